This design comes from an exercise in tuning for small area and a short achievable clock period on the open sky130 flow, not from production work.
Function was checked by simulation only, so behaviour that the tests miss may differ from the original.
Runs are listed by start time; runs that overlapped did not see each other's results, and the first one shown may already differ from the original design.
Some runs may be left out. An edit can pass the tests and still lose a function that they never use.
Power is estimated from default activity; no workload was simulated.

File: flow/design.v
`default_nettype none
`timescale 1ns/1ps
package sparcPkg;
    localparam int WordWidth = 32;      
    localparam int RegAddrWidth = 5;
    localparam int RegCount = 32;       
    localparam logic [RegAddrWidth-1:0] ZeroReg = 5'd0;    
    localparam logic [RegAddrWidth-1:0] LinkReg = 5'd15;   
    typedef enum logic [1:0]
    {
        fmtBranch = 2'd0,    
        fmtCall   = 2'd1,
        fmtArith  = 2'd2,    
        fmtMemory = 2'd3     
    } instrFormat;
    typedef enum logic [3:0]
    {
        aluAdd   = 4'd0,
        aluAddc  = 4'd1,
        aluSub   = 4'd2,
        aluSubc  = 4'd3,
        aluAnd   = 4'd4,
        aluOr    = 4'd5,
        aluXor   = 4'd6,
        aluXnor  = 4'd7,
        aluAndn  = 4'd8,
        aluOrn   = 4'd9,
        aluSll   = 4'd10,
        aluSrl   = 4'd11,
        aluSra   = 4'd12,
        aluPassB = 4'd14     
    } aluOp;
    typedef enum logic [1:0]
    {
        sizeByte = 2'd0,
        sizeHalf = 2'd1,
        sizeWord = 2'd2
    } memSize;
endpackage
`default_nettype wire
`default_nettype none
`timescale 1ns/1ps
import sparcPkg::*;
module instructionDecoder
(
    input wire [WordWidth-1:0] instr,
    output logic jmplInstr,
    output logic storeInstr,
    output logic signExtend,
    output logic loadInstr,
    output logic regWrite,
    output logic modifyCc,
    output logic callInstr,
    output logic branchInstr,
    output logic annul,
    output logic dataMemEnable,
    output logic [3:0] aluSel,
    output logic [1:0] accessSize,
    output logic [RegAddrWidth-1:0] destReg
);
    logic [1:0] format;
    logic [5:0] op3;         
    logic [3:0] arithCode;   
    assign format = instr[31:30];
    assign op3 = instr[24:19];
    assign arithCode = instr[22:19];
    always_comb
    begin
        jmplInstr = 1'b0;
        storeInstr = 1'b0;
        signExtend = 1'b0;
        loadInstr = 1'b0;
        regWrite = 1'b0;
        modifyCc = 1'b0;
        callInstr = 1'b0;
        branchInstr = 1'b0;
        annul = 1'b0;
        dataMemEnable = 1'b0;
        aluSel = aluAdd;
        accessSize = sizeByte;
        destReg = instr[29:25];   
        case (format)
            fmtCall:
            begin
                callInstr = 1'b1;
                regWrite = 1'b1;
                destReg = LinkReg;   
            end
            fmtBranch:
            begin
                if (instr == '0)
                begin
                end
                else if (instr[24:22] != 3'd4)
                begin
                    branchInstr = 1'b1;
                    annul = instr[29];   
                end
                else
                begin
                    regWrite = 1'b1;   
                    aluSel = aluPassB;
                end
            end
            fmtArith:
            begin
                regWrite = 1'b1;
                if (op3 == 6'd56)
                begin
                    jmplInstr = 1'b1;   
                    aluSel = aluAdd;
                end
                else
                begin
                    modifyCc = instr[23];   
                    case (arithCode)
                        4'd0: aluSel = aluAdd;
                        4'd8: aluSel = aluAddc;
                        4'd4: aluSel = aluSub;
                        4'd12: aluSel = aluSubc;
                        4'd1: aluSel = aluAnd;
                        4'd2: aluSel = aluOr;
                        4'd3: aluSel = aluXor;
                        4'd5: aluSel = instr[24] ? aluSll : aluAndn;
                        4'd6: aluSel = instr[24] ? aluSrl : aluOrn;
                        4'd7: aluSel = instr[24] ? aluSra : aluXnor;
                        default: aluSel = aluAdd;   
                    endcase
                end
            end
            fmtMemory:
            begin
                dataMemEnable = 1'b1;
                case (op3)
                    6'd9:
                    begin
                        loadInstr = 1'b1;   
                        signExtend = 1'b1;
                        accessSize = sizeByte;
                    end
                    6'd10:
                    begin
                        loadInstr = 1'b1;   
                        signExtend = 1'b1;
                        accessSize = sizeHalf;
                    end
                    6'd0:
                    begin
                        loadInstr = 1'b1;
                        accessSize = sizeWord;
                    end
                    6'd1: loadInstr = 1'b1;   
                    6'd2:
                    begin
                        loadInstr = 1'b1;   
                        accessSize = sizeHalf;
                    end
                    6'd5: storeInstr = 1'b1;   
                    6'd6:
                    begin
                        storeInstr = 1'b1;
                        accessSize = sizeHalf;
                    end
                    6'd4:
                    begin
                        storeInstr = 1'b1;
                        accessSize = sizeWord;
                    end
                    default: accessSize = sizeByte;   
                endcase
                regWrite = loadInstr;   
            end
        endcase
    end
endmodule
`default_nettype wire
`default_nettype none
`timescale 1ns/1ps
import sparcPkg::*;
module registerWriteDecoder
(
    input wire writeEnable,
    input wire [RegAddrWidth-1:0] writeAddr,
    output logic [RegCount-1:0] slotWrite
);
    always_comb
    begin
        slotWrite = '0;
        if (writeEnable && writeAddr != ZeroReg)
        begin
            slotWrite[writeAddr] = 1'b1;   
        end
    end
endmodule
`default_nettype wire
`default_nettype none
`timescale 1ns/1ps
import sparcPkg::*;
module registerSlot
#(
    parameter int SlotIndex = 1   
)
(
    input wire Clk,
    input wire reset,
    input wire write,
    input wire [WordWidth-1:0] writeData,
    input wire [RegAddrWidth-1:0] readAddrA,
    input wire [RegAddrWidth-1:0] readAddrB,
    input wire [RegAddrWidth-1:0] readAddrC,
    output logic [WordWidth-1:0] slotA,
    output logic [WordWidth-1:0] slotB,
    output logic [WordWidth-1:0] slotC
);
    logic [WordWidth-1:0] word;
    always_ff @(posedge Clk)
    begin
        if (reset)
            word <= '0;
        else if (write)
            word <= writeData;
    end
    assign slotA = (readAddrA == RegAddrWidth'(SlotIndex)) ? word : '0;
    assign slotB = (readAddrB == RegAddrWidth'(SlotIndex)) ? word : '0;
    assign slotC = (readAddrC == RegAddrWidth'(SlotIndex)) ? word : '0;
endmodule
`default_nettype wire
`default_nettype none
`timescale 1ns/1ps
import sparcPkg::*;
module registerReadCombiner
(
    input wire [RegCount-1:0][WordWidth-1:0] slotA,
    input wire [RegCount-1:0][WordWidth-1:0] slotB,
    input wire [RegCount-1:0][WordWidth-1:0] slotC,
    output logic [WordWidth-1:0] portA,
    output logic [WordWidth-1:0] portB,
    output logic [WordWidth-1:0] portC
);
    always_comb
    begin
        portA = '0;
        portB = '0;
        portC = '0;
        for (int i = 0; i < RegCount; i++)
        begin
            portA = portA | slotA[i];
            portB = portB | slotB[i];
            portC = portC | slotC[i];
        end
    end
endmodule
`default_nettype wire
`default_nettype none
`timescale 1ns/1ps
import sparcPkg::*;
module registerFile
(
    input wire Clk,
    input wire reset,
    input wire writeEnable,
    input wire [RegAddrWidth-1:0] writeAddr,
    input wire [WordWidth-1:0] writeData,
    input wire [RegAddrWidth-1:0] readAddrA,
    input wire [RegAddrWidth-1:0] readAddrB,
    input wire [RegAddrWidth-1:0] readAddrC,
    output logic [WordWidth-1:0] portA,
    output logic [WordWidth-1:0] portB,
    output logic [WordWidth-1:0] portC
);
    logic [RegCount-1:0] slotWrite;
    wire [RegCount-1:0][WordWidth-1:0] slotA;
    wire [RegCount-1:0][WordWidth-1:0] slotB;
    wire [RegCount-1:0][WordWidth-1:0] slotC;
    registerWriteDecoder registerWriteDecoder_i (
        .writeEnable(writeEnable),
        .writeAddr(writeAddr),
        .slotWrite(slotWrite)
    );
    assign slotA[0] = '0;
    assign slotB[0] = '0;
    assign slotC[0] = '0;
    for (genvar i = 1; i < RegCount; i++)
    begin : gSlot
        registerSlot #(.SlotIndex(i)) registerSlot_i (
            .Clk(Clk),
            .reset(reset),
            .write(slotWrite[i]),
            .writeData(writeData),
            .readAddrA(readAddrA),
            .readAddrB(readAddrB),
            .readAddrC(readAddrC),
            .slotA(slotA[i]),
            .slotB(slotB[i]),
            .slotC(slotC[i])
        );
    end
    registerReadCombiner registerReadCombiner_i (
        .slotA(slotA),
        .slotB(slotB),
        .slotC(slotC),
        .portA(portA),
        .portB(portB),
        .portC(portC)
    );
endmodule
`default_nettype wire
`default_nettype none
`timescale 1ns/1ps
import sparcPkg::*;
module decodeStage
(
    input wire Clk,
    input wire reset,
    input wire [WordWidth-1:0] instr,
    input wire writeEnable,
    input wire [RegAddrWidth-1:0] writeAddr,
    input wire [WordWidth-1:0] writeData,
    input wire [RegAddrWidth-1:0] readAddrA,
    input wire [RegAddrWidth-1:0] readAddrB,
    input wire [RegAddrWidth-1:0] readAddrC,
    output logic jmplInstr,
    output logic storeInstr,
    output logic signExtend,
    output logic loadInstr,
    output logic regWrite,
    output logic modifyCc,
    output logic callInstr,
    output logic branchInstr,
    output logic annul,
    output logic dataMemEnable,
    output logic [3:0] aluSel,
    output logic [1:0] accessSize,
    output logic [RegAddrWidth-1:0] destReg,
    output logic [WordWidth-1:0] portA,
    output logic [WordWidth-1:0] portB,
    output logic [WordWidth-1:0] portC
);
    instructionDecoder instructionDecoder_i (
        .instr(instr),
        .jmplInstr(jmplInstr),
        .storeInstr(storeInstr),
        .signExtend(signExtend),
        .loadInstr(loadInstr),
        .regWrite(regWrite),
        .modifyCc(modifyCc),
        .callInstr(callInstr),
        .branchInstr(branchInstr),
        .annul(annul),
        .dataMemEnable(dataMemEnable),
        .aluSel(aluSel),
        .accessSize(accessSize),
        .destReg(destReg)
    );
    registerFile registerFile_i (
        .Clk(Clk),
        .reset(reset),
        .writeEnable(writeEnable),
        .writeAddr(writeAddr),
        .writeData(writeData),
        .readAddrA(readAddrA),
        .readAddrB(readAddrB),
        .readAddrC(readAddrC),
        .portA(portA),
        .portB(portB),
        .portC(portC)
    );
endmodule
`default_nettype wire
File: flow/run.sh
#!/bin/bash
# synth_recipe.tcl (not shown) runs the flow's synth.tcl, then flattens the netlist and writes it again
# the make line also repeats each setting of config.mk as NAME=value (left out here)
make -C /OpenROAD-flow-scripts/flow DESIGN_CONFIG=/design/flow/config.mk WORK_HOME=/design/flow/orfs CLKGATE_MAP_FILE= SYNTH_SCRIPT=/design/flow/synth_recipe.tcl finish
File: flow/config.mk
export PLATFORM = sky130hd
export DESIGN_NAME = decodeStage
export DESIGN_NICKNAME = decodeStage
export VERILOG_FILES = /design/flow/design.v
export SDC_FILE = /design/flow/constraint.sdc
export NUM_CORES = 8
export LEC_CHECK = 0
export CAP_MARGIN = 20
export CORE_MARGIN = 2
export CORE_UTILIZATION = 25
export PLACE_DENSITY = 0.3
export SLEW_MARGIN = 20
File: flow/constraint.sdc
create_clock -name core_clock -period 7.0 [get_ports {Clk}]
set_input_delay 1.4000 -clock core_clock [delete_from_list [all_inputs] [get_ports {Clk}]]
set_output_delay 1.4000 -clock core_clock [all_outputs]
set_load 0.01 [all_outputs]
==> results by group, run 1 <==
CTS
  • Htree depth: 4
  • Setup bufs post-CTS: 0
  • Root Driver: sky130_fd_sc_hd__clkbuf_16
  • Clock insertion delay at the later pin of the skew report: 0.81 ns
  • Count of instances resized after the clock tree is built: 0
  • Clock-pin slew on the worst setup and hold paths: 0.05 ns
  • Number of buffers between clock root and the deepest sink: 3
  • Number of buffers inserted for hold repair after clock tree synthesis: 0
  • Clock buffer count from CTS: 130
  • Clk sinks: 992
  • TritonCTS clock tree: done

Global routing
  • Wire length of the first global-routing pass: 739300 µm
  • Vias in the first global route: 65160
  • Maximum number of pins on one net before global-route repair: 197
  • Antenna violations before repair: 131
  • Tot GR Track Use: 0.4942
  • GR Overflow Total: 0

Critical path
  • Kind of start point of the critical path: input port
  • Crit. End Element: output port
  • Type of the setup path with the least slack: in -> out
  • Required time of the critical path: between 5 and 6 ns
  • CP Data Arrival Time: between 5 and 6 ns
  • Crit path max fanout: 19

Route
  • First-pass iteration count of the detailed router: 8
  • Routed vias: about 75000
  • Via density: 7.113
  • Final ANT Viol Nets: 0
  • Routed WL: 593900 µm
  • DRT iter0 DRCs: 14440
  • DRC: 0
  • Routed len/inst: between 50 and 60 µm

Place
  • Cell area after placement: 65790 µm²
  • Setup slack at placement: 0.2934 ns
  • Placed wire-length estimate: roughly 420000 µm
  • Input/output buffers: about 200
  • Placer Congestion: 1.071

Yosys
  • Most instantiated library cell after synthesis: sky130_fd_sc_hd__nand2_1
  • Largest family of logic cells by synthesized area: simple AND/OR/NAND/NOR gates
  • Count of flip-flops with a built-in enable after synthesis: 0
  • Multiplexer area fraction after synthesis: 0.1233
  • Adder-cell share of the synthesized area: 0.003099
  • Sequential cell area fraction in the yosys report: 0.3514
  • Average instance area after synthesis: 7.911 µm²
  • Most common flop cell mapped by yosys: sky130_fd_sc_hd__dfxtp_1
  • FFs w/ async S/R, synth: 0
  • Share of the synthesized area in compound gates (AO/OA/AOI/OAI): 0.2304
  • Area fraction in and, or, nand and nor cells after synthesis: 0.2367
  • Cell taking the most area after synthesis: sky130_fd_sc_hd__dfxtp_1
  • Synth Instances: 7144
  • Most instantiated cells after synthesis: sky130_fd_sc_hd__nand2_1 (1157), sky130_fd_sc_hd__dfxtp_1 (992), sky130_fd_sc_hd__a22oi_1 (785), sky130_fd_sc_hd__nor2_1 (632), sky130_fd_sc_hd__mux2i_1 (621)
  • Total number of yosys warnings: 34
  • Xor/xnor cell area share of the yosys netlist: 0.0003099
  • Leading cell types by total area after synthesis: sky130_fd_sc_hd__dfxtp_1 (35%), sky130_fd_sc_hd__mux2i_1 (11%), sky130_fd_sc_hd__a22oi_1 (10%)
  • Share of the synthesized area in the top cell type: 0.3514
  • Number of distinct library cell variants in the gate-level netlist after synthesis: 81
  • Net count after synthesis: 7245
  • Cell area after synthesis: 56520 µm²
  • Flip-flop and latch count after synthesis: 992

STA
  • Final cycle utilization of the critical path: 0.9952
  • Fmax: 143.5 MHz
  • Final period demand of the worst path: approximately 7 ns
  • Hold slack: 0.4933 ns
  • Unrepaired setup endpoints after global routing: no
  • Worst Setup Slack, final: 0.03362 ns
  • Worst slew pin tran: 1.360 ns
  • Final setup vio count: 0
  • Post-Route Skew: 0 ns
  • Worst slew slack as a fraction of its limit: 0.09156
  • Final Hold Violating Endpoints: 0
  • Final-report max-slew violation count: 0

Cells and area
  • Share of cells above drive strength 1: 0.1485
  • Post-layout instance area: 70640 µm²
  • Top register by number of flip-flops: registerFile_i.gSlot.registerSlot_i.word
  • Area of all sequential standard cells: about 20000 µm²
  • Utilization after layout: 0.3144
  • Growth of design area from synthesis to finish: 24.98%
  • Count of filler cells inserted in the layout: about 24000
  • Final Net Count: 7453
  • Footprint of the multi-input gates: 34880 µm²
  • Biggest registers after layout: registerFile_i.gSlot.registerSlot_i.word: 992 flops
  • Max reg flops: 992

Pwr
  • Pwr Total: 0.01494 W
  • PwrDens: 211.5 nW/µm²
  • Peak supply drop: 0.0002225 V
  • LEAKAGE: 28.59 nW

Die
  • Site Rows: between 150 and 200
  • Initial cell density of the core: 0.2516
  • Core region area: 224700 µm²
  • Die Span Y: 479.5 µm
  • # IOs: 204
  • Die span in x: 479.5 µm
  • DIE AREA: 229900 µm²

Run
  • # Max-Cap Violations: 0

Hold path
  • Type of the worst min-delay path: reg -> reg

Outcome
  • Result of the run: finished clean
==> report_power, final <==
group	total [W]	switching (W)	leakage [nW]	internal (W)
sequential	0.00579	0.0000986	7.99	0.00569
clock	0.00727	0.00297	2.18	0.00431
combinational	0.00188	0.00151	18.4	0.000372
==> routing by layer <==
metal | global-route usage | share of wire | up-vias
li1 | - | - | 27030
met1 | 0.6178 | 0.39 | 37960
met2 | 0.6820 | 0.40 | 7755
met3 | 0.1885 | 0.12 | 2435
met4 | 0.3684 | 0.085 | 36
met5 | 0.004764 | 0.00057 | -
==> cell type report <==
type,count,area share
antenna,136,0.004818
clock buffer,196,0.05618
clock inverter,31,0.006748
inverter,22,0.001169
multi-input combinational,5412,0.4938
sequential,992,0.2811
tap,2992,0.05300
timing repair buffer,794,0.1032
==> placed cells by master, fill, tap and decap left out, types with 26 or more instances in the layout <==
master                            netlist  final
sky130_fd_sc_hd__a2111oi_0            105    104
sky130_fd_sc_hd__a21oi_1              564    564
sky130_fd_sc_hd__a222oi_1              26     26
sky130_fd_sc_hd__a22o_1                97     97
sky130_fd_sc_hd__a22oi_1              785    785
sky130_fd_sc_hd__a32oi_1               58     58
sky130_fd_sc_hd__and3_1               365    362
sky130_fd_sc_hd__buf_12                 0     66
sky130_fd_sc_hd__buf_4                 14    527
sky130_fd_sc_hd__clkbuf_1             501     26
sky130_fd_sc_hd__clkbuf_16              0    136
sky130_fd_sc_hd__clkbuf_8               0     34
sky130_fd_sc_hd__clkdlybuf4s50_1        0    180
sky130_fd_sc_hd__dfxtp_1              992    992
sky130_fd_sc_hd__diode_2                0    136
sky130_fd_sc_hd__mux2_2                47     47
sky130_fd_sc_hd__mux2i_1              621    621
sky130_fd_sc_hd__nand2_1             1157   1141
sky130_fd_sc_hd__nand3_1              164    152
sky130_fd_sc_hd__nand4_1              186    186
sky130_fd_sc_hd__nor2_1               632    528
sky130_fd_sc_hd__nor2_4                 0    107
sky130_fd_sc_hd__nor3_1                74     66
sky130_fd_sc_hd__o21ai_0               36     36
sky130_fd_sc_hd__or4_1                 61     61
==> worst max-delay path, cell delays in order <==
cell and delay [ns]:
sky130_fd_sc_hd__buf_4 0.28, sky130_fd_sc_hd__buf_4 0.49, sky130_fd_sc_hd__buf_4 0.35, sky130_fd_sc_hd__mux2i_1 0.66
sky130_fd_sc_hd__nor3_1 0.24, sky130_fd_sc_hd__a21oi_1 0.63, sky130_fd_sc_hd__nand4_1 0.18, sky130_fd_sc_hd__or4_1 0.70
sky130_fd_sc_hd__clkdlybuf4s50_1 0.57
==> kinds of logic (layout without fill, tap and decap cells) <==
group | Yosys count | count (layout)
simple gates | 2859 | 2859
mux | 678 | 678
flops | 992 | 992
compound gates | 1859 | 1859
xor+xnor | 2 | 2
buf+inv | 740 | 1043
fa+ha+maj | 14 | 14
other cells | 0 | 136
==> metrics by stage <==
stage	TNS (ns)	instances
final	0	10580
after global routing	0	10460
after CTS	0	10440
after detailed placement	0	10210
after global placement	-0.03531	10200
after floorplan	0	7144
==> path summary, 6_finish.rpt <==
check | from | to | slack, ns | cells past startpoint
hold reg to reg | register | register | 0.49 | 2
setup / recovery | readAddrA[2] | portA[31] | 0.03 | 9
setup reg to reg | registerFile_i.gSlot[14].registerSlot_i.word[8] | registerFile_i.gSlot[14].registerSlot_i.word[8] | 5.90 | 2
hold / removal | register | register | 0.49 | 2
==> run 2: changes to the inputs <==
--- a/flow/design.v
+++ b/flow/design.v
@@ -178,64 +178,38 @@
 `timescale 1ns/1ps
 import sparcPkg::*;
-module registerWriteDecoder
-(
-    input wire writeEnable,
-    input wire [RegAddrWidth-1:0] writeAddr,
-    output logic [RegCount-1:0] slotWrite
-);
-    always_comb
-    begin
-        slotWrite = '0;
-        if (writeEnable && writeAddr != ZeroReg)
-        begin
-            slotWrite[writeAddr] = 1'b1;   
-        end
-    end
-endmodule
-`default_nettype wire
-`default_nettype none
-`timescale 1ns/1ps
-import sparcPkg::*;
-module registerSlot
-#(
-    parameter int SlotIndex = 1   
-)
+module registerFile
 (
     input wire Clk,
     input wire reset,
-    input wire write,
+    input wire writeEnable,
+    input wire [RegAddrWidth-1:0] writeAddr,
     input wire [WordWidth-1:0] writeData,
     input wire [RegAddrWidth-1:0] readAddrA,
     input wire [RegAddrWidth-1:0] readAddrB,
     input wire [RegAddrWidth-1:0] readAddrC,
-    output logic [WordWidth-1:0] slotA,
-    output logic [WordWidth-1:0] slotB,
-    output logic [WordWidth-1:0] slotC
-);
-    logic [WordWidth-1:0] word;
-    always_ff @(posedge Clk)
-    begin
-        if (reset)
-            word <= '0;
-        else if (write)
-            word <= writeData;
-    end
-    assign slotA = (readAddrA == RegAddrWidth'(SlotIndex)) ? word : '0;
-    assign slotB = (readAddrB == RegAddrWidth'(SlotIndex)) ? word : '0;
-    assign slotC = (readAddrC == RegAddrWidth'(SlotIndex)) ? word : '0;
-endmodule
-`default_nettype wire
-`default_nettype none
-`timescale 1ns/1ps
-import sparcPkg::*;
-module registerReadCombiner
-(
-    input wire [RegCount-1:0][WordWidth-1:0] slotA,
-    input wire [RegCount-1:0][WordWidth-1:0] slotB,
-    input wire [RegCount-1:0][WordWidth-1:0] slotC,
     output logic [WordWidth-1:0] portA,
     output logic [WordWidth-1:0] portB,
     output logic [WordWidth-1:0] portC
 );
+    logic [WordWidth-1:0] word [1:RegCount-1];
+    logic [RegCount-1:1] valid;
+    always_ff @(posedge Clk)
+    begin
+        for (int i = 1; i < RegCount; i++)
+        begin
+            if (reset)
+                valid[i] <= 1'b0;
+            else if (writeEnable && writeAddr == RegAddrWidth'(i))
+                valid[i] <= 1'b1;
+        end
+    end
+    always_ff @(posedge Clk)
+    begin
+        for (int i = 1; i < RegCount; i++)
+        begin
+            if (writeEnable && writeAddr == RegAddrWidth'(i))
+                word[i] <= writeData;
+        end
+    end
     always_comb
     begin
@@ -243,67 +217,13 @@
         portB = '0;
         portC = '0;
-        for (int i = 0; i < RegCount; i++)
+        for (int i = 1; i < RegCount; i++)
         begin
-            portA = portA | slotA[i];
-            portB = portB | slotB[i];
-            portC = portC | slotC[i];
+            portA = portA | ({WordWidth{valid[i] && readAddrA == RegAddrWidth'(i)}} & word[i]);
+            portB = portB | ({WordWidth{valid[i] && readAddrB == RegAddrWidth'(i)}} & word[i]);
+            portC = portC | ({WordWidth{valid[i] && readAddrC == RegAddrWidth'(i)}} & word[i]);
         end
     end
 endmodule
 `default_nettype wire
-`default_nettype none
-`timescale 1ns/1ps
-import sparcPkg::*;
-module registerFile
-(
-    input wire Clk,
-    input wire reset,
-    input wire writeEnable,
-    input wire [RegAddrWidth-1:0] writeAddr,
-    input wire [WordWidth-1:0] writeData,
-    input wire [RegAddrWidth-1:0] readAddrA,
-    input wire [RegAddrWidth-1:0] readAddrB,
-    input wire [RegAddrWidth-1:0] readAddrC,
-    output logic [WordWidth-1:0] portA,
-    output logic [WordWidth-1:0] portB,
-    output logic [WordWidth-1:0] portC
-);
-    logic [RegCount-1:0] slotWrite;
-    wire [RegCount-1:0][WordWidth-1:0] slotA;
-    wire [RegCount-1:0][WordWidth-1:0] slotB;
-    wire [RegCount-1:0][WordWidth-1:0] slotC;
-    registerWriteDecoder registerWriteDecoder_i (
-        .writeEnable(writeEnable),
-        .writeAddr(writeAddr),
-        .slotWrite(slotWrite)
-    );
-    assign slotA[0] = '0;
-    assign slotB[0] = '0;
-    assign slotC[0] = '0;
-    for (genvar i = 1; i < RegCount; i++)
-    begin : gSlot
-        registerSlot #(.SlotIndex(i)) registerSlot_i (
-            .Clk(Clk),
-            .reset(reset),
-            .write(slotWrite[i]),
-            .writeData(writeData),
-            .readAddrA(readAddrA),
-            .readAddrB(readAddrB),
-            .readAddrC(readAddrC),
-            .slotA(slotA[i]),
-            .slotB(slotB[i]),
-            .slotC(slotC[i])
-        );
-    end
-    registerReadCombiner registerReadCombiner_i (
-        .slotA(slotA),
-        .slotB(slotB),
-        .slotC(slotC),
-        .portA(portA),
-        .portB(portB),
-        .portC(portC)
-    );
-endmodule
-`default_nettype wire
 `default_nettype none
 `timescale 1ns/1ps
==> results by group, run 2 <==
CTS
  • Count of instances resized after the clock tree is built: 0 (unchanged)
  • Clock insertion delay at the later pin of the skew report: 0.81 ns (about the same)
  • Number of buffers inserted for hold repair after clock tree synthesis: 0 (unchanged)
  • Clk sinks: 1023 (+3.1%)
  • Clock buffer count from CTS: 135 (+3.8%)
  • Setup bufs post-CTS: 0 (unchanged)
  • TritonCTS clock tree: done
  • Clock-pin slew on the worst setup and hold paths: 0.06 ns (about the same)
  • Root Driver: sky130_fd_sc_hd__clkbuf_16
  • Htree depth: 4 (unchanged)
  • Number of buffers between clock root and the deepest sink: 3 (unchanged)

Yosys
  • Average instance area after synthesis: 9.998 µm² (+26%)
  • Number of distinct library cell variants in the gate-level netlist after synthesis: 59 (-27%)
  • Synth Instances: 5239 (-27%)
  • FFs w/ async S/R, synth: 0 (unchanged)
  • Most common flop cell mapped by yosys: sky130_fd_sc_hd__edfxtp_1
  • Share of the synthesized area in the top cell type: 0.5687 (+0.2173)
  • Total number of yosys warnings: 3 (-91%)
  • Most instantiated library cell after synthesis: sky130_fd_sc_hd__nand2_1
  • Most instantiated cells after synthesis: sky130_fd_sc_hd__nand2_1 (1016), sky130_fd_sc_hd__edfxtp_1 (992), sky130_fd_sc_hd__o22ai_1 (965), sky130_fd_sc_hd__clkbuf_1 (362), sky130_fd_sc_hd__nor2_1 (361)
  • Net count after synthesis: 5336 (-26%)
  • Count of flip-flops with a built-in enable after synthesis: 992 (+992)
  • Sequential cell area fraction in the yosys report: 0.5805 (+0.2292)
  • Cell taking the most area after synthesis: sky130_fd_sc_hd__edfxtp_1
  • Leading cell types by total area after synthesis: sky130_fd_sc_hd__edfxtp_1 (57%), sky130_fd_sc_hd__o22ai_1 (12%), sky130_fd_sc_hd__nand2_1 (7.3%)
  • Cell area after synthesis: 52380 µm² (-7.3%)
  • Flip-flop and latch count after synthesis: 1023 (+3.1%)

STA
  • Post-Route Skew: 0 ns (unchanged)
  • Final Hold Violating Endpoints: 0 (unchanged)
  • Final period demand of the worst path: 6.838 ns (-0.1287 ns)
  • Fin Setup TNS: 0 ns (unchanged)
  • Unrepaired setup endpoints after global routing: no
  • Final setup vio count: 0 (unchanged)
  • Worst slew slack as a fraction of its limit: 0.1621 (+0.07056)
  • Worst slew pin tran: 1.257 ns (-0.1030 ns)
  • Fmax: 146.2 MHz (+1.9%)
  • Final cycle utilization of the critical path: 0.9768 (-0.01839)
  • Final-report max-slew violation count: 0 (unchanged)
  • Hold slack: 0.7258 ns (+0.2325 ns)

Cells and area
  • Max reg flops: 992 (unchanged)
  • Most used cells in the layout excluding fill and tap cells: sky130_fd_sc_hd__edfxtp_1 (992), sky130_fd_sc_hd__o22ai_1 (965), sky130_fd_sc_hd__nand2_1 (939), sky130_fd_sc_hd__buf_4 (371), sky130_fd_sc_hd__nand3_1 (322)
  • Share of cells above drive strength 1: 0.1545 (+0.006018)
  • Top register by number of flip-flops: registerFile_i.word
  • Growth of design area from synthesis to finish: 25.17%
  • Most common cell after layout, fill and taps aside: sky130_fd_sc_hd__edfxtp_1
  • Final Net Count: 5688 (-24%)
  • Biggest registers after layout: registerFile_i.word: 992 flops, registerFile_i.valid: 31 flops

Place
  • Placer Congestion: 1.041 (-2.8%)
  • Placed wire-length estimate: 333700 µm (-20%)
  • Input/output buffers: 203 (unchanged)

Critical path
  • CP Data Arrival Time: 5.44 ns (-0.13 ns)
  • Required time of the critical path: 5.60 ns (about the same)
  • Kind of start point of the critical path: input port
  • Crit path max fanout: 12 (-7)
  • Crit. End Element: output port
  • Type of the setup path with the least slack: in -> out

Die
  • DIE AREA: 213200 µm² (-7.3%)
  • # IOs: 204 (unchanged)
  • Initial cell density of the core: 0.2507 (-0.0008587)
  • Die span in x: 461.7 µm (-3.7%)
  • Die Span Y: 461.7 µm (-3.7%)
  • Core region area: 208900 µm² (-7.0%)
  • Site Rows: 168 (-3.4%)

Run
  • # Max-Cap Violations: 0 (unchanged)

Global routing
  • Antenna violations before repair: 72 (-45%)
  • Maximum number of pins on one net before global-route repair: 46 (-77%)
  • GR Overflow Total: 0 (unchanged)
  • Vias in the first global route: 54860 (-16%)
  • Wire length of the first global-routing pass: 623600 µm (-16%)
  • Tot GR Track Use: 0.4577 (-0.03658)

Pwr
  • Peak supply drop: 0.0002689 V (+21%)
  • PwrDens: 225.3 nW/µm² (+6.5%)
  • LEAKAGE: 18.61 nW (-35%)

Route
  • Via density: 7.136 (+0.33%)
  • Final ANT Viol Nets: 0 (unchanged)
  • DRT iter0 DRCs: 12420 (-14%)
  • DRC: 0 (unchanged)
  • Routed WL: 504300 µm (-15%)
  • Routed len/inst: 59.07 µm (+5.2%)
  • Routed vias: 60920 (-19%)
  • First-pass iteration count of the detailed router: 9 (+1)

Hold path
  • Type of the worst min-delay path: reg -> reg

Outcome
  • Result of the run: finished clean
[run 2: changes by cell type after synthesis, moves of 139 or more]
cell | before | now
sky130_fd_sc_hd__edfxtp_1 | 0 | 992
sky130_fd_sc_hd__dfxtp_1 | 992 | 31
sky130_fd_sc_hd__o22ai_1 | 16 | 965
sky130_fd_sc_hd__a22oi_1 | 785 | 15
sky130_fd_sc_hd__mux2i_1 | 621 | 0
sky130_fd_sc_hd__a21oi_1 | 564 | 15
sky130_fd_sc_hd__and3_1 | 365 | 24
sky130_fd_sc_hd__nor2_1 | 632 | 361
sky130_fd_sc_hd__buf_2 | 188 | 11
sky130_fd_sc_hd__nand3_1 | 164 | 326
sky130_fd_sc_hd__o21ai_0 | 36 | 195
sky130_fd_sc_hd__nand2_1 | 1157 | 1016
sky130_fd_sc_hd__clkbuf_1 | 501 | 362
[run 2: worst paths after layout]
kind                                               start                  endpoint  slack, ns  depth (start not counted)
worst min-delay path            registerFile_i.valid[17]  registerFile_i.valid[17]       0.73                          2
worst max register to register  registerFile_i.valid[22]  registerFile_i.valid[22]       5.27                          3
worst min register to register  registerFile_i.valid[17]  registerFile_i.valid[17]       0.73                          2
worst max-delay path                        readAddrA[4]                  portA[6]       0.16                          8
[run 2: cell type report]
type / instances / area, µm²
fill: 21920 / 143400
sequential: 1023 / 30520
multi-input combinational: 3768 / 20820
timing repair buffer: 657 / 6399
clock buffer: 173 / 3670
tap: 2805 / 3510
clock inverter: 74 / 549.3
antenna: 31 / 77.57
inverter: 6 / 22.52
[run 2: logic make-up (layout without fill, tap and decap cells)]
group,Yosys count,count (layout),synth area share
buffers and inverters,448,910,0.03251
flip-flops,1023,1023,0.5805
AND/OR/NAND/NOR,2225,2225,0.1914
AO/OA/AOI/OAI,1533,1533,0.1931
other,0,31,0
adder cells (fa/ha/maj),10,10,0.002389
[run 2: metal layers]
metal | track usage | part of all wire
met2 | 0.6522 | 0.41
met1 | 0.5881 | 0.39
met4 | 0.3003 | 0.081
met3 | 0.1520 | 0.12
met5 | 0 | 0.00059
[run 2: worst max-delay path: stages]
cell                              delay (ns)
sky130_fd_sc_hd__clkdlybuf4s50_1        0.72
sky130_fd_sc_hd__buf_4                  0.34
sky130_fd_sc_hd__and3b_1                0.27
sky130_fd_sc_hd__nand2_2                0.70
sky130_fd_sc_hd__o22ai_1                0.13
sky130_fd_sc_hd__a2111oi_0              0.71
sky130_fd_sc_hd__nand4_1                0.51
sky130_fd_sc_hd__clkdlybuf4s50_1        0.62
[run 2: through the flow]
stage               cells  instance area, µm²  setup WS (ns)  power (W)  utilization
global route         8515               65510         0.2408    0.01497       0.3135
detailed placement   8259               61340         0.3802   0.007898       0.2936
CTS                  8506               65560         0.3699    0.01477       0.3138
floorplan            5239               52380          2.255   0.007183            -
global placement     8256               61310         0.3118   0.007908       0.2934
finish               8537               65560         0.1623    0.01477       0.3138
[run 2: where the power goes]
group | total, W | leakage (nW) | switching (W) | internal (W)
Combinational | 0.000985 | 7.34 | 0.000799 | 0.000187
Clock | 0.00694 | 2.06 | 0.00304 | 0.00390
Sequential | 0.00685 | 9.21 | 0.0000699 | 0.00678
==> run 3: changes to the inputs <==
--- a/flow/design.v
+++ b/flow/design.v
@@ -177,4 +177,67 @@
 `default_nettype none
 `timescale 1ns/1ps
+module readAoi222
+(
+    input wire a0, input wire b0,
+    input wire a1, input wire b1,
+    input wire a2, input wire b2,
+    output logic y
+);
+    assign y = ~((a0 & b0) | (a1 & b1) | (a2 & b2));
+endmodule
+module readNand2
+(
+    input wire a, input wire b,
+    output logic y
+);
+    assign y = ~(a & b);
+endmodule
+module readNand4
+(
+    input wire a, input wire b, input wire c, input wire d,
+    output logic y
+);
+    assign y = ~(a & b & c & d);
+endmodule
+module readNand3
+(
+    input wire a, input wire b, input wire c,
+    output logic y
+);
+    assign y = ~(a & b & c);
+endmodule
+module readOr3
+(
+    input wire a, input wire b, input wire c,
+    output logic y
+);
+    assign y = a | b | c;
+endmodule
+module registerReadCombiner
+(
+    input wire [31:1] sel,
+    input wire [31:1] data,
+    output logic y
+);
+    wire [10:0] n;   
+    for (genvar g = 0; g < 10; g++)
+    begin : gAoi
+        readAoi222 aoi (
+            .a0(sel[3*g+1]), .b0(data[3*g+1]),
+            .a1(sel[3*g+2]), .b1(data[3*g+2]),
+            .a2(sel[3*g+3]), .b2(data[3*g+3]),
+            .y(n[g])
+        );
+    end
+    readNand2 last (.a(sel[31]), .b(data[31]), .y(n[10]));
+    wire [2:0] m;
+    readNand4 c0 (.a(n[0]), .b(n[1]), .c(n[2]), .d(n[3]), .y(m[0]));
+    readNand4 c1 (.a(n[4]), .b(n[5]), .c(n[6]), .d(n[7]), .y(m[1]));
+    readNand3 c2 (.a(n[8]), .b(n[9]), .c(n[10]), .y(m[2]));
+    readOr3 c3 (.a(m[0]), .b(m[1]), .c(m[2]), .y(y));
+endmodule
+`default_nettype wire
+`default_nettype none
+`timescale 1ns/1ps
 import sparcPkg::*;
 module registerFile
@@ -212,15 +275,24 @@
         end
     end
+    logic [RegCount-1:1] selA, selB, selC;
     always_comb
     begin
-        portA = '0;
-        portB = '0;
-        portC = '0;
         for (int i = 1; i < RegCount; i++)
         begin
-            portA = portA | ({WordWidth{valid[i] && readAddrA == RegAddrWidth'(i)}} & word[i]);
-            portB = portB | ({WordWidth{valid[i] && readAddrB == RegAddrWidth'(i)}} & word[i]);
-            portC = portC | ({WordWidth{valid[i] && readAddrC == RegAddrWidth'(i)}} & word[i]);
+            selA[i] = valid[i] && readAddrA == RegAddrWidth'(i);
+            selB[i] = valid[i] && readAddrB == RegAddrWidth'(i);
+            selC[i] = valid[i] && readAddrC == RegAddrWidth'(i);
+        end
+    end
+    for (genvar b = 0; b < WordWidth; b++)
+    begin : gBit
+        wire [RegCount-1:1] column;
+        for (genvar i = 1; i < RegCount; i++)
+        begin : gReg
+            assign column[i] = word[i][b];
         end
+        registerReadCombiner readA (.sel(selA), .data(column), .y(portA[b]));
+        registerReadCombiner readB (.sel(selB), .data(column), .y(portB[b]));
+        registerReadCombiner readC (.sel(selC), .data(column), .y(portC[b]));
     end
 endmodule
--- a/flow/config.mk
+++ b/flow/config.mk
@@ -11,2 +11,3 @@
 export PLACE_DENSITY = 0.3
 export SLEW_MARGIN = 20
+export SYNTH_HIERARCHICAL = 1
==> results by group, run 3 <==
Critical path
  • Path depth of the worst reg2reg path: 2 (-1)
  • Type of the setup path with the least slack: in -> out
  • Worst reg2reg setup slack: 6.23 ns (+0.96 ns)
  • Kind of start point of the critical path: input port
  • Crit path max fanout: 17 (+5)
  • Crit. Startpoint: readAddrC[1]
  • Reg-to-Reg Start: registerFile_i.valid[22]
  • Crit. End Element: output port
  • Required time of the critical path: 5.60 ns (about the same)
  • CP Data Arrival Time: 5.23 ns (-0.21 ns)
  • Capture point of the worst path: portC[15]
  • Endpoint of the lowest-slack register-to-register path: registerFile_i.valid[22]

Hold path
  • Number of cells traversed by the worst hold path: 2 (unchanged)
  • Type of the worst min-delay path: reg -> reg

Yosys
  • Average instance area after synthesis: 15.95 µm² (+60%)
  • Multiplexer area fraction after synthesis: 0 (unchanged)
  • Net count after synthesis: 2900 (-46%)
  • Most instantiated cells after synthesis: sky130_fd_sc_hd__edfxtp_1 (992), sky130_fd_sc_hd__a222oi_1 (960), sky130_fd_sc_hd__nand4_1 (195), sky130_fd_sc_hd__nand2_1 (102)
  • Flip-flop and latch count after synthesis: 1023 (unchanged)
  • Count of flip-flops with a built-in enable after synthesis: 992 (unchanged)
  • Xor/xnor cell area share of the yosys netlist: 0 (unchanged)
  • Most common flop cell mapped by yosys: sky130_fd_sc_hd__edfxtp_1
  • Largest family of logic cells by synthesized area: compound AO/OA/AOI/OAI gates
  • Cell area after synthesis: 44710 µm² (-15%)
  • Area fraction in and, or, nand and nor cells after synthesis: 0.08925 (-0.1022)
  • Share of the synthesized area in compound gates (AO/OA/AOI/OAI): 0.2222 (+0.02907)
  • Leading cell types by total area after synthesis: sky130_fd_sc_hd__edfxtp_1 (67%), sky130_fd_sc_hd__a222oi_1 (21%), sky130_fd_sc_hd__nand4_1 (2.7%)
  • FFs w/ async S/R, synth: 0 (unchanged)
  • Cell taking the most area after synthesis: sky130_fd_sc_hd__edfxtp_1
  • Most instantiated library cell after synthesis: sky130_fd_sc_hd__edfxtp_1
  • Synth Instances: 2803 (-46%)
  • Adder-cell share of the synthesized area: 0.002799 (+0.0004101)
  • Number of distinct library cell variants in the gate-level netlist after synthesis: 45 (-24%)
  • Total number of yosys warnings: 9 (+6)
  • Sequential cell area fraction in the yosys report: 0.6802 (+0.09966)
  • Share of the synthesized area in the top cell type: 0.6663 (+0.09763)

Route
  • Via density: 7.059 (-1.1%)
  • Wire length on met2: 119200 µm (-42%)
  • Final ANT Viol Nets: 0 (unchanged)
  • Routed WL: 278000 µm (-45%)
  • M1 WL: 110100 µm (-44%)
  • Detailed-routed wire length on met3: 36240 µm (-40%)
  • DRT iter0 DRCs: 12120 (-2.5%)
  • First-pass iteration count of the detailed router: 17 (+8)
  • Routed vias: 41140 (-32%)
  • Top metal layer carrying routed signals: met5
  • DRC: 0 (unchanged)
  • Routed len/inst: 47.70 µm (-19%)

Global routing
  • Wire length of the first global-routing pass: 359100 µm (-42%)
  • GR Overflow Total: 0 (unchanged)
  • Antenna violations before repair: 27 (-63%)
  • Vias in the first global route: 40040 (-27%)
  • Maximum number of pins on one net before global-route repair: 36 (-22%)
  • Tot GR Track Use: 0.2935 (-0.1642)

Pwr
  • Portion of total power attributed to the clock network: 0.489 (+0.019)
  • Power spent charging and discharging nets: 0.003102 W (-21%)
  • Pwr Total: 0.01408 W (-4.7%)
  • Part of the power in registers: 0.487 (+0.023)
  • PwrDens: 247.2 nW/µm² (+9.7%)
  • Net switching fraction of the power: 0.2204 (-0.04392)
  • Fraction of power consumed by combinational cells: 0.025 (-0.042)
  • Peak supply drop: 0.0001603 V (-40%)
  • Cell internal pwr: 0.01097 W (+0.98%)
  • LEAKAGE: 18.03 nW (-3.1%)

Die
  • DIE AREA: 182200 µm² (-15%)
  • Core region area: 178000 µm² (-15%)
  • Die Span Y: 426.9 µm (-7.5%)
  • # IOs: 204 (unchanged)
  • Site Rows: 155 (-7.7%)
  • Initial cell density of the core: 0.2511 (+0.0004133)
  • Die span in x: 426.9 µm (-7.5%)

CTS
  • Clock insertion delay at the later pin of the skew report: 0.77 ns (-0.04 ns)
  • Count of instances resized after the clock tree is built: 0 (unchanged)
  • Htree depth: 4 (unchanged)
  • Number of buffers inserted for hold repair after clock tree synthesis: 0 (unchanged)
  • Root Driver: sky130_fd_sc_hd__clkbuf_16
  • Clock buffer count from CTS: 134 (-0.74%)
  • Number of buffers between clock root and the deepest sink: 3 (unchanged)
  • Setup bufs post-CTS: 0 (unchanged)
  • Clock-pin slew on the worst setup and hold paths: 0.05 ns (about the same)
  • TritonCTS clock tree: done
  • Clk sinks: 1023 (unchanged)

STA
  • Fin Setup TNS: 0 ns (unchanged)
  • Worst slew slack as a fraction of its limit: 0.2252 (+0.06308)
  • Worst slew pin tran: 1.162 ns (-0.09463 ns)
  • Post-Route Skew: 0 ns (unchanged)
  • Unrepaired setup endpoints after global routing: no
  • Final setup vio count: 0 (unchanged)
  • Final Hold Violating Endpoints: 0 (unchanged)
  • Final-report max-slew violation count: 0 (unchanged)
  • Final cycle utilization of the critical path: 0.9478 (-0.02896)
  • Final period demand of the worst path: 6.635 ns (-0.2027 ns)
  • Hold slack: 0.5080 ns (-0.2178 ns)
  • Fmax: 150.7 MHz (+3.1%)

Run
  • # Max-Cap Violations: 0 (unchanged)

Place
  • Placer Congestion: 0.8791 (-16%)
  • Input/output buffers: 203 (unchanged)
  • Placed wire-length estimate: 174000 µm (-48%)

Cells and area
  • Growth of design area from synthesis to finish: 27.38%
  • Top register by number of flip-flops: registerFile_i.word
  • Final Net Count: 3450 (-39%)
  • Biggest registers after layout: registerFile_i.word: 992 flops, registerFile_i.valid: 31 flops
  • Utilization after layout: 0.3199 (+0.006068)
  • Most used cells in the layout excluding fill and tap cells: sky130_fd_sc_hd__edfxtp_1 (992), sky130_fd_sc_hd__a222oi_1 (960), sky130_fd_sc_hd__nand4_1 (195), sky130_fd_sc_hd__clkdlybuf4s50_1 (184), sky130_fd_sc_hd__buf_4 (158)
  • Max reg flops: 992 (unchanged)
  • Share of cells above drive strength 1: 0.1677 (+0.01319)
  • Most common cell after layout, fill and taps aside: sky130_fd_sc_hd__edfxtp_1

Outcome
  • Result of the run: finished clean
run 3: cell types whose count changed after synthesis, moves of 68 or more:
cell / delta
sky130_fd_sc_hd__a222oi_1: +960
sky130_fd_sc_hd__and3_1: +72
sky130_fd_sc_hd__buf_1: -68
sky130_fd_sc_hd__clkbuf_1: -350
sky130_fd_sc_hd__nand2_1: -914
sky130_fd_sc_hd__nand3_1: -229
sky130_fd_sc_hd__nand4_1: +106
sky130_fd_sc_hd__nor2_1: -317
sky130_fd_sc_hd__nor3_1: -139
sky130_fd_sc_hd__nor4_1: -101
sky130_fd_sc_hd__o21ai_0: -193
sky130_fd_sc_hd__o22ai_1: -937
sky130_fd_sc_hd__or3_1: +93
run 3: worst min-delay path by stage:
stage                                        start                        to
after detailed placement   registerFile_i.valid[2]   registerFile_i.valid[2]
after CTS                  registerFile_i.valid[2]   registerFile_i.valid[2]
after floorplan           registerFile_i.valid[10]  registerFile_i.valid[10]
final                      registerFile_i.valid[1]   registerFile_i.valid[1]
after global routing       registerFile_i.valid[1]   registerFile_i.valid[1]
after global placement     registerFile_i.valid[2]   registerFile_i.valid[2]
run 3: kinds of logic after synthesis:
group | count (synthesis)
AND/OR/NAND/NOR | 704
adder cells (fa/ha/maj) | 10
buffers and inverters | 60
flip-flops | 1023
AO/OA/AOI/OAI | 1006
run 3: per-module statistics from Yosys (local to each module, per instance), excerpt:
module / flip-flops and latches / copies in the design / cell area, µm² / cells inside
instructionDecoder: 0 / 1 / 514.2 / 76
readNand4: 0 / 192 / 6.256 / 1
readOr3: 0 / 96 / 6.256 / 1
registerFile: 1023 / 1 / 31940 / 1287
readNand3: 0 / 96 / 5.005 / 1
readAoi222: 0 / 960 / 10.01 / 1
readNand2: 0 / 96 / 3.754 / 1
run 3: stage by stage:
step / area [µm²] / instances / worst slack, ns
4_1_cts: 56970 / 5813 / 0.5029
2_1_floorplan: 44710 / 2803 / 2.632
6_report: 56950 / 5828 / 0.3651
3_3_place_gp: 52590 / 5568 / 0.5302
5_1_grt: 56920 / 5817 / 0.3985
3_5_place_dp: 52660 / 5572 / 0.5160
run 3: worst max-delay path: stages:
cell and delay (ns):
sky130_fd_sc_hd__clkdlybuf4s50_1 0.60, sky130_fd_sc_hd__and3b_1 0.29, sky130_fd_sc_hd__and3_2 0.59, sky130_fd_sc_hd__buf_12 0.31
sky130_fd_sc_hd__a222oi_1 0.64, sky130_fd_sc_hd__nand4_1 0.31, sky130_fd_sc_hd__or3_1 0.53, sky130_fd_sc_hd__clkdlybuf4s50_1 0.53
run 3: power groups by stage:
stage	clock, W	sequential, W	combinational [W]
after floorplan	0	0.00696	0.0000857
after global placement	0	0.00697	0.000345
after detailed placement	0	0.00697	0.000350
after CTS	0.00701	0.00685	0.000350
after global routing	0.00724	0.00685	0.000365
final	0.00688	0.00685	0.000346
run 3: metal layers:
layer,global-route usage,vias up
met5,0.01296,-
met2,0.4318,3896
met4,0.1286,19
met1,0.3900,21180
li1,-,15350
met3,0.09776,696
run 3: final cells by class:
type                    instances  area (µm²)
well taps                    2355        2947
multi-input cells            1720       14480
diodes                         15       37.54
clock buffers                 173        3647
fillers                     17310      121100
flip-flops and latches       1023       30410
clock inverters                68       666.9
inverters                      39       146.4
repair buffers                435        4612
==> run 4: changes to the inputs <==
--- a/flow/design.v
+++ b/flow/design.v
@@ -177,4 +177,17 @@
 `default_nettype none
 `timescale 1ns/1ps
+module registerSlot
+(
+    input wire write,
+    input wire hold,
+    input wire d,
+    input wire q,
+    output logic y
+);
+    assign y = (write & d) | (hold & q);
+endmodule
+`default_nettype wire
+`default_nettype none
+`timescale 1ns/1ps
 module readAoi222
 (
@@ -256,22 +269,25 @@
 );
     logic [WordWidth-1:0] word [1:RegCount-1];
-    logic [RegCount-1:1] valid;
-    always_ff @(posedge Clk)
+    logic [WordWidth-1:0] writeValue;
+    logic [RegCount-1:1] wrSel, wrHold;
+    always_comb
     begin
+        writeValue = reset ? '0 : writeData;
         for (int i = 1; i < RegCount; i++)
         begin
-            if (reset)
-                valid[i] <= 1'b0;
-            else if (writeEnable && writeAddr == RegAddrWidth'(i))
-                valid[i] <= 1'b1;
+            wrSel[i] = reset || (writeEnable && writeAddr == RegAddrWidth'(i));
+            wrHold[i] = !wrSel[i];
         end
     end
-    always_ff @(posedge Clk)
-    begin
-        for (int i = 1; i < RegCount; i++)
-        begin
-            if (writeEnable && writeAddr == RegAddrWidth'(i))
-                word[i] <= writeData;
+    for (genvar i = 1; i < RegCount; i++)
+    begin : gWord
+        wire [WordWidth-1:0] next;
+        for (genvar b = 0; b < WordWidth; b++)
+        begin : gBit
+            registerSlot slot (.write(wrSel[i]), .hold(wrHold[i]), .d(writeValue[b]),
+                               .q(word[i][b]), .y(next[b]));
         end
+        always_ff @(posedge Clk)
+            word[i] <= next;
     end
     logic [RegCount-1:1] selA, selB, selC;
@@ -280,7 +296,7 @@
         for (int i = 1; i < RegCount; i++)
         begin
-            selA[i] = valid[i] && readAddrA == RegAddrWidth'(i);
-            selB[i] = valid[i] && readAddrB == RegAddrWidth'(i);
-            selC[i] = valid[i] && readAddrC == RegAddrWidth'(i);
+            selA[i] = readAddrA == RegAddrWidth'(i);
+            selB[i] = readAddrB == RegAddrWidth'(i);
+            selC[i] = readAddrC == RegAddrWidth'(i);
         end
     end
==> flow/flow/run.sh (new file) <==
#!/bin/bash
# The standard layout (standard.sh: the standard flow's synthesis and ORFS flow), with
# plain buffers, instead of delay cells, on the ports.
set -euo pipefail
bash standard.sh \
  "BUFFER_PORTS_ARGS=-buffer_cell sky130_fd_sc_hd__buf_4" \
  finish > standard_flow.log 2>&1
==> flow/standard.sh (new file) <==
#!/bin/bash
# synth_recipe.tcl (not shown) runs the flow's synth.tcl, then flattens the netlist and writes it again
# the make line also repeats each setting of config.mk as NAME=value (left out here)
make -C /OpenROAD-flow-scripts/flow DESIGN_CONFIG=/design/flow/config.mk WORK_HOME=/design/flow/orfs CLKGATE_MAP_FILE= SYNTH_SCRIPT=/design/flow/synth_recipe.tcl "${@:-finish}"
--- a/flow/config.mk
+++ b/flow/config.mk
@@ -8,6 +8,8 @@
 export CAP_MARGIN = 20
 export CORE_MARGIN = 2
-export CORE_UTILIZATION = 25
-export PLACE_DENSITY = 0.3
+export CORE_UTILIZATION = 32
+export CTS_BUF_LIST = sky130_fd_sc_hd__clkbuf_4 sky130_fd_sc_hd__clkbuf_8
+export PLACE_DENSITY = 0.4
+export SETUP_SLACK_MARGIN = 1.5
 export SLEW_MARGIN = 20
 export SYNTH_HIERARCHICAL = 1
removed: flow/run.sh
==> results by group, run 4 <==
Outcome
  • Result of the run: finished clean

Critical path
  • Reg-to-Reg Start: registerFile_i.word[10][16]
  • Required time of the critical path: 5.60 ns (about the same)
  • Crit. End Element: output port
  • Type of the setup path with the least slack: in -> out
  • Path depth of the worst reg2reg path: 1 (-1)
  • Crit path max fanout: 16 (-1)
  • Worst reg2reg setup slack: 6.24 ns (about the same)
  • CP Data Arrival Time: 4.30 ns (-0.93 ns)
  • Kind of start point of the critical path: input port
  • Endpoint of the lowest-slack register-to-register path: registerFile_i.word[10][16]

Cells and area
  • Post-layout instance area: 53710 µm² (-5.7%)
  • Share of cells above drive strength 1: 0.2195 (+0.05175)
  • Count of placed standard cells in the final layout, fillers left out: 6283 (+7.8%)
  • Max reg flops: 992 (unchanged)
  • Top register by number of flip-flops: registerFile_i.word
  • Growth of design area from synthesis to finish: 25.34%
  • Final Net Count: 4460 (+29%)
  • Most used cells in the layout excluding fill and tap cells: sky130_fd_sc_hd__a22o_1 (992), sky130_fd_sc_hd__dfxtp_1 (992), sky130_fd_sc_hd__a222oi_1 (960), sky130_fd_sc_hd__buf_4 (411), sky130_fd_sc_hd__clkbuf_8 (219)
  • Count of filler cells inserted in the layout: 12860 (-26%)
  • Biggest registers after layout: registerFile_i.word: 992 flops

Route
  • Final ANT Viol Nets: 0 (unchanged)
  • Routed vias: 53300 (+30%)
  • DRT iter0 DRCs: 17050 (+41%)
  • Via density: 8.483 (+20%)
  • DRC: 0 (unchanged)
  • Routed WL: 325200 µm (+17%)
  • Routed len/inst: 51.76 µm (+8.5%)
  • First-pass iteration count of the detailed router: 22 (+5)

STA
  • Final period demand of the worst path: 5.701 ns (-0.9337 ns)
  • Final-report max-slew violation count: 0 (unchanged)
  • Fmax: 175.4 MHz (+16%)
  • Fin Setup TNS: 0 ns (unchanged)
  • Final cycle utilization of the critical path: 0.8145 (-0.1334)
  • Post-Route Skew: 0 ns (unchanged)
  • Worst slew slack as a fraction of its limit: 0.1034 (-0.1218)
  • Final setup vio count: 0 (unchanged)
  • Worst slew pin tran: 1.342 ns (+0.1795 ns)
  • Final Hold Violating Endpoints: 0 (unchanged)
  • Unrepaired setup endpoints after global routing: yes

Yosys
  • Cell taking the most area after synthesis: sky130_fd_sc_hd__dfxtp_1
  • Average instance area after synthesis: 11.35 µm² (-29%)
  • Most instantiated cells after synthesis: sky130_fd_sc_hd__a22o_1 (992), sky130_fd_sc_hd__dfxtp_1 (992), sky130_fd_sc_hd__a222oi_1 (960), sky130_fd_sc_hd__nand4_1 (194), sky130_fd_sc_hd__nand2_1 (107)
  • Net count after synthesis: 3871 (+33%)
  • Number of distinct library cell variants in the gate-level netlist after synthesis: 49 (+8.9%)
  • FFs w/ async S/R, synth: 0 (unchanged)
  • Total number of yosys warnings: 10 (+1)
  • Most common flop cell mapped by yosys: sky130_fd_sc_hd__dfxtp_1
  • Flip-flop and latch count after synthesis: 992 (-3.0%)
  • Cell area after synthesis: 42850 µm² (-4.2%)
  • Count of flip-flops with a built-in enable after synthesis: 0 (-100%)
  • Share of the synthesized area in the top cell type: 0.4634 (-0.2029)
  • Leading cell types by total area after synthesis: sky130_fd_sc_hd__dfxtp_1 (46%), sky130_fd_sc_hd__a222oi_1 (22%), sky130_fd_sc_hd__a22o_1 (20%)
  • Sequential cell area fraction in the yosys report: 0.4634 (-0.2168)
  • Synth Instances: 3774 (+35%)

Place
  • Placed wire-length estimate: 184200 µm (+5.9%)
  • Input/output buffers: 203 (unchanged)
  • Total placed cells including tap cells: 5920 (+6.2%)
  • Cell area after placement: 49490 µm² (-6.0%)
  • Placer Congestion: 0.9686 (+10%)

Global routing
  • Maximum number of pins on one net before global-route repair: 71 (+97%)
  • Wire length of the first global-routing pass: 423200 µm (+18%)
  • Tot GR Track Use: 0.4474 (+0.1539)
  • Antenna violations before repair: 43 (+59%)
  • GR Overflow Total: 0 (unchanged)
  • Vias in the first global route: 49510 (+24%)

Die
  • DIE AREA: 136900 µm² (-25%)
  • Die span in x: 369.9 µm (-13%)
  • Core region area: 133100 µm² (-25%)
  • Die Span Y: 369.9 µm (-13%)
  • # IOs: 204 (unchanged)
  • Site Rows: 134 (-14%)
  • Initial cell density of the core: 0.3219 (+0.07078)

CTS
  • Clk sinks: 992 (-3.0%)
  • Number of buffers between clock root and the deepest sink: 3 (unchanged)
  • Root Driver: sky130_fd_sc_hd__clkbuf_8
  • Clock buffer count from CTS: 182 (+36%)
  • Number of buffers inserted for hold repair after clock tree synthesis: 0 (unchanged)
  • Htree depth: 4 (unchanged)
  • Clock-pin slew on the worst setup and hold paths: 0.06 ns (about the same)
  • Clock insertion delay at the later pin of the skew report: 0.92 ns (+0.15 ns)
  • TritonCTS clock tree: done

Pwr
  • PwrDens: 276.5 nW/µm² (+12%)
  • Peak supply drop: 0.0001981 V (+24%)
  • LEAKAGE: 20.21 nW (+12%)

Hold path
  • Worst hold start: registerFile_i.word[11][13]
  • Type of the worst min-delay path: reg -> reg
  • Hold worst-path end: registerFile_i.word[11][13]
  • Number of cells traversed by the worst hold path: 1 (-1)

Run
  • # Max-Cap Violations: 0 (unchanged)
## run 4: where the power goes
group	internal, W	leakage [nW]	total (W)	switching [W]
Combinational	0.000736	9.94	0.00216	0.00142
Sequential	0.00614	8.25	0.00670	0.000564
Clock	0.00325	2.02	0.00599	0.00274
## run 4: kinds of logic (layout without fill, tap and decap cells)
| family | count (synthesis) | after routing | synth area share |
|---|---|---|---|
| AO/OA/AOI/OAI | 2029 | 2029 | 0.4391 |
| buffers and inverters | 45 | 766 | 0.005051 |
| other | 0 | 18 | 0 |
| flip-flops | 992 | 992 | 0.4634 |
| AND/OR/NAND/NOR | 698 | 700 | 0.08947 |
| adder cells (fa/ha/maj) | 10 | 10 | 0.002920 |
## run 4: worst max-delay path, cell delays in order
cell and delay [ns]:
sky130_fd_sc_hd__buf_4 0.19, sky130_fd_sc_hd__or3b_4 0.32, sky130_fd_sc_hd__nor3_2 0.08, sky130_fd_sc_hd__buf_6 0.18, sky130_fd_sc_hd__a222oi_1 0.74, sky130_fd_sc_hd__nand4_1 0.66
sky130_fd_sc_hd__or3_4 0.55, sky130_fd_sc_hd__buf_4 0.15
## run 4: per-module statistics from Yosys, one instance, submodules excluded, excerpt
module / cell area, µm² / flops+latches
readNand3: 5.005 / 0
readNand2: 3.754 / 0
registerSlot: 8.758 / 0
instructionDecoder: 514.2 / 0
registerFile: 21400 / 992
readOr3: 6.256 / 0
readNand4: 6.256 / 0
readAoi222: 10.01 / 0
## run 4: stage by stage
step	total power [W]	hold slack, ns	setup WS (ns)	utilization
after floorplan	0.007554	0.4815	1.542	-
after global placement	0.008718	0.4945	1.145	0.3714
after detailed placement	0.008773	0.5051	1.184	0.3718
after CTS	0.01466	0.5240	1.323	0.4017
after global routing	0.01510	0.5384	1.452	0.4031
final	0.01485	0.5244	1.299	0.4034
## run 4: cell type report
class                           instances  area [µm²]  share of cell area
Antenna cell                           18       45.04           0.0008387
Clock buffer                          293        3570             0.06646
Clock inverter                         25       220.2            0.004100
Inverter                                8       30.03           0.0005591
Multi-Input combinational cell       2739       24150              0.4496
Sequential cell                       992       19860              0.3698
Tap cell                             1768        2212             0.04119
Timing Repair Buffer                  440        3625             0.06749
## run 4: worst max path at each step
stage                            start   endpoint  slack, ns  cells after the start
after global placement    readAddrC[0]  portC[15]       1.15                      8
after floorplan           readAddrA[2]   portA[0]       1.54                      5
final                     readAddrC[0]  portC[15]       1.30                      8
after detailed placement  readAddrC[0]  portC[15]       1.18                      8
after global routing      readAddrC[0]  portC[15]       1.45                      8
after CTS                 readAddrC[4]  portC[15]       1.32                      7
## run 4: what timing repair did
action,in CTS,in global routing
resized for setup,20,12
setup endpoints to repair,55,22
pin swaps,12,22
gates cloned,1,2
setup buffers,12,11
## run 4: layer usage
layer  GRT usage  up-vias  part of all wire
met3      0.2253     1702              0.16
met4      0.3222       40             0.084
li1            -    19350                 -
met5     0.01294        -            0.0015
met1      0.5279    26070              0.35
met2      0.6198     6144              0.40
==> run 5: changes to the inputs <==
--- a/flow/config.mk
+++ b/flow/config.mk
@@ -8,7 +8,7 @@
 export CAP_MARGIN = 20
 export CORE_MARGIN = 2
-export CORE_UTILIZATION = 32
+export CORE_UTILIZATION = 40
 export CTS_BUF_LIST = sky130_fd_sc_hd__clkbuf_4 sky130_fd_sc_hd__clkbuf_8
-export PLACE_DENSITY = 0.4
+export PLACE_DENSITY = 0.5
 export SETUP_SLACK_MARGIN = 1.5
 export SLEW_MARGIN = 20
==> results by group, run 5 <==
Outcome
  • Result of the run: complete, but fails checks
  • Layout check failures: max-capacitance violations, max-slew violations

Yosys
  • Flip-flop and latch count after synthesis: 992 (unchanged)
  • Cell area after synthesis: 42850 µm² (unchanged)
  • Net count after synthesis: 3871 (unchanged)
  • Number of distinct library cell variants in the gate-level netlist after synthesis: 49 (unchanged)
  • Count of flip-flops with a built-in enable after synthesis: 0 (unchanged)
  • Most instantiated cells after synthesis: sky130_fd_sc_hd__a22o_1 (992), sky130_fd_sc_hd__dfxtp_1 (992), sky130_fd_sc_hd__a222oi_1 (960), sky130_fd_sc_hd__nand4_1 (194), sky130_fd_sc_hd__nand2_1 (107)
  • FFs w/ async S/R, synth: 0 (unchanged)
  • Average instance area after synthesis: 11.35 µm² (unchanged)
  • Cell taking the most area after synthesis: sky130_fd_sc_hd__dfxtp_1
  • Share of the synthesized area in the top cell type: 0.4634 (unchanged)
  • Sequential cell area fraction in the yosys report: 0.4634 (unchanged)
  • Leading cell types by total area after synthesis: sky130_fd_sc_hd__dfxtp_1 (46%), sky130_fd_sc_hd__a222oi_1 (22%), sky130_fd_sc_hd__a22o_1 (20%)
  • Synth Instances: 3774 (unchanged)
  • Most common flop cell mapped by yosys: sky130_fd_sc_hd__dfxtp_1
  • Total number of yosys warnings: 10 (unchanged)

Cells and area
  • Post-layout instance area: 53040 µm² (-1.3%)
  • Growth of design area from synthesis to finish: 23.77%
  • Biggest registers after layout: registerFile_i.word: 992 flops
  • Most used cells in the layout excluding fill and tap cells: sky130_fd_sc_hd__a22o_1 (992), sky130_fd_sc_hd__dfxtp_1 (992), sky130_fd_sc_hd__a222oi_1 (960), sky130_fd_sc_hd__buf_4 (431), sky130_fd_sc_hd__clkbuf_8 (227)
  • Max reg flops: 992 (unchanged)
  • Footprint of the multi-input gates: 24090 µm² (-0.22%)
  • Share of cells above drive strength 1: 0.2175 (-0.001992)
  • Final Net Count: 4470 (+0.22%)
  • Count of filler cells inserted in the layout: 9620 (-25%)
  • Area of all sequential standard cells: 19860 µm² (unchanged)
  • Top register by number of flip-flops: registerFile_i.word

Die
  • Initial cell density of the core: 0.4020 (+0.08008)
  • Die span in x: 331.3 µm (-10%)
  • # IOs: 204 (unchanged)
  • Core region area: 106600 µm² (-20%)
  • DIE AREA: 109800 µm² (-20%)
  • Die Span Y: 331.3 µm (-10%)
  • Site Rows: 120 (-10%)

Route
  • DRC: 0 (unchanged)
  • Routed len/inst: 47.82 µm (-7.6%)
  • Wire length on met2: 108900 µm (-16%)
  • Routed WL: 283400 µm (-13%)
  • Detailed-routed wire length on met3: 50630 µm (-3.3%)
  • M1 WL: 98460 µm (-14%)
  • Final ANT Viol Nets: 0 (unchanged)
  • First-pass iteration count of the detailed router: 22 (unchanged)
  • DRT iter0 DRCs: 18920 (+11%)
  • Top metal layer carrying routed signals: met5
  • Via density: 8.827 (+4.1%)
  • Routed vias: 52310 (-1.9%)

CTS
  • Htree depth: 4 (unchanged)
  • Clk sinks: 992 (unchanged)
  • Number of buffers between clock root and the deepest sink: 3 (unchanged)
  • Root Driver: sky130_fd_sc_hd__clkbuf_8
  • Clock-pin slew on the worst setup and hold paths: 0.06 ns (about the same)
  • TritonCTS clock tree: done
  • Clock insertion delay at the later pin of the skew report: 0.91 ns (about the same)
  • Clock buffer count from CTS: 176 (-3.3%)

Pwr
  • Power spent charging and discharging nets: 0.004532 W (-4.1%)
  • PwrDens: 276.3 nW/µm² (about the same)
  • Net switching fraction of the power: 0.3092 (-0.009093)
  • Peak supply drop: 0.0001633 V (-18%)
  • Part of the power in registers: 0.456 (+0.005)
  • Fraction of power consumed by combinational cells: 0.141 (-0.004)
  • Cell internal pwr: 0.01012 W (about the same)
  • LEAKAGE: 20.18 nW (-0.15%)
  • Portion of total power attributed to the clock network: 0.403 (about the same)

Critical path
  • Longest individual stage delay on the worst path: 0.85 ns (+0.11 ns)
  • Worst-path cell with the longest stage delay: sky130_fd_sc_hd__a222oi_1
  • Cell breakdown of the critical path: buf_4, or3b_4, nor3_2, buf_4, a222oi_1, nand4_1, or3_1, buf_4
  • Crit. End Element: output port
  • Kind of start point of the critical path: input port
  • CP Data Arrival Time: 4.38 ns (+0.08 ns)
  • Required time of the critical path: 5.60 ns (about the same)
  • Path depth of the worst reg2reg path: 1 (unchanged)
  • Dominant cell type by count on the critical path: sky130_fd_sc_hd__buf_4
  • Crit path max fanout: 32 (+16)
  • Type of the setup path with the least slack: in -> out

STA
  • Post-Route Skew: 0 ns (unchanged)
  • Fin Setup TNS: 0 ns (unchanged)
  • Final-report max-slew violation count: 17 (+17)
  • Fmax: 173.1 MHz (-1.3%)
  • Worst slew slack as a fraction of its limit: -0.006229 (-0.1097)
  • Final cycle utilization of the critical path: 0.8252 (+0.01074)
  • Final Hold Violating Endpoints: 0 (unchanged)
  • Unrepaired setup endpoints after global routing: yes
  • Worst slew pin tran: 1.508 ns (+0.1660 ns)
  • Final period demand of the worst path: 5.776 ns (+0.07515 ns)
  • Final setup vio count: 0 (unchanged)

Global routing
  • Antenna violations before repair: 19 (-56%)
  • Maximum number of pins on one net before global-route repair: 55 (-23%)
  • Wire length of the first global-routing pass: 377300 µm (-11%)
  • GR Overflow Total: 0 (unchanged)
  • Vias in the first global route: 48460 (-2.1%)
  • Tot GR Track Use: 0.4767 (+0.02936)

Run
  • # Max-Cap Violations: 1 (+1)

Place
  • Placer Congestion: 1.017 (+5.0%)
  • Input/output buffers: 203 (unchanged)
  • Placed wire-length estimate: 156500 µm (-15%)
  • Cell area after placement: 48610 µm² (-1.8%)

Hold path
  • Type of the worst min-delay path: reg -> reg
  • Number of cells traversed by the worst hold path: 1 (unchanged)
run 5: cell counts after synthesis:
No cell type changed its count.
run 5: worst paths after layout:
kind,start,to,slack [ns]
worst max-delay path,readAddrC[0],portC[8],1.22
worst min-delay path,registerFile_i.word[20][18],registerFile_i.word[20][18],0.52
worst max register to register,registerFile_i.word[5][8],registerFile_i.word[5][8],6.24
worst min register to register,registerFile_i.word[20][18],registerFile_i.word[20][18],0.52
run 5: area by class of cell:
| class | instances | share of cell area |
|---|---|---|
| Antenna cell | 17 | 0.0008021 |
| Clock buffer | 280 | 0.06641 |
| Clock inverter | 31 | 0.004671 |
| Inverter | 8 | 0.0005662 |
| Multi-Input combinational cell | 2750 | 0.4543 |
| Sequential cell | 992 | 0.3744 |
| Tap cell | 1403 | 0.03310 |
| Timing Repair Buffer | 445 | 0.06570 |
run 5: kinds of logic after synthesis:
kind of cell             Yosys count  synth area share
AND/OR/NAND/NOR                  698           0.08947
buffers and inverters             45          0.005051
flip-flops                       992            0.4634
AO/OA/AOI/OAI                   2029            0.4391
adder cells (fa/ha/maj)           10          0.002920
run 5: repair_timing:
item                                    4_1_cts  5_1_grt
hold buffers                                  0        0
endpoints found under the setup margin       69       67
gates resized for setup                      18       17
pin swaps                                    21       46
setup buffers                                 2       39
gates cloned                                  7        6
run 5: Yosys stat by module, one instance, submodules excluded, a selection:
module              cells inside  cell area (µm²)  flops+latches
instructionDecoder            76            514.2              0
readAoi222                     1            10.01              0
readNand2                      1            3.754              0
readNand3                      1            5.005              0
readNand4                      1            6.256              0
readOr3                        1            6.256              0
registerFile                1266            21400            992
registerSlot                   1            8.758              0
run 5: stage by stage:
stage                     utilization  setup WS, ns  hold slack (ns)  std cells  power [W]
after floorplan                     -         1.542           0.4815       3774   0.007554
after global placement         0.4556         1.311           0.4936       5541   0.008565
after detailed placement       0.4560         1.302           0.5032       5543   0.008633
after CTS                      0.4924         1.487           0.5207       5863    0.01440
after global routing           0.4972         1.281           0.5401       5913    0.01490
final                          0.4975         1.224           0.5232       5926    0.01466
run 5: routing by layer:
layer,up-vias,global-route usage
met5,-,0.01737
met4,14,0.3435
met3,1542,0.2252
met2,6179,0.6404
met1,25220,0.5897
li1,19360,-
run 5: power by group through the flow:
stage | registers [W] | clock network (W) | logic (W)
6_report | 0.00669 | 0.00590 | 0.00207
5_1_grt | 0.00672 | 0.00613 | 0.00204
4_1_cts | 0.00664 | 0.00586 | 0.00190
3_5_place_dp | 0.00675 | 0 | 0.00188
3_3_place_gp | 0.00671 | 0 | 0.00185
2_1_floorplan | 0.00660 | 0 | 0.000952
run 5: critical path: cells and delay by family:
family | cells | cell delay (ns)
AO/OA/AOI/OAI | 1 | 0.85
buffers and inverters | 3 | 0.69
AND/OR/NAND/NOR | 4 | 1.39
==> run 6: changes to the inputs <==
==> flow/flow/run.sh (replaced) <==
#!/bin/bash
# The standard layout (standard.sh: the standard flow's synthesis and ORFS flow) with:
# - plain buffers, instead of delay cells, on the ports;
# - a clock tree of small buffers in larger clusters, without dummy loads.
set -euo pipefail
bash standard.sh \
  "BUFFER_PORTS_ARGS=-buffer_cell sky130_fd_sc_hd__buf_2" \
  "CTS_ARGS=-sink_clustering_enable -repair_clock_nets -dont_use_dummy_load -sink_clustering_size 24 -sink_clustering_max_diameter 60 -buf_list {sky130_fd_sc_hd__clkbuf_2 sky130_fd_sc_hd__clkbuf_8}" \
  finish > standard_flow.log 2>&1
==> flow/config.mk (replaced) <==
export PLATFORM = sky130hd
export DESIGN_NAME = decodeStage
export DESIGN_NICKNAME = decodeStage
export VERILOG_FILES = /design/flow/design.v
export SDC_FILE = /design/flow/constraint.sdc
export NUM_CORES = 8
export LEC_CHECK = 0
export CAP_MARGIN = 20
export CORE_MARGIN = 2
export CORE_UTILIZATION = 32
export PLACE_DENSITY = 0.4
export SETUP_SLACK_MARGIN = 2.0
export SLEW_MARGIN = 20
export SYNTH_HIERARCHICAL = 1
==> results by group, run 6 <==
Place
  • Placed wire-length estimate: 167800 µm (+7.2%)
  • Cell area after placement: 48920 µm² (+0.64%)
  • Total placed cells including tap cells: 5913 (+6.7%)
  • Placer Congestion: 0.8616 (-15%)
  • Input/output buffers: 203 (unchanged)

Route
  • Final ANT Viol Nets: 0 (unchanged)
  • Routed vias: 51570 (-1.4%)
  • Routed WL: 310800 µm (+9.7%)
  • DRC: 0 (unchanged)
  • DRT iter0 DRCs: 15690 (-17%)
  • Routed len/inst: 48.44 µm (+1.3%)
  • Via density: 8.038 (-8.9%)
  • First-pass iteration count of the detailed router: 15 (-32%)

STA
  • Final-report max-slew violation count: 0 (-17)
  • Unrepaired setup endpoints after global routing: yes
  • Fin Setup TNS: 0 ns (unchanged)
  • Final period demand of the worst path: 5.352 ns (-0.4247 ns)
  • Post-Route Skew: 0 ns (unchanged)
  • Worst slew slack as a fraction of its limit: 0.1659 (+0.1722)
  • Worst slew pin tran: 1.251 ns (-0.2566 ns)
  • Fmax: 186.9 MHz (+7.9%)
  • Final setup vio count: 0 (unchanged)
  • Final cycle utilization of the critical path: 0.7645 (-0.06067)
  • Final Hold Violating Endpoints: 0 (unchanged)

Yosys
  • Adder-cell share of the synthesized area: 0.002920 (unchanged)
  • Share of the synthesized area in the top cell type: 0.4634 (unchanged)
  • Flip-flop and latch count after synthesis: 992 (unchanged)
  • Xor/xnor cell area share of the yosys netlist: 0 (unchanged)
  • Most common flop cell mapped by yosys: sky130_fd_sc_hd__dfxtp_1
  • Sequential cell area fraction in the yosys report: 0.4634 (unchanged)
  • Count of flip-flops with a built-in enable after synthesis: 0 (unchanged)
  • Largest family of logic cells by synthesized area: compound AO/OA/AOI/OAI gates
  • Synth Instances: 3774 (unchanged)
  • Number of distinct library cell variants in the gate-level netlist after synthesis: 49 (unchanged)
  • Multiplexer area fraction after synthesis: 0 (unchanged)
  • Net count after synthesis: 3871 (unchanged)
  • Area fraction in and, or, nand and nor cells after synthesis: 0.08947 (unchanged)
  • FFs w/ async S/R, synth: 0 (unchanged)
  • Cell area after synthesis: 42850 µm² (unchanged)
  • Average instance area after synthesis: 11.35 µm² (unchanged)
  • Share of the synthesized area in compound gates (AO/OA/AOI/OAI): 0.4391 (unchanged)
  • Cell taking the most area after synthesis: sky130_fd_sc_hd__dfxtp_1
  • Leading cell types by total area after synthesis: sky130_fd_sc_hd__dfxtp_1 (46%), sky130_fd_sc_hd__a222oi_1 (22%), sky130_fd_sc_hd__a22o_1 (20%)
  • Total number of yosys warnings: 10 (unchanged)
  • Most instantiated cells after synthesis: sky130_fd_sc_hd__a22o_1 (992), sky130_fd_sc_hd__dfxtp_1 (992), sky130_fd_sc_hd__a222oi_1 (960), sky130_fd_sc_hd__nand4_1 (194), sky130_fd_sc_hd__nand2_1 (107)

Pwr
  • Pwr Total: 0.01262 W (-14%)
  • Net switching fraction of the power: 0.3294 (+0.02012)
  • Peak supply drop: 0.0001415 V (-13%)
  • Portion of total power attributed to the clock network: 0.289 (-0.114)
  • Fraction of power consumed by combinational cells: 0.182 (+0.041)
  • Part of the power in registers: 0.528 (+0.072)
  • LEAKAGE: 21.48 nW (+6.4%)
  • PwrDens: 222.0 nW/µm² (-20%)
  • Cell internal pwr: 0.008465 W (-16%)
  • Power spent charging and discharging nets: 0.004157 W (-8.3%)

Critical path
  • Buffer and inverter count on the worst path: 4 (+1)
  • Worst-path cell with the longest stage delay: sky130_fd_sc_hd__nand4_1
  • Kind of start point of the critical path: input port
  • Worst reg2reg setup slack: 6.29 ns (+0.05 ns)
  • Cell breakdown of the critical path: buf_16, or3b_4, buf_6, nor2_4, buf_12, a222oi_1, nand4_1, or3_1, buf_2
  • Path depth of the worst reg2reg path: 1 (unchanged)
  • Reg-to-Reg Start: registerFile_i.word[12][0]
  • Endpoint of the lowest-slack register-to-register path: registerFile_i.word[12][0]
  • Largest delay share family, worst path: simple AND/OR/NAND/NOR gates
  • Longest individual stage delay on the worst path: 0.58 ns (-0.27 ns)
  • CP Data Arrival Time: 3.95 ns (-0.43 ns)
  • Required time of the critical path: 5.60 ns (about the same)
  • Crit. End Element: output port
  • Type of the setup path with the least slack: in -> out
  • Crit path max fanout: 8 (-75%)

Hold path
  • Type of the worst min-delay path: reg -> reg
  • Number of cells traversed by the worst hold path: 1 (unchanged)
  • Hold worst-path end: registerFile_i.word[28][3]
  • Worst hold start: registerFile_i.word[28][3]

Global routing
  • Antenna violations before repair: 18 (-1)
  • Vias in the first global route: 46840 (-3.3%)
  • GR Overflow Total: 0 (unchanged)
  • Tot GR Track Use: 0.4255 (-0.05127)
  • Maximum number of pins on one net before global-route repair: 38 (-31%)
  • Wire length of the first global-routing pass: 406100 µm (+7.7%)

Cells and area
  • Most used cells in the layout excluding fill and tap cells: sky130_fd_sc_hd__a22o_1 (992), sky130_fd_sc_hd__dfxtp_1 (992), sky130_fd_sc_hd__a222oi_1 (960), sky130_fd_sc_hd__buf_4 (313), sky130_fd_sc_hd__nand4_1 (194)
  • Max reg flops: 992 (unchanged)
  • Final Net Count: 4728 (+5.8%)
  • Footprint of the multi-input gates: 24810 µm² (+3.0%)
  • Share of cells above drive strength 1: 0.2564 (+0.03894)
  • Growth of design area from synthesis to finish: 32.68%
  • Top register by number of flip-flops: registerFile_i.word
  • Biggest registers after layout: registerFile_i.word: 992 flops
  • Post-layout instance area: 56860 µm² (+7.2%)
  • Count of filler cells inserted in the layout: 12700 (+32%)
  • Area of all sequential standard cells: 19860 µm² (unchanged)
  • Count of placed standard cells in the final layout, fillers left out: 6415 (+8.3%)

Die
  • # IOs: 204 (unchanged)
  • Die Span Y: 369.9 µm (+12%)
  • Initial cell density of the core: 0.3219 (-0.08008)
  • Core region area: 133100 µm² (+25%)
  • DIE AREA: 136900 µm² (+25%)
  • Die span in x: 369.9 µm (+12%)
  • Site Rows: 134 (+12%)

CTS
  • Clock buffer count from CTS: 115 (-35%)
  • Htree depth: 3 (-1)
  • Number of buffers between clock root and the deepest sink: 3 (unchanged)
  • Root Driver: sky130_fd_sc_hd__clkbuf_8
  • Clock-pin slew on the worst setup and hold paths: 0.06 ns (about the same)
  • Clock insertion delay at the later pin of the skew report: 0.82 ns (-0.09 ns)
  • TritonCTS clock tree: done
  • Clk sinks: 992 (unchanged)

Outcome
  • Result of the run: finished clean

Run
  • # Max-Cap Violations: 0 (-1)
==> run 6: changes by cell type in the layout (fill, tap and decap cells not counted), moves of 53 or more <==
cell / delta
sky130_fd_sc_hd__buf_12: +114
sky130_fd_sc_hd__buf_2: +135
sky130_fd_sc_hd__buf_4: -118
sky130_fd_sc_hd__buf_6: +128
sky130_fd_sc_hd__clkbuf_4: -53
sky130_fd_sc_hd__clkbuf_8: -112
sky130_fd_sc_hd__or3_1: -61
sky130_fd_sc_hd__or3_4: +61
==> run 6: final cells by class <==
class,count,area share
antenna,18,0.0007922
sequential,992,0.3493
inverter,8,0.0005282
clock buffer,115,0.02784
timing repair buffer,760,0.1462
multi-input combinational,2754,0.4364
tap,1768,0.03891
==> run 6: through the flow <==
stage	worst slack, ns	utilization	hold WS (ns)
after floorplan	2.159	-	0.4815
final	1.648	0.4271	0.5240
after global routing	1.760	0.4270	0.5402
after CTS	1.858	0.4175	0.5236
after global placement	1.124	0.3671	0.5003
after detailed placement	1.119	0.3675	0.5045
==> run 6: logic make-up (layout without fill, tap and decap cells) <==
| group | count (synthesis) | count (layout) |
|---|---|---|
| AOI/OAI and AO/OA | 2029 | 2029 |
| DFF | 992 | 992 |
| and+or+nand+nor | 698 | 715 |
| buffers and inverters | 45 | 883 |
| adders and majority gates | 10 | 10 |
| other | 0 | 18 |
==> run 6: power groups by stage <==
stage / Sequential [W] / Clock, W / Combinational, W
2_1_floorplan: 0.00660 / 0 / 0.000957
3_3_place_gp: 0.00675 / 0 / 0.00187
3_5_place_dp: 0.00674 / 0 / 0.00189
4_1_cts: 0.00662 / 0.00367 / 0.00214
5_1_grt: 0.00671 / 0.00387 / 0.00231
6_report: 0.00667 / 0.00365 / 0.00230
==> run 6: Yosys stat by module, one instance, submodules excluded, a selection <==
module,cells,flops+latches,times used,area (µm²)
readNand2,1,0,96,3.754
readAoi222,1,0,960,10.01
readOr3,1,0,96,6.256
readNand4,1,0,192,6.256
registerSlot,1,0,992,8.758
instructionDecoder,76,0,1,514.2
readNand3,1,0,96,5.005
registerFile,1266,992,1,21400
==> run 6: repair_timing <==
| action | 4_1_cts | 5_1_grt |
|---|---|---|
| gates resized for setup | 344 | 114 |
| hold buffers | 0 | 0 |
| endpoints found under the setup margin | 96 | 95 |
| cloned | 44 | 8 |
| pin swaps | 432 | 226 |
| setup buffers | 255 | 61 |
==> run 6: worst max-delay path by stage <==
stage	from	end	slack, ns	depth (start not counted)
floorplan	readAddrA[4]	portA[0]	2.16	5
global placement	readAddrB[3]	portB[5]	1.12	8
detailed placement	readAddrB[3]	portB[25]	1.12	8
CTS	readAddrB[0]	portB[25]	1.86	9
global route	readAddrA[0]	portA[25]	1.76	9
finish	readAddrA[0]	portA[25]	1.65	9
==> run 6: layer usage <==
metal / track usage / up-vias / share of wire
met5: 0.006643 / - / 0.00065
met2: 0.5789 / 5227 / 0.39
met1: 0.5442 / 25430 / 0.38
met4: 0.2641 / 20 / 0.076
met3: 0.1870 / 1126 / 0.16
li1: - / 19760 / -
==> run 7: changes to the inputs <==
--- a/flow/design.v
+++ b/flow/design.v
@@ -206,24 +206,24 @@
     assign y = ~(a & b);
 endmodule
-module readNand4
+module readAnd4
 (
     input wire a, input wire b, input wire c, input wire d,
     output logic y
 );
-    assign y = ~(a & b & c & d);
+    assign y = a & b & c & d;
 endmodule
-module readNand3
+module readAnd3
 (
     input wire a, input wire b, input wire c,
     output logic y
 );
-    assign y = ~(a & b & c);
+    assign y = a & b & c;
 endmodule
-module readOr3
+module readNand3
 (
     input wire a, input wire b, input wire c,
     output logic y
 );
-    assign y = a | b | c;
+    assign y = ~(a & b & c);
 endmodule
 module registerReadCombiner
@@ -245,8 +245,8 @@
     readNand2 last (.a(sel[31]), .b(data[31]), .y(n[10]));
     wire [2:0] m;
-    readNand4 c0 (.a(n[0]), .b(n[1]), .c(n[2]), .d(n[3]), .y(m[0]));
-    readNand4 c1 (.a(n[4]), .b(n[5]), .c(n[6]), .d(n[7]), .y(m[1]));
-    readNand3 c2 (.a(n[8]), .b(n[9]), .c(n[10]), .y(m[2]));
-    readOr3 c3 (.a(m[0]), .b(m[1]), .c(m[2]), .y(y));
+    readAnd4 c0 (.a(n[0]), .b(n[1]), .c(n[2]), .d(n[3]), .y(m[0]));
+    readAnd4 c1 (.a(n[4]), .b(n[5]), .c(n[6]), .d(n[7]), .y(m[1]));
+    readAnd3 c2 (.a(n[8]), .b(n[9]), .c(n[10]), .y(m[2]));
+    readNand3 c3 (.a(m[0]), .b(m[1]), .c(m[2]), .y(y));
 endmodule
 `default_nettype wire
==> flow/flow/run.sh (replaced) <==
#!/bin/bash
# The standard layout (standard.sh: the standard flow's synthesis and ORFS flow) with:
# - plain buffers, instead of delay cells, on the ports;
# - a clock tree of small buffers in larger clusters, without dummy loads.
set -euo pipefail
bash standard.sh \
  "BUFFER_PORTS_ARGS=-buffer_cell sky130_fd_sc_hd__buf_4" \
  "CTS_ARGS=-sink_clustering_enable -repair_clock_nets -dont_use_dummy_load -sink_clustering_size 24 -sink_clustering_max_diameter 60 -buf_list {sky130_fd_sc_hd__clkbuf_4 sky130_fd_sc_hd__clkbuf_8}" \
  finish > standard_flow.log 2>&1
==> results by group, run 7 <==
Critical path
  • CP Data Arrival Time: 3.73 ns (-0.22 ns)
  • Dominant cell type by count on the critical path: sky130_fd_sc_hd__buf_4
  • Kind of start point of the critical path: input port
  • Crit path max fanout: 16 (+8)
  • Reg-to-Reg Start: registerFile_i.word[6][31]
  • Crit. End Element: output port
  • Cell breakdown of the critical path: buf_6, or3b_4, nor2_4, buf_4, a222oi_1, and4_1, nand3_1, buf_4
  • Longest individual stage delay on the worst path: 0.59 ns (about the same)
  • Crit. Startpoint: readAddrB[0]
  • Required time of the critical path: 5.60 ns (about the same)
  • Type of the setup path with the least slack: in -> out
  • Worst-path cell with the longest stage delay: sky130_fd_sc_hd__a222oi_1

Yosys
  • Synth Instances: 3774 (unchanged)
  • Share of the synthesized area in the top cell type: 0.4583 (-0.005139)
  • Most instantiated cells after synthesis: sky130_fd_sc_hd__a22o_1 (992), sky130_fd_sc_hd__dfxtp_1 (992), sky130_fd_sc_hd__a222oi_1 (960), sky130_fd_sc_hd__and4_1 (193), sky130_fd_sc_hd__nand2_1 (107)
  • Average instance area after synthesis: 11.48 µm² (+1.1%)
  • FFs w/ async S/R, synth: 0 (unchanged)
  • Cell area after synthesis: 43330 µm² (+1.1%)
  • Count of flip-flops with a built-in enable after synthesis: 0 (unchanged)
  • Cell taking the most area after synthesis: sky130_fd_sc_hd__dfxtp_1
  • Number of distinct library cell variants in the gate-level netlist after synthesis: 50 (+2.0%)
  • Leading cell types by total area after synthesis: sky130_fd_sc_hd__dfxtp_1 (46%), sky130_fd_sc_hd__a222oi_1 (22%), sky130_fd_sc_hd__a22o_1 (20%)
  • Flip-flop and latch count after synthesis: 992 (unchanged)
  • Sequential cell area fraction in the yosys report: 0.4583 (-0.005139)
  • Total number of yosys warnings: 10 (unchanged)
  • Net count after synthesis: 3871 (unchanged)
  • Most common flop cell mapped by yosys: sky130_fd_sc_hd__dfxtp_1

Place
  • Input/output buffers: 203 (unchanged)
  • Placer Congestion: 0.9359 (+8.6%)
  • Total placed cells including tap cells: 5953 (+0.68%)
  • Placed wire-length estimate: 171900 µm (+2.4%)
  • Cell area after placement: 50070 µm² (+2.4%)
  • Setup slack at placement: 1.159 ns (+0.03992 ns)

Die
  • Core region area: 135000 µm² (+1.4%)
  • Die span in x: 372.0 µm (+0.55%)
  • Die Span Y: 372.0 µm (+0.55%)
  • # IOs: 204 (unchanged)
  • Site Rows: 135 (+0.75%)
  • Initial cell density of the core: 0.3211 (-0.0008238)
  • DIE AREA: 138400 µm² (+1.1%)

STA
  • Final Hold Violating Endpoints: 0 (unchanged)
  • Post-Route Skew: 0 ns (unchanged)
  • Final cycle utilization of the critical path: 0.7336 (-0.03097)
  • Final-report max-slew violation count: 0 (unchanged)
  • Final period demand of the worst path: 5.135 ns (-0.2168 ns)
  • Worst slew slack as a fraction of its limit: 0.1409 (-0.02500)
  • Final setup vio count: 0 (unchanged)
  • Fmax: 194.7 MHz (+4.2%)
  • Worst slew pin tran: 1.289 ns (+0.03750 ns)
  • Unrepaired setup endpoints after global routing: yes
  • Fin Setup TNS: 0 ns (unchanged)
  • Worst Setup Slack, final: 1.865 ns (+0.2168 ns)

Route
  • Routed vias: 51870 (+0.59%)
  • M1 WL: 113000 µm (-3.4%)
  • Routed WL: 308400 µm (-0.75%)
  • First-pass iteration count of the detailed router: 22 (+7)
  • DRC: 0 (unchanged)
  • Final ANT Viol Nets: 0 (unchanged)
  • Top metal layer carrying routed signals: met5
  • Routed len/inst: 49.40 µm (+2.0%)
  • DRT iter0 DRCs: 16660 (+6.2%)
  • Wire length on met2: 124500 µm (+2.9%)
  • Via density: 8.308 (+3.4%)
  • Detailed-routed wire length on met3: 49480 µm (+0.84%)

Global routing
  • Wire length of the first global-routing pass: 407300 µm (+0.28%)
  • Maximum number of pins on one net before global-route repair: 61 (+61%)
  • Vias in the first global route: 48200 (+2.9%)
  • Antenna violations before repair: 30 (+12)
  • GR Overflow Total: 0 (unchanged)
  • Tot GR Track Use: 0.4213 (-0.004168)

Cells and area
  • Share of cells above drive strength 1: 0.2321 (-0.02429)
  • Final Net Count: 4549 (-3.8%)
  • Most used cells in the layout excluding fill and tap cells: sky130_fd_sc_hd__a22o_1 (992), sky130_fd_sc_hd__dfxtp_1 (992), sky130_fd_sc_hd__a222oi_1 (960), sky130_fd_sc_hd__buf_4 (516), sky130_fd_sc_hd__clkbuf_8 (115)
  • Top register by number of flip-flops: registerFile_i.word
  • Growth of design area from synthesis to finish: 24.28%
  • Max reg flops: 992 (unchanged)
  • Post-layout instance area: 53850 µm² (-5.3%)
  • Count of placed standard cells in the final layout, fillers left out: 6243 (-2.7%)
  • Utilization after layout: 0.3990 (-0.02808)
  • Biggest registers after layout: registerFile_i.word: 992 flops

Pwr
  • LEAKAGE: 18.99 nW (-12%)
  • Peak supply drop: 0.0001646 V (+16%)
  • PwrDens: 232.0 nW/µm² (+4.5%)

CTS
  • Clock buffer count from CTS: 115 (unchanged)
  • Clk sinks: 992 (unchanged)
  • Clock-pin slew on the worst setup and hold paths: 0.07 ns (about the same)
  • Number of buffers between clock root and the deepest sink: 3 (unchanged)
  • Root Driver: sky130_fd_sc_hd__clkbuf_8
  • TritonCTS clock tree: done
  • Htree depth: 3 (unchanged)
  • Number of buffers inserted for hold repair after clock tree synthesis: 0 (unchanged)
  • Clock insertion delay at the later pin of the skew report: 0.87 ns (+0.05 ns)

Run
  • # Max-Cap Violations: 0 (unchanged)

Outcome
  • Result of the run: finished clean

Hold path
  • Type of the worst min-delay path: reg -> reg
  • Worst hold start: registerFile_i.word[31][22]
[run 7: cell types whose count changed after synthesis]
cell / change
sky130_fd_sc_hd__and3_1: +96
sky130_fd_sc_hd__and4_1: +192
sky130_fd_sc_hd__or3_1: -96
sky130_fd_sc_hd__nand4_1: -192
[run 7: Yosys stat by module, one instance, submodules excluded, excerpt]
module / flip-flops and latches / times used / cell area, µm² / cells inside
registerFile: 992 / 1 / 21400 / 1266
instructionDecoder: 0 / 1 / 514.2 / 76
readAoi222: 0 / 960 / 10.01 / 1
readAnd4: 0 / 192 / 8.758 / 1
registerSlot: 0 / 992 / 8.758 / 1
readAnd3: 0 / 96 / 6.256 / 1
readNand3: 0 / 96 / 5.005 / 1
readNand2: 0 / 96 / 3.754 / 1
[run 7: per-layer routing]
| metal | vias to the layer above | GRT usage |
|---|---|---|
| li1 | 19370 | - |
| met1 | 25630 | 0.5229 |
| met2 | 5523 | 0.5968 |
| met3 | 1314 | 0.1908 |
| met4 | 30 | 0.2388 |
| met5 | - | 0.02063 |
[run 7: final cells by class]
type / instances / area (µm²)
Fill cell: 12920 / 81110
Clock buffer: 115 / 1583
Timing Repair Buffer: 586 / 5089
Multi-Input combinational cell: 2749 / 25030
Tap cell: 1781 / 2228
Inverter: 8 / 30.03
Antenna cell: 12 / 30.03
Sequential cell: 992 / 19860
[run 7: power breakdown]
part / internal (W) / switching, W
clock network: 0.00144 / 0.00220
registers: 0.00613 / 0.000538
logic: 0.000785 / 0.00140
total: 0.00836 / 0.00414
[run 7: final timing paths]
check / to / depth (start not counted) / slack, ns
max reg2reg: registerFile_i.word[6][31] / 1 / 6.32
min reg2reg: registerFile_i.word[31][22] / 1 / 0.53
max: portB[30] / 8 / 1.87
min: registerFile_i.word[31][22] / 1 / 0.53
[run 7: timing repair]
item	4_1_cts	5_1_grt
gates cloned	12	0
gates resized for setup	141	59
pin swaps	71	21
endpoints found under the setup margin	96	83
setup buffers	142	9
[run 7: per-stage QoR]
stage,power (W),hold WS [ns]
floorplan,0.007560,0.4815
global placement,0.008649,0.4948
detailed placement,0.008716,0.5026
CTS,0.01232,0.5222
global route,0.01274,0.5394
finish,0.01249,0.5270
[run 7: critical path: cells and delay by family]
kind	cells	cell delay (ns)
AND/OR/NAND/NOR	4	1.16
AO/OA/AOI/OAI	1	0.59
buffers and inverters	3	0.56
[run 7: kinds of logic (layout without fill, tap and decap cells)]
family | after synthesis | after routing | synth area share
AO/OA/AOI/OAI | 2029 | 2029 | 0.4343
adder cells (fa/ha/maj) | 10 | 10 | 0.002888
buffers and inverters | 45 | 709 | 0.004995
flip-flops | 992 | 992 | 0.4583
other | 0 | 12 | 0
AND/OR/NAND/NOR | 698 | 710 | 0.09956
==> run 8: changes to the inputs <==
--- a/flow/design.v
+++ b/flow/design.v
@@ -177,4 +177,19 @@
 `default_nettype none
 `timescale 1ns/1ps
+import sparcPkg::*;
+module readAddressDecoder
+(
+    input wire [RegAddrWidth-1:0] addr,
+    output logic [RegCount-1:1] sel
+);
+    always_comb
+    begin
+        for (int i = 1; i < RegCount; i++)
+            sel[i] = addr == RegAddrWidth'(i);
+    end
+endmodule
+`default_nettype wire
+`default_nettype none
+`timescale 1ns/1ps
 module registerSlot
 (
@@ -291,24 +306,24 @@
             word[i] <= next;
     end
-    logic [RegCount-1:1] selA, selB, selC;
-    always_comb
-    begin
-        for (int i = 1; i < RegCount; i++)
-        begin
-            selA[i] = readAddrA == RegAddrWidth'(i);
-            selB[i] = readAddrB == RegAddrWidth'(i);
-            selC[i] = readAddrC == RegAddrWidth'(i);
-        end
-    end
-    for (genvar b = 0; b < WordWidth; b++)
-    begin : gBit
-        wire [RegCount-1:1] column;
-        for (genvar i = 1; i < RegCount; i++)
-        begin : gReg
-            assign column[i] = word[i][b];
+    localparam int Groups = 4;
+    localparam int GroupBits = WordWidth / Groups;
+    for (genvar g = 0; g < Groups; g++)
+    begin : gGroup
+        wire [RegCount-1:1] selA, selB, selC;
+        readAddressDecoder decA (.addr(readAddrA), .sel(selA));
+        readAddressDecoder decB (.addr(readAddrB), .sel(selB));
+        readAddressDecoder decC (.addr(readAddrC), .sel(selC));
+        for (genvar k = 0; k < GroupBits; k++)
+        begin : gBit
+            localparam int b = g * GroupBits + k;
+            wire [RegCount-1:1] column;
+            for (genvar i = 1; i < RegCount; i++)
+            begin : gReg
+                assign column[i] = word[i][b];
+            end
+            registerReadCombiner readA (.sel(selA), .data(column), .y(portA[b]));
+            registerReadCombiner readB (.sel(selB), .data(column), .y(portB[b]));
+            registerReadCombiner readC (.sel(selC), .data(column), .y(portC[b]));
         end
-        registerReadCombiner readA (.sel(selA), .data(column), .y(portA[b]));
-        registerReadCombiner readB (.sel(selB), .data(column), .y(portB[b]));
-        registerReadCombiner readC (.sel(selC), .data(column), .y(portC[b]));
     end
 endmodule
==> flow/flow/run.sh (replaced) <==
#!/bin/bash
# The standard layout (standard.sh: the standard flow's synthesis and ORFS flow) with:
# - plain buffers, instead of delay cells, on the ports, the smallest one
#   on ports off the read paths (io_buffers.tcl);
# - a clock tree of small buffers in larger clusters, without dummy loads.
set -euo pipefail
here=$(cd "$(dirname "$0")" && pwd)
bash standard.sh \
  "BUFFER_PORTS_ARGS=-buffer_cell sky130_fd_sc_hd__buf_4" \
  "POST_GLOBAL_PLACE_TCL=$here/io_buffers.tcl" \
  "CTS_ARGS=-sink_clustering_enable -repair_clock_nets -dont_use_dummy_load -sink_clustering_size 20 -sink_clustering_max_diameter 50 -buf_list {sky130_fd_sc_hd__clkbuf_4 sky130_fd_sc_hd__clkbuf_8}" \
  finish > standard_flow.log 2>&1
==> flow/flow/io_buffers.tcl (new file) <==
# After global placement: the buffers of ports off the read paths (instr,
# the write port, reset, and the decoder's outputs) become the smallest
# buffer. The read addresses and read data keep their larger buffers.
set block [ord::get_db_block]
set n 0
foreach bterm [$block getBTerms] {
  set name [$bterm getName]
  if {[regexp {^(readAddr[ABC]|port[ABC]|Clk)} $name]} continue
  set net [$bterm getNet]
  if {$net eq "NULL"} continue
  foreach it [$net getITerms] {
    set inst [$it getInst]
    if {[[$inst getMaster] getName] eq "sky130_fd_sc_hd__buf_4"} {
      replace_cell [$inst getName] sky130_fd_sc_hd__buf_1
      incr n
    }
  }
}
puts "io_buffers.tcl: $n port buffers made buf_1"
--- a/flow/config.mk
+++ b/flow/config.mk
@@ -10,5 +10,5 @@
 export CORE_UTILIZATION = 32
 export PLACE_DENSITY = 0.4
-export SETUP_SLACK_MARGIN = 2.0
+export SETUP_SLACK_MARGIN = 2.2
 export SLEW_MARGIN = 20
 export SYNTH_HIERARCHICAL = 1
==> results by group, run 8 <==
Die
  • Initial cell density of the core: 0.3209 (about the same)
  • Core region area: 141100 µm² (+4.5%)
  • DIE AREA: 144500 µm² (+4.4%)
  • Die Span Y: 380.1 µm (+2.2%)
  • # IOs: 204 (unchanged)
  • Die span in x: 380.1 µm (+2.2%)
  • Site Rows: 138 (+2.2%)

Route
  • DRT iter0 DRCs: 12090 (-27%)
  • Via density: 7.646 (-8.0%)
  • Routed vias: 49620 (-4.3%)
  • First-pass iteration count of the detailed router: 22 (unchanged)
  • Routed WL: 272700 µm (-12%)
  • Final ANT Viol Nets: 0 (unchanged)
  • Routed len/inst: 42.02 µm (-15%)
  • DRC: 0 (unchanged)

Critical path
  • Worst-path cell with the longest stage delay: sky130_fd_sc_hd__a222oi_1
  • Kind of start point of the critical path: input port
  • Required time of the critical path: 5.60 ns (about the same)
  • Crit path max fanout: 16 (unchanged)
  • CP Data Arrival Time: 3.52 ns (-0.21 ns)
  • Crit. End Element: output port
  • Type of the setup path with the least slack: in -> out
  • Path depth of the worst reg2reg path: 1 (unchanged)
  • Longest individual stage delay on the worst path: 0.65 ns (+0.06 ns)
  • Cell breakdown of the critical path: buf_12, or2_2, nor2_2, a222oi_1, and4_1, nand3_1, buf_4
  • Worst reg2reg setup slack: 6.28 ns (-0.04 ns)

Place
  • Placed wire-length estimate: 182400 µm (+6.1%)
  • Input/output buffers: 203 (unchanged)
  • Setup slack at placement: 1.619 ns (+0.4594 ns)

STA
  • Final cycle utilization of the critical path: 0.7034 (-0.03019)
  • Hold slack: 0.5227 ns (-0.004274 ns)
  • Fin Setup TNS: 0 ns (unchanged)
  • Final period demand of the worst path: 4.924 ns (-0.2114 ns)
  • Post-Route Skew: 0 ns (unchanged)
  • Final-report max-slew violation count: 0 (unchanged)
  • Unrepaired setup endpoints after global routing: yes
  • Fmax: 203.1 MHz (+4.3%)
  • Final Hold Violating Endpoints: 0 (unchanged)
  • Worst slew slack as a fraction of its limit: 0.1691 (+0.02815)
  • Worst Setup Slack, final: 2.076 ns (+0.2114 ns)
  • Worst slew pin tran: 1.246 ns (-0.04222 ns)
  • Final setup vio count: 0 (unchanged)

Global routing
  • Vias in the first global route: 45470 (-5.7%)
  • Antenna violations before repair: 13 (-57%)
  • Busiest grt layer: met2
  • GR Overflow Total: 0 (unchanged)
  • Maximum number of pins on one net before global-route repair: 52 (-15%)
  • Fraction of met2 tracks used by global routing: 0.5435 (-0.05337)
  • Global routing usage on met3: 0.08065 (-0.1102)
  • Tot GR Track Use: 0.3543 (-0.06701)
  • Wire length of the first global-routing pass: 369500 µm (-9.3%)
  • Routing usage on met1: 0.4719 (-0.05108)

CTS
  • Clock insertion delay at the later pin of the skew report: 0.88 ns (about the same)
  • Clock buffer count from CTS: 142 (+23%)
  • Clk sinks: 992 (unchanged)
  • Clock-pin slew on the worst setup and hold paths: 0.05 ns (-0.02 ns)
  • Root Driver: sky130_fd_sc_hd__clkbuf_8
  • Number of buffers between clock root and the deepest sink: 3 (unchanged)
  • Htree depth: 4 (+1)
  • TritonCTS clock tree: done

Hold path
  • Number of cells traversed by the worst hold path: 1 (unchanged)
  • Type of the worst min-delay path: reg -> reg

Yosys
  • Total number of yosys warnings: 11 (+1)
  • Number of distinct library cell variants in the gate-level netlist after synthesis: 49 (-2.0%)
  • Most instantiated cells after synthesis: sky130_fd_sc_hd__a22o_1 (992), sky130_fd_sc_hd__dfxtp_1 (992), sky130_fd_sc_hd__a222oi_1 (960), sky130_fd_sc_hd__nor2_1 (382), sky130_fd_sc_hd__and4_1 (193)
  • Share of the synthesized area in the top cell type: 0.4387 (-0.01962)
  • Count of flip-flops with a built-in enable after synthesis: 0 (unchanged)
  • Cell taking the most area after synthesis: sky130_fd_sc_hd__dfxtp_1
  • Most common flop cell mapped by yosys: sky130_fd_sc_hd__dfxtp_1
  • Net count after synthesis: 4282 (+11%)
  • Leading cell types by total area after synthesis: sky130_fd_sc_hd__dfxtp_1 (44%), sky130_fd_sc_hd__a222oi_1 (21%), sky130_fd_sc_hd__a22o_1 (19%)
  • Synth Instances: 4185 (+11%)
  • FFs w/ async S/R, synth: 0 (unchanged)
  • Cell area after synthesis: 45270 µm² (+4.5%)
  • Flip-flop and latch count after synthesis: 992 (unchanged)
  • Sequential cell area fraction in the yosys report: 0.4387 (-0.01962)
  • Average instance area after synthesis: 10.82 µm² (-5.8%)

Pwr
  • PwrDens: 238.6 nW/µm² (+2.9%)
  • Cell internal pwr: 0.008685 W (+3.9%)
  • Fraction of power consumed by combinational cells: 0.162 (-0.013)
  • Peak supply drop: 0.0001221 V (-26%)
  • Net switching fraction of the power: 0.3226 (-0.008626)
  • Power spent charging and discharging nets: 0.004136 W (about the same)
  • Portion of total power attributed to the clock network: 0.313 (+0.021)
  • Part of the power in registers: 0.525 (-0.009)
  • LEAKAGE: 17.80 nW (-6.3%)

Cells and area
  • Growth of design area from synthesis to finish: 18.68%
  • Footprint of the multi-input gates: 27120 µm² (+8.3%)
  • Final Net Count: 4691 (+3.1%)
  • Most used cells in the layout excluding fill and tap cells: sky130_fd_sc_hd__a22o_1 (992), sky130_fd_sc_hd__dfxtp_1 (992), sky130_fd_sc_hd__a222oi_1 (960), sky130_fd_sc_hd__nor2_2 (280), sky130_fd_sc_hd__buf_4 (217)
  • Max reg flops: 992 (unchanged)
  • Count of filler cells inserted in the layout: 13990 (+8.3%)
  • Area of all sequential standard cells: 19860 µm² (unchanged)
  • Biggest registers after layout: registerFile_i.word: 992 flops
  • Top register by number of flip-flops: registerFile_i.word
  • Share of cells above drive strength 1: 0.2032 (-0.02896)

Run
  • # Max-Cap Violations: 0 (unchanged)

Outcome
  • Result of the run: finished clean
[run 8: kinds of logic after synthesis]
| group | count (synthesis) | share of synthesized area |
|---|---|---|
| AOI/OAI and AO/OA | 2029 | 0.4157 |
| and+or+nand+nor | 1082 | 0.1360 |
| DFF | 992 | 0.4387 |
| buffers and inverters | 72 | 0.006882 |
| adders and majority gates | 10 | 0.002764 |
[run 8: layer usage]
layer  share of wire  up-vias
li1                -    20080
met1            0.41    24960
met2            0.44     3877
met3            0.11      699
met4           0.051        6
met5         0.00048        -
[run 8: what timing repair did]
action / in CTS / in global routing
resized for setup: 413 / 113
setup endpoints to repair: 96 / 94
setup buffers: 49 / 16
hold buffers: 0 / 0
pin swaps: 57 / 42
[run 8: per-module statistics from Yosys, one instance, submodules excluded, excerpt]
module / cells / area, µm² / flops+latches
readAoi222: 1 / 10.01 / 0
readNand3: 1 / 5.005 / 0
readNand2: 1 / 3.754 / 0
readAnd3: 1 / 6.256 / 0
instructionDecoder: 76 / 514.2 / 0
registerFile: 1125 / 20720 / 992
registerSlot: 1 / 8.758 / 0
readAddressDecoder: 46 / 217.7 / 0
[run 8: power groups by stage]
stage	Sequential (W)	Clock (W)	Combinational, W
6_report	0.00673	0.00401	0.00208
3_3_place_gp	0.00682	0	0.00193
5_1_grt	0.00678	0.00429	0.00213
3_5_place_dp	0.00681	0	0.00192
4_1_cts	0.00669	0.00410	0.00199
2_1_floorplan	0.00660	0	0.00101
[run 8: worst paths after layout]
kind                          startpoint                     endpoint
min          registerFile_i.word[14][10]  registerFile_i.word[14][10]
max                         readAddrB[3]                    portB[24]
min reg2reg  registerFile_i.word[14][10]  registerFile_i.word[14][10]
max reg2reg   registerFile_i.word[2][16]   registerFile_i.word[2][16]
[run 8: area by class of cell]
| type | count | area share |
|---|---|---|
| Timing Repair Buffer | 329 | 0.04425 |
| Tap cell | 1890 | 0.04402 |
| Sequential cell | 992 | 0.3696 |
| Inverter | 8 | 0.0005589 |
| Clock buffer | 142 | 0.03638 |
| Antenna cell | 8 | 0.0003726 |
| Multi-Input combinational cell | 3121 | 0.5048 |
[run 8: stage by stage]
stage                       util  cells  instance area [µm²]  total power (W)
after floorplan                -   4185                45270         0.007614
after global placement    0.3542   6271                49960         0.008742
after detailed placement  0.3523   6274                49690         0.008725
after CTS                 0.3766   6465                53120          0.01278
after global routing      0.3807   6484                53710          0.01320
final                     0.3808   6490                53720          0.01282
[run 8: critical path: cells and delay by family]
kind / cells / cell delay, ns
and+or+nand+nor: 4 / 1.06
AOI/OAI and AO/OA: 1 / 0.65
buffers and inverters: 2 / 0.36
==> run 9: changes to the inputs <==
--- a/flow/design.v
+++ b/flow/design.v
@@ -306,5 +306,5 @@
             word[i] <= next;
     end
-    localparam int Groups = 4;
+    localparam int Groups = 2;
     localparam int GroupBits = WordWidth / Groups;
     for (genvar g = 0; g < Groups; g++)
==> results by group, run 9 <==
Outcome
  • Result of the run: finished clean

Cells and area
  • Utilization after layout: 0.3884 (+0.007607)
  • Max reg flops: 992 (unchanged)
  • Final Net Count: 4630 (-1.3%)
  • Count of placed standard cells in the final layout, fillers left out: 6335 (-2.4%)
  • Biggest registers after layout: registerFile_i.word: 992 flops
  • Most used cells in the layout excluding fill and tap cells: sky130_fd_sc_hd__a22o_1 (992), sky130_fd_sc_hd__dfxtp_1 (992), sky130_fd_sc_hd__a222oi_1 (960), sky130_fd_sc_hd__buf_4 (379), sky130_fd_sc_hd__nor2_1 (155)
  • Share of cells above drive strength 1: 0.1986 (-0.004548)
  • Top register by number of flip-flops: registerFile_i.word
  • Growth of design area from synthesis to finish: 21.03%

Place
  • Total placed cells including tap cells: 6128 (-2.3%)
  • Placed wire-length estimate: 168900 µm (-7.4%)
  • Input/output buffers: 203 (unchanged)

Route
  • Final ANT Viol Nets: 0 (unchanged)
  • Routed WL: 282500 µm (+3.6%)
  • Routed len/inst: 44.59 µm (+6.1%)
  • First-pass iteration count of the detailed router: 15 (-32%)
  • DRT iter0 DRCs: 13230 (+9.4%)
  • Routed vias: 49480 (-0.29%)
  • Via density: 7.810 (+2.1%)
  • DRC: 0 (unchanged)

Pwr
  • PwrDens: 240.1 nW/µm² (+0.59%)
  • LEAKAGE: 18.77 nW (+5.5%)
  • Peak supply drop: 0.0001088 V (-11%)

Yosys
  • Synth Instances: 3909 (-6.6%)
  • FFs w/ async S/R, synth: 0 (unchanged)
  • Average instance area after synthesis: 11.25 µm² (+4.0%)
  • Share of the synthesized area in the top cell type: 0.4517 (+0.01303)
  • Cell area after synthesis: 43960 µm² (-2.9%)
  • Most instantiated cells after synthesis: sky130_fd_sc_hd__a22o_1 (992), sky130_fd_sc_hd__dfxtp_1 (992), sky130_fd_sc_hd__a222oi_1 (960), sky130_fd_sc_hd__nor2_1 (196), sky130_fd_sc_hd__and4_1 (193)
  • Flip-flop and latch count after synthesis: 992 (unchanged)
  • Sequential cell area fraction in the yosys report: 0.4517 (+0.01303)
  • Count of flip-flops with a built-in enable after synthesis: 0 (unchanged)
  • Number of distinct library cell variants in the gate-level netlist after synthesis: 49 (unchanged)
  • Net count after synthesis: 4006 (-6.4%)
  • Most common flop cell mapped by yosys: sky130_fd_sc_hd__dfxtp_1
  • Total number of yosys warnings: 11 (unchanged)
  • Cell taking the most area after synthesis: sky130_fd_sc_hd__dfxtp_1
  • Leading cell types by total area after synthesis: sky130_fd_sc_hd__dfxtp_1 (45%), sky130_fd_sc_hd__a222oi_1 (22%), sky130_fd_sc_hd__a22o_1 (20%)

CTS
  • Number of buffers inserted for hold repair after clock tree synthesis: 0 (unchanged)
  • Root Driver: sky130_fd_sc_hd__clkbuf_8
  • Htree depth: 4 (unchanged)
  • TritonCTS clock tree: done
  • Clk sinks: 992 (unchanged)
  • Number of buffers between clock root and the deepest sink: 3 (unchanged)
  • Clock insertion delay at the later pin of the skew report: 0.91 ns (+0.03 ns)
  • Clock-pin slew on the worst setup and hold paths: 0.06 ns (about the same)
  • Clock buffer count from CTS: 140 (-1.4%)

Critical path
  • Type of the setup path with the least slack: in -> out
  • Worst reg2reg setup slack: 6.32 ns (+0.04 ns)
  • Cell breakdown of the critical path: buf_6, or3b_4, nor2_1, buf_4, a222oi_1, and4_1, nand3_1, buf_4
  • Buffer and inverter count on the worst path: 3 (+1)
  • Crit path max fanout: 16 (unchanged)
  • Path depth of the worst reg2reg path: 1 (unchanged)
  • Worst-path cell with the longest stage delay: sky130_fd_sc_hd__a222oi_1
  • Required time of the critical path: 5.60 ns (about the same)
  • Largest delay share family, worst path: simple AND/OR/NAND/NOR gates
  • Crit. End Element: output port
  • CP Data Arrival Time: 3.51 ns (about the same)
  • Dominant cell type by count on the critical path: sky130_fd_sc_hd__buf_4
  • Endpoint of the lowest-slack register-to-register path: registerFile_i.word[9][15]
  • Kind of start point of the critical path: input port
  • Longest individual stage delay on the worst path: 0.60 ns (-0.05 ns)
  • Reg-to-Reg Start: registerFile_i.word[9][15]

STA
  • Final period demand of the worst path: 4.913 ns (-0.01029 ns)
  • Final-report max-slew violation count: 0 (unchanged)
  • Final setup vio count: 0 (unchanged)
  • Worst slew slack as a fraction of its limit: 0.1922 (+0.02317)
  • Fin Setup TNS: 0 ns (unchanged)
  • Final Hold Violating Endpoints: 0 (unchanged)
  • Post-Route Skew: 0 ns (unchanged)
  • Final cycle utilization of the critical path: 0.7019 (-0.001470)
  • Worst slew pin tran: 1.212 ns (-0.03476 ns)
  • Fmax: 203.5 MHz (+0.21%)
  • Hold slack: 0.5252 ns (+0.002533 ns)
  • Unrepaired setup endpoints after global routing: yes

Hold path
  • Number of cells traversed by the worst hold path: 1 (unchanged)
  • Type of the worst min-delay path: reg -> reg
  • Hold worst-path end: registerFile_i.word[30][11]
  • Worst hold start: registerFile_i.word[30][11]

Die
  • Die span in x: 374.7 µm (-1.4%)
  • Die Span Y: 374.7 µm (-1.4%)
  • Core region area: 137000 µm² (-2.9%)
  • Site Rows: 136 (-1.4%)
  • # IOs: 204 (unchanged)
  • Initial cell density of the core: 0.3209 (about the same)
  • DIE AREA: 140400 µm² (-2.9%)

Run
  • # Max-Cap Violations: 0 (unchanged)

Global routing
  • GR Overflow Total: 0 (unchanged)
  • Wire length of the first global-routing pass: 378100 µm (+2.3%)
  • Maximum number of pins on one net before global-route repair: 59 (+13%)
  • Antenna violations before repair: 20 (+7)
  • Tot GR Track Use: 0.3782 (+0.02391)
  • Vias in the first global route: 45230 (-0.53%)
-- run 9: cell families after synthesis --
group                    synth area share
flip-flops                         0.4517
adder cells (fa/ha/maj)          0.002846
buffers and inverters            0.005549
AND/OR/NAND/NOR                    0.1119
AO/OA/AOI/OAI                      0.4280
-- run 9: area by class of cell --
type | instances | area (µm²)
Antenna cell | 10 | 25.02
Timing Repair Buffer | 528 | 3938
Fill cell | 13410 | 83770
Inverter | 8 | 30.03
Tap cell | 1794 | 2245
Multi-Input combinational cell | 2863 | 25190
Sequential cell | 992 | 19860
Clock buffer | 140 | 1927
-- run 9: repair_timing --
action | in CTS | in global routing
pin swaps | 36 | 76
resized for setup | 179 | 162
endpoints found under the setup margin | 96 | 93
cloned | 0 | 4
setup buffers | 17 | 36
-- run 9: worst max path at each step --
stage,startpoint,end,slack (ns),cells after the start
after floorplan,readAddrA[4],portA[0],2.68,6
final,readAddrC[1],portC[8],2.09,8
after CTS,readAddrA[1],portA[17],2.11,8
after detailed placement,readAddrA[2],portA[2],1.58,8
after global placement,readAddrA[2],portA[2],1.55,8
after global routing,readAddrA[0],portA[25],2.14,8
-- run 9: metal layers --
layer	part of all wire	wire length [µm]	GRT usage
met2	0.42	119800	0.5626
met4	0.071	19950	0.2332
met1	0.38	108500	0.4795
met5	0.00092	260	0
met3	0.12	33950	0.1113
-- run 9: modules after synthesis, one instance, submodules excluded, excerpt --
module	times used	cells
readNand3	96	1
readAnd4	192	1
registerFile	1	1125
readAddressDecoder	6	46
instructionDecoder	1	76
registerSlot	992	1
-- run 9: power by group --
group / switching [W] / leakage [nW] / total (W) / internal, W
logic: 0.00131 / 9.52 / 0.00208 / 0.000770
clock network: 0.00224 / 1.01 / 0.00401 / 0.00176
registers: 0.000549 / 8.25 / 0.00668 / 0.00613
total: 0.00411 / 18.8 / 0.0128 / 0.00866
-- run 9: per-stage QoR --
stage / power, W / setup slack, ns / area, µm²
global route: 0.01312 / 2.137 / 53190
finish: 0.01277 / 2.087 / 53210
global placement: 0.008698 / 1.552 / 50070
detailed placement: 0.008681 / 1.581 / 49730
CTS: 0.01268 / 2.111 / 52350
floorplan: 0.007574 / 2.675 / 43960
==> run 10: changes to the inputs <==
--- a/flow/config.mk
+++ b/flow/config.mk
@@ -9,5 +9,5 @@
 export CORE_MARGIN = 2
 export CORE_UTILIZATION = 32
-export PLACE_DENSITY = 0.4
+export PLACE_DENSITY = 0.3
 export SETUP_SLACK_MARGIN = 2.2
 export SLEW_MARGIN = 20
==> results by group, run 10 <==
Critical path
  • Dominant cell type by count on the critical path: sky130_fd_sc_hd__buf_4
  • Type of the setup path with the least slack: in -> out
  • Largest delay share family, worst path: simple AND/OR/NAND/NOR gates
  • Longest individual stage delay on the worst path: 0.46 ns (-0.14 ns)
  • Required time of the critical path: 5.60 ns (about the same)
  • Cell breakdown of the critical path: buf_4, nand2b_2, nor2_1, buf_4, a222oi_1, and4_2, nand3_1, buf_4
  • Crit. End Element: output port
  • Buffer and inverter count on the worst path: 3 (unchanged)
  • Crit path max fanout: 16 (unchanged)
  • Worst-path cell with the longest stage delay: sky130_fd_sc_hd__a222oi_1
  • Kind of start point of the critical path: input port
  • CP Data Arrival Time: 3.49 ns (-0.02 ns)

Global routing
  • Wire length of the first global-routing pass: 376300 µm (-0.48%)
  • Maximum number of pins on one net before global-route repair: 35 (-41%)
  • Vias in the first global route: 45040 (-0.41%)
  • GR Overflow Total: 0 (unchanged)
  • Tot GR Track Use: 0.3770 (-0.001187)
  • Antenna violations before repair: 13 (-35%)

Yosys
  • Synth Instances: 3909 (unchanged)
  • Most common flop cell mapped by yosys: sky130_fd_sc_hd__dfxtp_1
  • Most instantiated cells after synthesis: sky130_fd_sc_hd__a22o_1 (992), sky130_fd_sc_hd__dfxtp_1 (992), sky130_fd_sc_hd__a222oi_1 (960), sky130_fd_sc_hd__nor2_1 (196), sky130_fd_sc_hd__and4_1 (193)
  • Sequential cell area fraction in the yosys report: 0.4517 (unchanged)
  • Share of the synthesized area in the top cell type: 0.4517 (unchanged)
  • FFs w/ async S/R, synth: 0 (unchanged)
  • Cell area after synthesis: 43960 µm² (unchanged)
  • Flip-flop and latch count after synthesis: 992 (unchanged)
  • Net count after synthesis: 4006 (unchanged)
  • Average instance area after synthesis: 11.25 µm² (unchanged)
  • Number of distinct library cell variants in the gate-level netlist after synthesis: 49 (unchanged)
  • Leading cell types by total area after synthesis: sky130_fd_sc_hd__dfxtp_1 (45%), sky130_fd_sc_hd__a222oi_1 (22%), sky130_fd_sc_hd__a22o_1 (20%)
  • Count of flip-flops with a built-in enable after synthesis: 0 (unchanged)
  • Cell taking the most area after synthesis: sky130_fd_sc_hd__dfxtp_1
  • Total number of yosys warnings: 11 (unchanged)

Route
  • Routed vias: 48700 (-1.6%)
  • DRC: 0 (unchanged)
  • Routed len/inst: 44.57 µm (about the same)
  • First-pass iteration count of the detailed router: 14 (-1)
  • Final ANT Viol Nets: 0 (unchanged)
  • DRT iter0 DRCs: 12820 (-3.1%)
  • Via density: 7.721 (-1.1%)
  • Routed WL: 281100 µm (-0.47%)

Die
  • Core region area: 137000 µm² (unchanged)
  • Site Rows: 136 (unchanged)
  • # IOs: 204 (unchanged)
  • Initial cell density of the core: 0.3209 (unchanged)
  • Die Span Y: 374.7 µm (unchanged)
  • DIE AREA: 140400 µm² (unchanged)
  • Die span in x: 374.7 µm (unchanged)

STA
  • Unrepaired setup endpoints after global routing: yes
  • Final Hold Violating Endpoints: 0 (unchanged)
  • Fmax: 204.5 MHz (+0.48%)
  • Worst slew pin tran: 1.255 ns (+0.04341 ns)
  • Worst slew slack as a fraction of its limit: 0.1633 (-0.02894)
  • Final-report max-slew violation count: 0 (unchanged)
  • Worst Setup Slack, final: 2.110 ns (+0.02370 ns)
  • Final period demand of the worst path: 4.890 ns (-0.02370 ns)
  • Post-Route Skew: 0 ns (unchanged)
  • Final cycle utilization of the critical path: 0.6985 (-0.003386)
  • Final setup vio count: 0 (unchanged)
  • Fin Setup TNS: 0 ns (unchanged)
  • Hold slack: 0.5247 ns (-0.0005000 ns)

CTS
  • Clock buffer count from CTS: 144 (+2.9%)
  • Number of buffers between clock root and the deepest sink: 3 (unchanged)
  • Clock-pin slew on the worst setup and hold paths: 0.06 ns (about the same)
  • Root Driver: sky130_fd_sc_hd__clkbuf_8
  • Clock insertion delay at the later pin of the skew report: 0.88 ns (-0.03 ns)
  • Htree depth: 4 (unchanged)
  • Clk sinks: 992 (unchanged)
  • TritonCTS clock tree: done

Pwr
  • Peak supply drop: 0.0001225 V (+13%)
  • PwrDens: 243.7 nW/µm² (+1.5%)
  • LEAKAGE: 18.43 nW (-1.8%)

Cells and area
  • Share of cells above drive strength 1: 0.1871 (-0.01151)
  • Biggest registers after layout: registerFile_i.word: 992 flops
  • Most used cells in the layout excluding fill and tap cells: sky130_fd_sc_hd__a22o_1 (992), sky130_fd_sc_hd__dfxtp_1 (992), sky130_fd_sc_hd__a222oi_1 (960), sky130_fd_sc_hd__buf_4 (368), sky130_fd_sc_hd__nor2_1 (174)
  • Top register by number of flip-flops: registerFile_i.word
  • Growth of design area from synthesis to finish: 19.61%
  • Count of placed standard cells in the final layout, fillers left out: 6308 (-0.43%)
  • Max reg flops: 992 (unchanged)
  • Footprint of the multi-input gates: 24890 µm² (-1.2%)
  • Final Net Count: 4604 (-0.56%)
  • Count of filler cells inserted in the layout: 13480 (+0.48%)
  • Area of all sequential standard cells: 19860 µm² (unchanged)
  • Utilization after layout: 0.3839 (-0.004548)

Place
  • Setup slack at placement: 1.591 ns (+0.009790 ns)
  • Total placed cells including tap cells: 6131 (+0.049%)
  • Placed wire-length estimate: 170000 µm (+0.64%)
  • Input/output buffers: 203 (unchanged)

Run
  • # Max-Cap Violations: 0 (unchanged)

Outcome
  • Result of the run: finished clean

Hold path
  • Type of the worst min-delay path: reg -> reg
run 10: cell counts after synthesis:
Identical to the previous run, type by type.
run 10: power by group:
part | internal, W | total [W] | leakage [nW] | switching, W
clock | 0.00181 | 0.00409 | 1.04 | 0.00228
combinational | 0.000749 | 0.00204 | 9.15 | 0.00129
sequential | 0.00613 | 0.00668 | 8.25 | 0.000550
run 10: cell families (layout without fill, tap and decap cells):
kind of cell,count (synthesis),after routing,share of synthesized area
compound gates,2029,2029,0.4280
other cells,0,9,0
buf+inv,54,650,0.005549
fa+ha+maj,10,10,0.002846
simple gates,824,824,0.1119
flops,992,992,0.4517
run 10: path summary, 6_finish.rpt:
check,from,end,slack (ns),cells past startpoint
worst min-delay path,registerFile_i.word[31][16],registerFile_i.word[31][16],0.52,1
worst max register to register,registerFile_i.word[17][3],registerFile_i.word[17][3],6.26,1
worst max-delay path,readAddrC[3],portC[18],2.11,8
worst min register to register,registerFile_i.word[31][16],registerFile_i.word[31][16],0.52,1
run 10: area by class of cell:
class	instances	share of cell area
diodes	9	0.0004283
well taps	1794	0.04268
flip-flops and latches	992	0.3776
repair buffers	498	0.06769
multi-input cells	2863	0.4733
clock buffers	144	0.03769
inverters	8	0.0005710
run 10: layer usage:
metal / up-vias / track usage / wire length, µm
li1: 19580 / - / -
met1: 24070 / 0.4788 / 108700
met2: 4153 / 0.5629 / 118700
met3: 896 / 0.1081 / 33210
met4: 14 / 0.2311 / 20410
met5: - / 0 / 95
run 10: per-stage QoR:
step	power, W	cell area (µm²)
6_report	0.01281	52590
3_3_place_gp	0.008690	50050
2_1_floorplan	0.007574	43960
4_1_cts	0.01273	52170
3_5_place_dp	0.008674	49720
5_1_grt	0.01315	52570
run 10: Yosys stat by module, one instance, submodules excluded, excerpt:
module,copies in the design,cells inside
readAddressDecoder,6,46
registerSlot,992,1
readAnd4,192,1
readAnd3,96,1
readNand3,96,1
registerFile,1,1125
readAoi222,960,1
readNand2,96,1
instructionDecoder,1,76
run 10: repair_timing:
item | 4_1_cts | 5_1_grt
gates resized for setup | 138 | 122
pin swaps | 26 | 68
hold buffers | 0 | 0
setup buffers | 14 | 7
endpoints found under the setup margin | 96 | 86
cloned | 1 | 2
==> run 11: changes to the inputs <==
--- a/flow/flow/run.sh
+++ b/flow/flow/run.sh
@@ -3,4 +3,5 @@
 # - plain buffers, instead of delay cells, on the ports, the smallest one
 #   on ports off the read paths (io_buffers.tcl);
+# - global placement that weighs more of the critical nets, and more;
 # - a clock tree of small buffers in larger clusters, without dummy loads.
 set -euo pipefail
@@ -8,4 +9,5 @@
 bash standard.sh \
   "BUFFER_PORTS_ARGS=-buffer_cell sky130_fd_sc_hd__buf_4" \
+  "GLOBAL_PLACEMENT_ARGS=-timing_driven_net_weight_max 5 -timing_driven_nets_percentage 30" \
   "POST_GLOBAL_PLACE_TCL=$here/io_buffers.tcl" \
   "CTS_ARGS=-sink_clustering_enable -repair_clock_nets -dont_use_dummy_load -sink_clustering_size 20 -sink_clustering_max_diameter 50 -buf_list {sky130_fd_sc_hd__clkbuf_4 sky130_fd_sc_hd__clkbuf_8}" \
==> results by group, run 11 <==
Critical path
  • Reg-to-Reg Start: registerFile_i.word[17][4]
  • CP Data Arrival Time: 3.48 ns (about the same)
  • Required time of the critical path: 5.60 ns (about the same)
  • Crit. End Element: output port
  • Path depth of the worst reg2reg path: 1 (unchanged)
  • Worst reg2reg setup slack: 6.21 ns (-0.05 ns)
  • Crit path max fanout: 16 (unchanged)
  • Dominant cell type by count on the critical path: sky130_fd_sc_hd__buf_4
  • Longest individual stage delay on the worst path: 0.57 ns (+0.11 ns)
  • Endpoint of the lowest-slack register-to-register path: registerFile_i.word[17][4]
  • Kind of start point of the critical path: input port
  • Worst-path cell with the longest stage delay: sky130_fd_sc_hd__a222oi_1
  • Cell breakdown of the critical path: buf_4, or3b_4, nor2_1, buf_4, a222oi_1, and4_2, nand3_1, buf_4
  • Type of the setup path with the least slack: in -> out

Run
  • # Max-Cap Violations: 0 (unchanged)

Route
  • Wire length on met2: 123000 µm (+3.7%)
  • Final ANT Viol Nets: 0 (unchanged)
  • M1 WL: 105200 µm (-3.2%)
  • First-pass iteration count of the detailed router: 13 (-1)
  • DRT iter0 DRCs: 12640 (-1.4%)
  • Routed vias: 48580 (-0.26%)
  • Detailed-routed wire length on met3: 28870 µm (-13%)
  • Via density: 7.722 (about the same)
  • Routed len/inst: 44.37 µm (-0.45%)
  • Routed WL: 279100 µm (-0.72%)
  • Top metal layer carrying routed signals: met5
  • DRC: 0 (unchanged)

Die
  • Core region area: 137000 µm² (unchanged)
  • DIE AREA: 140400 µm² (unchanged)
  • Die span in x: 374.7 µm (unchanged)
  • Site Rows: 136 (unchanged)
  • Die Span Y: 374.7 µm (unchanged)
  • Initial cell density of the core: 0.3209 (unchanged)
  • # IOs: 204 (unchanged)

Cells and area
  • Growth of design area from synthesis to finish: 18.80%
  • Biggest registers after layout: registerFile_i.word: 992 flops
  • Share of cells above drive strength 1: 0.1769 (-0.01021)
  • Count of placed standard cells in the final layout, fillers left out: 6291 (-0.27%)
  • Top register by number of flip-flops: registerFile_i.word
  • Max reg flops: 992 (unchanged)
  • Most used cells in the layout excluding fill and tap cells: sky130_fd_sc_hd__a22o_1 (992), sky130_fd_sc_hd__dfxtp_1 (992), sky130_fd_sc_hd__a222oi_1 (960), sky130_fd_sc_hd__buf_4 (380), sky130_fd_sc_hd__nor2_1 (184)
  • Final Net Count: 4587 (-0.37%)

Yosys
  • Most common flop cell mapped by yosys: sky130_fd_sc_hd__dfxtp_1
  • FFs w/ async S/R, synth: 0 (unchanged)
  • Leading cell types by total area after synthesis: sky130_fd_sc_hd__dfxtp_1 (45%), sky130_fd_sc_hd__a222oi_1 (22%), sky130_fd_sc_hd__a22o_1 (20%)
  • Number of distinct library cell variants in the gate-level netlist after synthesis: 49 (unchanged)
  • Sequential cell area fraction in the yosys report: 0.4517 (unchanged)
  • Synth Instances: 3909 (unchanged)
  • Count of flip-flops with a built-in enable after synthesis: 0 (unchanged)
  • Share of the synthesized area in the top cell type: 0.4517 (unchanged)
  • Cell taking the most area after synthesis: sky130_fd_sc_hd__dfxtp_1
  • Total number of yosys warnings: 11 (unchanged)
  • Net count after synthesis: 4006 (unchanged)
  • Average instance area after synthesis: 11.25 µm² (unchanged)
  • Cell area after synthesis: 43960 µm² (unchanged)
  • Most instantiated cells after synthesis: sky130_fd_sc_hd__a22o_1 (992), sky130_fd_sc_hd__dfxtp_1 (992), sky130_fd_sc_hd__a222oi_1 (960), sky130_fd_sc_hd__nor2_1 (196), sky130_fd_sc_hd__and4_1 (193)
  • Flip-flop and latch count after synthesis: 992 (unchanged)

Pwr
  • LEAKAGE: 18.25 nW (-0.97%)
  • Peak supply drop: 0.0001284 V (+4.9%)
  • Pwr Total: 0.01278 W (-0.28%)
  • PwrDens: 244.6 nW/µm² (+0.40%)

Global routing
  • GR Overflow Total: 0 (unchanged)
  • Vias in the first global route: 45200 (+0.34%)
  • Maximum number of pins on one net before global-route repair: 38 (+8.6%)
  • Tot GR Track Use: 0.3757 (-0.001280)
  • Antenna violations before repair: 13 (unchanged)
  • Wire length of the first global-routing pass: 375800 µm (-0.12%)

CTS
  • TritonCTS clock tree: done
  • Clock-pin slew on the worst setup and hold paths: 0.07 ns (about the same)
  • Clk sinks: 992 (unchanged)
  • Number of buffers between clock root and the deepest sink: 3 (unchanged)
  • Htree depth: 4 (unchanged)
  • Clock insertion delay at the later pin of the skew report: 0.89 ns (about the same)
  • Root Driver: sky130_fd_sc_hd__clkbuf_8
  • Clock buffer count from CTS: 142 (-1.4%)

Place
  • Placed wire-length estimate: 176700 µm (+3.9%)
  • Setup slack at placement: 1.769 ns (+0.1774 ns)
  • Input/output buffers: 203 (unchanged)
  • Total placed cells including tap cells: 6126 (-0.082%)

STA
  • Worst slew pin tran: 1.272 ns (+0.01735 ns)
  • Fmax: 204.8 MHz (+0.13%)
  • Post-Route Skew: 0 ns (unchanged)
  • Final Hold Violating Endpoints: 0 (unchanged)
  • Fin Setup TNS: 0 ns (unchanged)
  • Final setup vio count: 0 (unchanged)
  • Worst slew slack as a fraction of its limit: 0.1517 (-0.01156)
  • Final period demand of the worst path: 4.883 ns (-0.006410 ns)
  • Final cycle utilization of the critical path: 0.6976 (-0.0009157)
  • Unrepaired setup endpoints after global routing: yes
  • Final-report max-slew violation count: 0 (unchanged)
  • Worst Setup Slack, final: 2.117 ns (+0.006410 ns)

Hold path
  • Number of cells traversed by the worst hold path: 1 (unchanged)
  • Hold worst-path end: registerFile_i.word[5][9]
  • Worst hold start: registerFile_i.word[5][9]
  • Type of the worst min-delay path: reg -> reg

Outcome
  • Result of the run: finished clean
==> run 11: through the flow <==
step	hold slack (ns)	instance area [µm²]	utilization
after global routing	0.5362	52220	0.3812
after floorplan	0.4815	43960	-
after detailed placement	0.5044	49690	0.3628
after global placement	0.5019	50020	0.3651
final	0.5271	52230	0.3813
after CTS	0.5213	51810	0.3782
==> run 11: what timing repair did <==
item | in CTS | in global routing
gates cloned | 0 | 0
setup endpoints to repair | 77 | 88
setup buffers | 2 | 11
pin swaps | 2 | 40
endpoints found under the hold margin | 0 | 0
resized for setup | 53 | 114
hold buffers | 0 | 0
==> run 11: final cells by class <==
type / count / area (µm²)
clock buffers: 142 / 1954
diodes: 9 / 22.52
fillers: 13610 / 84750
inverters: 8 / 30.03
multi-input cells: 2863 / 24760
repair buffers: 483 / 3361
well taps: 1794 / 2245
flip-flops and latches: 992 / 19860
==> run 11: worst max-delay path by stage <==
stage            startpoint         to  cells past startpoint
2_1_floorplan  readAddrA[4]   portA[0]                      6
5_1_grt        readAddrB[2]  portB[30]                      8
6_report       readAddrA[2]  portA[16]                      8
3_5_place_dp   readAddrB[2]  portB[21]                      8
3_3_place_gp   readAddrB[0]  portB[11]                      7
4_1_cts        readAddrA[0]   portA[8]                      9
==> run 11: routing by layer <==
layer,GRT usage,vias up
met5,0.0006861,-
li1,-,19540
met4,0.2387,18
met1,0.4628,24140
met2,0.5911,3929
met3,0.08612,952
==> run 11: cell families (layout without fill, tap and decap cells) <==
kind of cell,count (synthesis),count (layout),share of synthesized area
adder cells (fa/ha/maj),10,10,0.002846
buffers and inverters,54,633,0.005549
AO/OA/AOI/OAI,2029,2029,0.4280
flip-flops,992,992,0.4517
AND/OR/NAND/NOR,824,824,0.1119
other,0,9,0
==> run 11: worst max-delay path, delay by kind of cell <==
kind,cells,cell delay (ns)
AO/OA/AOI/OAI,1,0.57
buffers and inverters,3,0.58
AND/OR/NAND/NOR,4,0.91
==> run 11: report_power, final <==
group | total (W) | leakage (nW) | internal [W] | switching, W
sequential | 0.00677 | 8.25 | 0.00613 | 0.000643
combinational | 0.00198 | 8.99 | 0.000735 | 0.00125
clock | 0.00402 | 1.02 | 0.00178 | 0.00224
==> run 11: Yosys stat by module, one instance, submodules excluded, a selection <==
module              cells inside  flops+latches  copies in the design
readNand2                      1              0                    96
readNand3                      1              0                    96
readAddressDecoder            46              0                     6
readAnd3                       1              0                    96
readAnd4                       1              0                   192
instructionDecoder            76              0                     1
registerSlot                   1              0                   992
readAoi222                     1              0                   960
registerFile                1125            992                     1
==> run 12: changes to the inputs <==
==> flow/flow/run.sh (replaced) <==
#!/bin/bash
# The standard layout (standard.sh: the standard flow's synthesis and ORFS flow) with:
# - the register file placed as a regular array before global placement
#   (array.tcl), released after it (release.tcl), and the read ports' pins
#   on the die edges next to it (pins.tcl);
# - plain buffers, instead of delay cells, on the ports, the smallest one
#   on ports off the read paths (io_buffers.tcl);
# - a clock tree of small buffers in larger clusters, without dummy loads.
set -euo pipefail
here=$(cd "$(dirname "$0")" && pwd)
bash standard.sh \
  "PRE_GLOBAL_PLACE_SKIP_IO_TCL=$here/array.tcl" \
  "PRE_IO_PLACEMENT_TCL=$here/pins.tcl" \
  "BUFFER_PORTS_ARGS=-buffer_cell sky130_fd_sc_hd__buf_4" \
  "POST_GLOBAL_PLACE_TCL=$here/post_gp.tcl" \
  "CTS_ARGS=-sink_clustering_enable -repair_clock_nets -dont_use_dummy_load -sink_clustering_size 20 -sink_clustering_max_diameter 50 -buf_list {sky130_fd_sc_hd__clkbuf_4 sky130_fd_sc_hd__clkbuf_8}" \
  finish > standard_flow.log 2>&1
==> flow/flow/array.tcl (new file) <==
# Places the register file as a regular array before global placement.
# Bits are split in two banks (bits 0-15 and 16-31): one at the bottom of
# the core, one at the top, each with its read data pins on that edge.
# In a bank each bit is a column and each register a row: the row of
# register i holds, per bit, its flip-flop, the AND-OR cell that feeds it
# and one of the read AND-OR cells of the three registers it shares them
# with. Rows of the later read gates follow each group of registers. Empty
# rows leave room for buffers and wiring. The cells are placed FIRM for
# global placement (which then places the rest around them) and set back
# to PLACED after it (release.tcl).

# Column pitch of the array, in sites
set ::array_pitch_sites 40
set ::array_xshift_sites 30
# Rows left free between each bank and the core edge
set ::array_edge_rows 1

set block [ord::get_db_block]
set dbu [$block getDbUnitsPerMicron]

proc drv_iterm {net} {
  foreach it [$net getITerms] { if {[$it isOutputSignal]} { return $it } }
  return ""
}
proc out_net {inst} {
  foreach it [$inst getITerms] { if {[$it isOutputSignal]} { return [$it getNet] } }
  return "NULL"
}
proc loads {net} {
  set r {}
  foreach it [$net getITerms] { if {[$it isInputSignal]} { lappend r [$it getInst] } }
  return $r
}
proc mname {inst} { return [[$inst getMaster] getName] }

# Flip-flops by register and bit, and the cell feeding each
set flop [dict create]
set feed [dict create]
foreach inst [$block getInsts] {
  if {[regexp {word\\?\[(\d+)\\?\]\\?\[(\d+)\\?\]} [$inst getName] -> i b] && [string match *dfxtp* [mname $inst]]} {
    dict set flop $i,$b $inst
    foreach it [$inst getITerms] {
      if {[[$it getMTerm] getName] eq "D"} {
        set d [drv_iterm [$it getNet]]
        if {$d ne ""} { dict set feed $i,$b [$d getInst] }
      }
    }
  }
}
puts "array.tcl: [dict size $flop] flip-flops"

# Follow a read gate's output to the read port it ends at
proc port_of {inst} {
  set cur $inst
  for {set k 0} {$k < 6} {incr k} {
    set net [out_net $cur]
    if {$net eq "NULL"} { return "" }
    foreach bt [$net getBTerms] { return [list [$bt getName] $cur] }
    set l [loads $net]
    if {[llength $l] != 1} { return "" }
    set cur [lindex $l 0]
  }
  return ""
}

# Read gates of register group: for each flop, the read cells it feeds
set aoi [dict create]      ;# i,b,port -> first-level read cell (i = first register of its triple)
set lvl2 [dict create]     ;# group,b,port -> second-level cell
set lvl3 [dict create]     ;# b,port -> last cell
foreach key [dict keys $flop] {
  lassign [split $key ,] i b
  set f [dict get $flop $key]
  set q [out_net $f]
  foreach l [loads $q] {
    set m [mname $l]
    if {[string match *a222oi* $m] || ([string match *nand2_* $m] && $i == 31)} {
      set pr [port_of $l]
      if {$pr eq ""} continue
      set port [string index [lindex $pr 0] 4]
      set first [expr {(($i - 1) / 3) * 3 + 1}]
      dict set aoi $first,$b,$port $l
      set g2 [lindex [loads [out_net $l]] 0]
      set grp [expr {($i - 1) / 12}]
      dict set lvl2 $grp,$b,$port $g2
      dict set lvl3 $b,$port [lindex $pr 1]
    }
  }
}
puts "array.tcl: [dict size $aoi] read cells, [dict size $lvl2] second-level, [dict size $lvl3] last"

# Geometry
set core [$block getCoreArea]
set cx0 [$core xMin]; set cy0 [$core yMin]; set cx1 [$core xMax]; set cy1 [$core yMax]
set rows {}
foreach row [$block getRows] { lappend rows [list [[$row getBBox] yMin] $row] }
set rows [lsort -integer -index 0 $rows]
set site [[lindex [lindex $rows 0] 1] getSite]
set sw [$site getWidth]
set rh [$site getHeight]

# Occupied site intervals per row (tap cells)
set ::taps [dict create]
foreach inst [$block getInsts] {
  if {[string match *tap* [mname $inst]]} {
    set bb [$inst getBBox]
    dict lappend ::taps [$bb yMin] [list [$bb xMin] [$bb xMax]]
  }
}

set pitch [expr {$::array_pitch_sites * $sw}]
set bankw [expr {16 * $pitch}]
set x0 [expr {$cx0 + (($cx1 - $cx0 - $bankw) / 2 / $sw) * $sw + $::array_xshift_sites * $sw}]
set x0 [expr {$cx0 + (($x0 - $cx0) / $sw) * $sw}]

# Row plan of one bank, bottom to top: registers (with a spacer row after
# every third), then the later read gates of each group.
proc bank_rows {} {
  set plan {}
  for {set i 1} {$i <= 31} {incr i} {
    lappend plan [list reg $i]
    if {$i % 12 == 0} { lappend plan [list g2 [expr {$i / 12 - 1}]] }
    if {$i % 3 == 0 && $i % 12 != 0} { lappend plan [list gap] }
  }
  lappend plan [list g2 2]
  lappend plan [list g3]
  return $plan
}
set plan [bank_rows]
set nplan [llength $plan]

set ::placed {}
proc put {inst x y orient} {
  $inst setOrient $orient
  $inst setLocation $x $y
  $inst setPlacementStatus FIRM
  lappend ::placed $inst
}
# Place a list of cells left to right from x in row y, skipping taps
proc put_row {cells x y orient} {
  global taps rowend
  if {[info exists rowend($y)] && $rowend($y) > $x} { set x $rowend($y) }
  set tl {}
  if {[dict exists $taps $y]} { set tl [dict get $taps $y] }
  foreach c $cells {
    if {$c eq ""} continue
    set w [[$c getMaster] getWidth]
    set moved 1
    while {$moved} {
      set moved 0
      foreach t $tl {
        lassign $t a z
        if {$x < $z && $x + $w > $a} { set x $z; set moved 1 }
      }
    }
    put $c $x $y $orient
    set x [expr {$x + $w}]
  }
  set rowend($y) $x
}
proc dget {d k} { if {[dict exists $d $k]} { return [dict get $d $k] }; return "" }

# Bank 0 from the bottom row of the core upwards, its last read gates
# lowest; bank 1 from the top row downwards, its last read gates highest.
set nr [llength $rows]
for {set bank 0} {$bank < 2} {incr bank} {
  set idx 0
  foreach p $plan {
    if {$bank == 0} { set rr [expr {$::array_edge_rows + $nplan - 1 - $idx}] } else { set rr [expr {$nr - 1 - $::array_edge_rows - ($nplan - 1 - $idx)}] }
    incr idx
    set row [lindex [lindex $rows $rr] 1]
    set y [lindex [lindex $rows $rr] 0]
    set orient [$row getOrient]
    for {set k 0} {$k < 16} {incr k} {
      set b [expr {$bank * 16 + $k}]
      set x [expr {$x0 + $k * $pitch}]
      switch [lindex $p 0] {
        reg {
          set i [lindex $p 1]
          set cells [list [dget $flop $i,$b] [dget $feed $i,$b]]
          set first [expr {(($i - 1) / 3) * 3 + 1}]
          if {$i == 31} {
            foreach port {A B C} { lappend cells [dget $aoi 31,$b,$port] }
          } else {
            set port [lindex {A B C} [expr {$i - $first}]]
            lappend cells [dget $aoi $first,$b,$port]
          }
          put_row $cells $x $y $orient
        }
        g2 {
          set grp [lindex $p 1]
          put_row [list [dget $lvl2 $grp,$b,A] [dget $lvl2 $grp,$b,B] [dget $lvl2 $grp,$b,C]] $x $y $orient
        }
        g3 {
          put_row [list [dget $lvl3 $b,A] [dget $lvl3 $b,B] [dget $lvl3 $b,C]] $x $y $orient
        }
      }
    }
  }
}
puts "array.tcl: placed [llength $::placed] cells, x0 [expr {double($x0)/$dbu}] um"

==> flow/flow/pins.tcl (new file) <==
# Before pin placement: each bank's read data pins on the die edge next to
# it (bits 0-15 at the bottom, 16-31 at the top), the read addresses on the
# left, where the address decoders are.
set lo {}; set hi {}; set addr {}
foreach p {A B C} {
  for {set b 0} {$b < 32} {incr b} {
    if {$b < 16} { lappend lo "port${p}\[$b\]" } else { lappend hi "port${p}\[$b\]" }
  }
  for {set b 0} {$b < 5} {incr b} { lappend addr "readAddr${p}\[$b\]" }
}
set_io_pin_constraint -pin_names $lo -region bottom:*
set_io_pin_constraint -pin_names $hi -region top:*
set_io_pin_constraint -pin_names $addr -region left:*
==> flow/flow/post_gp.tcl (new file) <==
# After global placement: release the register file array, then the port
# buffers (io_buffers.tcl).
set here [file dirname [info script]]
source [file join $here release.tcl]
source [file join $here io_buffers.tcl]
==> flow/flow/release.tcl (new file) <==
# After global placement: the register file array (array.tcl) is set back
# from FIRM to PLACED, so that the later steps may move its cells.
set n 0
foreach inst [[ord::get_db_block] getInsts] {
  if {[$inst getPlacementStatus] eq "FIRM"} { $inst setPlacementStatus PLACED; incr n }
}
puts "release.tcl: $n cells released"
==> results by group, run 12 <==
Pwr
  • PwrDens: 221.1 nW/µm² (-9.6%)
  • LEAKAGE: 17.34 nW (-5.0%)
  • Pwr Total: 0.01163 W (-8.9%)
  • Peak supply drop: 0.0001326 V (+3.3%)

Route
  • Via density: 7.954 (+3.0%)
  • Routed vias: 48670 (+0.19%)
  • Final ANT Viol Nets: 0 (unchanged)
  • DRC: 0 (unchanged)
  • Routed WL: 219900 µm (-21%)
  • Routed len/inst: 35.94 µm (-19%)
  • DRT iter0 DRCs: 20190 (+60%)
  • First-pass iteration count of the detailed router: 17 (+4)

Die
  • # IOs: 204 (unchanged)
  • Initial cell density of the core: 0.3209 (unchanged)
  • DIE AREA: 140400 µm² (unchanged)
  • Die span in x: 374.7 µm (unchanged)
  • Site Rows: 136 (unchanged)
  • Die Span Y: 374.7 µm (unchanged)
  • Core region area: 137000 µm² (unchanged)

Yosys
  • Number of distinct library cell variants in the gate-level netlist after synthesis: 49 (unchanged)
  • Most common flop cell mapped by yosys: sky130_fd_sc_hd__dfxtp_1
  • Sequential cell area fraction in the yosys report: 0.4517 (unchanged)
  • Synth Instances: 3909 (unchanged)
  • Total number of yosys warnings: 11 (unchanged)
  • Flip-flop and latch count after synthesis: 992 (unchanged)
  • Cell area after synthesis: 43960 µm² (unchanged)
  • Share of the synthesized area in the top cell type: 0.4517 (unchanged)
  • FFs w/ async S/R, synth: 0 (unchanged)
  • Average instance area after synthesis: 11.25 µm² (unchanged)
  • Net count after synthesis: 4006 (unchanged)
  • Leading cell types by total area after synthesis: sky130_fd_sc_hd__dfxtp_1 (45%), sky130_fd_sc_hd__a222oi_1 (22%), sky130_fd_sc_hd__a22o_1 (20%)
  • Cell taking the most area after synthesis: sky130_fd_sc_hd__dfxtp_1
  • Most instantiated cells after synthesis: sky130_fd_sc_hd__a22o_1 (992), sky130_fd_sc_hd__dfxtp_1 (992), sky130_fd_sc_hd__a222oi_1 (960), sky130_fd_sc_hd__nor2_1 (196), sky130_fd_sc_hd__and4_1 (193)
  • Count of flip-flops with a built-in enable after synthesis: 0 (unchanged)

Cells and area
  • Share of cells above drive strength 1: 0.1573 (-0.01958)
  • Most used cells in the layout excluding fill and tap cells: sky130_fd_sc_hd__a22o_1 (992), sky130_fd_sc_hd__dfxtp_1 (992), sky130_fd_sc_hd__a222oi_1 (960), sky130_fd_sc_hd__buf_4 (200), sky130_fd_sc_hd__and4_1 (193)
  • Post-layout instance area: 52610 µm² (+0.73%)
  • Growth of design area from synthesis to finish: 19.66%
  • Top register by number of flip-flops: registerFile_i.word
  • Biggest registers after layout: registerFile_i.word: 992 flops
  • Max reg flops: 992 (unchanged)
  • Final Net Count: 4421 (-3.6%)

CTS
  • Number of buffers between clock root and the deepest sink: 3 (unchanged)
  • Clock buffer count from CTS: 91 (-36%)
  • Clock-pin slew on the worst setup and hold paths: 0.06 ns (about the same)
  • Root Driver: sky130_fd_sc_hd__clkbuf_8
  • Clock insertion delay at the later pin of the skew report: 0.79 ns (-0.10 ns)
  • TritonCTS clock tree: done
  • Htree depth: 3 (-1)
  • Clk sinks: 992 (unchanged)
  • Number of buffers inserted for hold repair after clock tree synthesis: 0 (unchanged)

STA
  • Unrepaired setup endpoints after global routing: yes
  • Final cycle utilization of the critical path: 0.7011 (+0.003516)
  • Hold slack: 0.5252 ns (-0.001865 ns)
  • Fin Setup TNS: 0 ns (unchanged)
  • Worst slew slack as a fraction of its limit: 0.1011 (-0.05069)
  • Worst Setup Slack, final: 2.092 ns (-0.02461 ns)
  • Final-report max-slew violation count: 0 (unchanged)
  • Fmax: 203.8 MHz (-0.50%)
  • Final period demand of the worst path: 4.908 ns (+0.02461 ns)
  • Final setup vio count: 0 (unchanged)
  • Final Hold Violating Endpoints: 0 (unchanged)
  • Post-Route Skew: 0 ns (unchanged)
  • Worst slew pin tran: 1.348 ns (+0.07603 ns)

Global routing
  • Vias in the first global route: 38870 (-14%)
  • Wire length of the first global-routing pass: 286600 µm (-24%)
  • Tot GR Track Use: 0.2794 (-0.09631)
  • Maximum number of pins on one net before global-route repair: 59 (+55%)
  • GR Overflow Total: 0 (unchanged)
  • Antenna violations before repair: 8 (-5)

Outcome
  • Result of the run: finished clean

Critical path
  • Worst reg2reg setup slack: 6.31 ns (+0.10 ns)
  • Endpoint of the lowest-slack register-to-register path: registerFile_i.word[14][1]
  • Reg-to-Reg Start: registerFile_i.word[14][1]
  • CP Data Arrival Time: 3.51 ns (+0.03 ns)
  • Crit path max fanout: 16 (unchanged)
  • Required time of the critical path: 5.60 ns (about the same)
  • Crit. End Element: output port
  • Path depth of the worst reg2reg path: 1 (unchanged)
  • Type of the setup path with the least slack: in -> out
  • Kind of start point of the critical path: input port

Place
  • Input/output buffers: 203 (unchanged)
  • Placed wire-length estimate: 163500 µm (-7.4%)
  • Cell area after placement: 48570 µm² (-2.3%)
  • Setup slack at placement: 1.943 ns (+0.1745 ns)

Run
  • # Max-Cap Violations: 0 (unchanged)

Hold path
  • Type of the worst min-delay path: reg -> reg
  • Worst hold start: registerFile_i.word[31][30]
  • Number of cells traversed by the worst hold path: 1 (unchanged)
  • Hold worst-path end: registerFile_i.word[31][30]
[run 12: cell counts after synthesis]
Identical to the previous run, type by type.
[run 12: timing repair]
item / CTS / global route
gates cloned: 1 / 1
gates resized for setup: 175 / 19
setup buffers: 11 / 85
endpoints found under the hold margin: 0 / 0
endpoints found under the setup margin: 96 / 96
pin swaps: 5 / 70
[run 12: per-layer routing]
metal  routed length (µm)  GRT usage  up-vias
met5                   31          0        -
met4                13510     0.1357        4
met3                51130     0.1572      712
met2                73610     0.3159     6416
met1                81650     0.4031    22290
li1                     -          -    19250
[run 12: cells by family (layout without fill, tap and decap cells)]
family	after synthesis	after routing	share of synthesized area
other	0	3	0
AO/OA/AOI/OAI	2029	2029	0.4280
buffers and inverters	54	465	0.005549
AND/OR/NAND/NOR	824	826	0.1119
adder cells (fa/ha/maj)	10	10	0.002846
flip-flops	992	992	0.4517
[run 12: final cells by class]
cell class | instances | area, µm²
Fill cell | 12480 | 84370
Multi-Input combinational cell | 2865 | 25870
Sequential cell | 992 | 19860
Timing Repair Buffer | 366 | 3343
Tap cell | 1794 | 2245
Clock buffer | 91 | 1252
Inverter | 8 | 30.03
Antenna cell | 3 | 7.507
[run 12: per-stage QoR]
| stage | cells | util |
|---|---|---|
| finish | 6119 | 0.3841 |
| global route | 6117 | 0.3840 |
| CTS | 6029 | 0.3709 |
| detailed placement | 5926 | 0.3546 |
| global placement | 5926 | 0.3571 |
| floorplan | 3909 | - |
[run 12: power breakdown]
part           switching (W)  internal (W)
Combinational        0.00118      0.000739
Sequential          0.000497       0.00613
Clock                0.00194       0.00116
Total                0.00361       0.00802
[run 12: worst max-delay path by stage]
stage                 startpoint         to  slack [ns]  cells after the start
floorplan           readAddrA[4]   portA[0]        2.68                      6
global placement    readAddrA[3]  portA[15]        1.91                      7
detailed placement  readAddrA[0]  portA[15]        1.94                      7
CTS                 readAddrC[4]  portC[15]        2.20                      7
global route        readAddrB[1]   portB[0]        2.16                      8
finish              readAddrA[1]   portA[4]        2.09                      7
[run 12: critical path, stage by stage]
cell,delay [ns]
sky130_fd_sc_hd__buf_4,0.18
sky130_fd_sc_hd__nand3b_1,0.46
sky130_fd_sc_hd__nor2_4,0.72
sky130_fd_sc_hd__a222oi_1,0.21
sky130_fd_sc_hd__and4_1,0.28
sky130_fd_sc_hd__nand3_1,0.12
sky130_fd_sc_hd__buf_4,0.12
[run 12: per-module statistics from Yosys, one instance, submodules excluded, excerpt]
module,cells inside,cell area [µm²],times used,flip-flops and latches
instructionDecoder,76,514.2,1,0
readAddressDecoder,46,217.7,6,0
readAnd3,1,6.256,96,0
readAnd4,1,8.758,192,0
readAoi222,1,10.01,960,0
readNand2,1,3.754,96,0
readNand3,1,5.005,96,0
registerFile,1125,20720,1,992
registerSlot,1,8.758,992,0
==> run 13: changes to the inputs <==
--- a/flow/design.v
+++ b/flow/design.v
@@ -178,4 +178,18 @@
 `timescale 1ns/1ps
 import sparcPkg::*;
+module readInv
+(
+    input wire a,
+    output logic y
+);
+    assign y = ~a;
+endmodule
+module readNor2
+(
+    input wire a, input wire b,
+    output logic y
+);
+    assign y = ~(a | b);
+endmodule
 module readAddressDecoder
 (
@@ -183,8 +197,23 @@
     output logic [RegCount-1:1] sel
 );
-    always_comb
-    begin
-        for (int i = 1; i < RegCount; i++)
-            sel[i] = addr == RegAddrWidth'(i);
+    wire [RegAddrWidth-1:0] addrN;
+    for (genvar k = 0; k < RegAddrWidth; k++)
+    begin : gInv
+        readInv inv (.a(addr[k]), .y(addrN[k]));
+    end
+    wire [3:0] loN;
+    wire [7:0] hiN;
+    for (genvar k = 0; k < 4; k++)
+    begin : gLo
+        readNand2 lo (.a(k[0] ? addr[0] : addrN[0]), .b(k[1] ? addr[1] : addrN[1]), .y(loN[k]));
+    end
+    for (genvar j = 0; j < 8; j++)
+    begin : gHi
+        readNand3 hi (.a(j[0] ? addr[2] : addrN[2]), .b(j[1] ? addr[3] : addrN[3]),
+                      .c(j[2] ? addr[4] : addrN[4]), .y(hiN[j]));
+    end
+    for (genvar i = 1; i < RegCount; i++)
+    begin : gSel
+        readNor2 s (.a(loN[i % 4]), .b(hiN[i / 4]), .y(sel[i]));
     end
 endmodule
--- a/flow/flow/run.sh
+++ b/flow/flow/run.sh
@@ -14,4 +14,4 @@
   "BUFFER_PORTS_ARGS=-buffer_cell sky130_fd_sc_hd__buf_4" \
   "POST_GLOBAL_PLACE_TCL=$here/post_gp.tcl" \
-  "CTS_ARGS=-sink_clustering_enable -repair_clock_nets -dont_use_dummy_load -sink_clustering_size 20 -sink_clustering_max_diameter 50 -buf_list {sky130_fd_sc_hd__clkbuf_4 sky130_fd_sc_hd__clkbuf_8}" \
+  "CTS_ARGS=-sink_clustering_enable -repair_clock_nets -dont_use_dummy_load -sink_clustering_size 12 -sink_clustering_max_diameter 50 -buf_list {sky130_fd_sc_hd__clkbuf_4 sky130_fd_sc_hd__clkbuf_8}" \
   finish > standard_flow.log 2>&1
==> results by group, run 13 <==
Outcome
  • Result of the run: finished clean

Global routing
  • Antenna violations before repair: 4 (-4)
  • Wire length of the first global-routing pass: 282100 µm (-1.6%)
  • Tot GR Track Use: 0.2751 (-0.004347)
  • Maximum number of pins on one net before global-route repair: 58 (-1.7%)
  • GR Overflow Total: 0 (unchanged)
  • Vias in the first global route: 39080 (+0.52%)

Route
  • Wire length on met2: 75250 µm (+2.2%)
  • M1 WL: 77110 µm (-5.6%)
  • Top metal layer carrying routed signals: met5
  • Final ANT Viol Nets: 0 (unchanged)
  • DRT iter0 DRCs: 20650 (+2.2%)
  • First-pass iteration count of the detailed router: 22 (+5)
  • Routed len/inst: 35.67 µm (-0.76%)
  • DRC: 0 (unchanged)
  • Via density: 8.047 (+1.2%)
  • Detailed-routed wire length on met3: 52430 µm (+2.5%)
  • Routed WL: 218200 µm (-0.78%)
  • Routed vias: 49230 (+1.2%)

STA
  • Final cycle utilization of the critical path: 0.6926 (-0.008496)
  • Final-report max-slew violation count: 0 (unchanged)
  • Post-Route Skew: 0 ns (unchanged)
  • Final Hold Violating Endpoints: 0 (unchanged)
  • Final period demand of the worst path: 4.848 ns (-0.05947 ns)
  • Worst slew pin tran: 1.380 ns (+0.03114 ns)
  • Worst slew slack as a fraction of its limit: 0.08029 (-0.02076)
  • Hold slack: 0.5273 ns (+0.002095 ns)
  • Fmax: 206.3 MHz (+1.2%)
  • Final setup vio count: 0 (unchanged)
  • Unrepaired setup endpoints after global routing: yes
  • Fin Setup TNS: 0 ns (unchanged)

Yosys
  • Most common flop cell mapped by yosys: sky130_fd_sc_hd__dfxtp_1
  • Flip-flop and latch count after synthesis: 992 (unchanged)
  • Number of distinct library cell variants in the gate-level netlist after synthesis: 46 (-6.1%)
  • FFs w/ async S/R, synth: 0 (unchanged)
  • Total number of yosys warnings: 10 (-1)
  • Leading cell types by total area after synthesis: sky130_fd_sc_hd__dfxtp_1 (45%), sky130_fd_sc_hd__a222oi_1 (22%), sky130_fd_sc_hd__a22o_1 (20%)
  • Sequential cell area fraction in the yosys report: 0.4534 (+0.001703)
  • Share of the synthesized area in the top cell type: 0.4534 (+0.001703)
  • Synth Instances: 3921 (+0.31%)
  • Net count after synthesis: 4018 (+0.30%)
  • Cell area after synthesis: 43800 µm² (-0.38%)
  • Most instantiated cells after synthesis: sky130_fd_sc_hd__a22o_1 (992), sky130_fd_sc_hd__dfxtp_1 (992), sky130_fd_sc_hd__a222oi_1 (960), sky130_fd_sc_hd__nor2_1 (196), sky130_fd_sc_hd__and4_1 (193)
  • Cell taking the most area after synthesis: sky130_fd_sc_hd__dfxtp_1
  • Average instance area after synthesis: 11.17 µm² (-0.68%)
  • Count of flip-flops with a built-in enable after synthesis: 0 (unchanged)

Die
  • Initial cell density of the core: 0.3229 (+0.001965)
  • Core region area: 135600 µm² (-0.98%)
  • DIE AREA: 139800 µm² (-0.37%)
  • Site Rows: 135 (-0.74%)
  • Die Span Y: 374.0 µm (-0.19%)
  • Die span in x: 374.0 µm (-0.19%)
  • # IOs: 204 (unchanged)

CTS
  • Number of buffers inserted for hold repair after clock tree synthesis: 0 (unchanged)
  • Clk sinks: 992 (unchanged)
  • Number of buffers between clock root and the deepest sink: 3 (unchanged)
  • Clock buffer count from CTS: 98 (+7.7%)
  • TritonCTS clock tree: done
  • Htree depth: 3 (unchanged)
  • Clock-pin slew on the worst setup and hold paths: 0.06 ns (about the same)
  • Clock insertion delay at the later pin of the skew report: 0.84 ns (+0.05 ns)
  • Root Driver: sky130_fd_sc_hd__clkbuf_8

Cells and area
  • Most used cells in the layout excluding fill and tap cells: sky130_fd_sc_hd__a22o_1 (992), sky130_fd_sc_hd__dfxtp_1 (992), sky130_fd_sc_hd__a222oi_1 (960), sky130_fd_sc_hd__and4_1 (190), sky130_fd_sc_hd__buf_4 (190)
  • Top register by number of flip-flops: registerFile_i.word
  • Final Net Count: 4430 (+0.20%)
  • Biggest registers after layout: registerFile_i.word: 992 flops
  • Count of filler cells inserted in the layout: 12010 (-3.7%)
  • Growth of design area from synthesis to finish: 19.43%
  • Max reg flops: 992 (unchanged)
  • Share of cells above drive strength 1: 0.1540 (-0.003329)

Hold path
  • Type of the worst min-delay path: reg -> reg

Run
  • # Max-Cap Violations: 0 (unchanged)

Critical path
  • Crit. End Element: output port
  • Type of the setup path with the least slack: in -> out
  • Required time of the critical path: 5.60 ns (about the same)
  • Kind of start point of the critical path: input port
  • Crit path max fanout: 16 (unchanged)
  • CP Data Arrival Time: 3.45 ns (-0.06 ns)

Pwr
  • Peak supply drop: 0.0001257 V (-5.2%)
  • LEAKAGE: 17.40 nW (+0.34%)
  • PwrDens: 224.1 nW/µm² (+1.3%)

Place
  • Placed wire-length estimate: 158500 µm (-3.1%)
  • Input/output buffers: 203 (unchanged)
run 13: metal layers:
layer / track usage / vias up
met4: 0.1308 / 3
met5: 0.009949 / -
met1: 0.3812 / 22490
met3: 0.1744 / 809
met2: 0.3153 / 6651
li1: - / 19280
run 13: repair_timing:
action                     CTS  global route
gates resized for setup    174            55
setup endpoints to repair   96            95
setup buffers                0            60
pin swaps                    0            93
hold endpoints to repair     0             0
run 13: stage by stage:
step,util,area [µm²],setup slack (ns),cells,total power (W)
3_3_place_gp,0.3603,48860,1.949,5954,0.008415
3_5_place_dp,0.3577,48520,1.992,5954,0.008368
5_1_grt,0.3856,52300,2.116,6113,0.01193
2_1_floorplan,-,43800,2.888,3921,0.007569
4_1_cts,0.3737,50680,2.208,6052,0.01144
6_report,0.3856,52310,2.152,6118,0.01172
run 13: worst paths after layout:
| path | slack (ns) | start | to | depth (start not counted) |
|---|---|---|---|---|
| setup / recovery | 2.15 | readAddrB[4] | portB[1] | 9 |
| hold / removal | 0.53 | registerFile_i.word[1][4] | registerFile_i.word[1][4] | 1 |
| setup reg to reg | 6.31 | registerFile_i.word[13][1] | registerFile_i.word[13][1] | 1 |
| hold reg to reg | 0.53 | registerFile_i.word[1][4] | registerFile_i.word[1][4] | 1 |
run 13: power by group:
group          leakage, nW  internal [W]  switching (W)
sequential            8.25       0.00613       0.000498
combinational         8.45      0.000717        0.00118
clock                0.705       0.00124        0.00196
total                 17.4       0.00808        0.00364
run 13: cell families after synthesis:
kind of cell    share of synthesized area
fa+ha+maj                        0.002857
buf+inv                          0.006599
simple gates                       0.1075
compound gates                     0.4296
flops                              0.4534
run 13: critical path, stage by stage:
cell	delay, ns
sky130_fd_sc_hd__buf_4	0.18
sky130_fd_sc_hd__inv_1	0.13
sky130_fd_sc_hd__nand3_1	0.27
sky130_fd_sc_hd__nor2_1	0.09
sky130_fd_sc_hd__buf_4	0.24
sky130_fd_sc_hd__a222oi_1	0.55
sky130_fd_sc_hd__and4_1	0.34
sky130_fd_sc_hd__nand3_1	0.09
sky130_fd_sc_hd__buf_4	0.15
run 13: cell type report:
| cell class | instances | area [µm²] | share of cell area |
|---|---|---|---|
| Tap cell | 1781 | 2228 | 0.04260 |
| Timing Repair Buffer | 340 | 2943 | 0.05626 |
| Inverter | 38 | 142.6 | 0.002727 |
| Multi-Input combinational cell | 2863 | 25770 | 0.4927 |
| Antenna cell | 6 | 15.01 | 0.0002870 |
| Clock buffer | 98 | 1349 | 0.02579 |
| Sequential cell | 992 | 19860 | 0.3797 |
run 13: per-module statistics from Yosys, one instance, submodules excluded, excerpt:
module              copies in the design  flops+latches  cells inside
readNand2                            120              0             1
readNand3                            144              0             1
readAoi222                           960              0             1
readNor2                             186              0             1
readInv                               30              0             1
instructionDecoder                     1              0            76
registerFile                           1            992          1125
readAnd4                             192              0             1
registerSlot                         992              0             1
readAnd3                              96              0             1
==> run 14: changes to the inputs <==
--- a/flow/flow/array.tcl
+++ b/flow/flow/array.tcl
@@ -11,5 +11,5 @@
 
 # Column pitch of the array, in sites
-set ::array_pitch_sites 40
+set ::array_pitch_sites 36
 set ::array_xshift_sites 30
 # Rows left free between each bank and the core edge
==> results by group, run 14 <==
Pwr
  • Fraction of power consumed by combinational cells: 0.157 (-0.005)
  • PwrDens: 226.6 nW/µm² (+1.1%)
  • Net switching fraction of the power: 0.3075 (-0.003081)
  • Part of the power in registers: 0.569 (+0.004)
  • Peak supply drop: 0.0001632 V (+30%)
  • Portion of total power attributed to the clock network: 0.274 (about the same)
  • Pwr Total: 0.01164 W (-0.72%)
  • LEAKAGE: 17.45 nW (+0.31%)
  • Cell internal pwr: 0.008058 W (-0.28%)
  • Power spent charging and discharging nets: 0.003579 W (-1.7%)

Critical path
  • Crit. End Element: output port
  • Kind of start point of the critical path: input port
  • Path depth of the worst reg2reg path: 1 (unchanged)
  • Crit path max fanout: 16 (unchanged)
  • CP Data Arrival Time: 3.54 ns (+0.09 ns)
  • Type of the setup path with the least slack: in -> out
  • Required time of the critical path: 5.60 ns (about the same)

Yosys
  • Average instance area after synthesis: 11.17 µm² (unchanged)
  • Total number of yosys warnings: 10 (unchanged)
  • Share of the synthesized area in the top cell type: 0.4534 (unchanged)
  • Cell taking the most area after synthesis: sky130_fd_sc_hd__dfxtp_1
  • Sequential cell area fraction in the yosys report: 0.4534 (unchanged)
  • Cell area after synthesis: 43800 µm² (unchanged)
  • FFs w/ async S/R, synth: 0 (unchanged)
  • Number of distinct library cell variants in the gate-level netlist after synthesis: 46 (unchanged)
  • Most common flop cell mapped by yosys: sky130_fd_sc_hd__dfxtp_1
  • Net count after synthesis: 4018 (unchanged)
  • Count of flip-flops with a built-in enable after synthesis: 0 (unchanged)
  • Flip-flop and latch count after synthesis: 992 (unchanged)
  • Leading cell types by total area after synthesis: sky130_fd_sc_hd__dfxtp_1 (45%), sky130_fd_sc_hd__a222oi_1 (22%), sky130_fd_sc_hd__a22o_1 (20%)
  • Most instantiated cells after synthesis: sky130_fd_sc_hd__a22o_1 (992), sky130_fd_sc_hd__dfxtp_1 (992), sky130_fd_sc_hd__a222oi_1 (960), sky130_fd_sc_hd__nor2_1 (196), sky130_fd_sc_hd__and4_1 (193)
  • Synth Instances: 3921 (unchanged)

Place
  • Total placed cells including tap cells: 6038 (+1.4%)
  • Input/output buffers: 203 (unchanged)
  • Placed wire-length estimate: 152500 µm (-3.7%)

CTS
  • Number of buffers inserted for hold repair after clock tree synthesis: 0 (unchanged)
  • Clock insertion delay at the later pin of the skew report: 0.78 ns (-0.06 ns)
  • Clock buffer count from CTS: 97 (-1.0%)
  • Clock-pin slew on the worst setup and hold paths: 0.04 ns (-0.02 ns)
  • Clk sinks: 992 (unchanged)
  • TritonCTS clock tree: done
  • Number of buffers between clock root and the deepest sink: 3 (unchanged)
  • Htree depth: 3 (unchanged)
  • Root Driver: sky130_fd_sc_hd__clkbuf_8

STA
  • Final Hold Violating Endpoints: 0 (unchanged)
  • Final setup vio count: 0 (unchanged)
  • Unrepaired setup endpoints after global routing: yes
  • Final-report max-slew violation count: 0 (unchanged)
  • Fin Setup TNS: 0 ns (unchanged)
  • Post-Route Skew: 0 ns (unchanged)
  • Worst slew slack as a fraction of its limit: 0.1091 (+0.02884)
  • Final period demand of the worst path: 4.944 ns (+0.09589 ns)
  • Worst slew pin tran: 1.336 ns (-0.04327 ns)
  • Fmax: 202.3 MHz (-1.9%)
  • Final cycle utilization of the critical path: 0.7063 (+0.01370)

Route
  • Routed WL: 208900 µm (-4.3%)
  • Final ANT Viol Nets: 0 (unchanged)
  • Top metal layer carrying routed signals: met5
  • First-pass iteration count of the detailed router: 17 (-23%)
  • DRT iter0 DRCs: 20200 (-2.2%)
  • Via density: 7.861 (-2.3%)
  • M1 WL: 74880 µm (-2.9%)
  • Wire length on met2: 70350 µm (-6.5%)
  • Routed len/inst: 33.92 µm (-4.9%)
  • Routed vias: 48430 (-1.6%)
  • Detailed-routed wire length on met3: 48290 µm (-7.9%)
  • DRC: 0 (unchanged)

Cells and area
  • Top register by number of flip-flops: registerFile_i.word
  • Utilization after layout: 0.3786 (-0.007029)
  • Biggest registers after layout: registerFile_i.word: 992 flops
  • Share of cells above drive strength 1: 0.1352 (-0.01878)
  • Max reg flops: 992 (unchanged)
  • Growth of design area from synthesis to finish: 17.25%
  • Final Net Count: 4477 (+1.1%)
  • Count of placed standard cells in the final layout, fillers left out: 6160 (+0.69%)
  • Most used cells in the layout excluding fill and tap cells: sky130_fd_sc_hd__a22o_1 (992), sky130_fd_sc_hd__dfxtp_1 (992), sky130_fd_sc_hd__a222oi_1 (960), sky130_fd_sc_hd__buf_4 (271), sky130_fd_sc_hd__and4_1 (189)

Die
  • Initial cell density of the core: 0.3229 (unchanged)
  • Site Rows: 135 (unchanged)
  • Core region area: 135600 µm² (unchanged)
  • DIE AREA: 139800 µm² (unchanged)
  • Die Span Y: 374.0 µm (unchanged)
  • # IOs: 204 (unchanged)
  • Die span in x: 374.0 µm (unchanged)

Global routing
  • Wire length of the first global-routing pass: 278800 µm (-1.2%)
  • Maximum number of pins on one net before global-route repair: 53 (-8.6%)
  • GR Overflow Total: 0 (unchanged)
  • Tot GR Track Use: 0.2689 (-0.006124)
  • Antenna violations before repair: 8 (+4)
  • Vias in the first global route: 38830 (-0.63%)

Hold path
  • Number of cells traversed by the worst hold path: 1 (unchanged)
  • Type of the worst min-delay path: reg -> reg

Outcome
  • Result of the run: finished clean

Run
  • # Max-Cap Violations: 0 (unchanged)
-- run 14: final cells by class --
type	instances	area, µm²
diodes	1	2.502
clock buffers	97	1335
fillers	12270	84280
inverters	38	142.6
multi-input cells	2863	24890
flip-flops and latches	992	19860
well taps	1781	2228
repair buffers	388	2895
-- run 14: final timing paths --
| path | startpoint | slack (ns) | endpoint |
|---|---|---|---|
| max | readAddrB[1] | 2.06 | portB[19] |
| min | registerFile_i.word[2][0] | 0.53 | registerFile_i.word[2][0] |
| max reg2reg | registerFile_i.word[24][17] | 6.31 | registerFile_i.word[24][17] |
| min reg2reg | registerFile_i.word[2][0] | 0.53 | registerFile_i.word[2][0] |
-- run 14: power groups by stage --
| stage | Combinational (W) | Clock, W | Sequential (W) |
|---|---|---|---|
| floorplan | 0.000967 | 0 | 0.00660 |
| global placement | 0.00171 | 0 | 0.00669 |
| detailed placement | 0.00165 | 0 | 0.00671 |
| CTS | 0.00167 | 0.00312 | 0.00658 |
| global route | 0.00185 | 0.00333 | 0.00667 |
| finish | 0.00183 | 0.00319 | 0.00662 |
-- run 14: routing by layer --
metal	up-vias	GRT usage
li1	19340	-
met1	22000	0.3723
met2	6340	0.3064
met3	729	0.1527
met4	10	0.1635
met5	-	0.004803
-- run 14: cell families (layout without fill, tap and decap cells) --
group                      Yosys count  in the layout  synth area share
DFF                                992            992            0.4534
buffers and inverters               66            523          0.006599
and+or+nand+nor                    824            824            0.1075
adders and majority gates           10             10          0.002857
AOI/OAI and AO/OA                 2029           2029            0.4296
other                                0              1                 0
-- run 14: per-stage QoR --
stage	setup slack (ns)	hold slack, ns	cell area [µm²]
floorplan	2.888	0.4815	43800
global placement	2.067	0.5109	49280
detailed placement	2.077	0.5001	48940
CTS	2.154	0.5233	50530
global route	2.126	0.5349	51350
finish	2.056	0.5271	51350
-- run 14: modules after synthesis (local to each module, per instance), excerpt --
| module | flip-flops and latches | cells |
|---|---|---|
| registerFile | 992 | 1125 |
| instructionDecoder | 0 | 76 |
| readAoi222 | 0 | 1 |
| readAnd4 | 0 | 1 |
| registerSlot | 0 | 1 |
| readAnd3 | 0 | 1 |
| readNand3 | 0 | 1 |
| readInv | 0 | 1 |
| readNand2 | 0 | 1 |
-- run 14: timing repair --
item	4_1_cts	5_1_grt
gates cloned	0	0
pin swaps	0	27
endpoints found under the setup margin	80	96
gates resized for setup	57	37
setup buffers	0	23
-- run 14: worst max-delay path: stages --
cell and delay [ns]:
sky130_fd_sc_hd__buf_4 0.16, sky130_fd_sc_hd__nand2_1 0.33, sky130_fd_sc_hd__nor2_2 0.97, sky130_fd_sc_hd__a222oi_1 0.19
sky130_fd_sc_hd__and4_1 0.29, sky130_fd_sc_hd__nand3_1 0.07, sky130_fd_sc_hd__buf_4 0.12
==> run 15: changes to the inputs <==
--- a/flow/design.v
+++ b/flow/design.v
@@ -178,18 +178,4 @@
 `timescale 1ns/1ps
 import sparcPkg::*;
-module readInv
-(
-    input wire a,
-    output logic y
-);
-    assign y = ~a;
-endmodule
-module readNor2
-(
-    input wire a, input wire b,
-    output logic y
-);
-    assign y = ~(a | b);
-endmodule
 module readAddressDecoder
 (
@@ -197,23 +183,8 @@
     output logic [RegCount-1:1] sel
 );
-    wire [RegAddrWidth-1:0] addrN;
-    for (genvar k = 0; k < RegAddrWidth; k++)
-    begin : gInv
-        readInv inv (.a(addr[k]), .y(addrN[k]));
-    end
-    wire [3:0] loN;
-    wire [7:0] hiN;
-    for (genvar k = 0; k < 4; k++)
-    begin : gLo
-        readNand2 lo (.a(k[0] ? addr[0] : addrN[0]), .b(k[1] ? addr[1] : addrN[1]), .y(loN[k]));
-    end
-    for (genvar j = 0; j < 8; j++)
-    begin : gHi
-        readNand3 hi (.a(j[0] ? addr[2] : addrN[2]), .b(j[1] ? addr[3] : addrN[3]),
-                      .c(j[2] ? addr[4] : addrN[4]), .y(hiN[j]));
-    end
-    for (genvar i = 1; i < RegCount; i++)
-    begin : gSel
-        readNor2 s (.a(loN[i % 4]), .b(hiN[i / 4]), .y(sel[i]));
+    always_comb
+    begin
+        for (int i = 1; i < RegCount; i++)
+            sel[i] = addr == RegAddrWidth'(i);
     end
 endmodule
@@ -313,13 +284,11 @@
 );
     logic [WordWidth-1:0] word [1:RegCount-1];
-    logic [WordWidth-1:0] writeValue;
     logic [RegCount-1:1] wrSel, wrHold;
     always_comb
     begin
-        writeValue = reset ? '0 : writeData;
         for (int i = 1; i < RegCount; i++)
         begin
-            wrSel[i] = reset || (writeEnable && writeAddr == RegAddrWidth'(i));
-            wrHold[i] = !wrSel[i];
+            wrSel[i] = !reset && writeEnable && writeAddr == RegAddrWidth'(i);
+            wrHold[i] = !reset && !(writeEnable && writeAddr == RegAddrWidth'(i));
         end
     end
@@ -329,5 +298,5 @@
         for (genvar b = 0; b < WordWidth; b++)
         begin : gBit
-            registerSlot slot (.write(wrSel[i]), .hold(wrHold[i]), .d(writeValue[b]),
+            registerSlot slot (.write(wrSel[i]), .hold(wrHold[i]), .d(writeData[b]),
                                .q(word[i][b]), .y(next[b]));
         end
==> flow/flow/run.sh (replaced) <==
#!/bin/bash
# The standard layout (standard.sh: the standard flow's synthesis and ORFS flow) with:
# - plain buffers, instead of delay cells, on the ports, the smallest one
#   on ports off the read paths (io_buffers.tcl);
# - global placement that gives more of the critical nets more weight;
# - a clock tree of small buffers in larger clusters, without dummy loads.
set -euo pipefail
here=$(cd "$(dirname "$0")" && pwd)
bash standard.sh \
  "BUFFER_PORTS_ARGS=-buffer_cell sky130_fd_sc_hd__buf_4" \
  "GLOBAL_PLACEMENT_ARGS=-timing_driven_net_weight_max 5 -timing_driven_nets_percentage 30" \
  "POST_GLOBAL_PLACE_TCL=$here/io_buffers.tcl" \
  "CTS_ARGS=-sink_clustering_enable -repair_clock_nets -dont_use_dummy_load -sink_clustering_size 12 -sink_clustering_max_diameter 50 -buf_list {sky130_fd_sc_hd__clkbuf_4 sky130_fd_sc_hd__clkbuf_8}" \
  finish > standard_flow.log 2>&1
removed: flow/flow/array.tcl
removed: flow/flow/pins.tcl
removed: flow/flow/post_gp.tcl
removed: flow/flow/release.tcl
==> results by group, run 15 <==
Outcome
  • Result of the run: finished clean

Critical path
  • Required time of the critical path: 5.60 ns (about the same)
  • Type of the setup path with the least slack: in -> out
  • Kind of start point of the critical path: input port
  • Endpoint of the lowest-slack register-to-register path: registerFile_i.word[22][27]
  • Worst reg2reg setup slack: 6.15 ns (-0.16 ns)
  • Crit. End Element: output port
  • CP Data Arrival Time: 3.55 ns (about the same)
  • Crit path max fanout: 16 (unchanged)
  • Reg-to-Reg Start: registerFile_i.word[22][27]
  • Path depth of the worst reg2reg path: 1 (unchanged)

Global routing
  • Wire length of the first global-routing pass: 387300 µm (+39%)
  • Vias in the first global route: 44500 (+15%)
  • Maximum number of pins on one net before global-route repair: 33 (-38%)
  • Tot GR Track Use: 0.3881 (+0.1192)
  • GR Overflow Total: 0 (unchanged)
  • Antenna violations before repair: 17 (+9)

Hold path
  • Number of cells traversed by the worst hold path: 1 (unchanged)
  • Hold worst-path end: registerFile_i.word[31][13]
  • Worst hold start: registerFile_i.word[31][13]
  • Type of the worst min-delay path: reg -> reg

Cells and area
  • Biggest registers after layout: registerFile_i.word: 992 flops
  • Post-layout instance area: 53510 µm² (+4.2%)
  • Count of placed standard cells in the final layout, fillers left out: 6292 (+2.1%)
  • Max reg flops: 992 (unchanged)
  • Most used cells in the layout excluding fill and tap cells: sky130_fd_sc_hd__a22o_1 (992), sky130_fd_sc_hd__dfxtp_1 (992), sky130_fd_sc_hd__a222oi_1 (960), sky130_fd_sc_hd__buf_4 (344), sky130_fd_sc_hd__clkbuf_8 (139)
  • Share of cells above drive strength 1: 0.1972 (+0.06203)
  • Final Net Count: 4606 (+2.9%)
  • Growth of design area from synthesis to finish: 22.33%
  • Top register by number of flip-flops: registerFile_i.word

CTS
  • Clock buffer count from CTS: 139 (+43%)
  • Clk sinks: 992 (unchanged)
  • Clock insertion delay at the later pin of the skew report: 0.91 ns (+0.13 ns)
  • Root Driver: sky130_fd_sc_hd__clkbuf_8
  • Number of buffers inserted for hold repair after clock tree synthesis: 0 (unchanged)
  • Number of buffers between clock root and the deepest sink: 3 (unchanged)
  • TritonCTS clock tree: done
  • Htree depth: 4 (+1)
  • Clock-pin slew on the worst setup and hold paths: 0.04 ns (about the same)

STA
  • Final-report max-slew violation count: 0 (unchanged)
  • Final setup vio count: 0 (unchanged)
  • Worst slew slack as a fraction of its limit: 0.3139 (+0.2047)
  • Final cycle utilization of the critical path: 0.7077 (+0.001424)
  • Final period demand of the worst path: 4.954 ns (+0.009970 ns)
  • Fin Setup TNS: 0 ns (unchanged)
  • Post-Route Skew: 0 ns (unchanged)
  • Worst Setup Slack, final: 2.046 ns (-0.009970 ns)
  • Worst slew pin tran: 1.027 ns (-0.3096 ns)
  • Final Hold Violating Endpoints: 0 (unchanged)
  • Fmax: 201.9 MHz (-0.20%)
  • Unrepaired setup endpoints after global routing: yes

Route
  • Via density: 8.008 (+1.9%)
  • Routed vias: 50390 (+4.1%)
  • First-pass iteration count of the detailed router: 17 (unchanged)
  • DRT iter0 DRCs: 15590 (-23%)
  • Final ANT Viol Nets: 0 (unchanged)
  • Routed WL: 289600 µm (+39%)
  • Routed len/inst: 46.03 µm (+36%)
  • DRC: 0 (unchanged)

Die
  • Site Rows: 135 (unchanged)
  • Initial cell density of the core: 0.3225 (-0.0004428)
  • # IOs: 204 (unchanged)
  • Die span in x: 373.7 µm (about the same)
  • Die Span Y: 373.7 µm (about the same)
  • DIE AREA: 139700 µm² (-0.14%)
  • Core region area: 135600 µm² (unchanged)

Yosys
  • Count of flip-flops with a built-in enable after synthesis: 0 (unchanged)
  • Synth Instances: 3881 (-1.0%)
  • Cell area after synthesis: 43740 µm² (-0.14%)
  • Cell taking the most area after synthesis: sky130_fd_sc_hd__dfxtp_1
  • Number of distinct library cell variants in the gate-level netlist after synthesis: 51 (+11%)
  • Average instance area after synthesis: 11.27 µm² (+0.89%)
  • Share of the synthesized area in the top cell type: 0.4540 (+0.0006226)
  • Most instantiated cells after synthesis: sky130_fd_sc_hd__a22o_1 (992), sky130_fd_sc_hd__dfxtp_1 (992), sky130_fd_sc_hd__a222oi_1 (960), sky130_fd_sc_hd__nor2_1 (203), sky130_fd_sc_hd__and4_1 (193)
  • Flip-flop and latch count after synthesis: 992 (unchanged)
  • Sequential cell area fraction in the yosys report: 0.4540 (+0.0006226)
  • Total number of yosys warnings: 11 (+1)
  • Net count after synthesis: 3978 (-1.0%)
  • Leading cell types by total area after synthesis: sky130_fd_sc_hd__dfxtp_1 (45%), sky130_fd_sc_hd__a222oi_1 (22%), sky130_fd_sc_hd__a22o_1 (20%)
  • Most common flop cell mapped by yosys: sky130_fd_sc_hd__dfxtp_1
  • FFs w/ async S/R, synth: 0 (unchanged)

Pwr
  • Net switching fraction of the power: 0.2809 (-0.02669)
  • LEAKAGE: 17.66 nW (+1.2%)
  • Part of the power in registers: 0.540 (-0.029)
  • Fraction of power consumed by combinational cells: 0.086 (-0.071)
  • Portion of total power attributed to the clock network: 0.374 (+0.100)
  • Peak supply drop: 0.0001582 V (-3.1%)
  • Cell internal pwr: 0.007652 W (-5.0%)
  • Pwr Total: 0.01064 W (-8.6%)
  • PwrDens: 198.9 nW/µm² (-12%)
  • Power spent charging and discharging nets: 0.002989 W (-16%)

Place
  • Total placed cells including tap cells: 6088 (+0.83%)
  • Input/output buffers: 203 (unchanged)
  • Cell area after placement: 50140 µm² (+2.4%)
  • Placed wire-length estimate: 188800 µm (+24%)
  • Setup slack at placement: 1.705 ns (-0.3719 ns)

Run
  • # Max-Cap Violations: 0 (unchanged)
==> run 15: cell types whose count changed in the layout (fill, tap and decap cells not counted), sizes merged, moves of 7 or more <==
cell	delta
buf	+135
clkbuf	+42
nand3	-42
nor2b	-33
inv	-30
a21o	-23
nor3	+23
nand3b	+19
or3b	+19
nand2	-16
nand2b	+15
a31o	-8
or2	+8
nor2	+7
==> run 15: layout make-up <==
| cell class | count | area (µm²) |
|---|---|---|
| inverters | 8 | 30.03 |
| clock buffers | 139 | 1913 |
| multi-input cells | 2845 | 25080 |
| repair buffers | 523 | 4388 |
| diodes | 4 | 10.01 |
| flip-flops and latches | 992 | 19860 |
| fillers | 13100 | 82130 |
| well taps | 1781 | 2228 |
==> run 15: per-layer routing <==
layer	track usage	wire [µm]	vias up
met4	0.1194	10340	22
met5	0.005489	246	-
met1	0.5697	123500	25190
met2	0.4991	108500	4838
li1	-	-	19590
met3	0.1635	47080	744
==> run 15: power by group through the flow <==
stage | sequential, W | clock [W] | combinational, W
2_1_floorplan | 0.00584 | 0 | 0.000262
3_3_place_gp | 0.00587 | 0 | 0.000796
3_5_place_dp | 0.00587 | 0 | 0.000822
4_1_cts | 0.00574 | 0.00402 | 0.000851
5_1_grt | 0.00575 | 0.00423 | 0.000919
6_report | 0.00575 | 0.00398 | 0.000913
==> run 15: per-stage QoR <==
stage                     hold slack, ns  utilization
after detailed placement          0.5032       0.3696
after floorplan                   0.4815            -
after CTS                         0.5185       0.3896
after global routing              0.5437       0.3944
final                             0.5281       0.3945
after global placement            0.5052       0.3662
==> run 15: worst max-delay path, stage by stage <==
cell and delay [ns]:
sky130_fd_sc_hd__buf_4 0.20, sky130_fd_sc_hd__or3_4 0.20, sky130_fd_sc_hd__nor2_1 0.06, sky130_fd_sc_hd__buf_4 0.23
sky130_fd_sc_hd__a222oi_1 0.64, sky130_fd_sc_hd__and4_1 0.37, sky130_fd_sc_hd__nand3_1 0.22, sky130_fd_sc_hd__buf_4 0.22
==> run 15: kinds of logic (layout without fill, tap and decap cells) <==
group / Yosys count / after routing / synth area share
AO/OA/AOI/OAI: 1998 / 1998 / 0.4245
adder cells (fa/ha/maj): 10 / 10 / 0.002861
buffers and inverters: 44 / 670 / 0.004319
flip-flops: 992 / 992 / 0.4540
other: 0 / 4 / 0
AND/OR/NAND/NOR: 837 / 837 / 0.1142
==> run 15: timing repair <==
item                                    4_1_cts  5_1_grt
pin swaps                                    46       74
resized for setup                           164      117
cloned                                        1        5
endpoints found under the setup margin       96       86
setup buffers                                27       28
==> run 15: worst max-delay path by stage <==
stage	slack, ns	end	from
final	2.05	portC[19]	readAddrC[0]
after global routing	2.15	portC[19]	readAddrC[3]
after CTS	2.14	portC[5]	readAddrC[3]
after detailed placement	1.70	portC[5]	readAddrC[1]
after global placement	1.77	portC[25]	readAddrC[2]
after floorplan	2.68	portA[0]	readAddrA[4]
==> run 15: Yosys stat by module, one instance, submodules excluded, excerpt <==
module / flops+latches / times used
readNand2: 0 / 96
readAnd4: 0 / 192
registerFile: 992 / 1
readAoi222: 0 / 960
readAnd3: 0 / 96
readNand3: 0 / 96
instructionDecoder: 0 / 1
readAddressDecoder: 0 / 6
registerSlot: 0 / 992
==> run 16: changes to the inputs <==
--- a/flow/design.v
+++ b/flow/design.v
@@ -178,4 +178,18 @@
 `timescale 1ns/1ps
 import sparcPkg::*;
+module readInv
+(
+    input wire a,
+    output logic y
+);
+    assign y = ~a;
+endmodule
+module readNor2
+(
+    input wire a, input wire b,
+    output logic y
+);
+    assign y = ~(a | b);
+endmodule
 module readAddressDecoder
 (
@@ -183,8 +197,23 @@
     output logic [RegCount-1:1] sel
 );
-    always_comb
-    begin
-        for (int i = 1; i < RegCount; i++)
-            sel[i] = addr == RegAddrWidth'(i);
+    wire [RegAddrWidth-1:0] addrN;
+    for (genvar k = 0; k < RegAddrWidth; k++)
+    begin : gInv
+        readInv inv (.a(addr[k]), .y(addrN[k]));
+    end
+    wire [3:0] loN;
+    wire [7:0] hiN;
+    for (genvar k = 0; k < 4; k++)
+    begin : gLo
+        readNand2 lo (.a(k[0] ? addr[0] : addrN[0]), .b(k[1] ? addr[1] : addrN[1]), .y(loN[k]));
+    end
+    for (genvar j = 0; j < 8; j++)
+    begin : gHi
+        readNand3 hi (.a(j[0] ? addr[2] : addrN[2]), .b(j[1] ? addr[3] : addrN[3]),
+                      .c(j[2] ? addr[4] : addrN[4]), .y(hiN[j]));
+    end
+    for (genvar i = 1; i < RegCount; i++)
+    begin : gSel
+        readNor2 s (.a(loN[i % 4]), .b(hiN[i / 4]), .y(sel[i]));
     end
 endmodule
==> flow/flow/run.sh (replaced) <==
#!/bin/bash
# The standard layout (standard.sh: the standard flow's synthesis and ORFS flow) with:
# - the register file placed as a regular array before global placement
#   (array.tcl), released after it (release.tcl), and the read ports' pins
#   on the die edges next to it (pins.tcl);
# - plain buffers, instead of delay cells, on the ports, the smallest one
#   on ports off the read paths (io_buffers.tcl);
# - a clock tree of small buffers in larger clusters, without dummy loads.
set -euo pipefail
here=$(cd "$(dirname "$0")" && pwd)
bash standard.sh \
  "PRE_GLOBAL_PLACE_SKIP_IO_TCL=$here/array.tcl" \
  "PRE_IO_PLACEMENT_TCL=$here/pins.tcl" \
  "BUFFER_PORTS_ARGS=-buffer_cell sky130_fd_sc_hd__buf_4" \
  "POST_GLOBAL_PLACE_TCL=$here/post_gp.tcl" \
  "CTS_ARGS=-sink_clustering_enable -repair_clock_nets -dont_use_dummy_load -sink_clustering_size 12 -sink_clustering_max_diameter 50 -buf_list {sky130_fd_sc_hd__clkbuf_4 sky130_fd_sc_hd__clkbuf_8}" \
  finish > standard_flow.log 2>&1
==> flow/flow/array.tcl: back to that of run 12 <==
==> flow/flow/pins.tcl (new file) <==
# Before pin placement: each bank's read data pins on the die edge next to
# it (bits 0-15 at the bottom, 16-31 at the top), the read addresses on the
# left, where the address decoders are.
set lo {}; set hi {}; set addr {}
foreach p {A B C} {
  for {set b 0} {$b < 32} {incr b} {
    if {$b < 16} { lappend lo "port${p}\[$b\]" } else { lappend hi "port${p}\[$b\]" }
  }
  for {set b 0} {$b < 5} {incr b} { lappend addr "readAddr${p}\[$b\]" }
}
set_io_pin_constraint -pin_names $lo -region bottom:*
set_io_pin_constraint -pin_names $hi -region top:*
set_io_pin_constraint -pin_names $addr -region left:*
==> flow/flow/post_gp.tcl (new file) <==
# After global placement: release the register file array, then the port
# buffers (io_buffers.tcl).
set here [file dirname [info script]]
source [file join $here release.tcl]
source [file join $here io_buffers.tcl]
==> flow/flow/release.tcl (new file) <==
# After global placement: the register file array (array.tcl) is set back
# from FIRM to PLACED, so that the later steps may move its cells.
set n 0
foreach inst [[ord::get_db_block] getInsts] {
  if {[$inst getPlacementStatus] eq "FIRM"} { $inst setPlacementStatus PLACED; incr n }
}
puts "release.tcl: $n cells released"
==> results by group, run 16 <==
CTS
  • Clock-pin slew on the worst setup and hold paths: 0.08 ns (+0.04 ns)
  • Number of buffers inserted for hold repair after clock tree synthesis: 0 (unchanged)
  • Htree depth: 3 (-1)
  • Clock buffer count from CTS: 100 (-28%)
  • TritonCTS clock tree: done
  • Root Driver: sky130_fd_sc_hd__clkbuf_8
  • Clock insertion delay at the later pin of the skew report: 0.81 ns (-0.10 ns)
  • Number of buffers between clock root and the deepest sink: 3 (unchanged)
  • Clk sinks: 992 (unchanged)

Critical path
  • Crit path max fanout: 16 (unchanged)
  • Type of the setup path with the least slack: in -> out
  • Path depth of the worst reg2reg path: 1 (unchanged)
  • Worst reg2reg setup slack: 6.29 ns (+0.14 ns)
  • Crit. End Element: output port
  • Reg-to-Reg Start: registerFile_i.word[16][2]
  • CP Data Arrival Time: 3.55 ns (about the same)
  • Kind of start point of the critical path: input port
  • Endpoint of the lowest-slack register-to-register path: registerFile_i.word[16][2]
  • Required time of the critical path: 5.60 ns (about the same)

Die
  • Die Span Y: 373.0 µm (-0.19%)
  • Initial cell density of the core: 0.3221 (-0.0004155)
  • Core region area: 135300 µm² (-0.25%)
  • # IOs: 204 (unchanged)
  • Die span in x: 373.0 µm (-0.19%)
  • Site Rows: 135 (unchanged)
  • DIE AREA: 139100 µm² (-0.37%)

STA
  • Fmax: 201.8 MHz (about the same)
  • Worst slew slack as a fraction of its limit: 0.2069 (-0.1070)
  • Final-report max-slew violation count: 0 (unchanged)
  • Post-Route Skew: 0 ns (unchanged)
  • Worst slew pin tran: 1.186 ns (+0.1591 ns)
  • Final period demand of the worst path: 4.954 ns (+0.0001700 ns)
  • Unrepaired setup endpoints after global routing: yes
  • Final setup vio count: 0 (unchanged)
  • Final Hold Violating Endpoints: 0 (unchanged)
  • Fin Setup TNS: 0 ns (unchanged)
  • Final cycle utilization of the critical path: 0.7078 (about the same)

Yosys
  • Flip-flop and latch count after synthesis: 992 (unchanged)
  • Cell taking the most area after synthesis: sky130_fd_sc_hd__dfxtp_1
  • Xor/xnor cell area share of the yosys netlist: 0 (unchanged)
  • FFs w/ async S/R, synth: 0 (unchanged)
  • Most instantiated cells after synthesis: sky130_fd_sc_hd__a22o_1 (992), sky130_fd_sc_hd__dfxtp_1 (992), sky130_fd_sc_hd__a222oi_1 (960), sky130_fd_sc_hd__nor2_1 (203), sky130_fd_sc_hd__and4_1 (193)
  • Average instance area after synthesis: 11.19 µm² (-0.68%)
  • Multiplexer area fraction after synthesis: 0 (unchanged)
  • Area fraction in and, or, nand and nor cells after synthesis: 0.1098 (-0.004391)
  • Adder-cell share of the synthesized area: 0.002872 (+0.00001084)
  • Share of the synthesized area in the top cell type: 0.4558 (+0.001721)
  • Largest family of logic cells by synthesized area: compound AO/OA/AOI/OAI gates
  • Sequential cell area fraction in the yosys report: 0.4558 (+0.001721)
  • Synth Instances: 3893 (+0.31%)
  • Count of flip-flops with a built-in enable after synthesis: 0 (unchanged)
  • Share of the synthesized area in compound gates (AO/OA/AOI/OAI): 0.4262 (+0.001609)
  • Leading cell types by total area after synthesis: sky130_fd_sc_hd__dfxtp_1 (46%), sky130_fd_sc_hd__a222oi_1 (22%), sky130_fd_sc_hd__a22o_1 (20%)
  • Cell area after synthesis: 43570 µm² (-0.38%)
  • Total number of yosys warnings: 10 (-1)
  • Number of distinct library cell variants in the gate-level netlist after synthesis: 49 (-3.9%)
  • Most common flop cell mapped by yosys: sky130_fd_sc_hd__dfxtp_1
  • Net count after synthesis: 3990 (+0.30%)

Route
  • Routed len/inst: 35.38 µm (-23%)
  • Final ANT Viol Nets: 0 (unchanged)
  • First-pass iteration count of the detailed router: 23 (+6)
  • DRT iter0 DRCs: 21640 (+39%)
  • Via density: 7.969 (-0.49%)
  • Routed WL: 217400 µm (-25%)
  • Routed vias: 48970 (-2.8%)
  • DRC: 0 (unchanged)

Place
  • Placed wire-length estimate: 158100 µm (-16%)
  • Input/output buffers: 203 (unchanged)
  • Total placed cells including tap cells: 5969 (-2.0%)

Pwr
  • Peak supply drop: 0.0001343 V (-15%)
  • LEAKAGE: 16.48 nW (-6.7%)
  • PwrDens: 186.2 nW/µm² (-6.4%)

Cells and area
  • Growth of design area from synthesis to finish: 20.99%
  • Count of filler cells inserted in the layout: 12100 (-7.6%)
  • Max reg flops: 992 (unchanged)
  • Top register by number of flip-flops: registerFile_i.word
  • Most used cells in the layout excluding fill and tap cells: sky130_fd_sc_hd__a22o_1 (992), sky130_fd_sc_hd__dfxtp_1 (992), sky130_fd_sc_hd__a222oi_1 (960), sky130_fd_sc_hd__buf_4 (210), sky130_fd_sc_hd__and4_1 (190)
  • Final Net Count: 4462 (-3.1%)
  • Footprint of the multi-input gates: 25520 µm² (+1.8%)
  • Utilization after layout: 0.3896 (-0.004831)
  • Share of cells above drive strength 1: 0.1648 (-0.03245)
  • Area of all sequential standard cells: 19860 µm² (unchanged)
  • Biggest registers after layout: registerFile_i.word: 992 flops
  • Count of placed standard cells in the final layout, fillers left out: 6145 (-2.3%)

Outcome
  • Result of the run: finished clean

Global routing
  • Wire length of the first global-routing pass: 281100 µm (-27%)
  • Antenna violations before repair: 5 (-12)
  • GR Overflow Total: 0 (unchanged)
  • Maximum number of pins on one net before global-route repair: 33 (unchanged)
  • Vias in the first global route: 38760 (-13%)
  • Tot GR Track Use: 0.2745 (-0.1136)

Hold path
  • Number of cells traversed by the worst hold path: 1 (unchanged)
  • Worst hold start: registerFile_i.word[1][22]
  • Type of the worst min-delay path: reg -> reg
  • Hold worst-path end: registerFile_i.word[1][22]

Run
  • # Max-Cap Violations: 0 (unchanged)
[run 16: per-module statistics from Yosys (local to each module, per instance), excerpt]
module | copies in the design | area [µm²] | flip-flops and latches | cells inside
registerFile | 1 | 20500 | 992 | 1097
instructionDecoder | 1 | 514.2 | 0 | 76
readAoi222 | 960 | 10.01 | 0 | 1
readAnd4 | 192 | 8.758 | 0 | 1
registerSlot | 992 | 8.758 | 0 | 1
readAnd3 | 96 | 6.256 | 0 | 1
readNand3 | 144 | 5.005 | 0 | 1
readInv | 30 | 3.754 | 0 | 1
readNand2 | 120 | 3.754 | 0 | 1
readNor2 | 186 | 3.754 | 0 | 1
[run 16: cell type report]
type | instances | area share
Antenna cell | 1 | 0.00004747
Inverter | 38 | 0.002919
Multi-Input combinational cell | 2847 | 0.4842
Timing Repair Buffer | 386 | 0.06778
Clock buffer | 100 | 0.02611
Tap cell | 1781 | 0.04227
Sequential cell | 992 | 0.3767
[run 16: per-stage QoR]
step	cell area [µm²]	power (W)	worst slack (ns)	hold slack, ns
finish	52720	0.009817	2.046	0.5294
detailed placement	48730	0.006531	1.995	0.5027
global route	52720	0.009962	2.095	0.5401
CTS	50940	0.009645	2.064	0.5230
global placement	48940	0.006544	1.969	0.5109
floorplan	43570	0.006099	2.888	0.4815
[run 16: worst max-delay path by stage]
stage	start	end	slack, ns	cells past startpoint
CTS	readAddrB[0]	portB[2]	2.06	7
global placement	readAddrB[1]	portB[15]	1.97	8
global route	readAddrA[4]	portA[18]	2.10	9
floorplan	readAddrA[4]	portA[0]	2.89	6
detailed placement	readAddrB[1]	portB[9]	2.00	8
finish	readAddrA[4]	portA[1]	2.05	9
[run 16: metal layers]
layer  vias to the layer above  global-route usage  wire length [µm]
li1                      19340                   -                 -
met1                     22410              0.3868             78170
met2                      6361              0.3098             73730
met3                       848              0.1604             50860
met4                         8              0.1484             14630
met5                         -                   0                46
[run 16: cell families after synthesis]
| logic type | Yosys count |
|---|---|
| compound gates | 1998 |
| fa+ha+maj | 10 |
| buf+inv | 56 |
| flops | 992 |
| simple gates | 837 |
[run 16: what timing repair did]
| action | in CTS | in global routing |
|---|---|---|
| setup endpoints to repair | 96 | 96 |
| setup buffers | 1 | 70 |
| gates resized for setup | 172 | 64 |
| pin swaps | 1 | 103 |
| gates cloned | 0 | 2 |
[run 16: critical path, stage by stage]
cell                       delay [ns]
sky130_fd_sc_hd__buf_4           0.23
sky130_fd_sc_hd__inv_1           0.17
sky130_fd_sc_hd__nand3_2         0.22
sky130_fd_sc_hd__nor2_1          0.12
sky130_fd_sc_hd__buf_4           0.26
sky130_fd_sc_hd__a222oi_1        0.54
sky130_fd_sc_hd__and4_1          0.35
sky130_fd_sc_hd__nand3_1         0.10
sky130_fd_sc_hd__buf_4           0.16
[run 16: report_power, final]
group	switching [W]	internal [W]	leakage, nW	total [W]
clock	0.00198	0.00126	0.719	0.00324
combinational	0.000678	0.000170	7.77	0.000848
sequential	0.0000442	0.00568	8.00	0.00572
total	0.00270	0.00711	16.5	0.00982
==> run 17: changes to the inputs <==
--- a/flow/design.v
+++ b/flow/design.v
@@ -313,11 +313,13 @@
 );
     logic [WordWidth-1:0] word [1:RegCount-1];
+    logic [WordWidth-1:0] writeValue;
     logic [RegCount-1:1] wrSel, wrHold;
     always_comb
     begin
+        writeValue = reset ? '0 : writeData;
         for (int i = 1; i < RegCount; i++)
         begin
-            wrSel[i] = !reset && writeEnable && writeAddr == RegAddrWidth'(i);
-            wrHold[i] = !reset && !(writeEnable && writeAddr == RegAddrWidth'(i));
+            wrSel[i] = reset || (writeEnable && writeAddr == RegAddrWidth'(i));
+            wrHold[i] = !wrSel[i];
         end
     end
@@ -327,5 +329,5 @@
         for (genvar b = 0; b < WordWidth; b++)
         begin : gBit
-            registerSlot slot (.write(wrSel[i]), .hold(wrHold[i]), .d(writeData[b]),
+            registerSlot slot (.write(wrSel[i]), .hold(wrHold[i]), .d(writeValue[b]),
                                .q(word[i][b]), .y(next[b]));
         end
--- a/flow/config.mk
+++ b/flow/config.mk
@@ -13,2 +13,3 @@
 export SLEW_MARGIN = 20
 export SYNTH_HIERARCHICAL = 1
+export TNS_END_PERCENT = 30
==> results by group, run 17 <==
Global routing
  • Antenna violations before repair: 3 (-2)
  • Maximum number of pins on one net before global-route repair: 58 (+76%)
  • Vias in the first global route: 39050 (+0.77%)
  • GR Overflow Total: 0 (unchanged)
  • Tot GR Track Use: 0.2751 (+0.0005499)
  • Wire length of the first global-routing pass: 282100 µm (+0.34%)

Yosys
  • Total number of yosys warnings: 10 (unchanged)
  • Average instance area after synthesis: 11.17 µm² (-0.20%)
  • Flip-flop and latch count after synthesis: 992 (unchanged)
  • Cell area after synthesis: 43800 µm² (+0.52%)
  • Leading cell types by total area after synthesis: sky130_fd_sc_hd__dfxtp_1 (45%), sky130_fd_sc_hd__a222oi_1 (22%), sky130_fd_sc_hd__a22o_1 (20%)
  • Share of the synthesized area in the top cell type: 0.4534 (-0.002344)
  • FFs w/ async S/R, synth: 0 (unchanged)
  • Net count after synthesis: 4018 (+0.70%)
  • Cell taking the most area after synthesis: sky130_fd_sc_hd__dfxtp_1
  • Number of distinct library cell variants in the gate-level netlist after synthesis: 46 (-6.1%)
  • Sequential cell area fraction in the yosys report: 0.4534 (-0.002344)
  • Most common flop cell mapped by yosys: sky130_fd_sc_hd__dfxtp_1
  • Count of flip-flops with a built-in enable after synthesis: 0 (unchanged)
  • Most instantiated cells after synthesis: sky130_fd_sc_hd__a22o_1 (992), sky130_fd_sc_hd__dfxtp_1 (992), sky130_fd_sc_hd__a222oi_1 (960), sky130_fd_sc_hd__nor2_1 (196), sky130_fd_sc_hd__and4_1 (193)
  • Synth Instances: 3921 (+0.72%)

Cells and area
  • Most used cells in the layout excluding fill and tap cells: sky130_fd_sc_hd__a22o_1 (992), sky130_fd_sc_hd__dfxtp_1 (992), sky130_fd_sc_hd__a222oi_1 (960), sky130_fd_sc_hd__and4_1 (191), sky130_fd_sc_hd__buf_4 (190)
  • Count of filler cells inserted in the layout: 12070 (-0.29%)
  • Footprint of the multi-input gates: 25710 µm² (+0.74%)
  • Final Net Count: 4416 (-1.0%)
  • Max reg flops: 992 (unchanged)
  • Top register by number of flip-flops: registerFile_i.word
  • Share of cells above drive strength 1: 0.1496 (-0.01515)
  • Count of placed standard cells in the final layout, fillers left out: 6103 (-0.68%)
  • Biggest registers after layout: registerFile_i.word: 992 flops
  • Area of all sequential standard cells: 19860 µm² (unchanged)
  • Growth of design area from synthesis to finish: 18.65%

Route
  • Routed WL: 217100 µm (-0.16%)
  • Via density: 7.990 (+0.26%)
  • Routed len/inst: 35.57 µm (+0.53%)
  • DRT iter0 DRCs: 20610 (-4.8%)
  • DRC: 0 (unchanged)
  • Routed vias: 48760 (-0.42%)
  • First-pass iteration count of the detailed router: 23 (unchanged)
  • Final ANT Viol Nets: 0 (unchanged)

CTS
  • Clk sinks: 992 (unchanged)
  • Htree depth: 3 (unchanged)
  • Clock buffer count from CTS: 98 (-2.0%)
  • Number of buffers between clock root and the deepest sink: 3 (unchanged)
  • Clock insertion delay at the later pin of the skew report: 0.83 ns (+0.02 ns)
  • Clock-pin slew on the worst setup and hold paths: 0.06 ns (-0.02 ns)
  • Root Driver: sky130_fd_sc_hd__clkbuf_8
  • TritonCTS clock tree: done

Die
  • Die span in x: 374.0 µm (+0.26%)
  • # IOs: 204 (unchanged)
  • Die Span Y: 374.0 µm (+0.26%)
  • Initial cell density of the core: 0.3229 (+0.0008583)
  • DIE AREA: 139800 µm² (+0.51%)
  • Core region area: 135600 µm² (+0.25%)
  • Site Rows: 135 (unchanged)

STA
  • Worst slew slack as a fraction of its limit: 0.1063 (-0.1006)
  • Worst slew pin tran: 1.341 ns (+0.1548 ns)
  • Final period demand of the worst path: 4.910 ns (-0.04411 ns)
  • Post-Route Skew: 0 ns (unchanged)
  • Final-report max-slew violation count: 0 (unchanged)
  • Unrepaired setup endpoints after global routing: yes
  • Fin Setup TNS: 0 ns (unchanged)
  • Final setup vio count: 0 (unchanged)
  • Final cycle utilization of the critical path: 0.7015 (-0.006301)
  • Worst Setup Slack, final: 2.090 ns (+0.04411 ns)
  • Final Hold Violating Endpoints: 0 (unchanged)
  • Fmax: 203.7 MHz (+0.90%)

Hold path
  • Type of the worst min-delay path: reg -> reg

Pwr
  • PwrDens: 225.3 nW/µm² (+21%)
  • Peak supply drop: 0.0001255 V (-6.5%)
  • LEAKAGE: 17.25 nW (+4.7%)

Place
  • Placed wire-length estimate: 158500 µm (+0.25%)
  • Input/output buffers: 203 (unchanged)
  • Total placed cells including tap cells: 5954 (-0.25%)
  • Setup slack at placement: 1.992 ns (-0.003800 ns)

Critical path
  • Cell breakdown of the critical path: buf_4, inv_1, nand3_1, nor2_4, a222oi_1, and3_1, nand3_1, buf_4
  • Required time of the critical path: 5.60 ns (about the same)
  • Type of the setup path with the least slack: in -> out
  • CP Data Arrival Time: 3.51 ns (-0.04 ns)
  • Worst-path cell with the longest stage delay: sky130_fd_sc_hd__nor2_4
  • Crit path max fanout: 16 (unchanged)
  • Kind of start point of the critical path: input port
  • Crit. End Element: output port
  • Longest individual stage delay on the worst path: 0.66 ns (+0.12 ns)

Outcome
  • Result of the run: finished clean

Run
  • # Max-Cap Violations: 0 (unchanged)
==> run 17: cell types whose count changed after synthesis, sizes merged, moves of 3 or more <==
cell	before	now
nor2	203	196
nor2b	4	37
nand2b	5	2
a31o	0	8
a21oi	29	25
buf	8	23
nor3	29	6
a21o	0	23
a31oi	4	8
clkbuf	10	5
==> run 17: Yosys stat by module, one instance, submodules excluded, a selection <==
module	flip-flops and latches	area, µm²	cells	times used
instructionDecoder	0	514.2	76	1
readAnd3	0	6.256	1	96
readAnd4	0	8.758	1	192
readAoi222	0	10.01	1	960
readInv	0	3.754	1	30
readNand2	0	3.754	1	120
readNor2	0	3.754	1	186
registerFile	992	20720	1125	1
registerSlot	0	8.758	1	992
==> run 17: critical path: cells and delay by family <==
family / cells / cell delay, ns
AO/OA/AOI/OAI: 1 / 0.26
buffers and inverters: 3 / 0.48
AND/OR/NAND/NOR: 4 / 1.34
==> run 17: report_power, final <==
group / internal, W / switching [W] / total, W
sequential: 0.00613 / 0.000497 / 0.00662
clock: 0.00124 / 0.00197 / 0.00321
combinational: 0.000711 / 0.00117 / 0.00188
total: 0.00807 / 0.00364 / 0.0117
==> run 17: path summary, 6_finish.rpt <==
path / slack [ns] / to / start / depth (start not counted)
worst min register to register: 0.52 / registerFile_i.word[31][23] / registerFile_i.word[31][23] / 1
worst max register to register: 6.30 / registerFile_i.word[26][1] / registerFile_i.word[26][1] / 1
worst min-delay path: 0.52 / registerFile_i.word[31][23] / registerFile_i.word[31][23] / 1
worst max-delay path: 2.09 / portC[15] / readAddrC[2] / 8
==> run 17: final cells by class <==
type / instances / area share
sequential: 992 / 0.3821
antenna: 5 / 0.0002408
multi-input combinational: 2863 / 0.4948
clock buffer: 98 / 0.02595
timing repair buffer: 326 / 0.05124
tap: 1781 / 0.04288
inverter: 38 / 0.002745
==> run 17: what timing repair did <==
item,CTS,global route
endpoints found under the setup margin,96,95
setup buffers,0,46
resized for setup,169,47
hold buffers,0,0
hold endpoints to repair,0,0
pin swaps,0,77
==> run 17: metal layers <==
| metal | GRT usage | part of all wire | vias up |
|---|---|---|---|
| met1 | 0.3813 | 0.36 | 22320 |
| li1 | - | - | 19260 |
| met5 | 0.009949 | 0.000055 | - |
| met4 | 0.1305 | 0.055 | 2 |
| met3 | 0.1744 | 0.24 | 726 |
| met2 | 0.3154 | 0.35 | 6459 |
==> run 17: through the flow <==
step | power (W) | util | area (µm²) | hold slack, ns
floorplan | 0.007569 | - | 43800 | 0.4815
global placement | 0.008415 | 0.3603 | 48860 | 0.5109
detailed placement | 0.008368 | 0.3577 | 48520 | 0.5040
CTS | 0.01144 | 0.3735 | 50660 | 0.5224
global route | 0.01192 | 0.3831 | 51960 | 0.5391
finish | 0.01171 | 0.3831 | 51970 | 0.5240
==> run 17: kinds of logic (layout without fill, tap and decap cells) <==
logic type / after synthesis / in the layout / share of synthesized area
AOI/OAI and AO/OA: 2029 / 2029 / 0.4296
DFF: 992 / 992 / 0.4534
and+or+nand+nor: 824 / 824 / 0.1075
buffers and inverters: 66 / 462 / 0.006599
adders and majority gates: 10 / 10 / 0.002857
other: 0 / 5 / 0
==> run 18: changes to the inputs <==
--- a/flow/config.mk
+++ b/flow/config.mk
@@ -13,3 +13,3 @@
 export SLEW_MARGIN = 20
 export SYNTH_HIERARCHICAL = 1
-export TNS_END_PERCENT = 30
+export TNS_END_PERCENT = 0
==> results by group, run 18 <==
Outcome
  • Result of the run: finished clean

STA
  • Final setup vio count: 0 (unchanged)
  • Final-report max-slew violation count: 0 (unchanged)
  • Fin Setup TNS: 0 ns (unchanged)
  • Worst slew slack as a fraction of its limit: 0.09610 (-0.01019)
  • Final Hold Violating Endpoints: 0 (unchanged)
  • Final cycle utilization of the critical path: 0.6981 (-0.003404)
  • Post-Route Skew: 0 ns (unchanged)
  • Unrepaired setup endpoints after global routing: yes
  • Final period demand of the worst path: 4.886 ns (-0.02383 ns)
  • Fmax: 204.7 MHz (+0.49%)
  • Worst slew pin tran: 1.356 ns (+0.01529 ns)

Yosys
  • Share of the synthesized area in the top cell type: 0.4534 (unchanged)
  • Flip-flop and latch count after synthesis: 992 (unchanged)
  • Total number of yosys warnings: 10 (unchanged)
  • Leading cell types by total area after synthesis: sky130_fd_sc_hd__dfxtp_1 (45%), sky130_fd_sc_hd__a222oi_1 (22%), sky130_fd_sc_hd__a22o_1 (20%)
  • Most common flop cell mapped by yosys: sky130_fd_sc_hd__dfxtp_1
  • Sequential cell area fraction in the yosys report: 0.4534 (unchanged)
  • FFs w/ async S/R, synth: 0 (unchanged)
  • Synth Instances: 3921 (unchanged)
  • Net count after synthesis: 4018 (unchanged)
  • Average instance area after synthesis: 11.17 µm² (unchanged)
  • Most instantiated cells after synthesis: sky130_fd_sc_hd__a22o_1 (992), sky130_fd_sc_hd__dfxtp_1 (992), sky130_fd_sc_hd__a222oi_1 (960), sky130_fd_sc_hd__nor2_1 (196), sky130_fd_sc_hd__and4_1 (193)
  • Cell taking the most area after synthesis: sky130_fd_sc_hd__dfxtp_1
  • Count of flip-flops with a built-in enable after synthesis: 0 (unchanged)
  • Number of distinct library cell variants in the gate-level netlist after synthesis: 46 (unchanged)
  • Cell area after synthesis: 43800 µm² (unchanged)

Route
  • Routed WL: 218100 µm (+0.46%)
  • Routed len/inst: 35.66 µm (+0.27%)
  • Via density: 8.016 (+0.33%)
  • Final ANT Viol Nets: 0 (unchanged)
  • Routed vias: 49020 (+0.53%)
  • First-pass iteration count of the detailed router: 17 (-26%)
  • DRT iter0 DRCs: 20400 (-1.0%)
  • DRC: 0 (unchanged)

Cells and area
  • Growth of design area from synthesis to finish: 19.16%
  • Footprint of the multi-input gates: 25750 µm² (+0.16%)
  • Share of cells above drive strength 1: 0.1520 (+0.002392)
  • Most used cells in the layout excluding fill and tap cells: sky130_fd_sc_hd__a22o_1 (992), sky130_fd_sc_hd__dfxtp_1 (992), sky130_fd_sc_hd__a222oi_1 (960), sky130_fd_sc_hd__and4_1 (191), sky130_fd_sc_hd__buf_4 (190)
  • Max reg flops: 992 (unchanged)
  • Final Net Count: 4427 (+0.25%)
  • Area of all sequential standard cells: 19860 µm² (unchanged)
  • Count of filler cells inserted in the layout: 12030 (-0.32%)
  • Top register by number of flip-flops: registerFile_i.word
  • Biggest registers after layout: registerFile_i.word: 992 flops

Die
  • Core region area: 135600 µm² (unchanged)
  • Die span in x: 374.0 µm (unchanged)
  • DIE AREA: 139800 µm² (unchanged)
  • Site Rows: 135 (unchanged)
  • Die Span Y: 374.0 µm (unchanged)
  • # IOs: 204 (unchanged)
  • Initial cell density of the core: 0.3229 (unchanged)

CTS
  • Clock-pin slew on the worst setup and hold paths: 0.06 ns (about the same)
  • Root Driver: sky130_fd_sc_hd__clkbuf_8
  • Clock buffer count from CTS: 98 (unchanged)
  • Clk sinks: 992 (unchanged)
  • Number of buffers inserted for hold repair after clock tree synthesis: 0 (unchanged)
  • Number of buffers between clock root and the deepest sink: 3 (unchanged)
  • Htree depth: 3 (unchanged)
  • TritonCTS clock tree: done
  • Clock insertion delay at the later pin of the skew report: 0.84 ns (about the same)

Global routing
  • Vias in the first global route: 39060 (+0.013%)
  • Antenna violations before repair: 4 (+1)
  • GR Overflow Total: 0 (unchanged)
  • Wire length of the first global-routing pass: 282000 µm (about the same)
  • Maximum number of pins on one net before global-route repair: 58 (unchanged)
  • Tot GR Track Use: 0.2751 (about the same)

Hold path
  • Type of the worst min-delay path: reg -> reg
  • Worst hold start: registerFile_i.word[31][23]
  • Number of cells traversed by the worst hold path: 1 (unchanged)
  • Hold worst-path end: registerFile_i.word[31][23]

Critical path
  • Worst-path cell with the longest stage delay: sky130_fd_sc_hd__nor2_4
  • Kind of start point of the critical path: input port
  • Endpoint of the lowest-slack register-to-register path: registerFile_i.word[25][1]
  • Crit. Startpoint: readAddrA[3]
  • Type of the setup path with the least slack: in -> out
  • Worst reg2reg setup slack: 6.32 ns (+0.02 ns)
  • Path depth of the worst reg2reg path: 1 (unchanged)
  • Longest individual stage delay on the worst path: 0.66 ns (about the same)
  • Cell breakdown of the critical path: buf_4, inv_1, nand3_1, nor2_4, a222oi_1, and4_1, nand3_1, buf_4
  • Crit. End Element: output port
  • Required time of the critical path: 5.60 ns (about the same)
  • Reg-to-Reg Start: registerFile_i.word[25][1]
  • CP Data Arrival Time: 3.49 ns (-0.02 ns)
  • Crit path max fanout: 16 (unchanged)

Run
  • # Max-Cap Violations: 0 (unchanged)

Pwr
  • LEAKAGE: 17.33 nW (+0.49%)
  • PwrDens: 224.6 nW/µm² (-0.32%)
  • Pwr Total: 0.01172 W (+0.11%)
  • Peak supply drop: 0.0001270 V (+1.2%)

Place
  • Input/output buffers: 203 (unchanged)
  • Placed wire-length estimate: 158500 µm (unchanged)
==> run 18: kinds of logic after synthesis <==
group | Yosys count | share of synthesized area
compound gates | 2029 | 0.4296
fa+ha+maj | 10 | 0.002857
buf+inv | 66 | 0.006599
flops | 992 | 0.4534
simple gates | 824 | 0.1075
==> run 18: worst max path at each step <==
stage	end	slack, ns
2_1_floorplan	portA[0]	2.89
3_3_place_gp	portB[15]	1.95
3_5_place_dp	portB[30]	1.99
4_1_cts	portA[3]	2.12
5_1_grt	portC[8]	2.14
6_report	portA[26]	2.11
==> run 18: where the power goes <==
| group | internal (W) | leakage [nW] | total, W | switching (W) |
|---|---|---|---|---|
| Clock | 0.00124 | 0.705 | 0.00321 | 0.00197 |
| Sequential | 0.00613 | 8.25 | 0.00662 | 0.000495 |
| Combinational | 0.000714 | 8.38 | 0.00189 | 0.00118 |
==> run 18: metrics by stage <==
stage	hold slack [ns]	util	area (µm²)	setup slack (ns)	cells
after floorplan	0.4815	-	43800	2.888	3921
after global placement	0.5109	0.3603	48860	1.949	5954
after detailed placement	0.5040	0.3577	48520	1.992	5954
after CTS	0.5224	0.3734	50650	2.118	6052
after global routing	0.5391	0.3847	52180	2.138	6110
final	0.5283	0.3848	52190	2.114	6115
==> run 18: Yosys stat by module, one instance, submodules excluded, a selection <==
module              times used  cells inside  area (µm²)
registerFile                 1          1125       20720
instructionDecoder           1            76       514.2
readAoi222                 960             1       10.01
registerSlot               992             1       8.758
readAnd4                   192             1       8.758
readNand3                  144             1       5.005
readNor2                   186             1       3.754
readNand2                  120             1       3.754
readInv                     30             1       3.754
==> run 18: area by class of cell <==
class,count,share of cell area
multi-input cells,2865,0.4935
flip-flops and latches,992,0.3805
repair buffers,335,0.05447
well taps,1781,0.04270
clock buffers,98,0.02584
inverters,38,0.002733
diodes,6,0.0002877
==> run 18: timing repair <==
| action | CTS | global route |
|---|---|---|
| resized for setup | 166 | 55 |
| setup buffers | 0 | 55 |
| pin swaps | 0 | 79 |
| endpoints found under the setup margin | 96 | 96 |
| cloned | 0 | 2 |
==> run 18: metal layers <==
metal	part of all wire	vias to the layer above	track usage
met5	0.000055	-	0.009949
met4	0.059	2	0.1306
met3	0.24	760	0.1743
met2	0.34	6610	0.3152
met1	0.36	22360	0.3814
li1	-	19290	-
==> run 18: critical path, delay by kind of cell <==
| family | cells | cell delay, ns |
|---|---|---|
| compound gates | 1 | 0.16 |
| buf+inv | 3 | 0.51 |
| simple gates | 4 | 1.39 |

static timing again, ports no longer ideal:
No port has a modelled driver above. Below, the same layouts with a new extraction and two added sets of constraints. Step 1 (the two cells are an assumption about what drives the block):
set clk [get_ports {Clk}]
set_driving_cell -lib_cell sky130_fd_sc_hd__clkbuf_16 $clk
set_driving_cell -lib_cell sky130_fd_sc_hd__buf_2 [delete_from_list [all_inputs] $clk]
Step 2 times the ports against the registers' clock, not the clock port: input delays grow and output delays shrink by t, the midpoint of the rising clock arrivals with the driver on. Three values: ideal ports, drivers, drivers and shift; two values: the first two.
run	t, ns	setup slack, ns	worst setup path at the end	worst slew at a driven data input, ns
run 1	0.915	0.034 / 0.010 / 0.010	input to output	0.15
run 2	0.894	0.162 / 0.140 / 0.140	input to output	0.23
run 3	0.870	0.365 / 0.327 / 0.327	input to output	0.18
run 4	1.034	1.299 / 1.230 / 1.230	input to output	0.14
run 5	0.978	1.224 / 1.172 / 1.172	input to output	0.09
run 6	0.918	1.648 / 1.577 / 1.577	input to output	0.22
run 7	0.919	1.865 / 1.701 / 1.701	input to output	0.24
run 8	0.944	2.076 / 2.007 / 2.007	input to output	0.14
run 9	0.957	2.087 / 1.919 / 1.919	input to output	0.22
run 10	0.956	2.110 / 1.950 / 1.950	input to output	0.19
run 11	0.956	2.117 / 1.969 / 1.969	input to output	0.18
run 12	0.839	2.092 / 1.998 / 1.998	input to output	0.37
run 13	0.883	2.152 / 2.104 / 2.104	input to output	0.12
run 14	0.856	2.056 / 1.889 / 1.889	input to output	0.27
run 15	0.949	2.046 / 1.851 / 1.851	input to output	0.20
run 16	0.859	2.046 / 2.013 / 2.013	input to output	0.18
run 17	0.885	2.090 / 2.067 / 2.067	input to output	0.11
run 18	0.883	2.114 / 2.090 / 2.090	input to output	0.11
For run 15, which loses most, drivers alone change the setup slack by -0.195 ns; drivers and shift together by -0.195 ns.
